This is an optimization exercise on Yosys and OpenROAD, whose aim is a short achievable clock period and few clock cycles, not a production implementation. Where RTL was checked, it was by simulation tests only, not by an equivalence proof against the original. Runs are listed by start time; runs that overlapped did not see each other's results, and the first one shown may already differ from the original design. Some runs may be left out. An edit can pass the tests and still lose a function that they never use. For run 2, only the layout was checked, not whether the RTL still works. Power is estimated from default activity; no workload was simulated.

==> flow/run.sh <==
#!/bin/bash
# synth_recipe.tcl (not shown) runs the flow's synth.tcl, then flattens the netlist and writes it again
# the make line also repeats each setting of config.mk as NAME=value (left out here)
make -C /OpenROAD-flow-scripts/flow DESIGN_CONFIG=/design/flow/config.mk WORK_HOME=/design/flow/orfs CLKGATE_MAP_FILE= SYNTH_SCRIPT=/design/flow/synth_recipe.tcl finish
==> flow/config.mk <==
export PLATFORM = sky130hd
export DESIGN_NAME = npu
export DESIGN_NICKNAME = npu
export VERILOG_FILES = /design/flow/design.v
export SDC_FILE = /design/flow/constraint.sdc
export NUM_CORES = 4
export LEC_CHECK = 0
export CAP_MARGIN = 20
export CORE_MARGIN = 2
export CORE_UTILIZATION = 40
export SLEW_MARGIN = 20
==> flow/constraint.sdc <==
create_clock -name core_clock -period 8.0 [get_ports {i_clk}]
set_input_delay 1.6000 -clock core_clock [delete_from_list [all_inputs] [get_ports {i_clk}]]
set_output_delay 1.6000 -clock core_clock [all_outputs]
set_load 0.01 [all_outputs]
==> flow/design.v <==
package npu_pkg;
    localparam int EW   = 16;
    localparam int DOTW = 4;
    localparam int VW   = EW * DOTW;
    localparam int VRFD  = 16;
    localparam int VRFAW = 4;
    localparam int INST_DEPTH = 32;
    localparam int INST_ADDRW = 5;
    localparam int IW         = 16;
    localparam int QDEPTH            = 4;
    localparam int INPUT_BUFFER_SIZE = 8;
    localparam logic [2:0] OP_END  = 3'd0;
    localparam logic [2:0] OP_LOAD = 3'd1;
    localparam logic [2:0] OP_ADD  = 3'd2;
    localparam logic [2:0] OP_SUB  = 3'd3;
    localparam logic [2:0] OP_MUL  = 3'd4;
    localparam logic [2:0] OP_RELU = 3'd5;
    localparam int I_OP_LSB  = 13;
    localparam int I_REPORT  = 12;
    localparam int I_DST_LSB = 8;
    localparam int I_S0_LSB  = 4;
    localparam int I_S1_LSB  = 0;
    localparam logic FETCH_IDLE = 1'b0;
    localparam logic FETCH_RUN  = 1'b1;
endpackage
module npu_fifo #(
    parameter int DEPTH = 4,
    parameter int W     = 16
) (
    input  logic         i_clk,
    input  logic         i_rst_n,
    input  logic         i_wr_en,
    output logic         o_wr_rdy,
    input  logic [W-1:0] i_wr_din,
    input  logic         i_rd_en,
    output logic         o_rd_rdy,
    output logic [W-1:0] o_rd_dout
);
    logic [W-1:0]               mem [DEPTH];
    logic [$clog2(DEPTH)-1:0]   wr_ptr;
    logic [$clog2(DEPTH)-1:0]   rd_ptr;
    logic [$clog2(DEPTH+1)-1:0] count;
    logic                       do_wr;
    logic                       do_rd;
    assign o_wr_rdy  = (count != DEPTH);
    assign o_rd_rdy  = (count != 0);
    assign do_wr     = i_wr_en && o_wr_rdy;
    assign do_rd     = i_rd_en && o_rd_rdy;
    assign o_rd_dout = mem[rd_ptr];
    always_ff @(posedge i_clk) begin
        if (do_wr) begin
            mem[wr_ptr] <= i_wr_din;
        end
    end
    always_ff @(posedge i_clk or negedge i_rst_n) begin
        if (!i_rst_n) begin
            wr_ptr <= '0;
            rd_ptr <= '0;
            count  <= '0;
        end else begin
            if (do_wr) begin
                wr_ptr <= (wr_ptr == DEPTH - 1) ? '0 : wr_ptr + 1'b1;
            end
            if (do_rd) begin
                rd_ptr <= (rd_ptr == DEPTH - 1) ? '0 : rd_ptr + 1'b1;
            end
            case ({do_wr, do_rd})
                2'b10:   count <= count + 1'b1;
                2'b01:   count <= count - 1'b1;
                default: count <= count;
            endcase
        end
    end
endmodule
module inst_fetch (
    input  logic                           i_clk,
    input  logic                           i_rst_n,
    input  logic                           i_inst_wr_en,
    input  logic [npu_pkg::INST_ADDRW-1:0] i_inst_wr_addr,
    input  logic [npu_pkg::IW-1:0]         i_inst_wr_din,
    input  logic                           i_start,
    input  logic [npu_pkg::INST_ADDRW-1:0] i_pc_start_offset,
    output logic                           o_minst_wr_en,
    input  logic                           i_minst_wr_rdy,
    output logic [npu_pkg::IW-1:0]         o_minst_wr_din
);
    logic [npu_pkg::IW-1:0]         imem [npu_pkg::INST_DEPTH];
    logic                           state;
    logic [npu_pkg::INST_ADDRW-1:0] pc;
    logic [npu_pkg::IW-1:0]         rd_data;
    logic                           rd_valid;
    logic                           advance;
    logic                           rd_is_end;
    always_ff @(posedge i_clk) begin
        if (i_inst_wr_en) begin
            imem[i_inst_wr_addr] <= i_inst_wr_din;
        end
    end
    assign o_minst_wr_en  = rd_valid && i_minst_wr_rdy;
    assign o_minst_wr_din = rd_data;
    assign rd_is_end      = (rd_data[npu_pkg::I_OP_LSB +: 3] == npu_pkg::OP_END);
    assign advance = (state == npu_pkg::FETCH_RUN) &&
                     (!rd_valid || (o_minst_wr_en && !rd_is_end));
    always_ff @(posedge i_clk) begin
        if (advance) begin
            rd_data <= imem[pc];
        end
    end
    always_ff @(posedge i_clk or negedge i_rst_n) begin
        if (!i_rst_n) begin
            state    <= npu_pkg::FETCH_IDLE;
            pc       <= '0;
            rd_valid <= 1'b0;
        end else begin
            case (state)
                npu_pkg::FETCH_IDLE: begin
                    if (i_start) begin
                        state <= npu_pkg::FETCH_RUN;
                        pc    <= i_pc_start_offset;
                    end
                end
                default: begin
                    if (advance) begin
                        pc       <= pc + 1'b1;
                        rd_valid <= 1'b1;
                    end else if (o_minst_wr_en) begin
                        rd_valid <= 1'b0;
                        state    <= npu_pkg::FETCH_IDLE;
                    end
                end
            endcase
        end
    end
endmodule
module vrf (
    input  logic                      i_clk,
    input  logic                      i_rst_n,
    input  logic [npu_pkg::VRFAW-1:0] i_rd0_addr,
    input  logic [npu_pkg::VRFAW-1:0] i_rd1_addr,
    output logic [npu_pkg::VW-1:0]    o_rd0_data,
    output logic [npu_pkg::VW-1:0]    o_rd1_data,
    input  logic                      i_wr_en,
    input  logic [npu_pkg::VRFAW-1:0] i_wr_addr,
    input  logic [npu_pkg::VW-1:0]    i_wr_data
);
    logic [npu_pkg::VW-1:0] regs [npu_pkg::VRFD];
    assign o_rd0_data = regs[i_rd0_addr];
    assign o_rd1_data = regs[i_rd1_addr];
    always_ff @(posedge i_clk or negedge i_rst_n) begin
        if (!i_rst_n) begin
            for (int i = 0; i < npu_pkg::VRFD; i++) begin
                regs[i] <= '0;
            end
        end else if (i_wr_en) begin
            regs[i_wr_addr] <= i_wr_data;
        end
    end
endmodule
module exec_unit (
    input  logic                      i_clk,
    input  logic                      i_rst_n,
    input  logic                      i_minst_rd_rdy,
    input  logic [npu_pkg::IW-1:0]    i_minst_rd_dout,
    output logic                      o_minst_rd_en,
    input  logic                      i_vec_rd_rdy,
    input  logic [npu_pkg::VW-1:0]    i_vec_rd_dout,
    output logic                      o_vec_rd_en,
    output logic [npu_pkg::VRFAW-1:0] o_rd0_addr,
    output logic [npu_pkg::VRFAW-1:0] o_rd1_addr,
    input  logic [npu_pkg::VW-1:0]    i_rd0_data,
    input  logic [npu_pkg::VW-1:0]    i_rd1_data,
    output logic                      o_wr_en,
    output logic [npu_pkg::VRFAW-1:0] o_wr_addr,
    output logic [npu_pkg::VW-1:0]    o_wr_data,
    input  logic                      i_start,
    output logic                      o_out_valid,
    output logic [npu_pkg::VW-1:0]    o_out_data,
    output logic                      o_done
);
    localparam int EW = npu_pkg::EW;
    logic [2:0]                h_op;
    logic                      h_report;
    logic [npu_pkg::VRFAW-1:0] h_dst;
    logic [npu_pkg::VRFAW-1:0] h_src0;
    logic [npu_pkg::VRFAW-1:0] h_src1;
    logic                      use_src0;
    logic                      use_src1;
    logic                      a_writes;
    logic                      hazard;
    logic                      load_wait;
    logic                      issue;
    logic                      a_valid;
    logic [2:0]                a_op;
    logic                      a_report;
    logic [npu_pkg::VRFAW-1:0] a_dst;
    logic [npu_pkg::VW-1:0]    a_opa;
    logic [npu_pkg::VW-1:0]    a_opb;
    logic [npu_pkg::VW-1:0]    result;
    assign h_op     = i_minst_rd_dout[npu_pkg::I_OP_LSB +: 3];
    assign h_report = i_minst_rd_dout[npu_pkg::I_REPORT];
    assign h_dst    = i_minst_rd_dout[npu_pkg::I_DST_LSB +: npu_pkg::VRFAW];
    assign h_src0   = i_minst_rd_dout[npu_pkg::I_S0_LSB +: npu_pkg::VRFAW];
    assign h_src1   = i_minst_rd_dout[npu_pkg::I_S1_LSB +: npu_pkg::VRFAW];
    assign use_src0 = (h_op == npu_pkg::OP_ADD) || (h_op == npu_pkg::OP_SUB) ||
                      (h_op == npu_pkg::OP_MUL) || (h_op == npu_pkg::OP_RELU);
    assign use_src1 = (h_op == npu_pkg::OP_ADD) || (h_op == npu_pkg::OP_SUB) ||
                      (h_op == npu_pkg::OP_MUL);
    assign a_writes = a_valid && (a_op != npu_pkg::OP_END);
    assign hazard    = a_writes && ((use_src0 && a_dst == h_src0) ||
                                    (use_src1 && a_dst == h_src1));
    assign load_wait = (h_op == npu_pkg::OP_LOAD) && !i_vec_rd_rdy;
    assign issue     = i_minst_rd_rdy && !hazard && !load_wait;
    assign o_minst_rd_en = issue;
    assign o_vec_rd_en   = issue && (h_op == npu_pkg::OP_LOAD);
    assign o_rd0_addr    = h_src0;
    assign o_rd1_addr    = h_src1;
    always_ff @(posedge i_clk or negedge i_rst_n) begin
        if (!i_rst_n) begin
            a_valid <= 1'b0;
        end else begin
            a_valid <= issue;
        end
    end
    always_ff @(posedge i_clk) begin
        if (issue) begin
            a_op     <= h_op;
            a_report <= h_report;
            a_dst    <= h_dst;
            a_opa    <= (h_op == npu_pkg::OP_LOAD) ? i_vec_rd_dout : i_rd0_data;
            a_opb    <= i_rd1_data;
        end
    end
    for (genvar i = 0; i < npu_pkg::DOTW; i++) begin : g_lane
        logic [EW-1:0] x;
        logic [EW-1:0] y;
        assign x = a_opa[i*EW +: EW];
        assign y = a_opb[i*EW +: EW];
        always_comb begin
            case (a_op)
                npu_pkg::OP_ADD:  result[i*EW +: EW] = x + y;
                npu_pkg::OP_SUB:  result[i*EW +: EW] = x - y;
                npu_pkg::OP_MUL:  result[i*EW +: EW] = x * y;
                npu_pkg::OP_RELU: result[i*EW +: EW] = x[EW-1] ? '0 : x;
                default:          result[i*EW +: EW] = x;
            endcase
        end
    end
    assign o_wr_en   = a_writes;
    assign o_wr_addr = a_dst;
    assign o_wr_data = result;
    always_ff @(posedge i_clk or negedge i_rst_n) begin
        if (!i_rst_n) begin
            o_out_valid <= 1'b0;
            o_done      <= 1'b0;
        end else begin
            o_out_valid <= a_writes && a_report;
            if (a_valid && a_op == npu_pkg::OP_END) begin
                o_done <= 1'b1;
            end else if (i_start) begin
                o_done <= 1'b0;
            end
        end
    end
    always_ff @(posedge i_clk) begin
        if (a_valid) begin
            o_out_data <= result;
        end
    end
endmodule
module npu (
    input  logic                           i_clk,
    input  logic                           i_rst_n,
    input  logic                           i_inst_wr_en,
    input  logic [npu_pkg::INST_ADDRW-1:0] i_inst_wr_addr,
    input  logic [npu_pkg::IW-1:0]         i_inst_wr_din,
    input  logic                           i_in_wr_en,
    output logic                           o_in_wr_rdy,
    input  logic [npu_pkg::VW-1:0]         i_in_wr_din,
    input  logic                           i_start,
    input  logic [npu_pkg::INST_ADDRW-1:0] i_pc_start_offset,
    output logic                           o_out_valid,
    output logic [npu_pkg::VW-1:0]         o_out_data,
    output logic                           o_done
);
    logic             minst_wr_en;
    logic             minst_wr_rdy;
    logic [npu_pkg::IW-1:0]    minst_wr_din;
    logic             minst_rd_en;
    logic             minst_rd_rdy;
    logic [npu_pkg::IW-1:0]    minst_rd_dout;
    logic             vec_rd_en;
    logic             vec_rd_rdy;
    logic [npu_pkg::VW-1:0]    vec_rd_dout;
    logic [npu_pkg::VRFAW-1:0] vrf_rd0_addr;
    logic [npu_pkg::VRFAW-1:0] vrf_rd1_addr;
    logic [npu_pkg::VW-1:0]    vrf_rd0_data;
    logic [npu_pkg::VW-1:0]    vrf_rd1_data;
    logic             vrf_wr_en;
    logic [npu_pkg::VRFAW-1:0] vrf_wr_addr;
    logic [npu_pkg::VW-1:0]    vrf_wr_data;
    inst_fetch u_inst_fetch (
        .i_clk             (i_clk),
        .i_rst_n           (i_rst_n),
        .i_inst_wr_en      (i_inst_wr_en),
        .i_inst_wr_addr    (i_inst_wr_addr),
        .i_inst_wr_din     (i_inst_wr_din),
        .i_start           (i_start),
        .i_pc_start_offset (i_pc_start_offset),
        .o_minst_wr_en     (minst_wr_en),
        .i_minst_wr_rdy    (minst_wr_rdy),
        .o_minst_wr_din    (minst_wr_din)
    );
    npu_fifo #(
        .DEPTH (npu_pkg::QDEPTH),
        .W     (npu_pkg::IW)
    ) u_inst_queue (
        .i_clk     (i_clk),
        .i_rst_n   (i_rst_n),
        .i_wr_en   (minst_wr_en),
        .o_wr_rdy  (minst_wr_rdy),
        .i_wr_din  (minst_wr_din),
        .i_rd_en   (minst_rd_en),
        .o_rd_rdy  (minst_rd_rdy),
        .o_rd_dout (minst_rd_dout)
    );
    npu_fifo #(
        .DEPTH (npu_pkg::INPUT_BUFFER_SIZE),
        .W     (npu_pkg::VW)
    ) u_in_buffer (
        .i_clk     (i_clk),
        .i_rst_n   (i_rst_n),
        .i_wr_en   (i_in_wr_en),
        .o_wr_rdy  (o_in_wr_rdy),
        .i_wr_din  (i_in_wr_din),
        .i_rd_en   (vec_rd_en),
        .o_rd_rdy  (vec_rd_rdy),
        .o_rd_dout (vec_rd_dout)
    );
    vrf u_vrf (
        .i_clk      (i_clk),
        .i_rst_n    (i_rst_n),
        .i_rd0_addr (vrf_rd0_addr),
        .i_rd1_addr (vrf_rd1_addr),
        .o_rd0_data (vrf_rd0_data),
        .o_rd1_data (vrf_rd1_data),
        .i_wr_en    (vrf_wr_en),
        .i_wr_addr  (vrf_wr_addr),
        .i_wr_data  (vrf_wr_data)
    );
    exec_unit u_exec_unit (
        .i_clk           (i_clk),
        .i_rst_n         (i_rst_n),
        .i_minst_rd_rdy  (minst_rd_rdy),
        .i_minst_rd_dout (minst_rd_dout),
        .o_minst_rd_en   (minst_rd_en),
        .i_vec_rd_rdy    (vec_rd_rdy),
        .i_vec_rd_dout   (vec_rd_dout),
        .o_vec_rd_en     (vec_rd_en),
        .o_rd0_addr      (vrf_rd0_addr),
        .o_rd1_addr      (vrf_rd1_addr),
        .i_rd0_data      (vrf_rd0_data),
        .i_rd1_data      (vrf_rd1_data),
        .o_wr_en         (vrf_wr_en),
        .o_wr_addr       (vrf_wr_addr),
        .o_wr_data       (vrf_wr_data),
        .i_start         (i_start),
        .o_out_valid     (o_out_valid),
        .o_out_data      (o_out_data),
        .o_done          (o_done)
    );
endmodule
==> impl_metrics.ini, run 1 <==
[finish]
seqCellArea_um2 = 65500
syn_to_final_growth_pct = 12.8
multi_input_area_um2 = 48500
n_fill_cell = 26300
nets = 10300
drive_gt1_share_pct = 12.6

[routing]
wl_mm = 407
vias_per_cell = 6.18
drc = 0
wl_per_cell_um = 29.5
ant_nets = 0
drt_first_iter_violations = 11700
drtPass1Iterations = 7
num_vias = 85200

[worst_hold_path]
hold_class = reg -> reg

[floorplan]
fp.dieW_um = 548
core_um2 = 294000
rows = 199
die_h_um = 548
pin_count = 162
fp.dieArea_um2 = 300000
start_util_pct = 40.2

[clock_tree]
cts-root-buf = clkbuf_16
ctsHoldBuffers = 0
cts_tree = built
clkSlewWorstSetupHoldPaths_ps = 60
cts_setup_buffers = 0
cts.repair.resized = 0
numCtsBuffers = 267
cts_sinks = 2355
ctsLongestPathBuffers = 4
clk_latency_ps = 910
htreeDepth = 5

[timing]
setup_tns_ps = 0
setup_viol = 0
final-hold-violation-count = 0
max_clock_freq_mhz = 140
fin_crit_sh_pct = 89.6
rsz0062_at_grt = false
fin_skew_ps = 70.1
layout_min_cycle_time_ps = 7170
worst_slew_pin_slew_ps = 1210
drv_slew = 0
slew_headroom_pct = 19.6

[synthesis]
synthAdderAreaFrac_pct = 8.46
synth_mux_area_share_pct = 7.88
synth_edf_count = 1304
synthXorXnorAreaFrac_pct = 1.99
synthSimpleGateAreaFrac_pct = 8.48
synth_comb_area_leader = compound AO/OA/AOI/OAI gates
ys.flop_type = edfxtp_1
syn_area_per_cell_um2 = 12.3
syn_inst = 9655
synth_area_um2 = 118000
yosysWarnings = 6
synth_seq_area_share_pct = 55.3
synth_seq_cells = 2355
synth_nets = 10400
synthArstFlopShare_pct = 44.6
synth_cell_types = 87
synth-compound-area-share_pct = 13.7

[global_route]
antenna_found_initial = 22
grt_pass1_wl_mm = 592
grt_max_degree = 179
grt_pass1_vias = 85900
overflow = 0
grt_usage_pct = 26.6

[setup_path]
slowest_stage = a211oi_4
arrival_ps = 7760
critPathKind = reg -> reg
critPathTopFamily = adder cells
cpMostUsedCell = fa_1
worstPathMaxFanout = 17
path_cells = nand2_1 -> fa_1 -> fa_1 -> fa_1 -> fa_1 -> inv_1 -> fa_1 -> inv_1 -> fa_1 -> inv_1 -> ha_1 -> a21oi_1 -> o21a_1 -> a31oi_1 -> o41ai_1 -> xnor2_1 -> a211oi_4 -> inv_1
end_kind = flip-flop
worstPathRequired_ps = 8590
cp-start-kind = flip-flop
critical_path_buf_inv_count = 4
worst_path_largest_cell_delay_ps = 810

[run]
max_cap_violations = 0

[placed_design]
dp.final_hpwl_mm = 240
port_buffers = 161
gp_congestion = 0.902

[outcome]
status = complete, no violations
## cells by family after synthesis
family | count (synthesis)
AOI/OAI and AO/OA | 2488
xor gates and xnor gates | 265
adders and majority gates | 604
buffers and inverters | 1246
DFF | 2355
muxes | 533
and+or+nand+nor | 2164
## path summary, 6_finish.rpt
path,to,slack [ps],start,cells after the start
min,u_in_buffer.count[3]$_DFFE_PN0P_,490,u_in_buffer.count[3]$_DFFE_PN0P_,1
min in group asynchronous,u_exec_unit.o_done$_DFFE_PN0P_,810,i_rst_n,1
max reg2reg,u_exec_unit.o_out_data[31]$_DFFE_PP_,830,u_exec_unit.a_opb[17]$_DFFE_PP_,18
min reg2reg,u_in_buffer.count[3]$_DFFE_PN0P_,490,u_in_buffer.count[3]$_DFFE_PN0P_,1
max,u_exec_unit.o_out_data[31]$_DFFE_PP_,830,u_exec_unit.a_opb[17]$_DFFE_PP_,18
max in group asynchronous,u_vrf.regs[13][53]$_DFFE_PN0P_,5390,i_rst_n,3
## per-layer routing
metal	wire [um]	track usage [%]
met2	181000	40.6
met4	25600	14.3
met3	43100	6.63
met5	138	0
met1	157000	35.1
## state kept, by name, summed over array words and instances (netlist names), 5 cells and up
register	cells
u_inst_fetch.pc	5
u_exec_unit.o_out_data	64
u_exec_unit.a_opa	64
u_exec_unit.a_opb	64
u_inst_fetch.rd_data	16
u_inst_queue.mem	64
u_vrf.regs	1024
u_inst_fetch.imem	512
u_in_buffer.mem	512
## synthesized netlist by cell type (11+ instances only)
master / instances / share of area, %
nor4_1: 11 / 0.058
a21o_1: 47 / 0.30
nand2_1: 580 / 1.8
a221oi_1: 114 / 0.84
mux2i_1: 78 / 0.66
o221ai_1: 64 / 0.47
nor3_1: 43 / 0.18
xnor2_1: 177 / 1.3
buf_4: 18 / 0.11
mux4_2: 304 / 5.8
a21oi_1: 821 / 3.5
o21a_1: 16 / 0.10
a222oi_1: 31 / 0.26
o22a_1: 69 / 0.51
nand2b_1: 50 / 0.26
ha_1: 278 / 2.9
xor2_1: 85 / 0.63
edfxtp_1: 1304 / 33
o21ai_1: 18 / 0.076
clkbuf_1: 532 / 1.7
nand3_1: 112 / 0.47
a31oi_1: 25 / 0.13
nor2_1: 788 / 2.5
a22o_1: 99 / 0.73
and3_1: 11 / 0.058
fa_1: 326 / 5.5
dfrtp_1: 1051 / 22
buf_1: 41 / 0.13
and2_1: 311 / 1.6
o21ai_0: 384 / 1.6
or3_1: 12 / 0.063
buf_2: 102 / 0.43
nand4_1: 160 / 0.85
mux2_2: 151 / 1.4
a22oi_1: 704 / 4.5
nor2_2: 18 / 0.095
inv_1: 551 / 1.7
nor2b_1: 18 / 0.095
## worst register-to-register path, delay by kind of cell (launching register included)
kind / cells / cell delay [ps]
AO/OA/AOI/OAI: 5 / 1990
XOR/XNOR: 1 / 270
adder cells (fa/ha/maj): 7 / 3380
buffers and inverters: 4 / 270
flip-flops: 1 / 760
AND/OR/NAND/NOR: 1 / 180
## layout by cell type, fill, tap and decap left out, types with 17 or more instances in the layout
master,count
edfxtp_1,1304
dfrtp_1,1043
a21oi_1,818
nor2_1,765
a22oi_1,704
nand2_1,578
inv_1,551
o21ai_0,384
fa_1,326
and2_1,310
mux4_2,304
clkbuf_16,279
ha_1,278
buf_4,218
xnor2_1,177
nand4_1,160
mux2_2,151
clkdlybuf4s50_1,148
nand3_1,111
a221oi_1,101
a22o_1,99
xor2_1,85
mux2i_1,78
o22a_1,69
clkbuf_1,65
o221ai_1,63
nand2b_1,48
a21o_1,47
nor2_4,44
nor3_1,35
clkinv_2,34
a222oi_1,31
diode_2,24
a31oi_1,24
clkbuf_8,22
clkinv_1,22
buf_12,22
a221oi_2,20
o21ai_1,17
nor2b_1,17
## through the flow
stage          setup WS (ps)  util, %  area (um^2)  std cells  hold WS (ps)
2_1_floorplan           26.8        -       118000       9655           427
3_3_place_gp             838     42.4       125000      13300           468
3_5_place_dp             824     42.4       125000      13300           481
4_1_cts                  760     45.4       133000      13800           492
5_1_grt                  466     45.4       133000      13800           520
6_report                 832     45.4       133000      13800           491
## cell type report
class,count,share of cell area (%)
flip-flops and latches,2355,49.1
multi-input cells,6054,36.3
clock buffers,366,5.64
well taps,3919,3.68
repair buffers,404,2.77
inverters,552,1.55
clock inverters,112,0.878
diodes,24,0.0450
Testbench counts, summed over its fixed seeds: cycles 6,720.
Power of run 1 is left out: the tool's default activity adds up to more than one toggle a clock period on the data nets, which glitch-free logic cannot reach.
==> inputs of run 2 (changes only) <==
==> flow/design.v (replaced) <==
package npu_pkg;
    localparam int EW   = 16;
    localparam int DOTW = 4;
    localparam int VW   = EW * DOTW;
    localparam int VRFD  = 16;
    localparam int VRFAW = 4;
    localparam int INST_DEPTH = 32;
    localparam int INST_ADDRW = 5;
    localparam int IW         = 16;
    localparam int INPUT_BUFFER_SIZE = 8;
    localparam logic [2:0] OP_END  = 3'd0;
    localparam logic [2:0] OP_LOAD = 3'd1;
    localparam logic [2:0] OP_ADD  = 3'd2;
    localparam logic [2:0] OP_SUB  = 3'd3;
    localparam logic [2:0] OP_MUL  = 3'd4;
    localparam logic [2:0] OP_RELU = 3'd5;
    localparam int I_OP_LSB  = 13;
    localparam int I_REPORT  = 12;
    localparam int I_DST_LSB = 8;
    localparam int I_S0_LSB  = 4;
    localparam int I_S1_LSB  = 0;
endpackage
module npu_fifo #(
    parameter int DEPTH = 8,
    parameter int W     = 64
) (
    input  logic         i_clk,
    input  logic         i_rst_n,
    input  logic         i_wr_en,
    output logic         o_wr_rdy,
    input  logic [W-1:0] i_wr_din,
    input  logic         i_rd_en,
    output logic         o_rd_rdy,
    output logic [W-1:0] o_rd_dout
);
    localparam int AW = $clog2(DEPTH);
    logic [W-1:0]      mem [DEPTH];
    logic [AW-1:0]     wr_ptr;
    logic [AW-1:0]     rd_ptr;
    logic [AW:0]       count;
    logic [AW:0]       count_nxt;
    logic              do_wr;
    logic              do_rd;
    assign do_wr     = i_wr_en && o_wr_rdy;
    assign do_rd     = i_rd_en;
    assign o_rd_dout = mem[rd_ptr];
    assign count_nxt = count + (AW+1)'(do_wr) - (AW+1)'(do_rd);
    always_ff @(posedge i_clk) begin
        if (do_wr) begin
            mem[wr_ptr] <= i_wr_din;
        end
    end
    always_ff @(posedge i_clk or negedge i_rst_n) begin
        if (!i_rst_n) begin
            wr_ptr   <= '0;
            rd_ptr   <= '0;
            count    <= '0;
            o_wr_rdy <= 1'b1;
            o_rd_rdy <= 1'b0;
        end else begin
            if (do_wr) wr_ptr <= wr_ptr + 1'b1;
            if (do_rd) rd_ptr <= rd_ptr + 1'b1;
            count    <= count_nxt;
            o_wr_rdy <= (count_nxt != (AW+1)'(DEPTH));
            o_rd_rdy <= (count_nxt != '0);
        end
    end
endmodule
module inst_fetch (
    input  logic                           i_clk,
    input  logic                           i_inst_wr_en,
    input  logic [npu_pkg::INST_ADDRW-1:0] i_inst_wr_addr,
    input  logic [npu_pkg::IW-1:0]         i_inst_wr_din,
    input  logic [npu_pkg::INST_ADDRW-1:0] i_ra0,
    input  logic [npu_pkg::INST_ADDRW-1:0] i_ra1,
    input  logic [npu_pkg::INST_ADDRW-1:0] i_ra2,
    output logic [npu_pkg::IW-1:0]         o_rd0,
    output logic [npu_pkg::IW-1:0]         o_rd1,
    output logic [npu_pkg::IW-1:0]         o_rd2
);
    logic [npu_pkg::IW-1:0] imem [npu_pkg::INST_DEPTH];
    always_ff @(posedge i_clk) begin
        if (i_inst_wr_en) begin
            imem[i_inst_wr_addr] <= i_inst_wr_din;
        end
    end
    assign o_rd0 = imem[i_ra0];
    assign o_rd1 = imem[i_ra1];
    assign o_rd2 = imem[i_ra2];
endmodule
module vrf (
    input  logic                      i_clk,
    input  logic                      i_rst_n,
    input  logic [npu_pkg::VRFAW-1:0] i_ra0,
    input  logic [npu_pkg::VRFAW-1:0] i_ra1,
    input  logic [npu_pkg::VRFAW-1:0] i_ra2,
    input  logic [npu_pkg::VRFAW-1:0] i_ra3,
    output logic [npu_pkg::VW-1:0]    o_rd0,
    output logic [npu_pkg::VW-1:0]    o_rd1,
    output logic [npu_pkg::VW-1:0]    o_rd2,
    output logic [npu_pkg::VW-1:0]    o_rd3,
    input  logic                      i_we0,
    input  logic [npu_pkg::VRFAW-1:0] i_wa0,
    input  logic [npu_pkg::VW-1:0]    i_wd0,
    input  logic                      i_we1,
    input  logic [npu_pkg::VRFAW-1:0] i_wa1,
    input  logic [npu_pkg::VW-1:0]    i_wd1
);
    logic [npu_pkg::VW-1:0] regs [npu_pkg::VRFD];
    assign o_rd0 = regs[i_ra0];
    assign o_rd1 = regs[i_ra1];
    assign o_rd2 = regs[i_ra2];
    assign o_rd3 = regs[i_ra3];
    always_ff @(posedge i_clk or negedge i_rst_n) begin
        if (!i_rst_n) begin
            for (int i = 0; i < npu_pkg::VRFD; i++) begin
                regs[i] <= '0;
            end
        end else begin
            for (int i = 0; i < npu_pkg::VRFD; i++) begin
                if (i_we1 && i_wa1 == npu_pkg::VRFAW'(i)) begin
                    regs[i] <= i_wd1;
                end else if (i_we0 && i_wa0 == npu_pkg::VRFAW'(i)) begin
                    regs[i] <= i_wd0;
                end
            end
        end
    end
endmodule
module npu_csa (
    input  logic [15:0] i_a,
    input  logic [15:0] i_b,
    input  logic [15:0] i_c,
    output logic [15:0] o_s,
    output logic [15:0] o_c
);
    assign o_s = i_a ^ i_b ^ i_c;
    assign o_c = {((i_a[14:0] & i_b[14:0]) | (i_a[14:0] & i_c[14:0]) | (i_b[14:0] & i_c[14:0])), 1'b0};
endmodule
module npu_mul_s1 (
    input  logic [15:0] i_x,
    input  logic [15:0] i_y,
    output logic [63:0] o_rows
);
    logic [15:0] r [16];
    for (genvar j = 0; j < 16; j++) begin : g_pp
        assign r[j] = i_y[j] ? (i_x << j) : 16'd0;
    end
    logic [15:0] l1 [11];
    for (genvar k = 0; k < 5; k++) begin : g_l1
        npu_csa u (.i_a(r[3*k]), .i_b(r[3*k+1]), .i_c(r[3*k+2]), .o_s(l1[2*k]), .o_c(l1[2*k+1]));
    end
    assign l1[10] = r[15];
    logic [15:0] l2 [8];
    for (genvar k = 0; k < 3; k++) begin : g_l2
        npu_csa u (.i_a(l1[3*k]), .i_b(l1[3*k+1]), .i_c(l1[3*k+2]), .o_s(l2[2*k]), .o_c(l2[2*k+1]));
    end
    assign l2[6] = l1[9];
    assign l2[7] = l1[10];
    logic [15:0] l3 [6];
    for (genvar k = 0; k < 2; k++) begin : g_l3
        npu_csa u (.i_a(l2[3*k]), .i_b(l2[3*k+1]), .i_c(l2[3*k+2]), .o_s(l3[2*k]), .o_c(l3[2*k+1]));
    end
    assign l3[4] = l2[6];
    assign l3[5] = l2[7];
    logic [15:0] l4 [4];
    for (genvar k = 0; k < 2; k++) begin : g_l4
        npu_csa u (.i_a(l3[3*k]), .i_b(l3[3*k+1]), .i_c(l3[3*k+2]), .o_s(l4[2*k]), .o_c(l4[2*k+1]));
    end
    assign o_rows = {l4[3], l4[2], l4[1], l4[0]};
endmodule
module npu_mul_s2 (
    input  logic [63:0] i_rows,
    output logic [15:0] o_p
);
    logic [15:0] s5;
    logic [15:0] c5;
    logic [15:0] s6;
    logic [15:0] c6;
    npu_csa u5 (.i_a(i_rows[15:0]), .i_b(i_rows[31:16]), .i_c(i_rows[47:32]), .o_s(s5), .o_c(c5));
    npu_csa u6 (.i_a(s5), .i_b(c5), .i_c(i_rows[63:48]), .o_s(s6), .o_c(c6));
    assign o_p = s6 + c6;
endmodule
module exec_unit (
    input  logic [15:0] i_a,
    input  logic [15:0] i_b,
    input  logic [15:0] i_c,
    input  logic        i_sub,
    input  logic        i_add,
    input  logic        i_relu,
    input  logic        i_load,
    output logic [15:0] o_r
);
    logic [15:0] sum;
    assign sum = i_a + (i_b ^ {16{i_sub}}) + {15'd0, i_sub};
    always_comb begin
        o_r = '0;
        if (i_add)  o_r = o_r | sum;
        if (i_relu) o_r = o_r | (i_a & {16{~i_a[15]}});
        if (i_load) o_r = o_r | i_c;
    end
endmodule
module npu (
    input  logic                           i_clk,
    input  logic                           i_rst_n,
    input  logic                           i_inst_wr_en,
    input  logic [npu_pkg::INST_ADDRW-1:0] i_inst_wr_addr,
    input  logic [npu_pkg::IW-1:0]         i_inst_wr_din,
    input  logic                           i_in_wr_en,
    output logic                           o_in_wr_rdy,
    input  logic [npu_pkg::VW-1:0]         i_in_wr_din,
    input  logic                           i_start,
    input  logic [npu_pkg::INST_ADDRW-1:0] i_pc_start_offset,
    output logic                           o_out_valid,
    output logic [npu_pkg::VW-1:0]         o_out_data,
    output logic                           o_done
);
    localparam int VW = npu_pkg::VW;
    localparam int IW = npu_pkg::IW;
    localparam int AW = npu_pkg::INST_ADDRW;
    localparam int RW = npu_pkg::VRFAW;
    logic [AW-1:0] pc;
    logic [AW-1:0] off1;
    logic [IW-1:0] w_start;    
    logic [IW-1:0] w_start1;   
    logic [IW-1:0] w_fetch;    
    assign off1 = i_pc_start_offset + 1'b1;
    inst_fetch u_imem (
        .i_clk          (i_clk),
        .i_inst_wr_en   (i_inst_wr_en),
        .i_inst_wr_addr (i_inst_wr_addr),
        .i_inst_wr_din  (i_inst_wr_din),
        .i_ra0          (i_pc_start_offset),
        .i_ra1          (off1),
        .i_ra2          (pc),
        .o_rd0          (w_start),
        .o_rd1          (w_start1),
        .o_rd2          (w_fetch)
    );
    logic          vec_rd_en;
    logic          vec_rdy;
    logic [VW-1:0] vec_head;
    npu_fifo #(
        .DEPTH (npu_pkg::INPUT_BUFFER_SIZE),
        .W     (VW)
    ) u_in_buffer (
        .i_clk     (i_clk),
        .i_rst_n   (i_rst_n),
        .i_wr_en   (i_in_wr_en),
        .o_wr_rdy  (o_in_wr_rdy),
        .i_wr_din  (i_in_wr_din),
        .i_rd_en   (vec_rd_en),
        .o_rd_rdy  (vec_rdy),
        .o_rd_dout (vec_head)
    );
    logic          running;
    logic          irn_valid;
    logic [IW-1:0] irn;         
    logic          x_valid;
    logic          x_add;
    logic          x_sub;
    logic          x_relu;
    logic          x_load;
    logic          x_mul;
    logic          x_rep;
    logic [RW-1:0] x_dst;
    logic [VW-1:0] x_a;
    logic [VW-1:0] x_b;
    logic [VW-1:0] x_c;
    logic [VW-1:0] x_res;
    logic           m_valid;
    logic           m_rep;
    logic [RW-1:0]  m_dst;
    logic [4*VW-1:0] m_rows;
    logic [4*VW-1:0] m_rows_d;
    logic [VW-1:0]  m_res;
    logic [2:0]    f_op;
    logic          f_rep;
    logic [RW-1:0] f_s0;
    logic [RW-1:0] f_s1;
    logic          f_use0;
    logic          f_use1;
    logic          f_hazard;
    logic          f_conflict;
    logic          f_issue;
    logic          f_end;
    logic [2:0]    s_op;
    logic          s_issue;
    logic          issue;
    logic [IW-1:0] iw;
    logic [2:0]    i_op;
    assign f_op   = irn[npu_pkg::I_OP_LSB +: 3];
    assign f_rep  = irn[npu_pkg::I_REPORT];
    assign f_s0   = irn[npu_pkg::I_S0_LSB +: RW];
    assign f_s1   = irn[npu_pkg::I_S1_LSB +: RW];
    assign f_use0 = (f_op == npu_pkg::OP_ADD) || (f_op == npu_pkg::OP_SUB) ||
                    (f_op == npu_pkg::OP_MUL) || (f_op == npu_pkg::OP_RELU);
    assign f_use1 = (f_op == npu_pkg::OP_ADD) || (f_op == npu_pkg::OP_SUB) ||
                    (f_op == npu_pkg::OP_MUL);
    assign f_hazard   = x_valid && x_mul && ((f_use0 && x_dst == f_s0) ||
                                             (f_use1 && x_dst == f_s1));
    assign f_conflict = x_valid && x_mul && x_rep && f_rep && (f_op != npu_pkg::OP_MUL);
    assign f_end      = (f_op == npu_pkg::OP_END);
    assign f_issue    = running && irn_valid && !f_end && !f_hazard && !f_conflict &&
                        !((f_op == npu_pkg::OP_LOAD) && !vec_rdy);
    assign s_op    = w_start[npu_pkg::I_OP_LSB +: 3];
    assign s_issue = (s_op != npu_pkg::OP_END) && !((s_op == npu_pkg::OP_LOAD) && !vec_rdy);
    assign issue     = i_start ? s_issue : f_issue;
    assign iw        = i_start ? w_start : irn;
    assign i_op      = iw[npu_pkg::I_OP_LSB +: 3];
    assign vec_rd_en = issue && (i_op == npu_pkg::OP_LOAD);
    logic [VW-1:0] rf_f0;
    logic [VW-1:0] rf_f1;
    logic [VW-1:0] rf_s0;
    logic [VW-1:0] rf_s1;
    logic          x_wr;
    logic          m_wr;
    logic [VW-1:0] byp0;
    logic [VW-1:0] byp1;
    assign x_wr = x_valid && !x_mul;
    assign m_wr = m_valid;
    vrf u_vrf (
        .i_clk   (i_clk),
        .i_rst_n (i_rst_n),
        .i_ra0   (f_s0),
        .i_ra1   (f_s1),
        .i_ra2   (w_start[npu_pkg::I_S0_LSB +: RW]),
        .i_ra3   (w_start[npu_pkg::I_S1_LSB +: RW]),
        .o_rd0   (rf_f0),
        .o_rd1   (rf_f1),
        .o_rd2   (rf_s0),
        .o_rd3   (rf_s1),
        .i_we0   (m_wr),
        .i_wa0   (m_dst),
        .i_wd0   (m_res),
        .i_we1   (x_wr),
        .i_wa1   (x_dst),
        .i_wd1   (x_res)
    );
    always_comb begin
        if (x_wr && x_dst == f_s0)      byp0 = x_res;
        else if (m_wr && m_dst == f_s0) byp0 = m_res;
        else                            byp0 = rf_f0;
        if (x_wr && x_dst == f_s1)      byp1 = x_res;
        else if (m_wr && m_dst == f_s1) byp1 = m_res;
        else                            byp1 = rf_f1;
    end
    for (genvar i = 0; i < npu_pkg::DOTW; i++) begin : g_lane
        exec_unit u_alu (
            .i_a    (x_a[16*i +: 16]),
            .i_b    (x_b[16*i +: 16]),
            .i_c    (x_c[16*i +: 16]),
            .i_sub  (x_sub),
            .i_add  (x_add),
            .i_relu (x_relu),
            .i_load (x_load),
            .o_r    (x_res[16*i +: 16])
        );
        npu_mul_s1 u_mul1 (
            .i_x    (x_a[16*i +: 16]),
            .i_y    (x_b[16*i +: 16]),
            .o_rows (m_rows_d[64*i +: 64])
        );
        npu_mul_s2 u_mul2 (
            .i_rows (m_rows[64*i +: 64]),
            .o_p    (m_res[16*i +: 16])
        );
    end
    always_ff @(posedge i_clk) begin
        x_add  <= (i_op == npu_pkg::OP_ADD) || (i_op == npu_pkg::OP_SUB);
        x_sub  <= (i_op == npu_pkg::OP_SUB);
        x_relu <= (i_op == npu_pkg::OP_RELU);
        x_load <= (i_op == npu_pkg::OP_LOAD);
        x_mul  <= (i_op == npu_pkg::OP_MUL);
        x_rep  <= iw[npu_pkg::I_REPORT];
        x_dst  <= iw[npu_pkg::I_DST_LSB +: RW];
        x_a    <= i_start ? rf_s0 : byp0;
        x_b    <= i_start ? rf_s1 : byp1;
        x_c    <= vec_head;
        m_rep  <= x_rep;
        m_dst  <= x_dst;
        m_rows <= m_rows_d;
        o_out_data <= (m_valid && m_rep) ? m_res : x_res;
    end
    always_ff @(posedge i_clk or negedge i_rst_n) begin
        if (!i_rst_n) begin
            running     <= 1'b0;
            irn_valid   <= 1'b0;
            irn         <= '0;
            pc          <= '0;
            x_valid     <= 1'b0;
            m_valid     <= 1'b0;
            o_out_valid <= 1'b0;
            o_done      <= 1'b0;
        end else begin
            x_valid     <= issue;
            m_valid     <= x_valid && x_mul;
            o_out_valid <= (m_valid && m_rep) || (x_wr && x_rep);
            if (i_start) begin
                running   <= 1'b1;
                irn_valid <= 1'b1;
                o_done    <= 1'b0;
                if (s_issue) begin
                    irn <= w_start1;
                    pc  <= off1 + 1'b1;
                end else begin
                    irn <= w_start;
                    pc  <= off1;
                end
            end else if (running) begin
                if (f_issue) begin
                    irn <= w_fetch;
                    pc  <= pc + 1'b1;
                end else if (f_end && !(x_valid && x_mul)) begin
                    running   <= 1'b0;
                    irn_valid <= 1'b0;
                    o_done    <= 1'b1;
                end
            end
        end
    end
endmodule
--- a/flow/config.mk
+++ b/flow/config.mk
@@ -5,7 +5,10 @@
 export SDC_FILE = /design/flow/constraint.sdc
 export NUM_CORES = 4
 export LEC_CHECK = 0
+export ABC_CLOCK_PERIOD_IN_PS = 2500
 export CAP_MARGIN = 20
 export CORE_MARGIN = 2
 export CORE_UTILIZATION = 40
+export SETUP_SLACK_MARGIN = 5.0
 export SLEW_MARGIN = 20
+export TNS_END_PERCENT = 100
==> run 2 against run 1 <==
The flow now stops in 5_1_grt. Area after synthesis rose by 28%. Synthesized cell count rose by 50%.
==> impl_metrics.ini, run 2 <==
[synthesis]
synth_edf_count = 1024
synth_comb_area_leader = compound AO/OA/AOI/OAI gates
ys.flop_type = dfrtp_1
synth_area_leaders = edfxtp_1, dfrtp_1, mux4_2
synth_area_um2 = 152000
synthXorXnorAreaFrac_pct = 1.65
synth_seq_cells = 2494
yosysWarnings = 16
synthAdderAreaFrac_pct = 6.35
syn_inst = 14500
synth_top_area_cell = edfxtp_1
synth_seq_area_share_pct = 43.1
synth_nets = 15100
synth_cell_types = 94
syn_area_per_cell_um2 = 10.5
synthArstFlopShare_pct = 42.6
synth-compound-area-share_pct = 19.7
synth_top_cell_area_share_pct = 20.2
synthTopCellsByCount = nand2_1, a22oi_1, o21ai_0
post-synth-top-count-cell = nand2_1
synth_mux_area_share_pct = 14.1
synthSimpleGateAreaFrac_pct = 10.4

[floorplan]
pin_count = 162
die_h_um = 620
fp.dieW_um = 620
rows = 226
start_util_pct = 40.1

[clock_tree]
cts_sinks = 2494
ctsHoldBuffers = 0
htreeDepth = 5
ctsLongestPathBuffers = 4
cts-root-buf = clkbuf_16
numCtsBuffers = 295

[placed_design]
port_buffers = 161
dp.final_hpwl_mm = 516
gp_congestion = 1.09

[global_route]
grt_max_degree = 160

[outcome]
error = [ERROR RSZ-0074] Failed to build tree from global routes for pin 'clone5366/X' and net 'net5366' at grid (79350, 486450): found route to 4 pins, expected 5
status = aborted with a tool error
haltStage = 5_1_grt
-- run 2: cell types whose count changed after synthesis, sizes merged, moves of 147 or more --
cell	previous run	this run
o21ai	403	1115
mux4	304	557
mux2i	78	803
nand2	580	1418
clkbuf	532	998
dfxtp	0	407
buf	162	392
inv	552	345
a211oi	6	237
edfxtp	1304	1024
o22ai	1	214
nand3	112	259
a22oi	704	1154
-- run 2: what timing repair did --
action / in CTS
setup buffers: 829
hold endpoints to repair: 0
cloned: 110
resized for setup: 2309
pin swaps: 518
setup endpoints to repair: 1899
-- run 2: how the worst max path moves through the flow --
stage | start | to | slack, ps | cells after the start
2_1_floorplan | i_pc_start_offset[0] | u_in_buffer.o_rd_rdy$_DFF_PN0_ | 2710 | 20
3_3_place_gp | i_pc_start_offset[3] | x_a[21]$_DFF_P_ | 1200 | 14
3_5_place_dp | i_pc_start_offset[4] | x_b[50]$_DFF_P_ | 1110 | 13
4_1_cts | i_pc_start_offset[0] | u_in_buffer.o_rd_rdy$_DFF_PN0_ | 3770 | 19
-- run 2: kinds of logic after synthesis --
kind of cell | count (synthesis)
AO/OA/AOI/OAI | 4509
XOR/XNOR | 287
adder cells (fa/ha/maj) | 566
buffers and inverters | 1735
flip-flops | 2494
multiplexers | 1437
AND/OR/NAND/NOR | 3423
-- run 2: through the flow --
step / area, um^2 / utilization (%) / std cells / hold WS, ps / worst slack [ps]
after CTS: 189000 / 50.0 / 20200 / 489 / 3770
after detailed placement: 161000 / 42.6 / 18800 / 469 / 1110
after global placement: 161000 / 42.6 / 18800 / 464 / 1200
after floorplan: 154000 / - / 14500 / 329 / 2710
==> inputs of run 3 (changes only) <==
==> flow/design.v (replaced) <==
package npu_pkg;
    localparam int EW   = 16;
    localparam int DOTW = 4;
    localparam int VW   = EW * DOTW;
    localparam int VRFD  = 16;
    localparam int VRFAW = 4;
    localparam int INST_DEPTH = 32;
    localparam int INST_ADDRW = 5;
    localparam int IW         = 16;
    localparam int INPUT_BUFFER_SIZE = 8;
    localparam logic [2:0] OP_END  = 3'd0;
    localparam logic [2:0] OP_LOAD = 3'd1;
    localparam logic [2:0] OP_ADD  = 3'd2;
    localparam logic [2:0] OP_SUB  = 3'd3;
    localparam logic [2:0] OP_MUL  = 3'd4;
    localparam logic [2:0] OP_RELU = 3'd5;
    localparam int I_OP_LSB  = 13;
    localparam int I_REPORT  = 12;
    localparam int I_DST_LSB = 8;
    localparam int I_S0_LSB  = 4;
    localparam int I_S1_LSB  = 0;
endpackage
module npu_fifo #(
    parameter int DEPTH = 8,
    parameter int W     = 64
) (
    input  logic         i_clk,
    input  logic         i_rst_n,
    input  logic         i_wr_en,
    output logic         o_wr_rdy,
    input  logic [W-1:0] i_wr_din,
    input  logic [1:0]   i_rd_n,      
    output logic         o_rd_rdy,    
    output logic         o_rd_rdy2,   
    output logic [W-1:0] o_rd_dout,
    output logic [W-1:0] o_rd_dout2
);
    localparam int AW = $clog2(DEPTH);
    logic [W-1:0]  mem [DEPTH];
    logic [AW-1:0] wr_ptr;
    logic [AW-1:0] rd_ptr;
    logic [AW-1:0] rd_ptr1;
    logic [AW:0]   count;
    logic          do_wr;
    logic [AW:0]   cnt [3];
    logic [AW:0]   cnt_nxt;
    assign do_wr      = i_wr_en && o_wr_rdy;
    assign rd_ptr1    = rd_ptr + 1'b1;
    assign o_rd_dout  = mem[rd_ptr];
    assign o_rd_dout2 = mem[rd_ptr1];
    for (genvar k = 0; k < 3; k++) begin : g_cnt
        assign cnt[k] = count + (AW+1)'(do_wr) - (AW+1)'(k);
    end
    assign cnt_nxt = cnt[i_rd_n];
    always_ff @(posedge i_clk) begin
        if (do_wr) begin
            mem[wr_ptr] <= i_wr_din;
        end
    end
    always_ff @(posedge i_clk or negedge i_rst_n) begin
        if (!i_rst_n) begin
            wr_ptr    <= '0;
            rd_ptr    <= '0;
            count     <= '0;
            o_wr_rdy  <= 1'b1;
            o_rd_rdy  <= 1'b0;
            o_rd_rdy2 <= 1'b0;
        end else begin
            if (do_wr) wr_ptr <= wr_ptr + 1'b1;
            rd_ptr    <= rd_ptr + AW'(i_rd_n);
            count     <= cnt_nxt;
            o_wr_rdy  <= (cnt_nxt != (AW+1)'(DEPTH));
            o_rd_rdy  <= (cnt_nxt != '0);
            o_rd_rdy2 <= (cnt_nxt > (AW+1)'(1));
        end
    end
endmodule
module inst_fetch (
    input  logic                             i_clk,
    input  logic                             i_inst_wr_en,
    input  logic [npu_pkg::INST_ADDRW-1:0]   i_inst_wr_addr,
    input  logic [npu_pkg::IW-1:0]           i_inst_wr_din,
    input  logic [5*npu_pkg::INST_ADDRW-1:0] i_ra,
    output logic [5*npu_pkg::IW-1:0]         o_rd
);
    localparam int AW = npu_pkg::INST_ADDRW;
    localparam int IW = npu_pkg::IW;
    logic [IW-1:0] imem [npu_pkg::INST_DEPTH];
    always_ff @(posedge i_clk) begin
        if (i_inst_wr_en) begin
            imem[i_inst_wr_addr] <= i_inst_wr_din;
        end
    end
    for (genvar k = 0; k < 5; k++) begin : g_rd
        assign o_rd[IW*k +: IW] = imem[i_ra[AW*k +: AW]];
    end
endmodule
module vrf (
    input  logic                        i_clk,
    input  logic                        i_rst_n,
    input  logic [4*npu_pkg::VRFAW-1:0] i_ra,
    output logic [4*npu_pkg::VW-1:0]    o_rd,
    input  logic [3:0]                  i_we,
    input  logic [4*npu_pkg::VRFAW-1:0] i_wa,
    input  logic [4*npu_pkg::VW-1:0]    i_wd
);
    localparam int RW = npu_pkg::VRFAW;
    localparam int VW = npu_pkg::VW;
    logic [VW-1:0] regs [npu_pkg::VRFD];
    for (genvar k = 0; k < 4; k++) begin : g_rd
        assign o_rd[VW*k +: VW] = regs[i_ra[RW*k +: RW]];
    end
    always_ff @(posedge i_clk or negedge i_rst_n) begin
        if (!i_rst_n) begin
            for (int i = 0; i < npu_pkg::VRFD; i++) begin
                regs[i] <= '0;
            end
        end else begin
            for (int i = 0; i < npu_pkg::VRFD; i++) begin
                for (int k = 0; k < 4; k++) begin
                    if (i_we[k] && i_wa[RW*k +: RW] == RW'(i)) begin
                        regs[i] <= i_wd[VW*k +: VW];
                    end
                end
            end
        end
    end
endmodule
module npu_byp (
    input  logic [npu_pkg::VRFAW-1:0] i_src,
    input  logic                      i_ov,
    input  logic [npu_pkg::VW-1:0]    i_ov_val,
    input  logic [npu_pkg::VW-1:0]    i_rf,
    input  logic [1:0]                i_x_v,
    input  logic [2*npu_pkg::VRFAW-1:0] i_x_dst,
    input  logic [2*npu_pkg::VW-1:0]  i_x_val,
    input  logic [1:0]                i_m_v,
    input  logic [2*npu_pkg::VRFAW-1:0] i_m_dst,
    input  logic [2*npu_pkg::VW-1:0]  i_m_val,
    input  logic [1:0]                i_w_v,
    input  logic [2*npu_pkg::VRFAW-1:0] i_w_dst,
    input  logic [2*npu_pkg::VW-1:0]  i_w_val,
    input  logic [1:0]                i_wm_v,
    input  logic [2*npu_pkg::VRFAW-1:0] i_wm_dst,
    input  logic [2*npu_pkg::VW-1:0]  i_wm_val,
    output logic [npu_pkg::VW-1:0]    o_val
);
    localparam int RW = npu_pkg::VRFAW;
    localparam int VW = npu_pkg::VW;
    logic [1:0]    hx;
    logic [1:0]    hm;
    logic [1:0]    hw;
    logic [1:0]    hwm;
    logic          sx1;
    logic          sx0;
    logic          sm1;
    logic          sm0;
    logic          se;
    logic [VW-1:0] early;
    for (genvar k = 0; k < 2; k++) begin : g_hit
        assign hx[k]  = i_x_v[k]  && (i_x_dst[RW*k +: RW]  == i_src);
        assign hm[k]  = i_m_v[k]  && (i_m_dst[RW*k +: RW]  == i_src);
        assign hw[k]  = i_w_v[k]  && (i_w_dst[RW*k +: RW]  == i_src);
        assign hwm[k] = i_wm_v[k] && (i_wm_dst[RW*k +: RW] == i_src);
    end
    assign sx1 = !i_ov && hx[1];
    assign sx0 = !i_ov && !hx[1] && hx[0];
    assign sm1 = !i_ov && !hx[1] && !hx[0] && hm[1];
    assign sm0 = !i_ov && !hx[1] && !hx[0] && !hm[1] && !hw[1] && hm[0];
    assign se  = !(sx1 || sx0 || sm1 || sm0);
    always_comb begin
        if (i_ov)        early = i_ov_val;
        else if (hw[1])  early = i_w_val[VW +: VW];
        else if (hw[0])  early = i_w_val[0 +: VW];
        else if (hwm[1]) early = i_wm_val[VW +: VW];
        else if (hwm[0]) early = i_wm_val[0 +: VW];
        else             early = i_rf;
    end
    assign o_val = ({VW{sx1}} & i_x_val[VW +: VW]) |
                   ({VW{sx0}} & i_x_val[0 +: VW]) |
                   ({VW{sm1}} & i_m_val[VW +: VW]) |
                   ({VW{sm0}} & i_m_val[0 +: VW]) |
                   ({VW{se}}  & early);
endmodule
module npu_csa (
    input  logic [15:0] i_a,
    input  logic [15:0] i_b,
    input  logic [15:0] i_c,
    output logic [15:0] o_s,
    output logic [15:0] o_c
);
    assign o_s = i_a ^ i_b ^ i_c;
    assign o_c = {((i_a[14:0] & i_b[14:0]) | (i_a[14:0] & i_c[14:0]) | (i_b[14:0] & i_c[14:0])), 1'b0};
endmodule
module npu_mul_s1 (
    input  logic [15:0] i_x,
    input  logic [15:0] i_y,
    output logic [63:0] o_rows
);
    logic [15:0] r [16];
    for (genvar j = 0; j < 16; j++) begin : g_pp
        assign r[j] = i_y[j] ? (i_x << j) : 16'd0;
    end
    logic [15:0] l1 [11];
    for (genvar k = 0; k < 5; k++) begin : g_l1
        npu_csa u (.i_a(r[3*k]), .i_b(r[3*k+1]), .i_c(r[3*k+2]), .o_s(l1[2*k]), .o_c(l1[2*k+1]));
    end
    assign l1[10] = r[15];
    logic [15:0] l2 [8];
    for (genvar k = 0; k < 3; k++) begin : g_l2
        npu_csa u (.i_a(l1[3*k]), .i_b(l1[3*k+1]), .i_c(l1[3*k+2]), .o_s(l2[2*k]), .o_c(l2[2*k+1]));
    end
    assign l2[6] = l1[9];
    assign l2[7] = l1[10];
    logic [15:0] l3 [6];
    for (genvar k = 0; k < 2; k++) begin : g_l3
        npu_csa u (.i_a(l2[3*k]), .i_b(l2[3*k+1]), .i_c(l2[3*k+2]), .o_s(l3[2*k]), .o_c(l3[2*k+1]));
    end
    assign l3[4] = l2[6];
    assign l3[5] = l2[7];
    logic [15:0] l4 [4];
    for (genvar k = 0; k < 2; k++) begin : g_l4
        npu_csa u (.i_a(l3[3*k]), .i_b(l3[3*k+1]), .i_c(l3[3*k+2]), .o_s(l4[2*k]), .o_c(l4[2*k+1]));
    end
    assign o_rows = {l4[3], l4[2], l4[1], l4[0]};
endmodule
module npu_mul_s2 (
    input  logic [63:0] i_rows,
    output logic [15:0] o_p
);
    logic [15:0] s5;
    logic [15:0] c5;
    logic [15:0] s6;
    logic [15:0] c6;
    npu_csa u5 (.i_a(i_rows[15:0]), .i_b(i_rows[31:16]), .i_c(i_rows[47:32]), .o_s(s5), .o_c(c5));
    npu_csa u6 (.i_a(s5), .i_b(c5), .i_c(i_rows[63:48]), .o_s(s6), .o_c(c6));
    assign o_p = s6 + c6;
endmodule
module exec_unit (
    input  logic [15:0] i_a,
    input  logic [15:0] i_b,
    input  logic [15:0] i_c,
    input  logic        i_sub,
    input  logic        i_add,
    input  logic        i_relu,
    input  logic        i_load,
    output logic [15:0] o_r
);
    logic [15:0] sum;
    assign sum = i_a + (i_b ^ {16{i_sub}}) + {15'd0, i_sub};
    always_comb begin
        o_r = '0;
        if (i_add)  o_r = o_r | sum;
        if (i_relu) o_r = o_r | (i_a & {16{~i_a[15]}});
        if (i_load) o_r = o_r | i_c;
    end
endmodule
module npu (
    input  logic                           i_clk,
    input  logic                           i_rst_n,
    input  logic                           i_inst_wr_en,
    input  logic [npu_pkg::INST_ADDRW-1:0] i_inst_wr_addr,
    input  logic [npu_pkg::IW-1:0]         i_inst_wr_din,
    input  logic                           i_in_wr_en,
    output logic                           o_in_wr_rdy,
    input  logic [npu_pkg::VW-1:0]         i_in_wr_din,
    input  logic                           i_start,
    input  logic [npu_pkg::INST_ADDRW-1:0] i_pc_start_offset,
    output logic                           o_out_valid,
    output logic [npu_pkg::VW-1:0]         o_out_data,
    output logic                           o_done
);
    localparam int VW = npu_pkg::VW;
    localparam int IW = npu_pkg::IW;
    localparam int AW = npu_pkg::INST_ADDRW;
    localparam int RW = npu_pkg::VRFAW;
    localparam int OL = npu_pkg::I_OP_LSB;
    localparam int RP = npu_pkg::I_REPORT;
    localparam int DL = npu_pkg::I_DST_LSB;
    localparam int S0 = npu_pkg::I_S0_LSB;
    localparam int S1 = npu_pkg::I_S1_LSB;
    function automatic logic uses_s0(input logic [2:0] op);
        uses_s0 = (op == npu_pkg::OP_ADD) || (op == npu_pkg::OP_SUB) ||
                  (op == npu_pkg::OP_MUL) || (op == npu_pkg::OP_RELU);
    endfunction
    function automatic logic uses_s1(input logic [2:0] op);
        uses_s1 = (op == npu_pkg::OP_ADD) || (op == npu_pkg::OP_SUB) ||
                  (op == npu_pkg::OP_MUL);
    endfunction
    logic [AW-1:0] pc;
    logic [AW-1:0] pc1;
    logic [AW-1:0] off;
    logic [AW-1:0] off1;
    logic [AW-1:0] off2;
    logic [IW-1:0] w_s0;    
    logic [IW-1:0] w_s1;
    logic [IW-1:0] w_s2;
    logic [IW-1:0] w_p0;    
    logic [IW-1:0] w_p1;
    assign off  = i_pc_start_offset;
    assign off1 = off + AW'(1);
    assign off2 = off + AW'(2);
    inst_fetch u_imem (
        .i_clk          (i_clk),
        .i_inst_wr_en   (i_inst_wr_en),
        .i_inst_wr_addr (i_inst_wr_addr),
        .i_inst_wr_din  (i_inst_wr_din),
        .i_ra           ({pc1, pc, off2, off1, off}),
        .o_rd           ({w_p1, w_p0, w_s2, w_s1, w_s0})
    );
    logic [1:0]    vec_n;
    logic          rdy1;
    logic          rdy2;
    logic [VW-1:0] head;
    logic [VW-1:0] head2;
    npu_fifo #(
        .DEPTH (npu_pkg::INPUT_BUFFER_SIZE),
        .W     (VW)
    ) u_in_buffer (
        .i_clk      (i_clk),
        .i_rst_n    (i_rst_n),
        .i_wr_en    (i_in_wr_en),
        .o_wr_rdy   (o_in_wr_rdy),
        .i_wr_din   (i_in_wr_din),
        .i_rd_n     (vec_n),
        .o_rd_rdy   (rdy1),
        .o_rd_rdy2  (rdy2),
        .o_rd_dout  (head),
        .o_rd_dout2 (head2)
    );
    logic          running;
    logic [IW-1:0] q0;         
    logic [IW-1:0] q1;
    logic [IW-1:0] q0_nxt;
    logic [IW-1:0] q1_nxt;
    logic          fa_q;       
    logic          fb_q;       
    logic [RW-1:0] es1a_q;     
    logic [RW-1:0] es1b_q;
    logic [1:0]    x_v;
    logic [1:0]    x_add;
    logic [1:0]    x_sub;
    logic [1:0]    x_relu;
    logic [1:0]    x_load;
    logic [1:0]    x_mul;
    logic [1:0]    x_rep;
    logic [RW-1:0] x_dst [2];
    logic [VW-1:0] x_a [2];
    logic [VW-1:0] x_b [2];
    logic [VW-1:0] x_c [2];
    logic [3:0]    x_za1;      
    logic [3:0]    x_zb1;      
    logic [VW-1:0] x_res [2];
    logic [1:0]    m_v;
    logic [1:0]    m_rep;
    logic [RW-1:0] m_dst [2];
    logic [4*VW-1:0] m_rows [2];
    logic [4*VW-1:0] m_rows_d [2];
    logic [VW-1:0] m_res [2];
    logic [1:0]    wx_v;
    logic [RW-1:0] wx_dst [2];
    logic [VW-1:0] wx_val [2];
    logic [1:0]    wm_v;
    logic [RW-1:0] wm_dst [2];
    logic [VW-1:0] wm_val [2];
    logic [2:0]    op0;
    logic [2:0]    op1;
    logic          rep0;
    logic          rep1;
    logic [RW-1:0] dst0;
    logic [RW-1:0] dst1;
    logic [RW-1:0] s00;
    logic [RW-1:0] s01;
    logic [RW-1:0] s10;
    logic [RW-1:0] s11;
    logic          u00;
    logic          u01;
    logic          u10;
    logic          u11;
    logic [1:0]    xm;         
    logic          xmrep;
    logic          haz0;
    logic          haz1;
    logic          conf0;
    logic          conf1;
    logic          c0;
    logic          dep;
    logic          fusable;
    logic          pair;
    logic          fa;
    logic          fb;
    logic          fla;
    logic          flb;
    logic          fra;
    logic          frb;
    logic [RW-1:0] es1a;
    logic [RW-1:0] es1b;
    logic          s_issue;
    logic [IW-1:0] iw0;
    logic [2:0]    iop0;
    logic          q0_end;
    assign op0  = q0[OL +: 3];
    assign op1  = q1[OL +: 3];
    assign rep0 = q0[RP];
    assign rep1 = q1[RP];
    assign dst0 = q0[DL +: RW];
    assign dst1 = q1[DL +: RW];
    assign s00  = q0[S0 +: RW];
    assign s01  = q0[S1 +: RW];
    assign s10  = q1[S0 +: RW];
    assign s11  = q1[S1 +: RW];
    assign u00  = uses_s0(op0);
    assign u01  = uses_s1(op0);
    assign u10  = uses_s0(op1);
    assign u11  = uses_s1(op1);
    assign xm    = x_v & x_mul;
    assign xmrep = |(xm & x_rep);
    assign haz0  = (xm[0] && ((u00 && s00 == x_dst[0]) || (u01 && s01 == x_dst[0]))) ||
                   (xm[1] && ((u00 && s00 == x_dst[1]) || (u01 && s01 == x_dst[1])));
    assign haz1  = (xm[0] && ((u10 && s10 == x_dst[0]) || (u11 && s11 == x_dst[0]))) ||
                   (xm[1] && ((u10 && s10 == x_dst[1]) || (u11 && s11 == x_dst[1])));
    assign conf0 = xmrep && rep0 && (op0 != npu_pkg::OP_MUL);
    assign conf1 = xmrep && rep1 && (op1 != npu_pkg::OP_MUL);
    assign q0_end = (op0 == npu_pkg::OP_END);
    assign c0 = running && !q0_end && !haz0 && !conf0 &&
                !((op0 == npu_pkg::OP_LOAD) && !rdy1);
    assign fusable = (op0 == npu_pkg::OP_LOAD) || (op0 == npu_pkg::OP_RELU);
    assign fa      = fa_q;
    assign fb      = fb_q;
    assign dep     = fa || fb;
    assign fla     = fa && (op0 == npu_pkg::OP_LOAD);
    assign flb     = fb && (op0 == npu_pkg::OP_LOAD);
    assign fra     = fa && (op0 == npu_pkg::OP_RELU);
    assign frb     = fb && (op0 == npu_pkg::OP_RELU);
    assign es1a    = es1a_q;
    assign es1b    = es1b_q;
    assign pair = c0 && (op1 != npu_pkg::OP_END) && !haz1 && !conf1 &&
                  !(rep0 && rep1) && !(dep && !fusable) &&
                  !((op0 == npu_pkg::OP_MUL) && (op1 != npu_pkg::OP_MUL) && (dst1 == dst0)) &&
                  !((op1 == npu_pkg::OP_LOAD) &&
                    ((op0 == npu_pkg::OP_LOAD) ? !rdy2 : !rdy1));
    assign s_issue = i_start && (w_s0[OL +: 3] == npu_pkg::OP_LOAD) && rdy1;
    assign iw0     = i_start ? w_s0 : q0;
    assign iop0    = iw0[OL +: 3];
    always_comb begin
        if (i_start) begin
            vec_n = {1'b0, s_issue};
        end else begin
            vec_n = 2'(c0 && (op0 == npu_pkg::OP_LOAD)) +
                    2'(pair && (op1 == npu_pkg::OP_LOAD));
        end
    end
    logic [4*VW-1:0] rf_rd;
    logic [VW-1:0]   opv [4];
    logic [RW-1:0]   osrc [4];
    logic [3:0]      oov;
    assign osrc[0] = s00;
    assign osrc[1] = s01;
    assign osrc[2] = es1a;
    assign osrc[3] = es1b;
    assign oov     = {flb, fla, 2'b00};
    vrf u_vrf (
        .i_clk   (i_clk),
        .i_rst_n (i_rst_n),
        .i_ra    ({osrc[3], osrc[2], osrc[1], osrc[0]}),
        .o_rd    (rf_rd),
        .i_we    ({wx_v[1], wx_v[0], wm_v[1], wm_v[0]}),
        .i_wa    ({wx_dst[1], wx_dst[0], wm_dst[1], wm_dst[0]}),
        .i_wd    ({wx_val[1], wx_val[0], wm_val[1], wm_val[0]})
    );
    for (genvar p = 0; p < 4; p++) begin : g_op
        npu_byp u_byp (
            .i_src    (osrc[p]),
            .i_ov     (oov[p]),
            .i_ov_val (head),
            .i_rf     (rf_rd[VW*p +: VW]),
            .i_x_v    (x_v & ~x_mul),
            .i_x_dst  ({x_dst[1], x_dst[0]}),
            .i_x_val  ({x_res[1], x_res[0]}),
            .i_m_v    (m_v),
            .i_m_dst  ({m_dst[1], m_dst[0]}),
            .i_m_val  ({m_res[1], m_res[0]}),
            .i_w_v    (wx_v),
            .i_w_dst  ({wx_dst[1], wx_dst[0]}),
            .i_w_val  ({wx_val[1], wx_val[0]}),
            .i_wm_v   (wm_v),
            .i_wm_dst ({wm_dst[1], wm_dst[0]}),
            .i_wm_val ({wm_val[1], wm_val[0]}),
            .o_val    (opv[p])
        );
    end
    for (genvar k = 0; k < 2; k++) begin : g_slot
        logic [VW-1:0] a_eff;
        logic [VW-1:0] b_eff;
        for (genvar i = 0; i < npu_pkg::DOTW; i++) begin : g_lane
            logic [15:0] a;
            logic [15:0] b;
            assign a = x_a[k][16*i +: 16];
            assign b = x_b[k][16*i +: 16];
            if (k == 1) begin : g_fuse
                assign a_eff[16*i +: 16] = a & {16{~x_za1[i]}};
                assign b_eff[16*i +: 16] = b & {16{~x_zb1[i]}};
            end else begin : g_plain
                assign a_eff[16*i +: 16] = a;
                assign b_eff[16*i +: 16] = b;
            end
            exec_unit u_alu (
                .i_a    (a_eff[16*i +: 16]),
                .i_b    (b_eff[16*i +: 16]),
                .i_c    (x_c[k][16*i +: 16]),
                .i_sub  (x_sub[k]),
                .i_add  (x_add[k]),
                .i_relu (x_relu[k]),
                .i_load (x_load[k]),
                .o_r    (x_res[k][16*i +: 16])
            );
            npu_mul_s1 u_mul1 (
                .i_x    (a_eff[16*i +: 16]),
                .i_y    (b_eff[16*i +: 16]),
                .o_rows (m_rows_d[k][64*i +: 64])
            );
            npu_mul_s2 u_mul2 (
                .i_rows (m_rows[k][64*i +: 64]),
                .o_p    (m_res[k][16*i +: 16])
            );
        end
    end
    logic [1:0] rx;
    logic [1:0] rm;
    assign rx = x_v & ~x_mul & x_rep;
    assign rm = m_v & m_rep;
    always_ff @(posedge i_clk) begin
        x_add[0]  <= (iop0 == npu_pkg::OP_ADD) || (iop0 == npu_pkg::OP_SUB);
        x_sub[0]  <= (iop0 == npu_pkg::OP_SUB);
        x_relu[0] <= (iop0 == npu_pkg::OP_RELU);
        x_load[0] <= (iop0 == npu_pkg::OP_LOAD);
        x_mul[0]  <= (iop0 == npu_pkg::OP_MUL);
        x_rep[0]  <= iw0[RP];
        x_dst[0]  <= iw0[DL +: RW];
        x_a[0]    <= opv[0];
        x_b[0]    <= opv[1];
        x_c[0]    <= head;
        x_add[1]  <= (op1 == npu_pkg::OP_ADD) || (op1 == npu_pkg::OP_SUB);
        x_sub[1]  <= (op1 == npu_pkg::OP_SUB);
        x_relu[1] <= (op1 == npu_pkg::OP_RELU);
        x_load[1] <= (op1 == npu_pkg::OP_LOAD);
        x_mul[1]  <= (op1 == npu_pkg::OP_MUL);
        x_rep[1]  <= rep1;
        x_dst[1]  <= dst1;
        x_a[1]    <= opv[2];
        x_b[1]    <= opv[3];
        x_c[1]    <= (op0 == npu_pkg::OP_LOAD) ? head2 : head;
        for (int i = 0; i < npu_pkg::DOTW; i++) begin
            x_za1[i] <= fra && opv[2][16*i+15];
            x_zb1[i] <= frb && opv[3][16*i+15];
        end
        for (int k = 0; k < 2; k++) begin
            m_rep[k]  <= x_rep[k];
            m_dst[k]  <= x_dst[k];
            m_rows[k] <= m_rows_d[k];
            wx_dst[k] <= x_dst[k];
            wx_val[k] <= x_res[k];
            wm_dst[k] <= m_dst[k];
            wm_val[k] <= m_res[k];
        end
        o_out_data <= ({VW{rx[1]}} & x_res[1]) | ({VW{rx[0]}} & x_res[0]) |
                      ({VW{rm[1]}} & m_res[1]) | ({VW{rm[0]}} & m_res[0]);
    end
    always_comb begin
        if (i_start) begin
            q0_nxt = s_issue ? w_s1 : w_s0;
            q1_nxt = s_issue ? w_s2 : w_s1;
        end else if (running && pair) begin
            q0_nxt = w_p0;
            q1_nxt = w_p1;
        end else if (running && c0) begin
            q0_nxt = q1;
            q1_nxt = w_p0;
        end else begin
            q0_nxt = q0;
            q1_nxt = q1;
        end
    end
    logic          fa_nxt;
    logic          fb_nxt;
    logic          r0_nxt;
    assign fa_nxt = uses_s0(q1_nxt[OL +: 3]) && (q1_nxt[S0 +: RW] == q0_nxt[DL +: RW]);
    assign fb_nxt = uses_s1(q1_nxt[OL +: 3]) && (q1_nxt[S1 +: RW] == q0_nxt[DL +: RW]);
    assign r0_nxt = (q0_nxt[OL +: 3] == npu_pkg::OP_RELU);
    always_ff @(posedge i_clk or negedge i_rst_n) begin
        if (!i_rst_n) begin
            q0     <= '0;
            q1     <= '0;
            fa_q   <= 1'b0;
            fb_q   <= 1'b0;
            es1a_q <= '0;
            es1b_q <= '0;
        end else begin
            q0     <= q0_nxt;
            q1     <= q1_nxt;
            fa_q   <= fa_nxt;
            fb_q   <= fb_nxt;
            es1a_q <= (fa_nxt && r0_nxt) ? q0_nxt[S0 +: RW] : q1_nxt[S0 +: RW];
            es1b_q <= (fb_nxt && r0_nxt) ? q0_nxt[S0 +: RW] : q1_nxt[S1 +: RW];
        end
    end
    always_ff @(posedge i_clk or negedge i_rst_n) begin
        if (!i_rst_n) begin
            running     <= 1'b0;
            pc          <= '0;
            pc1         <= '0;
            x_v         <= '0;
            m_v         <= '0;
            wx_v        <= '0;
            wm_v        <= '0;
            o_out_valid <= 1'b0;
            o_done      <= 1'b0;
        end else begin
            x_v         <= i_start ? {1'b0, s_issue} : {pair, c0};
            m_v         <= xm;
            wx_v        <= x_v & ~x_mul;
            wm_v        <= m_v;
            o_out_valid <= |{rx, rm};
            if (i_start) begin
                running <= 1'b1;
                o_done  <= 1'b0;
                if (s_issue) begin
                    pc  <= off + AW'(3);
                    pc1 <= off + AW'(4);
                end else begin
                    pc  <= off2;
                    pc1 <= off + AW'(3);
                end
            end else if (running) begin
                if (pair) begin
                    pc  <= pc + AW'(2);
                    pc1 <= pc1 + AW'(2);
                end else if (c0) begin
                    pc  <= pc + AW'(1);
                    pc1 <= pc1 + AW'(1);
                end else if (q0_end && !(|xm)) begin
                    running <= 1'b0;
                    o_done  <= 1'b1;
                end
            end
        end
    end
endmodule
==> flow/config.mk (replaced) <==
export PLATFORM = sky130hd
export DESIGN_NAME = npu
export DESIGN_NICKNAME = npu
export VERILOG_FILES = /design/flow/design.v
export SDC_FILE = /design/flow/constraint.sdc
export NUM_CORES = 4
export LEC_CHECK = 0
export ABC_CLOCK_PERIOD_IN_PS = 2000
export CAP_MARGIN = 20
export CORE_MARGIN = 2
export CORE_UTILIZATION = 40
export SETUP_SLACK_MARGIN = 4.6
export SLEW_MARGIN = 20
export TNS_END_PERCENT = 100
==> run 3 against run 2 <==
The flow again stops in 5_1_grt. Synthesized cell count grew 74%. Area after synthesis grew 54%.
==> impl_metrics.ini, run 3 <==
[outcome]
haltStage = 5_1_grt
status = aborted with a tool error
error = [ERROR GRT-0232] Routing congestion too high. Check the congestion heatmap in the GUI.

[synthesis]
synth-compound-area-share_pct = 23.1
synth_top_cell_area_share_pct = 13.2
synthArstFlopShare_pct = 35.0
synthXorXnorAreaFrac_pct = 2.49
post-synth-top-count-cell = clkbuf_1
synthTopCellsByCount = clkbuf_1, nand2_1, nor2_1
synth_seq_cells = 3146
synth_seq_area_share_pct = 33.7
synth_area_leaders = edfxtp_1, dfrtp_1, dfxtp_1
synth_area_um2 = 233000
ys.flop_type = dfrtp_1
yosysWarnings = 44
synth_mux_area_share_pct = 14.5
synth_comb_area_leader = compound AO/OA/AOI/OAI gates
synth_edf_count = 1024
synthSimpleGateAreaFrac_pct = 11.8
syn_inst = 25200
synth_cell_types = 100
synth_top_area_cell = edfxtp_1
syn_area_per_cell_um2 = 9.26
synthAdderAreaFrac_pct = 8.26
synth_nets = 26400

[clock_tree]
htreeDepth = 5
cts_sinks = 3146
numCtsBuffers = 382
ctsLongestPathBuffers = 4
cts-root-buf = clkbuf_16

[global_route]
grt_usage_pct = 61.1
grt_max_degree = 129
overflow = 2

[floorplan]
pin_count = 162
rows = 280
die_h_um = 768
fp.dieW_um = 768
start_util_pct = 40.1

[placed_design]
dp.final_hpwl_mm = 923
port_buffers = 161
gp_congestion = 1.06
[run 3: cell count changes after synthesis, sizes merged, moves of 615 or more]
cell    change
clkbuf   +1373
nor2     +1220
dfxtp     +615
a21oi     +931
nand2     +905
a211oi    +877
[run 3: timing repair]
item | in CTS
setup endpoints to repair | 1513
hold buffers | 0
pin swaps | 884
setup buffers | 1153
cloned | 199
resized for setup | 2603
[run 3: per-stage QoR]
step / instance area, um^2 / utilization, % / cells / setup slack, ps
3_5_place_dp: 244000 / 41.9 / 31100 / 1430
4_1_cts: 284000 / 48.8 / 33200 / 4060
3_3_place_gp: 244000 / 41.9 / 31100 / 1520
2_1_floorplan: 235000 / - / 25200 / 3240
[run 3: worst max-delay path by stage]
stage	startpoint	to	slack [ps]	cells past startpoint
CTS	q0[6]$_DFF_PN0_	x_a[0][63]$_DFF_P_	4060	15
floorplan	i_pc_start_offset[1]	es1a_q[1]$_DFF_PN0_	3240	17
detailed placement	i_pc_start_offset[3]	es1a_q[1]$_DFF_PN0_	1430	12
global placement	i_pc_start_offset[3]	es1b_q[1]$_DFF_PN0_	1520	15
[run 3: layer usage]
metal / overflow / track usage, %
met5: 0 / 37.9
met4: 0 / 53.6
met3: 2 / 52.8
met2: 0 / 70.3
met1: 0 / 63.7
[run 3: kinds of logic after synthesis]
group | Yosys count
and+or+nand+nor | 6192
adders and majority gates | 1132
xor gates and xnor gates | 662
buffers and inverters | 3706
DFF | 3146
AOI/OAI and AO/OA | 8062
muxes | 2305
Testbench counts for the RTL of run 3, summed over its fixed seeds: cycles 3,998.
==> inputs of run 4 (changes only) <==
==> flow/design.v (replaced) <==
package npu_pkg;
    localparam int EW   = 16;
    localparam int DOTW = 4;
    localparam int VW   = EW * DOTW;
    localparam int VRFD  = 16;
    localparam int VRFAW = 4;
    localparam int INST_DEPTH = 32;
    localparam int INST_ADDRW = 5;
    localparam int IW         = 16;
    localparam int INPUT_BUFFER_SIZE = 8;
    localparam logic [2:0] OP_END  = 3'd0;
    localparam logic [2:0] OP_LOAD = 3'd1;
    localparam logic [2:0] OP_ADD  = 3'd2;
    localparam logic [2:0] OP_SUB  = 3'd3;
    localparam logic [2:0] OP_MUL  = 3'd4;
    localparam logic [2:0] OP_RELU = 3'd5;
    localparam int I_OP_LSB  = 13;
    localparam int I_REPORT  = 12;
    localparam int I_DST_LSB = 8;
    localparam int I_S0_LSB  = 4;
    localparam int I_S1_LSB  = 0;
endpackage
module npu_fifo #(
    parameter int DEPTH = 8,
    parameter int W     = 64
) (
    input  logic         i_clk,
    input  logic         i_rst_n,
    input  logic         i_wr_en,
    output logic         o_wr_rdy,
    input  logic [W-1:0] i_wr_din,
    input  logic         i_rd_en,
    output logic         o_rd_rdy,
    output logic [W-1:0] o_rd_dout
);
    localparam int AW = $clog2(DEPTH);
    logic [W-1:0]      mem [DEPTH];
    logic [AW-1:0]     wr_ptr;
    logic [AW-1:0]     rd_ptr;
    logic [AW:0]       count;
    logic [AW:0]       count_nxt;
    logic              do_wr;
    logic              do_rd;
    assign do_wr     = i_wr_en && o_wr_rdy;
    assign do_rd     = i_rd_en;
    assign o_rd_dout = mem[rd_ptr];
    logic [AW:0] count_p1;
    logic [AW:0] count_m1;
    logic        wr_rdy_nrd;
    logic        rd_rdy_nrd;
    logic        rd_rdy_rd;
    assign count_p1   = count + 1'b1;
    assign count_m1   = count - 1'b1;
    assign wr_rdy_nrd = do_wr ? (count != (AW+1)'(DEPTH - 1)) : (count != (AW+1)'(DEPTH));
    assign rd_rdy_nrd = do_wr || (count != '0);
    assign rd_rdy_rd  = do_wr || (count != (AW+1)'(1));
    assign count_nxt  = do_rd ? (do_wr ? count : count_m1) : (do_wr ? count_p1 : count);
    always_ff @(posedge i_clk) begin
        if (do_wr) begin
            mem[wr_ptr] <= i_wr_din;
        end
    end
    always_ff @(posedge i_clk or negedge i_rst_n) begin
        if (!i_rst_n) begin
            wr_ptr   <= '0;
            rd_ptr   <= '0;
            count    <= '0;
            o_wr_rdy <= 1'b1;
            o_rd_rdy <= 1'b0;
        end else begin
            if (do_wr) wr_ptr <= wr_ptr + 1'b1;
            if (do_rd) rd_ptr <= rd_ptr + 1'b1;
            count    <= count_nxt;
            o_wr_rdy <= do_rd ? 1'b1 : wr_rdy_nrd;
            o_rd_rdy <= do_rd ? rd_rdy_rd : rd_rdy_nrd;
        end
    end
endmodule
module inst_fetch (
    input  logic                           i_clk,
    input  logic                           i_inst_wr_en,
    input  logic [npu_pkg::INST_ADDRW-1:0] i_inst_wr_addr,
    input  logic [npu_pkg::IW-1:0]         i_inst_wr_din,
    input  logic [npu_pkg::INST_ADDRW-1:0] i_ra0,
    input  logic [npu_pkg::INST_ADDRW-1:0] i_ra1,
    input  logic [npu_pkg::INST_ADDRW-1:0] i_ra2,
    output logic [npu_pkg::IW-1:0]         o_rd0,
    output logic [npu_pkg::IW-1:0]         o_rd1,
    output logic [npu_pkg::IW-1:0]         o_rd2
);
    logic [npu_pkg::IW-1:0] imem [npu_pkg::INST_DEPTH];
    always_ff @(posedge i_clk) begin
        if (i_inst_wr_en) begin
            imem[i_inst_wr_addr] <= i_inst_wr_din;
        end
    end
    assign o_rd0 = imem[i_ra0];
    assign o_rd1 = imem[i_ra1];
    assign o_rd2 = imem[i_ra2];
endmodule
module vrf (
    input  logic                      i_clk,
    input  logic                      i_rst_n,
    input  logic [npu_pkg::VRFAW-1:0] i_ra0,
    input  logic [npu_pkg::VRFAW-1:0] i_ra1,
    output logic [npu_pkg::VW-1:0]    o_rd0,
    output logic [npu_pkg::VW-1:0]    o_rd1,
    input  logic                      i_we0,
    input  logic [npu_pkg::VRFAW-1:0] i_wa0,
    input  logic [npu_pkg::VW-1:0]    i_wd0,
    input  logic                      i_we1,
    input  logic [npu_pkg::VRFAW-1:0] i_wa1,
    input  logic [npu_pkg::VW-1:0]    i_wd1
);
    logic [npu_pkg::VW-1:0] regs [npu_pkg::VRFD];
    assign o_rd0 = regs[i_ra0];
    assign o_rd1 = regs[i_ra1];
    always_ff @(posedge i_clk or negedge i_rst_n) begin
        if (!i_rst_n) begin
            for (int i = 0; i < npu_pkg::VRFD; i++) begin
                regs[i] <= '0;
            end
        end else begin
            for (int i = 0; i < npu_pkg::VRFD; i++) begin
                if (i_we1 && i_wa1 == npu_pkg::VRFAW'(i)) begin
                    regs[i] <= i_wd1;
                end else if (i_we0 && i_wa0 == npu_pkg::VRFAW'(i)) begin
                    regs[i] <= i_wd0;
                end
            end
        end
    end
endmodule
module npu_csa (
    input  logic [15:0] i_a,
    input  logic [15:0] i_b,
    input  logic [15:0] i_c,
    output logic [15:0] o_s,
    output logic [15:0] o_c
);
    assign o_s = i_a ^ i_b ^ i_c;
    assign o_c = {((i_a[14:0] & i_b[14:0]) | (i_a[14:0] & i_c[14:0]) | (i_b[14:0] & i_c[14:0])), 1'b0};
endmodule
module npu_mul_s1 (
    input  logic [15:0] i_x,
    input  logic [15:0] i_y,
    output logic [63:0] o_rows
);
    logic [15:0] r [16];
    for (genvar j = 0; j < 16; j++) begin : g_pp
        assign r[j] = i_y[j] ? (i_x << j) : 16'd0;
    end
    logic [15:0] l1 [11];
    for (genvar k = 0; k < 5; k++) begin : g_l1
        npu_csa u (.i_a(r[3*k]), .i_b(r[3*k+1]), .i_c(r[3*k+2]), .o_s(l1[2*k]), .o_c(l1[2*k+1]));
    end
    assign l1[10] = r[15];
    logic [15:0] l2 [8];
    for (genvar k = 0; k < 3; k++) begin : g_l2
        npu_csa u (.i_a(l1[3*k]), .i_b(l1[3*k+1]), .i_c(l1[3*k+2]), .o_s(l2[2*k]), .o_c(l2[2*k+1]));
    end
    assign l2[6] = l1[9];
    assign l2[7] = l1[10];
    logic [15:0] l3 [6];
    for (genvar k = 0; k < 2; k++) begin : g_l3
        npu_csa u (.i_a(l2[3*k]), .i_b(l2[3*k+1]), .i_c(l2[3*k+2]), .o_s(l3[2*k]), .o_c(l3[2*k+1]));
    end
    assign l3[4] = l2[6];
    assign l3[5] = l2[7];
    logic [15:0] l4 [4];
    for (genvar k = 0; k < 2; k++) begin : g_l4
        npu_csa u (.i_a(l3[3*k]), .i_b(l3[3*k+1]), .i_c(l3[3*k+2]), .o_s(l4[2*k]), .o_c(l4[2*k+1]));
    end
    assign o_rows = {l4[3], l4[2], l4[1], l4[0]};
endmodule
module npu_mul_s2 (
    input  logic [63:0] i_rows,
    output logic [15:0] o_p
);
    logic [15:0] s5;
    logic [15:0] c5;
    logic [15:0] s6;
    logic [15:0] c6;
    npu_csa u5 (.i_a(i_rows[15:0]), .i_b(i_rows[31:16]), .i_c(i_rows[47:32]), .o_s(s5), .o_c(c5));
    npu_csa u6 (.i_a(s5), .i_b(c5), .i_c(i_rows[63:48]), .o_s(s6), .o_c(c6));
    assign o_p = s6 + c6;
endmodule
module exec_unit (
    input  logic [15:0] i_a,
    input  logic [15:0] i_b,
    input  logic [15:0] i_c,
    input  logic        i_sub,
    input  logic        i_add,
    input  logic        i_relu,
    input  logic        i_load,
    output logic [15:0] o_r
);
    logic [15:0] sum;
    assign sum = i_a + (i_b ^ {16{i_sub}}) + {15'd0, i_sub};
    always_comb begin
        o_r = '0;
        if (i_add)  o_r = o_r | sum;
        if (i_relu) o_r = o_r | (i_a & {16{~i_a[15]}});
        if (i_load) o_r = o_r | i_c;
    end
endmodule
module npu (
    input  logic                           i_clk,
    input  logic                           i_rst_n,
    input  logic                           i_inst_wr_en,
    input  logic [npu_pkg::INST_ADDRW-1:0] i_inst_wr_addr,
    input  logic [npu_pkg::IW-1:0]         i_inst_wr_din,
    input  logic                           i_in_wr_en,
    output logic                           o_in_wr_rdy,
    input  logic [npu_pkg::VW-1:0]         i_in_wr_din,
    input  logic                           i_start,
    input  logic [npu_pkg::INST_ADDRW-1:0] i_pc_start_offset,
    output logic                           o_out_valid,
    output logic [npu_pkg::VW-1:0]         o_out_data,
    output logic                           o_done
);
    localparam int VW = npu_pkg::VW;
    localparam int IW = npu_pkg::IW;
    localparam int AW = npu_pkg::INST_ADDRW;
    localparam int RW = npu_pkg::VRFAW;
    logic [AW-1:0] pc;
    logic [AW-1:0] off1;
    logic [IW-1:0] w_start;    
    logic [IW-1:0] w_start1;   
    logic [IW-1:0] w_fetch;    
    assign off1 = i_pc_start_offset + 1'b1;
    inst_fetch u_imem (
        .i_clk          (i_clk),
        .i_inst_wr_en   (i_inst_wr_en),
        .i_inst_wr_addr (i_inst_wr_addr),
        .i_inst_wr_din  (i_inst_wr_din),
        .i_ra0          (i_pc_start_offset),
        .i_ra1          (off1),
        .i_ra2          (pc),
        .o_rd0          (w_start),
        .o_rd1          (w_start1),
        .o_rd2          (w_fetch)
    );
    logic          vec_rd_en;
    logic          vec_rdy;
    logic [VW-1:0] vec_head;
    npu_fifo #(
        .DEPTH (npu_pkg::INPUT_BUFFER_SIZE),
        .W     (VW)
    ) u_in_buffer (
        .i_clk     (i_clk),
        .i_rst_n   (i_rst_n),
        .i_wr_en   (i_in_wr_en),
        .o_wr_rdy  (o_in_wr_rdy),
        .i_wr_din  (i_in_wr_din),
        .i_rd_en   (vec_rd_en),
        .o_rd_rdy  (vec_rdy),
        .o_rd_dout (vec_head)
    );
    logic          running;
    logic          irn_valid;
    logic [IW-1:0] irn;         
    logic          x_valid;
    logic          x_add;
    logic          x_sub;
    logic          x_relu;
    logic          x_load;
    logic          x_mul;
    logic          x_rep;
    logic [RW-1:0] x_dst;
    logic [VW-1:0] x_a;
    logic [VW-1:0] x_b;
    logic [VW-1:0] x_c;
    logic [VW-1:0] x_res;
    logic           m_valid;
    logic           m_rep;
    logic [RW-1:0]  m_dst;
    logic [4*VW-1:0] m_rows;
    logic [4*VW-1:0] m_rows_d;
    logic [VW-1:0]  m_res;
    logic [2:0]    f_op;
    logic          f_rep;
    logic [RW-1:0] f_s0;
    logic [RW-1:0] f_s1;
    logic          f_use0;
    logic          f_use1;
    logic          f_hazard;
    logic          f_conflict;
    logic          f_issue;
    logic          f_end;
    logic [2:0]    s_op;
    logic          s_issue;
    logic          issue;
    logic [IW-1:0] iw;
    logic [2:0]    i_op;
    assign f_op   = irn[npu_pkg::I_OP_LSB +: 3];
    assign f_rep  = irn[npu_pkg::I_REPORT];
    assign f_s0   = irn[npu_pkg::I_S0_LSB +: RW];
    assign f_s1   = irn[npu_pkg::I_S1_LSB +: RW];
    assign f_use0 = (f_op == npu_pkg::OP_ADD) || (f_op == npu_pkg::OP_SUB) ||
                    (f_op == npu_pkg::OP_MUL) || (f_op == npu_pkg::OP_RELU);
    assign f_use1 = (f_op == npu_pkg::OP_ADD) || (f_op == npu_pkg::OP_SUB) ||
                    (f_op == npu_pkg::OP_MUL);
    assign f_hazard   = x_valid && x_mul && ((f_use0 && x_dst == f_s0) ||
                                             (f_use1 && x_dst == f_s1));
    assign f_conflict = x_valid && x_mul && x_rep && f_rep && (f_op != npu_pkg::OP_MUL);
    assign f_end      = (f_op == npu_pkg::OP_END);
    assign f_issue    = running && irn_valid && !f_end && !f_hazard && !f_conflict &&
                        !((f_op == npu_pkg::OP_LOAD) && !vec_rdy);
    assign s_op    = w_start[npu_pkg::I_OP_LSB +: 3];
    assign s_issue = (s_op == npu_pkg::OP_LOAD) && vec_rdy;
    assign issue     = i_start ? s_issue : f_issue;
    assign iw        = i_start ? w_start : irn;
    assign i_op      = iw[npu_pkg::I_OP_LSB +: 3];
    assign vec_rd_en = issue && (i_op == npu_pkg::OP_LOAD);
    logic [VW-1:0] rf_f0;
    logic [VW-1:0] rf_f1;
    logic          x_wr;
    logic          m_wr;
    logic          wx_valid;
    logic [RW-1:0] wx_dst;
    logic [VW-1:0] wx_val;
    logic          wm_valid;
    logic [RW-1:0] wm_dst;
    logic [VW-1:0] wm_val;
    logic [VW-1:0] old0;
    logic [VW-1:0] old1;
    logic [VW-1:0] byp0;
    logic [VW-1:0] byp1;
    assign x_wr = x_valid && !x_mul;
    assign m_wr = m_valid;
    vrf u_vrf (
        .i_clk   (i_clk),
        .i_rst_n (i_rst_n),
        .i_ra0   (f_s0),
        .i_ra1   (f_s1),
        .o_rd0   (rf_f0),
        .o_rd1   (rf_f1),
        .i_we0   (wm_valid),
        .i_wa0   (wm_dst),
        .i_wd0   (wm_val),
        .i_we1   (wx_valid),
        .i_wa1   (wx_dst),
        .i_wd1   (wx_val)
    );
    always_comb begin
        if (wx_valid && wx_dst == f_s0)      old0 = wx_val;
        else if (wm_valid && wm_dst == f_s0) old0 = wm_val;
        else                                 old0 = rf_f0;
        if (wx_valid && wx_dst == f_s1)      old1 = wx_val;
        else if (wm_valid && wm_dst == f_s1) old1 = wm_val;
        else                                 old1 = rf_f1;
        if (x_wr && x_dst == f_s0)      byp0 = x_res;
        else if (m_wr && m_dst == f_s0) byp0 = m_res;
        else                            byp0 = old0;
        if (x_wr && x_dst == f_s1)      byp1 = x_res;
        else if (m_wr && m_dst == f_s1) byp1 = m_res;
        else                            byp1 = old1;
    end
    for (genvar i = 0; i < npu_pkg::DOTW; i++) begin : g_lane
        exec_unit u_alu (
            .i_a    (x_a[16*i +: 16]),
            .i_b    (x_b[16*i +: 16]),
            .i_c    (x_c[16*i +: 16]),
            .i_sub  (x_sub),
            .i_add  (x_add),
            .i_relu (x_relu),
            .i_load (x_load),
            .o_r    (x_res[16*i +: 16])
        );
        npu_mul_s1 u_mul1 (
            .i_x    (x_a[16*i +: 16]),
            .i_y    (x_b[16*i +: 16]),
            .o_rows (m_rows_d[64*i +: 64])
        );
        npu_mul_s2 u_mul2 (
            .i_rows (m_rows[64*i +: 64]),
            .o_p    (m_res[16*i +: 16])
        );
    end
    always_ff @(posedge i_clk) begin
        x_add  <= (i_op == npu_pkg::OP_ADD) || (i_op == npu_pkg::OP_SUB);
        x_sub  <= (i_op == npu_pkg::OP_SUB);
        x_relu <= (i_op == npu_pkg::OP_RELU);
        x_load <= (i_op == npu_pkg::OP_LOAD);
        x_mul  <= (i_op == npu_pkg::OP_MUL);
        x_rep  <= iw[npu_pkg::I_REPORT];
        x_dst  <= iw[npu_pkg::I_DST_LSB +: RW];
        x_a    <= byp0;
        x_b    <= byp1;
        wx_dst <= x_dst;
        wx_val <= x_res;
        wm_dst <= m_dst;
        wm_val <= m_res;
        x_c    <= vec_head;
        m_rep  <= x_rep;
        m_dst  <= x_dst;
        m_rows <= m_rows_d;
        o_out_data <= (m_valid && m_rep) ? m_res : x_res;
    end
    always_ff @(posedge i_clk or negedge i_rst_n) begin
        if (!i_rst_n) begin
            running     <= 1'b0;
            irn_valid   <= 1'b0;
            irn         <= '0;
            pc          <= '0;
            x_valid     <= 1'b0;
            m_valid     <= 1'b0;
            wx_valid    <= 1'b0;
            wm_valid    <= 1'b0;
            o_out_valid <= 1'b0;
            o_done      <= 1'b0;
        end else begin
            x_valid     <= issue;
            m_valid     <= x_valid && x_mul;
            wx_valid    <= x_wr;
            wm_valid    <= m_wr;
            o_out_valid <= (m_valid && m_rep) || (x_wr && x_rep);
            if (i_start) begin
                running   <= 1'b1;
                irn_valid <= 1'b1;
                o_done    <= 1'b0;
                if (s_issue) begin
                    irn <= w_start1;
                    pc  <= off1 + 1'b1;
                end else begin
                    irn <= w_start;
                    pc  <= off1;
                end
            end else if (running) begin
                if (f_issue) begin
                    irn <= w_fetch;
                    pc  <= pc + 1'b1;
                end else if (f_end && !(x_valid && x_mul)) begin
                    running   <= 1'b0;
                    irn_valid <= 1'b0;
                    o_done    <= 1'b1;
                end
            end
        end
    end
endmodule
==> flow/flow/run.sh (new file) <==
#!/bin/bash
# The standard layout (standard.sh) with repair_timing's gate cloning turned
# off: clones it made after global routing were left driving more load than
# the library allows. Each step's full log is in orfs/logs/; make's own output
# is in make.log in this folder.
set -euo pipefail
export SKIP_GATE_CLONING=1
bash standard.sh finish > make.log 2>&1
==> flow/standard.sh (new file) <==
#!/bin/bash
# synth_recipe.tcl (not shown) runs the flow's synth.tcl, then flattens the netlist and writes it again
# the make line also repeats each setting of config.mk as NAME=value (left out here)
make -C /OpenROAD-flow-scripts/flow DESIGN_CONFIG=/design/flow/config.mk WORK_HOME=/design/flow/orfs CLKGATE_MAP_FILE= SYNTH_SCRIPT=/design/flow/synth_recipe.tcl "${@:-finish}"
==> flow/config.mk (replaced) <==
export PLATFORM = sky130hd
export DESIGN_NAME = npu
export DESIGN_NICKNAME = npu
export VERILOG_FILES = /design/flow/design.v
export SDC_FILE = /design/flow/constraint.sdc
export NUM_CORES = 4
export LEC_CHECK = 0
export ABC_CLOCK_PERIOD_IN_PS = 1000
export CAP_MARGIN = 20
export CORE_MARGIN = 2
export CORE_UTILIZATION = 35
export PLACE_DENSITY = 0.5
export SETUP_SLACK_MARGIN = 4.6
export SLEW_MARGIN = 20
export TNS_END_PERCENT = 100
removed: flow/run.sh
==> run 4 against run 3 <==
Now clean on timing, DRC and antenna. Area after synthesis fell by 38%. Synthesized cell count down 49%.
==> impl_metrics.ini, run 4 <==
[synthesis]
synth-compound-area-share_pct = 13.6
synthTopCellsByCount = mux2i_1, dfrtp_1, edfxtp_1
synth_edf_count = 1024
syn_inst = 12800
synth_area_leaders = edfxtp_1, dfrtp_1, mux4_2
ys.flop_type = dfrtp_1
synth_top_area_cell = edfxtp_1
synth_comb_area_leader = multiplexers
synthArstFlopShare_pct = 40.5
synthAdderAreaFrac_pct = 6.74
synth_seq_area_share_pct = 47.1
synth_area_um2 = 145000
synth_mux_area_share_pct = 18.1
syn_area_per_cell_um2 = 11.3
post-synth-top-count-cell = mux2i_1
synth_top_cell_area_share_pct = 21.3
synthSimpleGateAreaFrac_pct = 8.22
yosysWarnings = 16
synthXorXnorAreaFrac_pct = 1.82
synth_seq_cells = 2628
synth_cell_types = 84
synth_nets = 13400

[floorplan]
fp.dieArea_um2 = 418000
die_h_um = 647
rows = 236
core_um2 = 412000
start_util_pct = 35.1
fp.dieW_um = 647
pin_count = 162

[timing]
final-hold-violation-count = 0
fin_skew_ps = 65.8
slew_headroom_pct = 12.3
layout_min_cycle_time_ps = 3760
max_clock_freq_mhz = 266
fin_crit_sh_pct = 47.0
rsz0062_at_grt = true
setup_viol = 0
setup_tns_ps = 0
drv_slew = 0
worst_slew_pin_slew_ps = 1320

[placed_design]
port_buffers = 161
gp_congestion = 0.981
dp.final_hpwl_mm = 417
dpl-instance-area_um2 = 153000

[finish]
regMostFlops = u_vrf.regs
seqCellArea_um2 = 68300
final_common_cell = mux2i_1
drive_gt1_share_pct = 17.3
nets = 13300
mostFrequentLayoutCells = mux2i_1, dfrtp_1, edfxtp_1, nand2_1, a21oi_1
final_util_pct = 40.6
largest_register_ffs = 1024
n_fill_cell = 38800
multi_input_area_um2 = 72500
post-route-cell-area_um2 = 168000
reg_top3 = u_vrf.regs: 1024 flops, u_imem.imem: 512 flops, u_in_buffer.mem: 512 flops
syn_to_final_growth_pct = 15.8

[power]
powerDensity_nw_per_um2 = 424
total_power_w = 0.0710
cellLeakagePower_nw = 65.8
vdd_ir_drop_max_uv = 236

[clock_tree]
ctsLongestPathBuffers = 4
cts-root-buf = clkbuf_16
htreeDepth = 5
cts_sinks = 2628
ctsHoldBuffers = 0
clkSlewWorstSetupHoldPaths_ps = 60
clk_latency_ps = 990
cts_tree = built
numCtsBuffers = 308

[routing]
drtPass1Iterations = 15
wl_mm = 686
num_vias = 119000
drt_first_iter_violations = 21000
vias_per_cell = 6.49
wl_per_cell_um = 37.3
ant_nets = 0
drc = 0

[setup_path]
arrival_ps = 4620
worstPathRequired_ps = 8860
critPathKind = reg -> reg
end_kind = flip-flop
cp-start-kind = flip-flop
worstPathMaxFanout = 23

[global_route]
grt_usage_pct = 31.6
grt_max_degree = 151
overflow = 0
antenna_found_initial = 89
grt_pass1_wl_mm = 933
grt_pass1_vias = 115000

[worst_hold_path]
hold_class = reg -> reg

[run]
max_cap_violations = 0

[outcome]
status = complete, no violations
==> run 4: changes by cell type after synthesis, moves of 280 or more <==
cell and change:
a211oi_1 -1084, a21oi_1 -744, a22oi_1 -1024, clkbuf_1 -1377, dfxtp_1 -483, fa_1 -341
inv_1 -486, nand2_1 -1329, nand3_1 -303, nand4_1 -280, nor2_1 -1060, o211ai_1 -307
o21ai_0 -876
==> run 4: worst paths after layout <==
path	cells past startpoint	slack [ps]	endpoint	startpoint
max	9	4240	x_b[47]$_DFF_P_	irn[1]$_DFFE_PN0P_
min	0	390	wm_val[32]$_DFF_P_	m_rows[128]$_SDFF_PN0_
max reg2reg	9	4240	x_b[47]$_DFF_P_	irn[1]$_DFFE_PN0P_
min reg2reg	0	390	wm_val[32]$_DFF_P_	m_rows[128]$_SDFF_PN0_
max in group asynchronous	3	5440	u_vrf.regs[7][54]$_DFFE_PN0P_	i_rst_n
min in group asynchronous	1	690	u_vrf.regs[6][2]$_DFFE_PN0P_	i_rst_n
==> run 4: what timing repair did <==
action | in CTS | in global routing
pin swaps | 46 | 68
setup buffers | 88 | 112
endpoints found under the setup margin | 601 | 316
resized for setup | 350 | 225
hold endpoints to repair | 0 | 0
cloned | 0 | 0
==> run 4: metal layers <==
layer	global-route usage, %	up-vias	wire length [um]
li1	-	46800	-
met1	40.5	59900	256000
met2	45.5	9729	286000
met3	10.7	2776	89600
met4	20.2	62	53200
met5	0.116	-	835
==> run 4: critical path: stages (launching register included) <==
cell and delay [ps]:
dfrtp_4 600, buf_12 210, nor4b_2 330, buf_4 730, a22oi_1 140, nand4_1 180, o22ai_1 240, o211ai_1 730
o211ai_1 210, a22oi_1 180
==> run 4: final cells by class <==
| class | instances | area share [%] |
|---|---|---|
| inverter | 396 | 0.900 |
| antenna | 70 | 0.105 |
| multi-input combinational | 8479 | 43.3 |
| clock inverter | 147 | 0.948 |
| tap | 5474 | 4.09 |
| sequential | 2628 | 40.8 |
| timing repair buffer | 779 | 4.80 |
| clock buffer | 418 | 5.12 |
==> run 4: kinds of logic after synthesis <==
family / Yosys count
and+or+nand+nor: 2704
muxes: 1870
AOI/OAI and AO/OA: 3029
DFF: 2628
buffers and inverters: 1648
adders and majority gates: 576
xor gates and xnor gates: 300
==> run 4: metrics by stage <==
stage	worst slack (ps)	std cells	hold WS (ps)
2_1_floorplan	3660	12800	329
3_3_place_gp	2550	17500	379
3_5_place_dp	2540	17600	382
4_1_cts	4390	18200	391
5_1_grt	4420	18300	403
6_report	4240	18400	392
==> run 4: power by group <==
part | internal [W] | leakage [nW] | switching, W
Sequential | 0.0181 | 27.3 | 0.00603
Combinational | 0.0121 | 33.6 | 0.0203
Clock | 0.00821 | 4.93 | 0.00623
Testbench counts for the RTL of run 4, summed over its fixed seeds: cycles 4,726.
==> inputs of run 5 (changes only) <==
==> flow/design.v (replaced) <==
package npu_pkg;
    localparam int EW   = 16;
    localparam int DOTW = 4;
    localparam int VW   = EW * DOTW;
    localparam int VRFD  = 16;
    localparam int VRFAW = 4;
    localparam int INST_DEPTH = 32;
    localparam int INST_ADDRW = 5;
    localparam int IW         = 16;
    localparam int INPUT_BUFFER_SIZE = 8;
    localparam logic [2:0] OP_END  = 3'd0;
    localparam logic [2:0] OP_LOAD = 3'd1;
    localparam logic [2:0] OP_ADD  = 3'd2;
    localparam logic [2:0] OP_SUB  = 3'd3;
    localparam logic [2:0] OP_MUL  = 3'd4;
    localparam logic [2:0] OP_RELU = 3'd5;
    localparam int I_OP_LSB  = 13;
    localparam int I_REPORT  = 12;
    localparam int I_DST_LSB = 8;
    localparam int I_S0_LSB  = 4;
    localparam int I_S1_LSB  = 0;
endpackage
module npu_fifo #(
    parameter int DEPTH = 8,
    parameter int W     = 64
) (
    input  logic         i_clk,
    input  logic         i_rst_n,
    input  logic         i_wr_en,
    output logic         o_wr_rdy,
    input  logic [W-1:0] i_wr_din,
    input  logic         i_rd_1,      
    input  logic         i_rd_2,      
    output logic         o_rd_rdy,    
    output logic         o_rd_rdy2,   
    output logic [W-1:0] o_rd_dout,
    output logic [W-1:0] o_rd_dout2
);
    localparam int AW = $clog2(DEPTH);
    logic [W-1:0]  mem [DEPTH];
    logic [AW-1:0] wr_ptr;
    logic [DEPTH-1:0] rd_oh;    
    logic [DEPTH-1:0] rd_oh1;
    logic [DEPTH-1:0] rd_oh2;
    logic [AW:0]   count;
    logic          do_wr;
    logic [AW:0]   cnt [3];
    logic [AW:0]   cnt_nxt;
    assign do_wr      = i_wr_en && o_wr_rdy;
    assign rd_oh1 = {rd_oh[DEPTH-2:0], rd_oh[DEPTH-1]};
    assign rd_oh2 = {rd_oh1[DEPTH-2:0], rd_oh1[DEPTH-1]};
    always_comb begin
        o_rd_dout  = '0;
        o_rd_dout2 = '0;
        for (int i = 0; i < DEPTH; i++) begin
            o_rd_dout  = o_rd_dout  | ({W{rd_oh[i]}}  & mem[i]);
            o_rd_dout2 = o_rd_dout2 | ({W{rd_oh1[i]}} & mem[i]);
        end
    end
    for (genvar k = 0; k < 3; k++) begin : g_cnt
        assign cnt[k] = count + (AW+1)'(do_wr) - (AW+1)'(k);
    end
    assign cnt_nxt = i_rd_2 ? cnt[2] : (i_rd_1 ? cnt[1] : cnt[0]);
    logic [2:0] wr_rdy_k;
    logic [2:0] rd_rdy_k;
    logic [2:0] rd_rdy2_k;
    for (genvar k = 0; k < 3; k++) begin : g_flags
        assign wr_rdy_k[k]  = (cnt[k] != (AW+1)'(DEPTH));
        assign rd_rdy_k[k]  = (cnt[k] != '0);
        assign rd_rdy2_k[k] = (cnt[k] > (AW+1)'(1));
    end
    always_ff @(posedge i_clk) begin
        if (do_wr) begin
            mem[wr_ptr] <= i_wr_din;
        end
    end
    always_ff @(posedge i_clk or negedge i_rst_n) begin
        if (!i_rst_n) begin
            wr_ptr    <= '0;
            rd_oh     <= DEPTH'(1);
            count     <= '0;
            o_wr_rdy  <= 1'b1;
            o_rd_rdy  <= 1'b0;
            o_rd_rdy2 <= 1'b0;
        end else begin
            if (do_wr) wr_ptr <= wr_ptr + 1'b1;
            rd_oh     <= i_rd_2 ? rd_oh2 : (i_rd_1 ? rd_oh1 : rd_oh);
            count     <= cnt_nxt;
            o_wr_rdy  <= i_rd_2 ? wr_rdy_k[2]  : (i_rd_1 ? wr_rdy_k[1]  : wr_rdy_k[0]);
            o_rd_rdy  <= i_rd_2 ? rd_rdy_k[2]  : (i_rd_1 ? rd_rdy_k[1]  : rd_rdy_k[0]);
            o_rd_rdy2 <= i_rd_2 ? rd_rdy2_k[2] : (i_rd_1 ? rd_rdy2_k[1] : rd_rdy2_k[0]);
        end
    end
endmodule
module inst_fetch (
    input  logic                             i_clk,
    input  logic                             i_inst_wr_en,
    input  logic [npu_pkg::INST_ADDRW-1:0]   i_inst_wr_addr,
    input  logic [npu_pkg::IW-1:0]           i_inst_wr_din,
    input  logic [2*npu_pkg::INST_ADDRW-1:0] i_ra,
    output logic [2*npu_pkg::IW-1:0]         o_rd,
    input  logic [npu_pkg::INST_ADDRW-1:0]   i_off,
    output logic [4*npu_pkg::IW-1:0]         o_rd4
);
    localparam int AW = npu_pkg::INST_ADDRW;
    localparam int IW = npu_pkg::IW;
    logic [IW-1:0] imem [npu_pkg::INST_DEPTH];
    always_ff @(posedge i_clk) begin
        if (i_inst_wr_en) begin
            imem[i_inst_wr_addr] <= i_inst_wr_din;
        end
    end
    for (genvar k = 0; k < 2; k++) begin : g_rd
        assign o_rd[IW*k +: IW] = imem[i_ra[AW*k +: AW]];
    end
    logic [2:0]    hi;
    logic [2:0]    hi1;
    logic [1:0]    lo;
    logic [IW-1:0] bank [4];
    assign hi  = i_off[4:2];
    assign hi1 = hi + 3'd1;
    assign lo  = i_off[1:0];
    for (genvar k = 0; k < 4; k++) begin : g_bank
        assign bank[k] = imem[{((2'(k) < lo) ? hi1 : hi), 2'(k)}];
    end
    for (genvar t = 0; t < 4; t++) begin : g_word
        assign o_rd4[IW*t +: IW] = bank[2'(lo + 2'(t))];
    end
endmodule
module npu_nxt (
    input  logic [npu_pkg::IW-1:0]      i_qa,
    input  logic [npu_pkg::IW-1:0]      i_qb,
    input  logic                        i_norelu,
    input  logic [1:0]                  i_xw,
    input  logic [2*npu_pkg::VRFAW-1:0] i_xd,
    input  logic [2:0]                  i_k1,
    input  logic [2:0]                  i_k0,
    input  logic [1:0]                  i_mv,
    input  logic [2*npu_pkg::VRFAW-1:0] i_md,
    input  logic [1:0]                  i_wv,
    input  logic [2*npu_pkg::VRFAW-1:0] i_wd,
    input  logic [1:0]                  i_wmv,
    input  logic [2*npu_pkg::VRFAW-1:0] i_wmd,
    output logic [4*14-1:0]             o_sel,
    output logic [4*npu_pkg::VRFD-1:0]  o_rfoh,
    output logic                        o_fa,
    output logic                        o_fb,
    output logic                        o_h2
);
    localparam int RW = npu_pkg::VRFAW;
    localparam int OL = npu_pkg::I_OP_LSB;
    localparam int DL = npu_pkg::I_DST_LSB;
    localparam int S0 = npu_pkg::I_S0_LSB;
    localparam int S1 = npu_pkg::I_S1_LSB;
    logic [2:0]    opa;
    logic [2:0]    opb;
    logic          ub0;
    logic          ub1;
    logic          ra;
    logic          la;
    logic          lb;
    logic [RW-1:0] src [4];
    logic [3:0]    ov;
    assign opa  = i_qa[OL +: 3];
    assign opb  = i_qb[OL +: 3];
    assign ub0  = (opb == npu_pkg::OP_ADD) || (opb == npu_pkg::OP_SUB) ||
                  (opb == npu_pkg::OP_MUL) || (opb == npu_pkg::OP_RELU);
    assign ub1  = (opb == npu_pkg::OP_ADD) || (opb == npu_pkg::OP_SUB) ||
                  (opb == npu_pkg::OP_MUL);
    assign o_fa = ub0 && (i_qb[S0 +: RW] == i_qa[DL +: RW]);
    assign o_fb = ub1 && (i_qb[S1 +: RW] == i_qa[DL +: RW]);
    assign ra   = (opa == npu_pkg::OP_RELU) && !i_norelu;
    assign la   = (opa == npu_pkg::OP_LOAD);
    assign lb   = (opb == npu_pkg::OP_LOAD);
    assign o_h2 = la && lb;
    assign src[0] = i_qa[S0 +: RW];
    assign src[1] = i_qa[S1 +: RW];
    assign src[2] = (o_fa && ra) ? i_qa[S0 +: RW] : i_qb[S0 +: RW];
    assign src[3] = (o_fb && ra) ? i_qa[S0 +: RW] : i_qb[S1 +: RW];
    assign ov     = {o_fb && la, (o_fa && la) || lb, 1'b0, la};
    for (genvar p = 0; p < 4; p++) begin : g_port
        logic [1:0] hx;
        logic [1:0] hm;
        logic [1:0] hw;
        logic [1:0] hwm;
        logic       t1;
        logic       t0;
        logic       n1;
        logic       n2;
        logic       n3;
        for (genvar k = 0; k < 2; k++) begin : g_k
            assign hx[k]  = i_xw[k]  && (i_xd[RW*k +: RW]  == src[p]);
            assign hm[k]  = i_mv[k]  && (i_md[RW*k +: RW]  == src[p]);
            assign hw[k]  = i_wv[k]  && (i_wd[RW*k +: RW]  == src[p]);
            assign hwm[k] = i_wmv[k] && (i_wmd[RW*k +: RW] == src[p]);
        end
        assign t1 = !ov[p] && hx[1];
        assign t0 = !ov[p] && !hx[1] && hx[0];
        assign n1 = !ov[p] && !hx[1] && !hx[0];
        assign n2 = n1 && !hm[1] && !hw[1];
        assign n3 = n2 && !hm[0] && !hw[0];
        assign o_sel[14*p + 0]  = t1 && i_k1[0];
        assign o_sel[14*p + 1]  = t1 && i_k1[1];
        assign o_sel[14*p + 2]  = t1 && i_k1[2];
        assign o_sel[14*p + 3]  = t0 && i_k0[0];
        assign o_sel[14*p + 4]  = t0 && i_k0[1];
        assign o_sel[14*p + 5]  = t0 && i_k0[2];
        assign o_sel[14*p + 6]  = n1 && hm[1];
        assign o_sel[14*p + 7]  = n1 && hw[1];
        assign o_sel[14*p + 8]  = n2 && hm[0];
        assign o_sel[14*p + 9]  = n2 && hw[0];
        assign o_sel[14*p + 10] = n3 && hwm[1];
        assign o_sel[14*p + 11] = n3 && !hwm[1] && hwm[0];
        assign o_sel[14*p + 12] = n3 && !hwm[1] && !hwm[0];
        assign o_sel[14*p + 13] = ov[p];
        assign o_rfoh[npu_pkg::VRFD*p +: npu_pkg::VRFD] = npu_pkg::VRFD'(1) << src[p];
    end
endmodule
module vrf (
    input  logic                        i_clk,
    input  logic                        i_rst_n,
    input  logic [4*npu_pkg::VRFD-1:0]  i_ra_oh,
    output logic [4*npu_pkg::VW-1:0]    o_rd,
    input  logic [3:0]                  i_we,
    input  logic [4*npu_pkg::VRFAW-1:0] i_wa,
    input  logic [4*npu_pkg::VW-1:0]    i_wd
);
    localparam int RW = npu_pkg::VRFAW;
    localparam int VW = npu_pkg::VW;
    localparam int RD = npu_pkg::VRFD;
    logic [VW-1:0] regs [RD];
    always_comb begin
        o_rd = '0;
        for (int k = 0; k < 4; k++) begin
            for (int r = 0; r < RD; r++) begin
                o_rd[VW*k +: VW] = o_rd[VW*k +: VW] | ({VW{i_ra_oh[RD*k + r]}} & regs[r]);
            end
        end
    end
    always_ff @(posedge i_clk or negedge i_rst_n) begin
        if (!i_rst_n) begin
            for (int i = 0; i < RD; i++) begin
                regs[i] <= '0;
            end
        end else begin
            for (int i = 0; i < RD; i++) begin
                for (int k = 0; k < 4; k++) begin
                    if (i_we[k] && i_wa[RW*k +: RW] == RW'(i)) begin
                        regs[i] <= i_wd[VW*k +: VW];
                    end
                end
            end
        end
    end
endmodule
module npu_byp (
    input  logic [13:0]               i_sel,
    input  logic [npu_pkg::VW-1:0]    i_ov_val,
    input  logic [npu_pkg::VW-1:0]    i_rf,
    input  logic [2*npu_pkg::VW-1:0]  i_x_sum,
    input  logic [2*npu_pkg::VW-1:0]  i_x_dif,
    input  logic [2*npu_pkg::VW-1:0]  i_x_oth,
    input  logic [2*npu_pkg::VW-1:0]  i_m_val,
    input  logic [2*npu_pkg::VW-1:0]  i_w_val,
    input  logic [2*npu_pkg::VW-1:0]  i_wm_val,
    output logic [npu_pkg::VW-1:0]    o_val
);
    localparam int VW = npu_pkg::VW;
    logic [VW-1:0] early;
    assign early = ({VW{i_sel[2]}}  & i_x_oth[VW +: VW]) |
                   ({VW{i_sel[5]}}  & i_x_oth[0 +: VW]) |
                   ({VW{i_sel[7]}}  & i_w_val[VW +: VW]) |
                   ({VW{i_sel[9]}}  & i_w_val[0 +: VW]) |
                   ({VW{i_sel[10]}} & i_wm_val[VW +: VW]) |
                   ({VW{i_sel[11]}} & i_wm_val[0 +: VW]) |
                   ({VW{i_sel[12]}} & i_rf) |
                   ({VW{i_sel[13]}} & i_ov_val);
    assign o_val = ({VW{i_sel[0]}} & i_x_sum[VW +: VW]) |
                   ({VW{i_sel[1]}} & i_x_dif[VW +: VW]) |
                   ({VW{i_sel[3]}} & i_x_sum[0 +: VW]) |
                   ({VW{i_sel[4]}} & i_x_dif[0 +: VW]) |
                   ({VW{i_sel[6]}} & i_m_val[VW +: VW]) |
                   ({VW{i_sel[8]}} & i_m_val[0 +: VW]) |
                   early;
endmodule
module npu_csa (
    input  logic [15:0] i_a,
    input  logic [15:0] i_b,
    input  logic [15:0] i_c,
    output logic [15:0] o_s,
    output logic [15:0] o_c
);
    assign o_s = i_a ^ i_b ^ i_c;
    assign o_c = {((i_a[14:0] & i_b[14:0]) | (i_a[14:0] & i_c[14:0]) | (i_b[14:0] & i_c[14:0])), 1'b0};
endmodule
module npu_mul_s1 (
    input  logic [15:0] i_x,
    input  logic [15:0] i_y,
    output logic [63:0] o_rows
);
    logic [15:0] r [16];
    for (genvar j = 0; j < 16; j++) begin : g_pp
        assign r[j] = i_y[j] ? (i_x << j) : 16'd0;
    end
    logic [15:0] l1 [11];
    for (genvar k = 0; k < 5; k++) begin : g_l1
        npu_csa u (.i_a(r[3*k]), .i_b(r[3*k+1]), .i_c(r[3*k+2]), .o_s(l1[2*k]), .o_c(l1[2*k+1]));
    end
    assign l1[10] = r[15];
    logic [15:0] l2 [8];
    for (genvar k = 0; k < 3; k++) begin : g_l2
        npu_csa u (.i_a(l1[3*k]), .i_b(l1[3*k+1]), .i_c(l1[3*k+2]), .o_s(l2[2*k]), .o_c(l2[2*k+1]));
    end
    assign l2[6] = l1[9];
    assign l2[7] = l1[10];
    logic [15:0] l3 [6];
    for (genvar k = 0; k < 2; k++) begin : g_l3
        npu_csa u (.i_a(l2[3*k]), .i_b(l2[3*k+1]), .i_c(l2[3*k+2]), .o_s(l3[2*k]), .o_c(l3[2*k+1]));
    end
    assign l3[4] = l2[6];
    assign l3[5] = l2[7];
    logic [15:0] l4 [4];
    for (genvar k = 0; k < 2; k++) begin : g_l4
        npu_csa u (.i_a(l3[3*k]), .i_b(l3[3*k+1]), .i_c(l3[3*k+2]), .o_s(l4[2*k]), .o_c(l4[2*k+1]));
    end
    assign o_rows = {l4[3], l4[2], l4[1], l4[0]};
endmodule
module npu_mul_s2 (
    input  logic [63:0] i_rows,
    output logic [15:0] o_p
);
    logic [15:0] s5;
    logic [15:0] c5;
    logic [15:0] s6;
    logic [15:0] c6;
    npu_csa u5 (.i_a(i_rows[15:0]), .i_b(i_rows[31:16]), .i_c(i_rows[47:32]), .o_s(s5), .o_c(c5));
    npu_csa u6 (.i_a(s5), .i_b(c5), .i_c(i_rows[63:48]), .o_s(s6), .o_c(c6));
    npu_add16 u_cpa (.i_a(s6), .i_b(c6), .i_ci(1'b0), .o_s(o_p));
endmodule
module exec_unit (
    input  logic [15:0] i_a,
    input  logic [15:0] i_b,
    input  logic        i_za,
    input  logic        i_zb,
    input  logic        i_add,
    input  logic        i_sub,
    input  logic        i_relu,
    output logic [15:0] o_sum,
    output logic [15:0] o_dif,
    output logic [15:0] o_oth,
    output logic [15:0] o_r
);
    logic [15:0] sum;
    logic [15:0] dif;
    logic [15:0] neg;
    npu_add16 u_sum (.i_a(i_a),   .i_b(i_b),  .i_ci(1'b0), .o_s(sum));
    npu_add16 u_dif (.i_a(i_a),   .i_b(~i_b), .i_ci(1'b1), .o_s(dif));
    npu_add16 u_neg (.i_a(16'd0), .i_b(~i_b), .i_ci(1'b1), .o_s(neg));
    always_comb begin
        case ({i_za, i_zb})
            2'b00:   begin o_sum = sum;   o_dif = dif;   end
            2'b10:   begin o_sum = i_b;   o_dif = neg;   end
            2'b01:   begin o_sum = i_a;   o_dif = i_a;   end
            default: begin o_sum = 16'd0; o_dif = 16'd0; end
        endcase
    end
    assign o_oth = i_a & {16{~(i_za || (i_relu && i_a[15]))}};
    assign o_r   = i_add ? o_sum : (i_sub ? o_dif : o_oth);
endmodule
module npu_add16 (
    input  logic [15:0] i_a,
    input  logic [15:0] i_b,
    input  logic        i_ci,
    output logic [15:0] o_s
);
    logic [15:0] p;
    logic [15:0] g [5];
    logic [15:0] q [5];
    assign p    = i_a ^ i_b;
    assign g[0] = (i_a & i_b) | {15'd0, p[0] & i_ci};
    assign q[0] = p;
    for (genvar l = 0; l < 4; l++) begin : g_lvl
        localparam int D = 1 << l;
        for (genvar i = 0; i < 16; i++) begin : g_bit
            if (i >= D) begin : g_comb
                assign g[l+1][i] = g[l][i] | (q[l][i] & g[l][i-D]);
                assign q[l+1][i] = q[l][i] & q[l][i-D];
            end else begin : g_pass
                assign g[l+1][i] = g[l][i];
                assign q[l+1][i] = q[l][i];
            end
        end
    end
    assign o_s = p ^ {g[4][14:0], i_ci};
endmodule
module npu (
    input  logic                           i_clk,
    input  logic                           i_rst_n,
    input  logic                           i_inst_wr_en,
    input  logic [npu_pkg::INST_ADDRW-1:0] i_inst_wr_addr,
    input  logic [npu_pkg::IW-1:0]         i_inst_wr_din,
    input  logic                           i_in_wr_en,
    output logic                           o_in_wr_rdy,
    input  logic [npu_pkg::VW-1:0]         i_in_wr_din,
    input  logic                           i_start,
    input  logic [npu_pkg::INST_ADDRW-1:0] i_pc_start_offset,
    output logic                           o_out_valid,
    output logic [npu_pkg::VW-1:0]         o_out_data,
    output logic                           o_done
);
    localparam int VW = npu_pkg::VW;
    localparam int IW = npu_pkg::IW;
    localparam int AW = npu_pkg::INST_ADDRW;
    localparam int RW = npu_pkg::VRFAW;
    localparam int OL = npu_pkg::I_OP_LSB;
    localparam int RP = npu_pkg::I_REPORT;
    localparam int DL = npu_pkg::I_DST_LSB;
    localparam int S0 = npu_pkg::I_S0_LSB;
    localparam int S1 = npu_pkg::I_S1_LSB;
    function automatic logic uses_s0(input logic [2:0] op);
        uses_s0 = (op == npu_pkg::OP_ADD) || (op == npu_pkg::OP_SUB) ||
                  (op == npu_pkg::OP_MUL) || (op == npu_pkg::OP_RELU);
    endfunction
    function automatic logic uses_s1(input logic [2:0] op);
        uses_s1 = (op == npu_pkg::OP_ADD) || (op == npu_pkg::OP_SUB) ||
                  (op == npu_pkg::OP_MUL);
    endfunction
    logic [AW-1:0] pc;
    logic [AW-1:0] pc1;
    logic [AW-1:0] off;
    logic [AW-1:0] off1;
    logic [AW-1:0] off2;
    logic [IW-1:0] w_s0;    
    logic [IW-1:0] w_s1;
    logic [IW-1:0] w_s2;
    logic [IW-1:0] w_s3;
    logic [IW-1:0] w_p0;    
    logic [IW-1:0] w_p1;
    assign off  = i_pc_start_offset;
    assign off1 = off + AW'(1);
    assign off2 = off + AW'(2);
    inst_fetch u_imem (
        .i_clk          (i_clk),
        .i_inst_wr_en   (i_inst_wr_en),
        .i_inst_wr_addr (i_inst_wr_addr),
        .i_inst_wr_din  (i_inst_wr_din),
        .i_ra           ({pc1, pc}),
        .o_rd           ({w_p1, w_p0}),
        .i_off          (off),
        .o_rd4          ({w_s3, w_s2, w_s1, w_s0})
    );
    logic          vec_1;
    logic          vec_2;
    logic          rdy1;
    logic          rdy2;
    logic [VW-1:0] head;
    logic [VW-1:0] head2;
    npu_fifo #(
        .DEPTH (npu_pkg::INPUT_BUFFER_SIZE),
        .W     (VW)
    ) u_in_buffer (
        .i_clk      (i_clk),
        .i_rst_n    (i_rst_n),
        .i_wr_en    (i_in_wr_en),
        .o_wr_rdy   (o_in_wr_rdy),
        .i_wr_din   (i_in_wr_din),
        .i_rd_1     (vec_1),
        .i_rd_2     (vec_2),
        .o_rd_rdy   (rdy1),
        .o_rd_rdy2  (rdy2),
        .o_rd_dout  (head),
        .o_rd_dout2 (head2)
    );
    logic          running;
    logic [IW-1:0] q0;         
    logic [IW-1:0] q1;
    logic [IW-1:0] q2;
    logic [IW-1:0] q3;
    logic          first_q;    
    logic          fa_q;       
    logic          fb_q;       
    logic [13:0]   sel_q [4];  
    logic [npu_pkg::VRFD-1:0] rfoh_q [4];   
    logic          h2_q;       
    logic [1:0]    x_v;
    logic [1:0]    x_add;
    logic [1:0]    x_sub;
    logic [1:0]    x_relu;
    logic [1:0]    x_mul;
    logic [1:0]    x_rep;
    logic [RW-1:0] x_dst [2];
    logic [VW-1:0] x_a [2];
    logic [VW-1:0] x_b [2];
    logic [3:0]    x_za1;      
    logic [3:0]    x_zb1;      
    logic [VW-1:0] x_res [2];
    logic [VW-1:0] x_sum [2];
    logic [VW-1:0] x_dif [2];
    logic [VW-1:0] x_oth [2];
    logic [1:0]    m_v;
    logic [1:0]    m_rep;
    logic [RW-1:0] m_dst [2];
    logic [4*VW-1:0] m_rows [2];
    logic [4*VW-1:0] m_rows_d [2];
    logic [VW-1:0] m_res [2];
    logic [1:0]    wx_v;
    logic [RW-1:0] wx_dst [2];
    logic [VW-1:0] wx_val [2];
    logic [1:0]    wm_v;
    logic [RW-1:0] wm_dst [2];
    logic [VW-1:0] wm_val [2];
    logic [2:0]    op0;
    logic [2:0]    op1;
    logic          rep0;
    logic          rep1;
    logic [RW-1:0] dst0;
    logic [RW-1:0] dst1;
    logic [RW-1:0] s00;
    logic [RW-1:0] s01;
    logic [RW-1:0] s10;
    logic [RW-1:0] s11;
    logic          u00;
    logic          u01;
    logic          u10;
    logic          u11;
    logic [1:0]    xm;         
    logic          xmrep;
    logic          haz0;
    logic          haz1;
    logic          conf0;
    logic          conf1;
    logic          c0;
    logic          dep;
    logic          fusable;
    logic          pair;
    logic          fra;
    logic          frb;
    logic [IW-1:0] iw0;
    logic [2:0]    iop0;
    logic          q0_end;
    assign op0  = q0[OL +: 3];
    assign op1  = q1[OL +: 3];
    assign rep0 = q0[RP];
    assign rep1 = q1[RP];
    assign dst0 = q0[DL +: RW];
    assign dst1 = q1[DL +: RW];
    assign s00  = q0[S0 +: RW];
    assign s01  = q0[S1 +: RW];
    assign s10  = q1[S0 +: RW];
    assign s11  = q1[S1 +: RW];
    assign u00  = uses_s0(op0);
    assign u01  = uses_s1(op0);
    assign u10  = uses_s0(op1);
    assign u11  = uses_s1(op1);
    assign xm    = x_v & x_mul;
    assign xmrep = |(xm & x_rep);
    assign haz0  = (xm[0] && ((u00 && s00 == x_dst[0]) || (u01 && s01 == x_dst[0]))) ||
                   (xm[1] && ((u00 && s00 == x_dst[1]) || (u01 && s01 == x_dst[1])));
    assign haz1  = (xm[0] && ((u10 && s10 == x_dst[0]) || (u11 && s11 == x_dst[0]))) ||
                   (xm[1] && ((u10 && s10 == x_dst[1]) || (u11 && s11 == x_dst[1])));
    assign conf0 = xmrep && rep0 && (op0 != npu_pkg::OP_MUL);
    assign conf1 = xmrep && rep1 && (op1 != npu_pkg::OP_MUL);
    assign q0_end = (op0 == npu_pkg::OP_END);
    assign c0 = running && !q0_end && !haz0 && !conf0 &&
                !((op0 == npu_pkg::OP_LOAD) && !rdy1);
    assign fusable = (op0 == npu_pkg::OP_LOAD) || ((op0 == npu_pkg::OP_RELU) && !first_q);
    assign dep     = fa_q || fb_q;
    assign fra     = fa_q && (op0 == npu_pkg::OP_RELU) && !first_q;
    assign frb     = fb_q && (op0 == npu_pkg::OP_RELU) && !first_q;
    assign pair = c0 && (op1 != npu_pkg::OP_END) && !haz1 && !conf1 &&
                  !(rep0 && rep1 && !((op0 != npu_pkg::OP_MUL) && (op1 == npu_pkg::OP_MUL))) &&
                  !(dep && !fusable) &&
                  !((op0 == npu_pkg::OP_MUL) && (op1 != npu_pkg::OP_MUL) && (dst1 == dst0)) &&
                  !((op1 == npu_pkg::OP_LOAD) &&
                    ((op0 == npu_pkg::OP_LOAD) ? !rdy2 : !rdy1));
    assign iw0     = q0;
    assign iop0    = iw0[OL +: 3];
    always_comb begin
        logic la;
        logic lb;
        la = c0 && (op0 == npu_pkg::OP_LOAD);
        lb = pair && (op1 == npu_pkg::OP_LOAD);
        vec_1 = !i_start && (la ^ lb);
        vec_2 = !i_start && la && lb;
    end
    logic [4*VW-1:0] rf_rd;
    logic [VW-1:0]   opv [4];
    vrf u_vrf (
        .i_clk   (i_clk),
        .i_rst_n (i_rst_n),
        .i_ra_oh ({rfoh_q[3], rfoh_q[2], rfoh_q[1], rfoh_q[0]}),
        .o_rd    (rf_rd),
        .i_we    ({wx_v[1], wx_v[0], wm_v[1], wm_v[0]}),
        .i_wa    ({wx_dst[1], wx_dst[0], wm_dst[1], wm_dst[0]}),
        .i_wd    ({wx_val[1], wx_val[0], wm_val[1], wm_val[0]})
    );
    for (genvar p = 0; p < 4; p++) begin : g_op
        npu_byp u_byp (
            .i_sel    (sel_q[p]),
            .i_ov_val ((p == 2 && h2_q) ? head2 : head),
            .i_rf     (rf_rd[VW*p +: VW]),
            .i_x_sum  ({x_sum[1], x_sum[0]}),
            .i_x_dif  ({x_dif[1], x_dif[0]}),
            .i_x_oth  ({x_oth[1], x_oth[0]}),
            .i_m_val  ({m_res[1], m_res[0]}),
            .i_w_val  ({wx_val[1], wx_val[0]}),
            .i_wm_val ({wm_val[1], wm_val[0]}),
            .o_val    (opv[p])
        );
    end
    function automatic logic [2:0] kind_fn(input logic [2:0] op);
        kind_fn[0] = (op == npu_pkg::OP_ADD);
        kind_fn[1] = (op == npu_pkg::OP_SUB);
        kind_fn[2] = (op != npu_pkg::OP_ADD) && (op != npu_pkg::OP_SUB) &&
                     (op != npu_pkg::OP_MUL);
    endfunction
    localparam int NC = 4;     
    logic [IW-1:0]   cqa [NC];
    logic [IW-1:0]   cqb [NC];
    logic [4*14-1:0] csel [NC];
    logic [4*npu_pkg::VRFD-1:0] crf [NC];
    logic [NC-1:0]   cfa;
    logic [NC-1:0]   cfb;
    logic [NC-1:0]   ch2;
    logic [1:0]      cxw [NC];
    logic [2*RW-1:0] cxd [NC];
    logic [2:0]      ck0 [NC];
    logic [2:0]      ck1 [NC];
    logic [1:0]      mv_n;
    logic [1:0]      wv_n;
    logic [1:0]      wmv_n;
    logic [1:0]      nm;
    assign cqa[0] = q0;
    assign cqb[0] = q1;
    assign cqa[1] = q1;
    assign cqb[1] = q2;
    assign cqa[2] = q2;
    assign cqb[2] = q3;
    assign cqa[3] = w_s0;
    assign cqb[3] = w_s1;
    assign nm     = {op1 != npu_pkg::OP_MUL, op0 != npu_pkg::OP_MUL};
    assign cxw[0] = 2'b00;
    assign cxw[1] = {1'b0, nm[0]};
    assign cxw[2] = nm;
    assign cxw[3] = 2'b00;
    assign cxd[0] = {dst1, dst0};
    assign cxd[1] = {dst1, dst0};
    assign cxd[2] = {dst1, dst0};
    assign cxd[3] = {dst1, dst0};
    for (genvar c = 0; c < 3; c++) begin : g_ck
        assign ck0[c] = kind_fn(op0);
        assign ck1[c] = kind_fn(op1);
    end
    assign ck0[3] = 3'b100;
    assign ck1[3] = 3'b000;
    assign mv_n  = xm;
    assign wv_n  = x_v & ~x_mul;
    assign wmv_n = m_v;
    for (genvar c = 0; c < NC; c++) begin : g_cand
        npu_nxt u_nxt (
            .i_qa     (cqa[c]),
            .i_qb     (cqb[c]),
            .i_norelu (c == 3),
            .i_xw     (cxw[c]),
            .i_xd     (cxd[c]),
            .i_k1     (ck1[c]),
            .i_k0     (ck0[c]),
            .i_mv     ((c == 3) ? 2'b00 : mv_n),
            .i_md     ({x_dst[1], x_dst[0]}),
            .i_wv     ((c == 3) ? 2'b00 : wv_n),
            .i_wd     ({x_dst[1], x_dst[0]}),
            .i_wmv    ((c == 3) ? 2'b00 : wmv_n),
            .i_wmd    ({m_dst[1], m_dst[0]}),
            .o_sel    (csel[c]),
            .o_rfoh   (crf[c]),
            .o_fa     (cfa[c]),
            .o_fb     (cfb[c]),
            .o_h2     (ch2[c])
        );
    end
    logic [1:0] cn;            
    always_comb begin
        if (i_start)              cn = 2'd3;
        else if (running && pair) cn = 2'd2;
        else if (running && c0)   cn = 2'd1;
        else                      cn = 2'd0;
    end
    always_ff @(posedge i_clk or negedge i_rst_n) begin
        if (!i_rst_n) begin
            q0      <= '0;
            q1      <= '0;
            q2      <= '0;
            q3      <= '0;
            first_q <= 1'b0;
            fa_q    <= 1'b0;
            fb_q    <= 1'b0;
            h2_q    <= 1'b0;
            for (int p = 0; p < 4; p++) begin
                sel_q[p]  <= '0;
                rfoh_q[p] <= '0;
            end
        end else begin
            first_q <= i_start;
            q0      <= cqa[cn];
            q1      <= cqb[cn];
            case (cn)
                2'd1:    begin q2 <= q3;   q3 <= w_p0; end
                2'd2:    begin q2 <= w_p0; q3 <= w_p1; end
                2'd3:    begin q2 <= w_s2; q3 <= w_s3; end
                default: begin q2 <= q2;   q3 <= q3;   end
            endcase
            fa_q    <= cfa[cn];
            fb_q    <= cfb[cn];
            h2_q    <= ch2[cn];
            for (int p = 0; p < 4; p++) begin
                sel_q[p]  <= csel[cn][14*p +: 14];
                rfoh_q[p] <= crf[cn][npu_pkg::VRFD*p +: npu_pkg::VRFD];
            end
        end
    end
    for (genvar k = 0; k < 2; k++) begin : g_slot
        for (genvar i = 0; i < npu_pkg::DOTW; i++) begin : g_lane
            logic [15:0] a;
            logic [15:0] b;
            logic        za;
            logic        zb;
            logic [63:0] rows;
            assign a  = x_a[k][16*i +: 16];
            assign b  = x_b[k][16*i +: 16];
            assign za = (k == 1) ? x_za1[i] : 1'b0;
            assign zb = (k == 1) ? x_zb1[i] : 1'b0;
            exec_unit u_alu (
                .i_a    (a),
                .i_b    (b),
                .i_za   (za),
                .i_zb   (zb),
                .i_add  (x_add[k]),
                .i_sub  (x_sub[k]),
                .i_relu (x_relu[k]),
                .o_sum  (x_sum[k][16*i +: 16]),
                .o_dif  (x_dif[k][16*i +: 16]),
                .o_oth  (x_oth[k][16*i +: 16]),
                .o_r    (x_res[k][16*i +: 16])
            );
            npu_mul_s1 u_mul1 (
                .i_x    (a),
                .i_y    (b),
                .o_rows (rows)
            );
            assign m_rows_d[k][64*i +: 64] = rows & {64{~(za || zb)}};
            npu_mul_s2 u_mul2 (
                .i_rows (m_rows[k][64*i +: 64]),
                .o_p    (m_res[k][16*i +: 16])
            );
        end
    end
    logic [1:0] rx;
    logic [1:0] rm;
    assign rx = x_v & ~x_mul & x_rep;
    assign rm = m_v & m_rep;
    always_ff @(posedge i_clk) begin
        x_add[0]  <= (iop0 == npu_pkg::OP_ADD);
        x_sub[0]  <= (iop0 == npu_pkg::OP_SUB);
        x_relu[0] <= (iop0 == npu_pkg::OP_RELU);
        x_mul[0]  <= (iop0 == npu_pkg::OP_MUL);
        x_rep[0]  <= iw0[RP];
        x_dst[0]  <= iw0[DL +: RW];
        x_a[0]    <= opv[0];
        x_b[0]    <= opv[1];
        x_add[1]  <= (op1 == npu_pkg::OP_ADD);
        x_sub[1]  <= (op1 == npu_pkg::OP_SUB);
        x_relu[1] <= (op1 == npu_pkg::OP_RELU);
        x_mul[1]  <= (op1 == npu_pkg::OP_MUL);
        x_rep[1]  <= rep1;
        x_dst[1]  <= dst1;
        x_a[1]    <= opv[2];
        x_b[1]    <= opv[3];
        for (int i = 0; i < npu_pkg::DOTW; i++) begin
            x_za1[i] <= fra && opv[2][16*i+15];
            x_zb1[i] <= frb && opv[3][16*i+15];
        end
        for (int k = 0; k < 2; k++) begin
            m_rep[k]  <= x_rep[k];
            m_dst[k]  <= x_dst[k];
            m_rows[k] <= m_rows_d[k];
            wx_dst[k] <= x_dst[k];
            wx_val[k] <= x_res[k];
            wm_dst[k] <= m_dst[k];
            wm_val[k] <= m_res[k];
        end
        o_out_data <= ({VW{rx[1]}} & x_res[1]) | ({VW{rx[0]}} & x_res[0]) |
                      ({VW{rm[1]}} & m_res[1]) | ({VW{rm[0]}} & m_res[0]);
    end
    always_ff @(posedge i_clk or negedge i_rst_n) begin
        if (!i_rst_n) begin
            running     <= 1'b0;
            pc          <= '0;
            pc1         <= '0;
            x_v         <= '0;
            m_v         <= '0;
            wx_v        <= '0;
            wm_v        <= '0;
            o_out_valid <= 1'b0;
            o_done      <= 1'b0;
        end else begin
            x_v         <= i_start ? 2'b00 : {pair, c0};
            m_v         <= xm;
            wx_v        <= x_v & ~x_mul;
            wm_v        <= m_v;
            o_out_valid <= |{rx, rm};
            if (i_start) begin
                running <= 1'b1;
                o_done  <= 1'b0;
                pc  <= off + AW'(4);
                pc1 <= off + AW'(5);
            end else if (running) begin
                if (pair) begin
                    pc  <= pc + AW'(2);
                    pc1 <= pc1 + AW'(2);
                end else if (c0) begin
                    pc  <= pc + AW'(1);
                    pc1 <= pc1 + AW'(1);
                end else if (q0_end && !(|xm)) begin
                    running <= 1'b0;
                    o_done  <= 1'b1;
                end
            end
        end
    end
endmodule
--- a/flow/config.mk
+++ b/flow/config.mk
@@ -8,8 +8,9 @@
 export ABC_CLOCK_PERIOD_IN_PS = 1000
 export CAP_MARGIN = 20
 export CORE_MARGIN = 2
-export CORE_UTILIZATION = 35
-export PLACE_DENSITY = 0.5
-export SETUP_SLACK_MARGIN = 4.6
+export CORE_UTILIZATION = 25
+export MIN_ROUTING_LAYER = met2
+export PLACE_DENSITY = 0.4
+export SETUP_SLACK_MARGIN = 4.8
 export SLEW_MARGIN = 20
 export TNS_END_PERCENT = 100
==> run 5 against run 4 <==
The flow now stops in 5_1_grt. Synthesized cell count grew 110%. Area after synthesis grew 67%.
==> impl_metrics.ini, run 5 <==
[outcome]
status = aborted with a tool error
error = [ERROR GRT-0116] Global routing finished with congestion. Check the congestion regions in the DRC Viewer.
haltStage = 5_1_grt

[floorplan]
fp.dieW_um = 986
die_h_um = 986
pin_count = 162
start_util_pct = 25.1
rows = 360

[synthesis]
synth_cell_types = 120
synth_top_area_cell = dfrtp_1
ys.flop_type = dfrtp_1
syn_inst = 26800
synth_area_leaders = dfrtp_1, edfxtp_1, dfxtp_1
synthTopCellsByCount = clkbuf_1, a22oi_1, nand2_1
synth_edf_count = 1024
synth_seq_cells = 3166
synth_nets = 28200
syn_area_per_cell_um2 = 8.99
synthArstFlopShare_pct = 39.5
yosysWarnings = 67
synth_seq_area_share_pct = 33.1
synth_top_cell_area_share_pct = 12.9
synth_area_um2 = 241000
post-synth-top-count-cell = clkbuf_1

[clock_tree]
htreeDepth = 5
cts-root-buf = clkbuf_16
cts_sinks = 3166
numCtsBuffers = 459
ctsLongestPathBuffers = 5

[placed_design]
dp.final_hpwl_mm = 1400
port_buffers = 161
gp_congestion = 1.14

[global_route]
grt_max_degree = 99
overflow = 10100
grt_usage_pct = 77.9
grt_pass1_wl_mm = 3450
grt_pass1_vias = 416000
-- run 5: cell count changes after synthesis, moves of 628 or more --
cell      before   now
a22oi_1      527  2291
clkbuf_1     994  2478
nand2_1      993  2090
o21ai_0      611  1703
a211oi_1      30  1077
a221oi_1     100   936
nor2_1      1000  1786
nand3_1      106   734
-- run 5: cells by family after synthesis --
| kind of cell | count (synthesis) | synth area share (%) |
|---|---|---|
| XOR/XNOR | 711 | 2.61 |
| multiplexers | 1703 | 9.37 |
| AO/OA/AOI/OAI | 9388 | 27.1 |
| adder cells (fa/ha/maj) | 1277 | 8.76 |
| buffers and inverters | 3989 | 6.31 |
| AND/OR/NAND/NOR | 6603 | 12.7 |
| flip-flops | 3166 | 33.1 |
-- run 5: metrics by stage --
stage / hold WS [ps] / setup slack, ps / cells / area, um^2 / util, %
4_1_cts: 405 / 4050 / 40100 / 299000 / 31.1
3_5_place_dp: 433 / 1110 / 38200 / 262000 / 27.2
3_3_place_gp: 439 / 1120 / 38200 / 261000 / 27.2
2_1_floorplan: 329 / 3100 / 26800 / 242000 / -
-- run 5: worst max-delay path by stage --
| stage | start | to | slack, ps | cells after the start |
|---|---|---|---|---|
| detailed placement | i_pc_start_offset[0] | sel_q[3][12]$_DFF_PN0_ | 1110 | 13 |
| floorplan | i_pc_start_offset[2] | rfoh_q[2][2]$_DFF_PN0_ | 3100 | 18 |
| CTS | i_pc_start_offset[2] | sel_q[2][13]$_DFF_PN0_ | 4050 | 16 |
| global placement | i_pc_start_offset[0] | sel_q[3][12]$_DFF_PN0_ | 1120 | 13 |
-- run 5: metal layers --
layer	GRT overflow	track usage, %
met3	5964	84.9
met1	-	-
met4	1191	62.7
met5	645	62.8
met2	2317	81.3
-- run 5: what timing repair did --
action | 4_1_cts
pin swaps | 752
hold endpoints to repair | 0
setup endpoints to repair | 1715
gates resized for setup | 3248
setup buffers | 1024
hold buffers | 0
Testbench counts for the RTL of run 5, summed over its fixed seeds: cycles 4,025.
==> inputs of run 6 (changes only) <==
--- a/flow/config.mk
+++ b/flow/config.mk
@@ -7,10 +7,11 @@
 export LEC_CHECK = 0
 export ABC_CLOCK_PERIOD_IN_PS = 1000
 export CAP_MARGIN = 20
+export CELL_PAD_IN_SITES_DETAIL_PLACEMENT = 2
+export CELL_PAD_IN_SITES_GLOBAL_PLACEMENT = 2
 export CORE_MARGIN = 2
-export CORE_UTILIZATION = 25
-export MIN_ROUTING_LAYER = met2
-export PLACE_DENSITY = 0.4
+export CORE_UTILIZATION = 20
+export PLACE_DENSITY = 0.45
 export SETUP_SLACK_MARGIN = 4.8
 export SLEW_MARGIN = 20
 export TNS_END_PERCENT = 100
==> run 6 against run 5 <==
Synthesized cell count did not move. Now fails the layout checks on antenna violations. Area after synthesis did not move.
==> impl_metrics.ini, run 6 <==
[synthesis]
synth_area_um2 = 241000
syn_area_per_cell_um2 = 8.99
synth_seq_cells = 3166
synth_cell_types = 120
post-synth-top-count-cell = clkbuf_1
synthArstFlopShare_pct = 39.5
synth_top_area_cell = dfrtp_1
synth_seq_area_share_pct = 33.1
synth_area_leaders = dfrtp_1, edfxtp_1, dfxtp_1
synth_edf_count = 1024
synth_top_cell_area_share_pct = 12.9
ys.flop_type = dfrtp_1
syn_inst = 26800
synthTopCellsByCount = clkbuf_1, a22oi_1, nand2_1
synth_nets = 28200
yosysWarnings = 67

[setup_path]
r2r-end = rfoh_q[1][4]$_DFF_PN0_
r2r-start = q0[0]$_DFFE_PN0P_
arrival_ps = 5060
path_cells = buf_6 -> buf_12 -> ha_4 -> buf_6 -> and3b_1 -> buf_6 -> nor2_4 -> buf_6 -> mux4_2 -> nor2_2 -> nor2_2 -> a21o_1 -> a222oi_1 -> buf_4 -> o21ai_4 -> or2_4 -> nor2_2
cp-start-kind = input pin
worstPathRequired_ps = 9100
slowest_stage = a222oi_1
critical_path_buf_inv_count = 6
cpMostUsedCell = buf_6
ff2ff_path_depth = 16
end_kind = flip-flop
worstPathMaxFanout = 6
r2r_slack_ps = 4200
critPathKind = in -> reg
cp-startpoint = i_pc_start_offset[0]
critPathTopFamily = simple AND/OR/NAND/NOR gates
worst_path_largest_cell_delay_ps = 660

[outcome]
status = complete, but fails checks
violations = antenna violations

[placed_design]
dpl-instance-area_um2 = 263000
gp_congestion = 0.928
port_buffers = 161
place_inst = 41200
dp.final_hpwl_mm = 1320

[timing]
slew_headroom_pct = 12.3
fin_skew_ps = 149
worst_slew_pin_slew_ps = 1310
fin_crit_sh_pct = 49.5
setup_viol = 0
setup_tns_ps = 0
hold_ws_ps = 189
max_clock_freq_mhz = 253
layout_min_cycle_time_ps = 3960
rsz0062_at_grt = true
drv_slew = 0
final-hold-violation-count = 0

[floorplan]
core_um2 = 1200000
pin_count = 162
fp.dieW_mm = 1.10
start_util_pct = 20.1
die_h_mm = 1.10
rows = 403
fp.dieArea_um2 = 1220000

[routing]
drtPass1Iterations = 9
wl_mm = 2130
drt_first_iter_violations = 39800
ant_nets = 1
vias_per_cell = 6.32
drc = 0
wl_per_cell_um = 48.6
num_vias = 276000

[finish]
regMostFlops = u_vrf.regs
n_fill_cell = 133000
largest_register_ffs = 1024
drive_gt1_share_pct = 23.5
mostFrequentLayoutCells = a22oi_1, nand2_1, nor2_1, buf_4, a21oi_1
post-route-cell-area_um2 = 312000
final_common_cell = a22oi_1
syn_to_final_growth_pct = 29.1
reg_top3 = u_vrf.regs: 1024 flops, u_imem.imem: 512 flops, u_in_buffer.mem: 512 flops
nets = 28400
final_cells = 43800

[global_route]
grt_pass1_wl_mm = 2710
antenna_found_initial = 331
grt_max_degree = 119
grt_usage_pct = 33.0
overflow = 0
grt_pass1_vias = 267000

[clock_tree]
clk_latency_ps = 1240
numCtsBuffers = 446
ctsHoldBuffers = 0
ctsLongestPathBuffers = 5
htreeDepth = 5
clkSlewWorstSetupHoldPaths_ps = 70
cts-root-buf = clkbuf_16
cts_tree = built
cts_sinks = 3166

[power]
total_power_w = 0.140
cellLeakagePower_nw = 117
vdd_ir_drop_max_uv = 253
powerDensity_nw_per_um2 = 449

[run]
max_cap_violations = 0

[worst_hold_path]
hold_class = in -> async
## run 6: cell counts after synthesis
Identical to the previous run, type by type.
## run 6: final cells by class
class | instances | area, um^2 | share of cell area [%]
timing repair buffer | 2778 | 31900 | 10.2
antenna | 363 | 908 | 0.292
clock buffer | 626 | 12700 | 4.07
sequential | 3166 | 81200 | 26.1
inverter | 976 | 3880 | 1.25
multi-input combinational | 19700 | 159000 | 51.0
clock inverter | 177 | 1990 | 0.639
tap | 16000 | 20000 | 6.42
## run 6: kinds of logic (layout without fill, tap and decap cells)
kind of cell,count (synthesis),in the layout,synth area share (%)
flip-flops,3166,3166,33.1
AND/OR/NAND/NOR,6603,6603,12.7
XOR/XNOR,711,711,2.61
adder cells (fa/ha/maj),1277,1277,8.76
other,0,363,0
multiplexers,1703,1703,9.37
AO/OA/AOI/OAI,9388,9388,27.1
buffers and inverters,3989,4557,6.31
## run 6: repair_timing
| action | 4_1_cts | 5_1_grt |
|---|---|---|
| setup buffers | 980 | 437 |
| pin swaps | 705 | 833 |
| gates resized for setup | 3283 | 1382 |
| endpoints found under the setup margin | 1879 | 1113 |
## run 6: how the worst max path moves through the flow
stage                              end  slack, ps  depth (start not counted)
6_report        rfoh_q[1][4]$_DFF_PN0_       4040                         17
2_1_floorplan   rfoh_q[2][2]$_DFF_PN0_       3100                         18
3_5_place_dp    sel_q[3][12]$_DFF_PN0_        980                         12
5_1_grt        rfoh_q[1][12]$_DFF_PN0_       4010                         17
4_1_cts         sel_q[3][12]$_DFF_PN0_       4140                         17
3_3_place_gp    sel_q[3][12]$_DFF_PN0_       1040                         16
## run 6: worst reg2reg max path, stage by stage (launching register included)
cell and delay [ps]:
dfrtp_2 460, xor2_2 190, nor4_2 330, buf_4 230, a22o_4 170, a211oi_4 70
or2_4 280, nand2_8 100, inv_12 50, nand2_8 110, inv_16 100, buf_16 150
a222oi_1 710, buf_4 280, o21ai_4 110, or2_4 280, nor2_2 110
## run 6: stage by stage
| stage | util [%] | setup slack, ps |
|---|---|---|
| 2_1_floorplan | - | 3100 |
| 3_3_place_gp | 21.9 | 1040 |
| 3_5_place_dp | 21.9 | 983 |
| 4_1_cts | 25.0 | 4140 |
| 5_1_grt | 25.8 | 4010 |
| 6_report | 25.9 | 4040 |
## run 6: power breakdown
group / total [W] / internal, W / switching, W
Clock: 0.0214 / 0.0122 / 0.00926
Sequential: 0.0329 / 0.0214 / 0.0115
Combinational: 0.0856 / 0.0285 / 0.0572
## run 6: routing by layer
layer | GRT usage [%] | share of wire [%] | vias to the layer above
met1 | 41.9 | 40 | 147000
met4 | 20.9 | 7.6 | 120
li1 | - | - | 102000
met5 | 0.445 | 0.18 | -
met2 | 46.8 | 41 | 21300
met3 | 12.1 | 12 | 6095
==> inputs of run 7 (changes only) <==
==> flow/config.mk (replaced) <==
export PLATFORM = sky130hd
export DESIGN_NAME = npu
export DESIGN_NICKNAME = npu
export VERILOG_FILES = /design/flow/design.v
export SDC_FILE = /design/flow/constraint.sdc
export NUM_CORES = 4
export LEC_CHECK = 0
export ABC_CLOCK_PERIOD_IN_PS = 1000
export CAP_MARGIN = 20
export CELL_PAD_IN_SITES_DETAIL_PLACEMENT = 3
export CELL_PAD_IN_SITES_GLOBAL_PLACEMENT = 3
export CORE_MARGIN = 2
export CORE_UTILIZATION = 18
export PLACE_DENSITY = 0.55
export SETUP_SLACK_MARGIN = 4.8
export SLEW_MARGIN = 20
export TNS_END_PERCENT = 100
==> run 7 against run 6 <==
The layout fails its checks (max-slew violations). Maximum frequency decreased by 0.24%. Die area increased by 11%. Largest power group unchanged. Sequential power increased by 2%. Combinational power increased by 4.2%. Clock power about the same. Hold slack improved by 180 ps. Area after synthesis unchanged. Clock skew increased by 4.4 ps. Core utilization decreased by 2.3 points. Critical endpoint is now sel_q[2][12]$_DFF_PN0_. Total power increased by 2.9%. Synthesized cell count unchanged.
==> impl_metrics.ini, run 7 <==
[placed_design]
port_buffers = 161
dp.final_hpwl_mm = 1350
gp_congestion = 0.936
place_inst = 42900

[setup_path]
cp-endpoint = sel_q[2][12]$_DFF_PN0_
cp-start-kind = input pin
critPathKind = in -> reg
slowest_stage = mux4_2
cp-startpoint = i_pc_start_offset[1]
r2r_slack_ps = 4090
worstPathRequired_ps = 9090
path_cells = buf_8 -> buf_8 -> ha_4 -> buf_12 -> buf_12 -> mux2_4 -> mux4_2 -> a221oi_4 -> a32oi_4 -> buf_6 -> xnor2_2 -> nor2_2 -> nand4_1 -> o211ai_1 -> nand3_1
worst_path_largest_cell_delay_ps = 550
end_kind = flip-flop
ff2ff_path_depth = 10
r2r-start = u_in_buffer.rd_oh[2]$_DFFE_PN0P_
arrival_ps = 5060
r2r-end = x_za1[0]$_DFF_P_
worstPathMaxFanout = 6

[synthesis]
yosysWarnings = 67
synthTopCellsByCount = clkbuf_1, a22oi_1, nand2_1
synth_nets = 28200
synth_cell_types = 120
post-synth-top-count-cell = clkbuf_1
synth_top_area_cell = dfrtp_1
synth_area_leaders = dfrtp_1, edfxtp_1, dfxtp_1
synth_area_um2 = 241000
synth_seq_cells = 3166
synth_seq_area_share_pct = 33.1
ys.flop_type = dfrtp_1
syn_inst = 26800
synthArstFlopShare_pct = 39.5
synth_edf_count = 1024
syn_area_per_cell_um2 = 8.99
synth_top_cell_area_share_pct = 12.9

[finish]
drive_gt1_share_pct = 24.0
final_util_pct = 23.6
reg_top3 = u_vrf.regs: 1024 flops, u_imem.imem: 512 flops, u_in_buffer.mem: 512 flops
nets = 28500
largest_register_ffs = 1024
final_cells = 45700
syn_to_final_growth_pct = 30.8
final_common_cell = a22oi_1
mostFrequentLayoutCells = a22oi_1, nand2_1, nor2_1, buf_4, a21oi_1
regMostFlops = u_vrf.regs
n_fill_cell = 157000

[routing]
drc = 0
vias_per_cell = 6.26
drt_first_iter_violations = 42900
ant_nets = 0
wl_mm = 2200
drtPass1Iterations = 10
num_vias = 286000
wl_per_cell_um = 48.2

[floorplan]
fp.dieArea_um2 = 1350000
rows = 425
die_h_mm = 1.16
fp.dieW_mm = 1.16
start_util_pct = 18.0
pin_count = 162
core_um2 = 1340000

[outcome]
violations = max-slew violations
status = complete, but fails checks

[timing]
fin_skew_ps = 154
slew_headroom_pct = -10.5
worst_slew_pin_slew_ps = 1660
layout_min_cycle_time_ps = 3970
rsz0062_at_grt = true
max_clock_freq_mhz = 252
setup_tns_ps = 0
fin_crit_sh_pct = 49.6
final-hold-violation-count = 0
drv_slew = 44
hold_ws_ps = 367
setup_viol = 0

[global_route]
overflow = 0
grt_pass1_wl_mm = 2790
grt_pass1_vias = 281000
grt_usage_pct = 30.4
grt_max_degree = 110
antenna_found_initial = 370

[clock_tree]
cts_sinks = 3166
cts_tree = built
clkSlewWorstSetupHoldPaths_ps = 60
htreeDepth = 5
ctsLongestPathBuffers = 5
clk_latency_ps = 1260
numCtsBuffers = 431
cts-root-buf = clkbuf_16
ctsHoldBuffers = 0

[worst_hold_path]
hold_class = in -> async

[power]
vdd_ir_drop_max_uv = 308
cellLeakagePower_nw = 117
powerDensity_nw_per_um2 = 456

[run]
max_cap_violations = 0
-- run 7: worst min-delay path by stage --
stage / end / slack, ps / cells after the start
floorplan: wm_dst[0][1]$_DFF_P_ / 330 / 0
global placement: wm_val[0][48]$_DFF_P_ / 440 / 0
detailed placement: wm_val[0][4]$_DFF_P_ / 440 / 0
CTS: rfoh_q[3][14]$_DFF_PN0_ / 390 / 1
global route: o_done$_DFFE_PN0P_ / 360 / 1
finish: o_done$_DFFE_PN0P_ / 370 / 1
-- run 7: cell families after synthesis --
logic type	count (synthesis)	synth area share, %
AND/OR/NAND/NOR	6603	12.7
adder cells (fa/ha/maj)	1277	8.76
flip-flops	3166	33.1
multiplexers	1703	9.37
buffers and inverters	3989	6.31
AO/OA/AOI/OAI	9388	27.1
XOR/XNOR	711	2.61
-- run 7: what timing repair did --
| action | in CTS | in global routing |
|---|---|---|
| setup buffers | 991 | 490 |
| pin swaps | 783 | 869 |
| endpoints found under the setup margin | 1969 | 1170 |
| gates resized for setup | 3500 | 1592 |
-- run 7: power by group --
part | switching [W] | internal [W]
Clock | 0.00937 | 0.0120
Sequential | 0.0121 | 0.0214
Combinational | 0.0598 | 0.0294
-- run 7: layer usage --
metal | wire [um] | share of wire, % | global-route usage [%]
met1 | 852000 | 39 | 37.5
met2 | 883000 | 40 | 42.4
met4 | 172000 | 7.8 | 19.4
met3 | 287000 | 13 | 13.6
met5 | 7990 | 0.36 | 1.79
-- run 7: final cells by class --
class | count | area [um^2] | share of cell area [%]
clock inverters | 171 | 2100 | 0.667
inverters | 976 | 3940 | 1.25
flip-flops and latches | 3166 | 81100 | 25.7
repair buffers | 2877 | 32500 | 10.3
diodes | 490 | 1230 | 0.388
multi-input cells | 19700 | 160000 | 50.8
clock buffers | 597 | 12200 | 3.85
well taps | 17700 | 22200 | 7.02
-- run 7: stage by stage --
step	total power [W]	setup WS [ps]	cell area, um^2
4_1_cts	0.132	4110	303000
2_1_floorplan	0.0601	3100	242000
6_report	0.144	4030	316000
3_3_place_gp	0.0968	929	265000
3_5_place_dp	0.0987	1130	266000
5_1_grt	0.145	3950	315000
-- run 7: worst max-delay path, delay by kind of cell --
kind                       cells  cell delay (ps)
AOI/OAI and AO/OA              3              930
xor gates and xnor gates       1              140
adders and majority gates      1              290
buffers and inverters          5              710
muxes                          2              860
and+or+nand+nor                3              500
==> inputs of run 8 (changes only) <==
==> flow/config.mk (replaced) <==
export PLATFORM = sky130hd
export DESIGN_NAME = npu
export DESIGN_NICKNAME = npu
export VERILOG_FILES = /design/flow/design.v
export SDC_FILE = /design/flow/constraint.sdc
export NUM_CORES = 4
export LEC_CHECK = 0
export ABC_CLOCK_PERIOD_IN_PS = 1000
export CAP_MARGIN = 40
export CELL_PAD_IN_SITES_DETAIL_PLACEMENT = 2
export CELL_PAD_IN_SITES_GLOBAL_PLACEMENT = 2
export CORE_MARGIN = 2
export CORE_UTILIZATION = 25
export PLACE_DENSITY = 0.4
export SETUP_SLACK_MARGIN = 4.8
export SLEW_MARGIN = 40
export TNS_END_PERCENT = 100
==> run 8 against run 7 <==
Critical path type unchanged. Non-clock buffer count increased by 229. Total power decreased by 0.22%. Register-to-register slack improved by 180 ps. Highest routed layer unchanged. Final cell count decreased by 9.9%. The run now finishes clean.
==> impl_metrics.ini, run 8 <==
[finish]
largest_register_ffs = 1024
nets = 28800
n_fill_cell = 104000
mostFrequentLayoutCells = a22oi_1, nand2_1, buf_4, nor2_1, a21oi_1
regMostFlops = u_vrf.regs
final_cells = 41200
drive_gt1_share_pct = 25.1
final_common_cell = a22oi_1
syn_to_final_growth_pct = 29.8
reg_top3 = u_vrf.regs: 1024 flops, u_imem.imem: 512 flops, u_in_buffer.mem: 512 flops

[setup_path]
critical_path_buf_inv_count = 6
r2r-end = x_a[1][59]$_DFF_P_
end_kind = flip-flop
path_cells = buf_16 -> clkinv_16 -> ha_4 -> buf_12 -> buf_12 -> mux2_4 -> mux4_2 -> a221oi_2 -> a32oi_2 -> buf_4 -> xnor2_2 -> nor2_2 -> nand4_1 -> o211ai_1 -> buf_4 -> and3_4
r2r-start = u_in_buffer.rd_oh[4]$_DFFE_PN0P_
arrival_ps = 5170
slowest_stage = mux4_2
r2r_slack_ps = 4270
worstPathMaxFanout = 7
path_depth = 16
worstPathRequired_ps = 9050
cp-start-kind = input pin
cp-endpoint = sel_q[2][13]$_DFF_PN0_
critPathKind = in -> reg
cp-startpoint = i_pc_start_offset[2]
ff2ff_path_depth = 9
worst_path_largest_cell_delay_ps = 530
critPathTopFamily = buffers and inverters

[routing]
drtPass1Iterations = 10
drt_first_iter_violations = 39800
wl_per_cell_um = 54.3
ant_nets = 0
vias_per_cell = 6.77
wl_mm = 2240
drc = 0
num_vias = 279000

[clock_tree]
clk_latency_ps = 1230
htreeDepth = 5
ctsLongestPathBuffers = 5
cts_sinks = 3166
numCtsBuffers = 466
ctsHoldBuffers = 0
clkSlewWorstSetupHoldPaths_ps = 50
cts-root-buf = clkbuf_16
cts_tree = built

[synthesis]
synthArstFlopShare_pct = 39.5
synth_edf_count = 1024
ys.flop_type = dfrtp_1
synth_nets = 28200
synth_top_area_cell = dfrtp_1
synthTopCellsByCount = clkbuf_1, a22oi_1, nand2_1
post-synth-top-count-cell = clkbuf_1
synth_area_leaders = dfrtp_1, edfxtp_1, dfxtp_1
syn_area_per_cell_um2 = 8.99
synth_cell_types = 120
syn_inst = 26800
synth_seq_area_share_pct = 33.1
synth_area_um2 = 241000
synth_seq_cells = 3166
yosysWarnings = 67
synth_top_cell_area_share_pct = 12.9

[timing]
worst_slew_pin_slew_ps = 1140
rsz0062_at_grt = true
setup_viol = 0
final-hold-violation-count = 0
slew_headroom_pct = 23.7
layout_min_cycle_time_ps = 4130
max_clock_freq_mhz = 242
setup_tns_ps = 0
drv_slew = 0
fin_skew_ps = 128
fin_crit_sh_pct = 51.6

[placed_design]
place_inst = 38200
port_buffers = 161
gp_congestion = 0.927
dp.final_hpwl_mm = 1440

[floorplan]
rows = 360
core_um2 = 961000
pin_count = 162
die_h_um = 986
fp.dieW_um = 986
start_util_pct = 25.1
fp.dieArea_um2 = 973000

[global_route]
grt_usage_pct = 43.8
grt_pass1_vias = 269000
grt_max_degree = 111
overflow = 0
antenna_found_initial = 344
grt_pass1_wl_mm = 2850

[power]
cellLeakagePower_nw = 119
vdd_ir_drop_max_uv = 333
powerDensity_nw_per_um2 = 459
total_power_w = 0.144

[run]
max_cap_violations = 0

[worst_hold_path]
hold_class = in -> async

[outcome]
status = complete, no violations
-- run 8: cell type report --
cell class              instances  area, um^2  share of cell area [%]
clock inverters               195        2200                   0.703
inverters                     976        3950                    1.26
repair buffers               3106       34800                    11.1
flip-flops and latches       3166       81300                    26.0
diodes                        551        1380                   0.440
clock buffers                 650       13200                    4.22
well taps                   12900       16100                    5.14
multi-input cells           19700      160000                    51.1
-- run 8: timing repair --
item                                     CTS  global route
resized for setup                       3221          1554
setup buffers                            978           549
pin swaps                                667           888
endpoints found under the hold margin      0             0
endpoints found under the setup margin  1833           936
-- run 8: worst min-delay path by stage --
stage	slack, ps	cells past startpoint	end	startpoint
global placement	440	0	wm_val[0][32]$_DFF_P_	m_rows[0][128]$_SDFF_PN0_
global route	400	1	u_vrf.regs[12][10]$_DFFE_PN0P_	i_rst_n
floorplan	330	0	wm_dst[0][1]$_DFF_P_	wx_dst[0][1]$_DFF_P_
CTS	390	1	u_vrf.regs[8][3]$_DFFE_PN0P_	i_rst_n
detailed placement	430	0	wm_val[0][19]$_DFF_P_	m_rows[0][67]$_DFF_P_
finish	390	1	u_vrf.regs[8][3]$_DFFE_PN0P_	i_rst_n
-- run 8: stage by stage --
stage	setup WS, ps	area [um^2]	hold slack, ps	utilization, %
after floorplan	3100	242000	329	-
final	3870	313000	388	32.6
after global routing	3870	312000	401	32.5
after CTS	4080	300000	391	31.2
after global placement	991	260000	436	27.1
after detailed placement	907	263000	426	27.3
-- run 8: per-layer routing --
metal	track usage, %	part of all wire, %	vias to the layer above
met1	54.5	39	149000
met3	15.2	11	6535
met5	0.423	0.049	-
li1	-	-	103000
met2	61.6	41	20400
met4	34.2	9.2	110
-- run 8: cell families after synthesis --
kind of cell | Yosys count | share of synthesized area, %
AOI/OAI and AO/OA | 9388 | 27.1
xor gates and xnor gates | 711 | 2.61
adders and majority gates | 1277 | 8.76
buffers and inverters | 3989 | 6.31
DFF | 3166 | 33.1
muxes | 1703 | 9.37
and+or+nand+nor | 6603 | 12.7
-- run 8: power breakdown --
group	switching (W)	internal (W)
Clock	0.00938	0.0128
Combinational	0.0593	0.0295
Sequential	0.0113	0.0215
Total	0.0799	0.0638

==> separate check: timing with driven ports <==
No port has a modelled driver above. Below, the same layouts with a new extraction and two added sets of constraints.
Step 1 sets driving cells, clkbuf_16 on the clock port and buf_2 on the other inputs (assumed; they add their load-dependent delay and slew).
Step 2 also shifts input and output timing later by t, the mid clock arrival at the registers, as if the neighbouring blocks saw the same clock.
Slacks: ideal / step 1 / step 2; pairs: ideal / step 1.
run | t (ns) | slack for setup (ns) | hold slack, ns
run 1 | 0.978 | 0.832 / 0.832 / 0.832 | 0.491 / 0.491 / 0.491
run 4 | 1.093 | 4.241 / 4.241 / 3.501 | 0.392 / 0.392 / 0.392
run 6 | 1.349 | 4.043 / 4.113 / 2.817 | 0.189 / 0.097 / 0.446
run 7 | 1.333 | 4.034 / 4.085 / 2.763 | 0.367 / 0.325 / 0.436
run 8 | 1.319 | 3.872 / 3.572 / 2.253 | 0.388 / 0.304 / 0.416
The setup slack of run 8, which loses most, moves by -0.300 ns with the drivers and by -1.619 ns with both steps.
